This design comes from an exercise in tuning for small area, a short achievable clock period and few clock cycles per item on the open sky130 flow, not from production work.
At most, simulation tests tie the RTL to the original design; equivalence was not proved.
Runs are listed by start time; runs that overlapped did not see each other's results, and the first one shown may already differ from the original design.
Some runs may be left out. An edit can pass the tests and still lose a function that they never use.
The RTL of runs 2 to 4, 6, 8, 9, 11 and 12 was laid out without a check of its function.
No activity file was given, so power comes from the tool's default toggle rates.

==> design/flow/constraint.sdc <==
create_clock -name core_clock -period 7.0 [get_ports {clock}]
set_input_delay 1.4000 -clock core_clock [delete_from_list [all_inputs] [get_ports {clock}]]
set_output_delay 1.4000 -clock core_clock [all_outputs]
set_load 0.01 [all_outputs]
==> design/flow/config.mk <==
export PLATFORM = sky130hd
export DESIGN_NAME = ack_retransmit_tracker
export DESIGN_NICKNAME = ack_retransmit_tracker
export VERILOG_FILES = /design/flow/design.v
export SDC_FILE = /design/flow/constraint.sdc
export NUM_CORES = 4
export LEC_CHECK = 0
export CAP_MARGIN = 20
export CORE_MARGIN = 2
export CORE_UTILIZATION = 40
export PLACE_DENSITY = 0.6
export SLEW_MARGIN = 20
==> design/flow/design.v <==
`default_nettype none
package art_pkg;
   localparam int OP_W        = 2;
   localparam int SEQ_W       = 16;
   localparam int KIND_W      = 4;
   localparam int SLOT_W      = 4;
   localparam int RETRY_W     = 8;
   localparam int AGE_W       = 16;
   localparam int CSR_INDEX_W = 4;
   localparam int CSR_DATA_W  = 16;
   localparam int SLOTS_DEFAULT = 16;
   localparam logic [OP_W-1:0] OP_SEND    = 2'd0;
   localparam logic [OP_W-1:0] OP_CONFIRM = 2'd1;
   localparam logic [OP_W-1:0] OP_TICK    = 2'd2;
   localparam logic [OP_W-1:0] OP_UNUSED  = 2'd3;
   localparam logic [KIND_W-1:0] KIND_ACCEPTED   = 4'd0;
   localparam logic [KIND_W-1:0] KIND_FULL       = 4'd1;
   localparam logic [KIND_W-1:0] KIND_CONFIRMED  = 4'd2;
   localparam logic [KIND_W-1:0] KIND_UNMATCHED  = 4'd3;
   localparam logic [KIND_W-1:0] KIND_RETRANSMIT = 4'd4;
   localparam logic [KIND_W-1:0] KIND_BYE_DONE   = 4'd5;
   localparam logic [KIND_W-1:0] KIND_BYE_FAILED = 4'd6;
   localparam logic [KIND_W-1:0] KIND_SCAN_DONE  = 4'd7;
   localparam logic [KIND_W-1:0] KIND_HALTED     = 4'd8;
   localparam logic [CSR_INDEX_W-1:0] CSR_TIMEOUT_TICKS = 4'd0;
   localparam logic [CSR_INDEX_W-1:0] CSR_MAX_RETRIES   = 4'd1;
   localparam logic [AGE_W-1:0]       TIMEOUT_RESET     = 16'd250;
   localparam logic [RETRY_W-1:0]     MAX_RETRIES_RESET = 8'd3;
   typedef struct packed {
      logic [KIND_W-1:0]  kind;
      logic [SLOT_W-1:0]  slot;
      logic [SEQ_W-1:0]   seq_out;
      logic [RETRY_W-1:0] retry_count;
      logic               last;
   } result_type;
endpackage
`default_nettype wire
`default_nettype none
module ack_retransmit_tracker #(
   parameter int SLOTS = art_pkg::SLOTS_DEFAULT
) (
   input  wire logic                   clock,
   input  wire logic                   reset,
   input  wire logic                   req_valid,
   output wire logic                   req_ready,
   input  wire logic [art_pkg::OP_W-1:0]        req_op,
   input  wire logic [art_pkg::SEQ_W-1:0]       req_seq,
   input  wire logic                   req_is_bye,
   output wire logic                   rsp_valid,
   input  wire logic                   rsp_ready,
   output wire logic [art_pkg::KIND_W-1:0]      rsp_kind,
   output wire logic [art_pkg::SLOT_W-1:0]      rsp_slot,
   output wire logic [art_pkg::SEQ_W-1:0]       rsp_seq_out,
   output wire logic [art_pkg::RETRY_W-1:0]     rsp_retry_count,
   output wire logic                   rsp_last,
   input  wire logic                   csr_valid,
   output wire logic                   csr_ready,
   input  wire logic [art_pkg::CSR_INDEX_W-1:0] csr_index,
   input  wire logic [art_pkg::CSR_DATA_W-1:0]  csr_data
);
   localparam int IW = (SLOTS > 1) ? $clog2(SLOTS) : 1;
   localparam logic [IW-1:0] LAST_IDX = IW'(SLOTS - 1);
   localparam logic [1:0] ST_IDLE  = 2'd0;
   localparam logic [1:0] ST_START = 2'd1;
   localparam logic [1:0] ST_SCAN  = 2'd2;
   localparam logic [1:0] ST_END   = 2'd3;
   logic [1:0]         state_ff, state_in;
   logic [IW-1:0]      idx_ff, idx_in;
   logic [art_pkg::OP_W-1:0]    op_ff;
   logic [art_pkg::SEQ_W-1:0]   seq_ff;
   logic               bye_ff;
   logic               halted_ff, halted_in;
   logic [art_pkg::AGE_W-1:0]   timeout_ff;
   logic [art_pkg::RETRY_W-1:0] max_retries_ff;
   logic [SLOTS-1:0]   pending_ff, pending_in;
   logic [SLOTS-1:0]   acked_ff, acked_in;
   logic [SLOTS-1:0]   byem_ff, byem_in;
   logic [art_pkg::SEQ_W-1:0]   seq_mem_ff [SLOTS];
   logic [art_pkg::AGE_W-1:0]   age_mem_ff [SLOTS];
   logic [art_pkg::RETRY_W-1:0] ret_mem_ff [SLOTS];
   logic [art_pkg::SEQ_W-1:0]   rd_seq_ff;
   logic [art_pkg::AGE_W-1:0]   rd_age_ff;
   logic [art_pkg::RETRY_W-1:0] rd_ret_ff;
   logic               rd_en;
   logic [IW-1:0]      rd_addr;
   logic               seq_we, age_we, ret_we;
   logic [art_pkg::AGE_W-1:0]   age_wdata;
   logic [art_pkg::RETRY_W-1:0] ret_wdata;
   logic               rsp_valid_ff, rsp_valid_in;
   art_pkg::result_type         rsp_ff;
   logic               emit;
   art_pkg::result_type         res;
   logic               free;
   logic               accept;
   logic [IW+art_pkg::SLOT_W-1:0] slot_wide;
   logic [art_pkg::SLOT_W-1:0]    cur_slot;
   logic                 cur_pend, cur_acked, cur_bye;
   logic [art_pkg::AGE_W-1:0]     age_inc;
   logic [art_pkg::RETRY_W-1:0]   ret_inc;
   assign req_ready = (state_ff == ST_IDLE) && !reset;
   assign accept        = req_valid && req_ready;
   assign csr_ready = !reset;
   assign free          = !rsp_valid_ff || rsp_ready;
   assign slot_wide = {{art_pkg::SLOT_W{1'b0}}, idx_ff};
   assign cur_slot  = slot_wide[art_pkg::SLOT_W-1:0];
   assign cur_pend  = pending_ff[idx_ff];
   assign cur_acked = acked_ff[idx_ff];
   assign cur_bye   = byem_ff[idx_ff];
   assign ret_inc   = rd_ret_ff + art_pkg::RETRY_W'(1);
   always_comb begin
      if (cur_pend && (rd_age_ff != {art_pkg::AGE_W{1'b1}})) begin
         age_inc = rd_age_ff + art_pkg::AGE_W'(1);
      end else begin
         age_inc = rd_age_ff;
      end
   end
   always_comb begin
      state_in   = state_ff;
      idx_in     = idx_ff;
      halted_in  = halted_ff;
      pending_in = pending_ff;
      acked_in   = acked_ff;
      byem_in    = byem_ff;
      rd_en      = 1'b0;
      rd_addr    = idx_ff;
      seq_we     = 1'b0;
      age_we     = 1'b0;
      ret_we     = 1'b0;
      age_wdata  = '0;
      ret_wdata  = '0;
      emit       = 1'b0;
      res        = '0;
      unique case (state_ff)
         ST_IDLE: begin
            if (accept) begin
               state_in = ST_START;
            end
         end
         ST_START: begin
            if (halted_ff) begin
               res.kind = art_pkg::KIND_HALTED;
               res.last = 1'b1;
               if (free) begin
                  emit     = 1'b1;
                  state_in = ST_IDLE;
               end
            end else if (op_ff == art_pkg::OP_UNUSED) begin
               state_in = ST_IDLE;
            end else begin
               rd_en    = 1'b1;
               rd_addr  = '0;
               idx_in   = '0;
               state_in = ST_SCAN;
            end
         end
         ST_SCAN: begin
            logic hit;
            logic stop;
            hit  = 1'b0;
            stop = 1'b0;
            res.slot = cur_slot;
            unique case (op_ff)
               art_pkg::OP_SEND: begin
                  hit             = !cur_pend;
                  stop            = hit;
                  res.kind        = art_pkg::KIND_ACCEPTED;
                  res.seq_out     = seq_ff;
                  res.last        = 1'b1;
               end
               art_pkg::OP_CONFIRM: begin
                  hit             = cur_pend && (rd_seq_ff == seq_ff);
                  stop            = hit;
                  res.kind        = art_pkg::KIND_CONFIRMED;
                  res.seq_out     = seq_ff;
                  res.retry_count = rd_ret_ff;
                  res.last        = 1'b1;
               end
               art_pkg::OP_TICK: begin
                  res.seq_out     = rd_seq_ff;
                  res.retry_count = rd_ret_ff;
                  if (cur_acked && cur_bye) begin
                     hit      = 1'b1;
                     stop     = 1'b1;
                     res.kind = art_pkg::KIND_BYE_DONE;
                     res.last = 1'b1;
                  end else if (cur_pend && cur_bye && (rd_ret_ff >= max_retries_ff)) begin
                     hit      = 1'b1;
                     stop     = 1'b1;
                     res.kind = art_pkg::KIND_BYE_FAILED;
                     res.last = 1'b1;
                  end else if (cur_pend && (age_inc >= timeout_ff)
                               && (rd_ret_ff < max_retries_ff)) begin
                     hit             = 1'b1;
                     res.kind        = art_pkg::KIND_RETRANSMIT;
                     res.retry_count = ret_inc;
                  end
               end
               default: begin
                  stop = 1'b1;
               end
            endcase
            if (!hit || free) begin
               emit = hit;
               if (stop) begin
                  state_in = ST_IDLE;
                  if (op_ff == art_pkg::OP_SEND && hit) begin
                     pending_in[idx_ff] = 1'b1;
                     acked_in[idx_ff]   = 1'b0;
                     byem_in[idx_ff]    = bye_ff;
                     seq_we             = 1'b1;
                     age_we             = 1'b1;
                     ret_we             = 1'b1;
                  end else if (op_ff == art_pkg::OP_CONFIRM && hit) begin
                     pending_in[idx_ff] = 1'b0;
                     acked_in[idx_ff]   = 1'b1;
                  end else if (op_ff == art_pkg::OP_TICK && hit) begin
                     halted_in = 1'b1;
                  end
               end else begin
                  if (op_ff == art_pkg::OP_TICK && cur_pend) begin
                     age_we = 1'b1;
                     if (hit) begin
                        ret_we    = 1'b1;
                        ret_wdata = ret_inc;
                     end else begin
                        age_wdata = age_inc;
                     end
                  end
                  if (idx_ff == LAST_IDX) begin
                     state_in = ST_END;
                  end else begin
                     idx_in   = idx_ff + IW'(1);
                     rd_en    = 1'b1;
                     rd_addr  = idx_in;
                  end
               end
            end
         end
         ST_END: begin
            res.last = 1'b1;
            if (op_ff == art_pkg::OP_SEND) begin
               res.kind    = art_pkg::KIND_FULL;
               res.seq_out = seq_ff;
            end else if (op_ff == art_pkg::OP_CONFIRM) begin
               res.kind    = art_pkg::KIND_UNMATCHED;
               res.seq_out = seq_ff;
            end else begin
               res.kind    = art_pkg::KIND_SCAN_DONE;
            end
            if (free) begin
               emit     = 1'b1;
               state_in = ST_IDLE;
            end
         end
         default: begin
            state_in = ST_IDLE;
         end
      endcase
   end
   always_comb begin
      if (emit) begin
         rsp_valid_in = 1'b1;
      end else if (rsp_ready) begin
         rsp_valid_in = 1'b0;
      end else begin
         rsp_valid_in = rsp_valid_ff;
      end
   end
   always_ff @(posedge clock) begin
      if (reset) begin
         state_ff       <= ST_IDLE;
         idx_ff         <= '0;
         halted_ff      <= 1'b0;
         pending_ff     <= '0;
         acked_ff       <= '0;
         byem_ff        <= '0;
         rsp_valid_ff   <= 1'b0;
         timeout_ff     <= art_pkg::TIMEOUT_RESET;
         max_retries_ff <= art_pkg::MAX_RETRIES_RESET;
      end else begin
         state_ff     <= state_in;
         idx_ff       <= idx_in;
         halted_ff    <= halted_in;
         pending_ff   <= pending_in;
         acked_ff     <= acked_in;
         byem_ff      <= byem_in;
         rsp_valid_ff <= rsp_valid_in;
         if (csr_valid && csr_ready) begin
            if (csr_index == art_pkg::CSR_TIMEOUT_TICKS) begin
               timeout_ff <= csr_data;
            end else if (csr_index == art_pkg::CSR_MAX_RETRIES) begin
               max_retries_ff <= csr_data[art_pkg::RETRY_W-1:0];
            end
         end
      end
   end
   always_ff @(posedge clock) begin
      if (accept) begin
         op_ff  <= req_op;
         seq_ff <= req_seq;
         bye_ff <= req_is_bye;
      end
      if (emit) begin
         rsp_ff <= res;
      end
   end
   always_ff @(posedge clock) begin
      if (seq_we) begin
         seq_mem_ff[idx_ff] <= seq_ff;
      end
      if (age_we) begin
         age_mem_ff[idx_ff] <= age_wdata;
      end
      if (ret_we) begin
         ret_mem_ff[idx_ff] <= ret_wdata;
      end
      if (rd_en) begin
         rd_seq_ff <= seq_mem_ff[rd_addr];
         rd_age_ff <= age_mem_ff[rd_addr];
         rd_ret_ff <= ret_mem_ff[rd_addr];
      end
   end
   assign rsp_valid       = rsp_valid_ff;
   assign rsp_kind        = rsp_ff.kind;
   assign rsp_slot        = rsp_ff.slot;
   assign rsp_seq_out     = rsp_ff.seq_out;
   assign rsp_retry_count = rsp_ff.retry_count;
   assign rsp_last        = rsp_ff.last;
endmodule
`default_nettype wire
==> design/flow/run.sh <==
#!/bin/bash
# synth_recipe.tcl (not shown) runs the flow's synth.tcl, then flattens the netlist and writes it again
# the make line also repeats each setting of config.mk as NAME=value (left out here)
make -C /OpenROAD-flow-scripts/flow DESIGN_CONFIG=/design/flow/config.mk WORK_HOME=/design/flow/orfs CLKGATE_MAP_FILE= SYNTH_SCRIPT=/design/flow/synth_recipe.tcl finish
==> results of run 1 <==
-- per-stage QoR --
step           utilization [%]  cells  hold slack (ns)  total power, W  cell area (sq um)
5_1_grt                  46.65   3735           0.4800         0.01017              38920
6_report                 46.65   3735           0.4637        0.009877              38920
3_3_place_gp             43.30   3572           0.4535        0.005657              36120
4_1_cts                  46.54   3730           0.4611        0.009956              38830
3_5_place_dp             43.30   3572           0.4524        0.005661              36120
2_1_floorplan                -   2459           0.4363        0.005538              33590
-- registers in the layout, indices dropped and copies added, names as in the netlist, 8 cells and up, named ones only --
signal          flops
age_mem_ff        256
byem_ff            16
max_retries_ff      8
rd_age_ff          16
rd_ret_ff           8
rd_seq_ff          16
ret_mem_ff        128
rsp_ff             33
seq_ff             16
seq_mem_ff        256
timeout_ff         16
-- cell families (layout without fill, tap and decap cells) --
group                    after synthesis  count (layout)  synth area share, %
AO/OA/AOI/OAI                        488             488                10.91
XOR/XNOR                              45              45                1.173
adder cells (fa/ha/maj)               40              40                1.490
buffers and inverters                184             380                2.387
flip-flops                           812             812                70.20
multiplexers                         114             114                3.862
AND/OR/NAND/NOR                      776             776                9.975
-- cell usage after synthesis (all sizes together), types with 18 or more instances --
library cell  instances
xor2                 27
buf                  49
nor2                162
a211oi               50
and2                 58
inv                  40
dfxtp                80
a22oi                34
ha                   40
nor2b                24
mux2i                97
a32oi                39
nand3                62
a22o                 39
a2111oi              41
clkbuf               94
o21ai                27
edfxtp              732
a41o                 39
a21oi               168
nand2               411
xnor2                18
-- routing by layer --
| layer | track usage (%) | up-vias | share of wire [%] |
|---|---|---|---|
| met2 | 33.44 | 665 | 49 |
| met1 | 26.93 | 10551 | 43 |
| li1 | - | 9515 | - |
| met5 | 0 | - | 0 |
| met4 | 6.259 | 0 | 2.5 |
| met3 | 2.711 | 140 | 5.5 |
-- power groups by stage --
stage | Combinational, W | Sequential, W | Clock, W
2_1_floorplan | 0.000141 | 0.00540 | 0
3_3_place_gp | 0.000238 | 0.00542 | 0
3_5_place_dp | 0.000242 | 0.00542 | 0
4_1_cts | 0.000243 | 0.00532 | 0.00439
5_1_grt | 0.000268 | 0.00532 | 0.00458
6_report | 0.000245 | 0.00532 | 0.00431
-- cell usage in the layout, fill, tap and decap left out, drive strengths merged, types with 40 or more instances in the layout --
cell type | netlist | layout
dfxtp | 80 | 80
edfxtp | 732 | 732
buf | 49 | 102
a211oi | 50 | 50
nand3 | 62 | 62
and2 | 58 | 58
clkbuf | 94 | 109
clkdlybuf4s50 | 0 | 78
a21oi | 168 | 168
ha | 40 | 40
nor2 | 162 | 162
clkinv | 1 | 45
nand2 | 411 | 411
mux2i | 97 | 97
a2111oi | 41 | 41
inv | 40 | 41
-- worst paths after layout --
check / startpoint / endpoint / slack [ns]
max: rd_age_ff[4] / rd_ret_ff[5] / 0.47
min: timeout_ff[8] / timeout_ff[8] / 0.46
max reg2reg: rd_age_ff[4] / rd_ret_ff[5] / 0.47
min reg2reg: timeout_ff[8] / timeout_ff[8] / 0.46
-- cell type report --
type | count | area [sq um]
Fill cell | 7237 | 44500
Clock inverter | 50 | 435.4
Sequential cell | 812 | 23580
Clock buffer | 108 | 2266
Multi-Input combinational cell | 1463 | 9379
Timing Repair Buffer | 181 | 1752
Inverter | 41 | 153.9
Tap cell | 1080 | 1351
-- worst max-delay path, stage by stage (launching register included) --
cell and delay [ns]:
edfxtp_1 0.47, and3_1 0.26, nand3_1 0.14, nor4_2 0.34, nand4_1 0.22, nor2_1 0.16, nor2_2 0.09, and4_1 0.24
and2_1 0.20, nand2_1 0.09, xnor2_1 0.14, ha_1 0.29, a21oi_1 0.16, a21oi_1 0.09, o21ba_2 0.21, a2111oi_1 0.32
buf_4 0.22, or4_1 0.16, nor2_1 0.12, or3_1 0.40, a221o_1 0.46, and2_4 0.34, buf_4 0.29, a22o_1 0.27
a2111oi_2 0.50, a41o_1 0.19
-- what timing repair did --
| action | CTS | global route |
|---|---|---|
| endpoints found under the setup margin | 0 | 123 |
| setup buffers | 0 | 4 |
| gates resized for setup | 0 | 8 |
==> results.sh, run 1 <==
export IMPL_finalCritPeriodShare_pct=93.32
export IMPL_hold_buffers=0
export IMPL_yosysTopAreaCell="edfxtp_1"
export IMPL_row_count=106
export IMPL_r2r_cells=25
export IMPL_cp_data_arrival_time_ns=7.03
export IMPL_synthTopCellsByArea="edfxtp_1, dfxtp_1, nand2_1"
export IMPL_status="no timing/DRC/antenna violations"
export IMPL_dp_hpwl_um=51580
export IMPL_io_pins=80
export IMPL_drt_total_wl_um=87120
export IMPL_swShare_pct=21.40
export IMPL_path_max_fanout=29
export IMPL_dr_total_vias=20871
export IMPL_nNetsFinal=2670
export IMPL_root_buffer="clkbuf_16"
export IMPL_synthArstFlopShare_pct=0
export IMPL_grt_overflow=0
export IMPL_wire_per_inst_um=23.33
export IMPL_clk_latency_ns=0.66
export IMPL_synth_distinct_cells=67
export IMPL_grt_pass1_vias=20636
export IMPL_crit_path_start_kind="flop"
export IMPL_slew_headroom_pct=24.88
export IMPL_grt_pass1_wl_um=129500
export IMPL_start_util_pct=40.27
export IMPL_gp_congestion=0.8321
export IMPL_clkPwrFrac_pct=43.7
export IMPL_die_h_um=293.8
export IMPL_grtUsageTotal_pct=19.95
export IMPL_peakVddDrop_uv=206.7
export IMPL_path_class="reg2reg"
export IMPL_p_int_w=0.007764
export IMPL_switching_power_w=0.002114
export IMPL_synth_area_sq_um=33590
export IMPL_grt_max_degree=97
export IMPL_cts_tree="done"
export IMPL_core_area_sq_um=83420
export IMPL_drv_slew=0
export IMPL_route_detailed_drc=0
export IMPL_synth_edf_count=732
export IMPL_path_clk_slew_ns=0.06
export IMPL_power_leakage_nw=13.62
export IMPL_seqPwrFrac_pct=53.8
export IMPL_synth_nets=2543
export IMPL_drtIter0Drc=1915
export IMPL_dp_worst_setup_slack_ns=0.1612
export IMPL_h_tree_depth=3
export IMPL_worstMarginPinSlew_ns=1.124
export IMPL_fin_crit_ns=6.532
export IMPL_drv_cap=0
export IMPL_power_frac_comb_pct=2.5
export IMPL_diodes=0
export IMPL_clockBufferDepth=3
export IMPL_power_per_cell_area_nw_per_um2=253.8
export IMPL_min_path_type="reg2reg"
export IMPL_grt_setup_unrepaired="no"
export IMPL_ant_nets=0
export IMPL_whs_path_depth=2
export IMPL_yosys_warnings=1
export IMPL_io_buffers=79
export IMPL_drt_first_pass_iters=6
export IMPL_fin_skew_ns=0.04383
export IMPL_setup_viol_count_final=0
export IMPL_syn_avg_cell_area_sq_um=13.66
export IMPL_syn2layout_area_growth_pct=15.86
export IMPL_max_clock_freq_ghz=0.1531
export IMPL_synth_seq_cells=812
export IMPL_hold_violations=0
export IMPL_worst_slack_ns=0.4678
export IMPL_clock_sinks=812
export IMPL_die_area_sq_um=86320
export IMPL_die_w_um=293.8
export IMPL_avgViaCountPerCell=5.588
export IMPL_cp_required_ns=7.50
export IMPL_crit_path_end_kind="flop"
export IMPL_antenna_found_initial=0
export IMPL_ys_seq_area_share_pct=70.20
export IMPL_ys_flop_type="edfxtp_1"
export IMPL_synth_top_area_share_pct=65.44
export IMPL_drive_gt1_share_pct=12.39
export IMPL_setup_tns_ns=0
export IMPL_cts_buffers=87
export IMPL_synth_cells=2459
Testbench counts, summed over its fixed seeds: cycles 43,892, items 3,200.
==> inputs of run 2 (changes only) <==
==> design/flow/design.v (replaced) <==
`default_nettype none
package art_pkg;
   localparam int OP_W        = 2;
   localparam int SEQ_W       = 16;
   localparam int KIND_W      = 4;
   localparam int SLOT_W      = 4;
   localparam int RETRY_W     = 8;
   localparam int AGE_W       = 16;
   localparam int CSR_INDEX_W = 4;
   localparam int CSR_DATA_W  = 16;
   localparam int SLOTS_DEFAULT = 16;
   localparam logic [OP_W-1:0] OP_SEND    = 2'd0;
   localparam logic [OP_W-1:0] OP_CONFIRM = 2'd1;
   localparam logic [OP_W-1:0] OP_TICK    = 2'd2;
   localparam logic [OP_W-1:0] OP_UNUSED  = 2'd3;
   localparam logic [KIND_W-1:0] KIND_ACCEPTED   = 4'd0;
   localparam logic [KIND_W-1:0] KIND_FULL       = 4'd1;
   localparam logic [KIND_W-1:0] KIND_CONFIRMED  = 4'd2;
   localparam logic [KIND_W-1:0] KIND_UNMATCHED  = 4'd3;
   localparam logic [KIND_W-1:0] KIND_RETRANSMIT = 4'd4;
   localparam logic [KIND_W-1:0] KIND_BYE_DONE   = 4'd5;
   localparam logic [KIND_W-1:0] KIND_BYE_FAILED = 4'd6;
   localparam logic [KIND_W-1:0] KIND_SCAN_DONE  = 4'd7;
   localparam logic [KIND_W-1:0] KIND_HALTED     = 4'd8;
   localparam logic [CSR_INDEX_W-1:0] CSR_TIMEOUT_TICKS = 4'd0;
   localparam logic [CSR_INDEX_W-1:0] CSR_MAX_RETRIES   = 4'd1;
   localparam logic [AGE_W-1:0]       TIMEOUT_RESET     = 16'd250;
   localparam logic [RETRY_W-1:0]     MAX_RETRIES_RESET = 8'd3;
   typedef struct packed {
      logic [KIND_W-1:0]  kind;
      logic [SLOT_W-1:0]  slot;
      logic [SEQ_W-1:0]   seq_out;
      logic [RETRY_W-1:0] retry_count;
      logic               last;
   } result_type;
endpackage
`default_nettype wire
`default_nettype none
module ack_retransmit_tracker #(
   parameter int SLOTS = art_pkg::SLOTS_DEFAULT
) (
   input  wire logic                   clock,
   input  wire logic                   reset,
   input  wire logic                   req_valid,
   output wire logic                   req_ready,
   input  wire logic [art_pkg::OP_W-1:0]        req_op,
   input  wire logic [art_pkg::SEQ_W-1:0]       req_seq,
   input  wire logic                   req_is_bye,
   output wire logic                   rsp_valid,
   input  wire logic                   rsp_ready,
   output wire logic [art_pkg::KIND_W-1:0]      rsp_kind,
   output wire logic [art_pkg::SLOT_W-1:0]      rsp_slot,
   output wire logic [art_pkg::SEQ_W-1:0]       rsp_seq_out,
   output wire logic [art_pkg::RETRY_W-1:0]     rsp_retry_count,
   output wire logic                   rsp_last,
   input  wire logic                   csr_valid,
   output wire logic                   csr_ready,
   input  wire logic [art_pkg::CSR_INDEX_W-1:0] csr_index,
   input  wire logic [art_pkg::CSR_DATA_W-1:0]  csr_data
);
   localparam int IW = (SLOTS > 1) ? $clog2(SLOTS) : 1;
   localparam int SW = art_pkg::SEQ_W;
   localparam int AW = art_pkg::AGE_W;
   localparam int RW = art_pkg::RETRY_W;
   logic               rq_v;
   logic [art_pkg::OP_W-1:0] rq_op;
   logic [SW-1:0]      rq_seq;
   logic               rq_bye;
   logic [AW-1:0]      tm1_ff;
   logic               tz_ff;
   logic [RW-1:0]      max_ff;
   logic [SLOTS-1:0]   pend_ff, acked_ff, byef_ff;
   logic [SW-1:0]      seq_ff [SLOTS];
   logic [AW-1:0]      age_ff [SLOTS];
   logic [RW-1:0]      ret_ff [SLOTS];
   logic               halted_ff;
   logic               tk_ff;
   logic [SLOTS-1:0]   rm_ff;
   logic               tkbye_ff;
   logic [IW-1:0]      tkslot_ff;
   logic               tkdone_ff;
   logic               rsp_valid_ff;
   art_pkg::result_type rsp_ff;
   logic free;
   assign free = !rsp_valid_ff || rsp_ready;
   logic [SLOTS-1:0] due, exh, byehit, nobye, rmask, freev, match;
   always_comb begin
      for (int i = 0; i < SLOTS; i++) begin
         due[i]    = tz_ff || (age_ff[i] >= tm1_ff);
         exh[i]    = ret_ff[i] >= max_ff;
         byehit[i] = byef_ff[i] && (acked_ff[i] || (pend_ff[i] && exh[i]));
         freev[i]  = !pend_ff[i];
         match[i]  = pend_ff[i] && (seq_ff[i] == rq_seq);
      end
      nobye[0] = !byehit[0];
      for (int i = 1; i < SLOTS; i++) nobye[i] = nobye[i-1] && !byehit[i];
      for (int i = 0; i < SLOTS; i++) rmask[i] = pend_ff[i] && due[i] && !exh[i] && nobye[i];
   end
   function automatic logic [SLOTS-1:0] lowest(input logic [SLOTS-1:0] v);
      logic seen;
      seen = 1'b0;
      for (int i = 0; i < SLOTS; i++) begin
         lowest[i] = v[i] && !seen;
         seen      = seen || v[i];
      end
   endfunction
   function automatic logic [IW-1:0] enc(input logic [SLOTS-1:0] oh);
      enc = '0;
      for (int i = 0; i < SLOTS; i++) if (oh[i]) enc = enc | IW'(i);
   endfunction
   logic [SLOTS-1:0] free1, match1, rm1, bye1, rmsrc, rmrest;
   logic             start, consume, emit;
   logic             tk_start;
   art_pkg::result_type res;
   logic [SLOTS-1:0] sel;          
   logic [SW-1:0]    sel_seq;
   logic [RW-1:0]    sel_ret;
   logic             ret_we;        
   logic             send_we, conf_we;
   assign free1  = lowest(freev);
   assign match1 = lowest(match);
   assign bye1   = lowest(byehit);
   assign rmsrc  = tk_ff ? rm_ff : rmask;
   assign rm1    = lowest(rmsrc);
   assign rmrest = rmsrc & ~rm1;
   always_comb begin
      sel_seq = '0;
      sel_ret = '0;
      for (int i = 0; i < SLOTS; i++) begin
         if (sel[i]) begin
            sel_seq = sel_seq | seq_ff[i];
            sel_ret = sel_ret | ret_ff[i];
         end
      end
   end
   always_comb begin
      res      = '0;
      emit     = 1'b0;
      consume  = 1'b0;
      tk_start = 1'b0;
      ret_we   = 1'b0;
      send_we  = 1'b0;
      conf_we  = 1'b0;
      sel      = '0;
      if (tk_ff) begin
         if (rm_ff != '0) begin
            sel             = rm1;
            res.kind        = art_pkg::KIND_RETRANSMIT;
            res.slot        = enc(rm1);
            res.seq_out     = sel_seq;
            res.retry_count = sel_ret + RW'(1);
            ret_we          = free;
         end else begin
            res.last = 1'b1;
            if (tkbye_ff) begin
               sel             = SLOTS'(1) << tkslot_ff;
               res.kind        = tkdone_ff ? art_pkg::KIND_BYE_DONE : art_pkg::KIND_BYE_FAILED;
               res.slot        = tkslot_ff;
               res.seq_out     = sel_seq;
               res.retry_count = sel_ret;
            end else begin
               res.kind = art_pkg::KIND_SCAN_DONE;
            end
            consume = free;
         end
         emit = free;
      end else if (rq_v) begin
         if (halted_ff) begin
            res.kind = art_pkg::KIND_HALTED;
            res.last = 1'b1;
            emit     = free;
            consume  = free;
         end else begin
            unique case (rq_op)
               art_pkg::OP_SEND: begin
                  res.seq_out = rq_seq;
                  res.last    = 1'b1;
                  if (free1 != '0) begin
                     res.kind = art_pkg::KIND_ACCEPTED;
                     res.slot = enc(free1);
                     send_we  = free;
                  end else begin
                     res.kind = art_pkg::KIND_FULL;
                  end
                  emit    = free;
                  consume = free;
               end
               art_pkg::OP_CONFIRM: begin
                  res.seq_out = rq_seq;
                  res.last    = 1'b1;
                  sel         = match1;
                  if (match1 != '0) begin
                     res.kind        = art_pkg::KIND_CONFIRMED;
                     res.slot        = enc(match1);
                     res.retry_count = sel_ret;
                     conf_we         = free;
                  end else begin
                     res.kind = art_pkg::KIND_UNMATCHED;
                  end
                  emit    = free;
                  consume = free;
               end
               art_pkg::OP_TICK: begin
                  tk_start = free;
                  emit     = free;
                  if (rmask != '0) begin
                     sel             = rm1;
                     res.kind        = art_pkg::KIND_RETRANSMIT;
                     res.slot        = enc(rm1);
                     res.seq_out     = sel_seq;
                     res.retry_count = sel_ret + RW'(1);
                     ret_we          = free;
                  end else begin
                     res.last = 1'b1;
                     if (byehit != '0) begin
                        sel             = bye1;
                        res.kind        = acked_ff[enc(bye1)] ? art_pkg::KIND_BYE_DONE
                                                              : art_pkg::KIND_BYE_FAILED;
                        res.slot        = enc(bye1);
                        res.seq_out     = sel_seq;
                        res.retry_count = sel_ret;
                     end else begin
                        res.kind = art_pkg::KIND_SCAN_DONE;
                     end
                     consume = free;
                  end
               end
               default: begin
                  consume = 1'b1;
               end
            endcase
         end
      end
   end
   assign req_ready = !rq_v || consume;
   assign csr_ready = !reset;
   always_ff @(posedge clock) begin
      if (reset) begin
         rq_v         <= 1'b0;
         tk_ff        <= 1'b0;
         rsp_valid_ff <= 1'b0;
         halted_ff    <= 1'b0;
         pend_ff      <= '0;
         acked_ff     <= '0;
         tm1_ff       <= art_pkg::TIMEOUT_RESET - AW'(1);
         tz_ff        <= 1'b0;
         max_ff       <= art_pkg::MAX_RETRIES_RESET;
      end else begin
         if (req_valid && req_ready) rq_v <= 1'b1;
         else if (consume)           rq_v <= 1'b0;
         if (emit)           rsp_valid_ff <= 1'b1;
         else if (rsp_ready) rsp_valid_ff <= 1'b0;
         if (csr_valid) begin
            if (csr_index == art_pkg::CSR_TIMEOUT_TICKS) begin
               tm1_ff <= csr_data - AW'(1);
               tz_ff  <= (csr_data == '0);
            end else if (csr_index == art_pkg::CSR_MAX_RETRIES) begin
               max_ff <= csr_data[RW-1:0];
            end
         end
         if (tk_start) begin
            tk_ff <= 1'b1;
            if (rmask == '0) tk_ff <= 1'b0;
            if (byehit != '0) halted_ff <= 1'b1;
         end else if (tk_ff && consume) begin
            tk_ff <= 1'b0;
         end
         for (int i = 0; i < SLOTS; i++) begin
            if (send_we && free1[i]) begin
               pend_ff[i]  <= 1'b1;
               acked_ff[i] <= 1'b0;
            end
            if (conf_we && match1[i]) begin
               pend_ff[i]  <= 1'b0;
               acked_ff[i] <= 1'b1;
            end
         end
      end
   end
   always_ff @(posedge clock) begin
      if (req_valid && req_ready) begin
         rq_op  <= req_op;
         rq_seq <= req_seq;
         rq_bye <= req_is_bye;
      end
      if (emit) rsp_ff <= res;
      if (tk_start || (tk_ff && emit)) rm_ff <= rmrest;
      if (tk_start) begin
         tkbye_ff  <= (byehit != '0);
         tkslot_ff <= enc(bye1);
         tkdone_ff <= acked_ff[enc(bye1)];
      end
      for (int i = 0; i < SLOTS; i++) begin
         if (send_we && free1[i]) begin
            byef_ff[i] <= rq_bye;
            seq_ff[i]  <= rq_seq;
            age_ff[i]  <= '0;
            ret_ff[i]  <= '0;
         end
         if (tk_start && pend_ff[i] && nobye[i]) begin
            if (rmask[i])                  age_ff[i] <= '0;
            else if (age_ff[i] != '1)      age_ff[i] <= age_ff[i] + AW'(1);
         end
         if (ret_we && sel[i]) ret_ff[i] <= sel_ret + RW'(1);
      end
   end
   assign rsp_valid       = rsp_valid_ff;
   assign rsp_kind        = rsp_ff.kind;
   assign rsp_slot        = rsp_ff.slot;
   assign rsp_seq_out     = rsp_ff.seq_out;
   assign rsp_retry_count = rsp_ff.retry_count;
   assign rsp_last        = rsp_ff.last;
endmodule
`default_nettype wire
==> results.sh, run 2 <==
export IMPL_ant_nets=0
export IMPL_cts_tree="done"
export IMPL_drt_first_pass_iters=8
export IMPL_path_clk_slew_ns=0.06
export IMPL_clk_latency_ns=0.77
export IMPL_reg_largest_list="age_ff (256), seq_ff (256), ret_ff (128)"
export IMPL_ys_flop_type="edfxtp_1"
export IMPL_dr_total_vias=46381
export IMPL_synthTopCellsByArea="edfxtp_1, dfxtp_1, ha_1"
export IMPL_synth_comb_area_leader="compound AO/OA/AOI/OAI gates"
export IMPL_drive_gt1_share_pct=10.95
export IMPL_synthArstFlopShare_pct=0
export IMPL_antenna_found_initial=11
export IMPL_worst_slack_ns=0.1395
export IMPL_min_path_type="reg2reg"
export IMPL_critPathBufInv=4
export IMPL_yosys_warnings=4
export IMPL_yosysMostFrequentCell="nand2_1"
export IMPL_status="no timing/DRC/antenna violations"
export IMPL_placed_cell_area_sq_um=54490
export IMPL_cts_buffers=94
export IMPL_synth_nets=5760
export IMPL_synthSimpleGateAreaFrac_pct=19.16
export IMPL_root_buffer="clkbuf_16"
export IMPL_synth_distinct_cells=100
export IMPL_cp_top_family="simple AND/OR/NAND/NOR gates"
export IMPL_grt_max_degree=39
export IMPL_power_w=0.01076
export IMPL_mostFrequentLayoutCells="nand2_1, edfxtp_1, o21ai_0"
export IMPL_worstMarginPinSlew_ns=1.210
export IMPL_die_w_um=355.8
export IMPL_row_count=129
export IMPL_crit_path_start_kind="flop"
export IMPL_slew_headroom_pct=19.32
export IMPL_slowest_delay_ns=0.56
export IMPL_synth_edf_count=473
export IMPL_h_tree_depth=3
export IMPL_ys_seq_area_share_pct=41.50
export IMPL_wire_per_inst_um=27.73
export IMPL_clock_sinks=790
export IMPL_path_class="reg2out"
export IMPL_synth_cells=5310
export IMPL_max_clock_freq_ghz=0.1458
export IMPL_mostFrequentLayoutCell="nand2_1"
export IMPL_power_per_cell_area_nw_per_um2=185.2
export IMPL_grt_pass1_vias=43089
export IMPL_die_area_sq_um=126600
export IMPL_route_detailed_drc=0
export IMPL_critPathSlowestCell="clkdlybuf4s50_1"
export IMPL_setup_viol_count_final=0
export IMPL_setup_tns_ns=0
export IMPL_post_route_util_pct=47.14
export IMPL_dp_worst_setup_slack_ns=0.2502
export IMPL_hold_violations=0
export IMPL_drv_cap=0
export IMPL_yosysTopAreaCell="edfxtp_1"
export IMPL_io_pins=80
export IMPL_fin_crit_ns=6.860
export IMPL_cp_required_ns=5.60
export IMPL_grt_pass1_wl_um=295000
export IMPL_dp_hpwl_um=157700
export IMPL_core_area_sq_um=123300
export IMPL_io_buffers=79
export IMPL_synth_top_area_share_pct=28.68
export IMPL_syn2layout_area_growth_pct=17.39
export IMPL_avgViaCountPerCell=6.283
export IMPL_drtIter0Drc=5921
export IMPL_start_util_pct=40.16
export IMPL_grt_overflow=0
export IMPL_synth_adder_area_share_pct=10.26
export IMPL_grtUsageTotal_pct=31.48
export IMPL_peakVddDrop_uv=203.8
export IMPL_finalCritPeriodShare_pct=98.01
export IMPL_nNetsFinal=6119
export IMPL_syn_avg_cell_area_sq_um=9.326
export IMPL_synth_seq_cells=790
export IMPL_synth_area_sq_um=49520
export IMPL_yosys_mux_area_fraction_pct=0.5483
export IMPL_path_max_fanout=10
export IMPL_crit_chain="clkinvlp_4 > buf_4 > ha_1 > nand3_1 > nor3_1 > a221o_1 > nor2_1 > nand4_1 > a21boi_1 > nand4_1 > nor2_1 > nor4_2 > o21ai_0 > o21ai_1 > buf_4 > nand2_1 > clkdlybuf4s50_1"
export IMPL_power_leakage_nw=22.01
export IMPL_gp_congestion=1.102
export IMPL_drt_total_wl_um=204700
export IMPL_ys_top_cells_by_count="nand2_1, o21ai_0, edfxtp_1, ha_1, nor2_1"
export IMPL_stdcell_area_sq_um=58130
export IMPL_drv_slew=0
export IMPL_synth_xor_area_share_pct=4.942
export IMPL_fin_skew_ns=0.08700
export IMPL_synth_compound_area_share_pct=20.26
export IMPL_clockBufferDepth=3
export IMPL_die_h_um=355.8
export IMPL_crit_path_end_kind="primary output"
export IMPL_cp_data_arrival_time_ns=5.46
export IMPL_hold_buffers=0
## run 2: changes by cell type after synthesis, sizes merged, moves of 179 or more
cell    change
and3      +189
dfxtp     +237
edfxtp    -259
ha        +366
inv       +179
nand3     +194
nor2      +214
o21ai     +457
## run 2: final timing paths
check,from,to,slack (ns),cells after the start
setup reg to reg,max_ff[6],rsp_ff[2],0.42,22
hold / removal,acked_ff[14],acked_ff[14],0.49,2
hold reg to reg,acked_ff[14],acked_ff[14],0.49,2
setup / recovery,max_ff[6],req_ready,0.14,17
## run 2: final cells by class
class                           count  area [sq um]
Timing Repair Buffer              452          3885
Clock inverter                     52         708.2
Antenna cell                        2         5.005
Multi-Input combinational cell   4110         27510
Clock buffer                      118          2565
Sequential cell                   790         20550
Inverter                          221         859.6
Tap cell                         1637          2048
Fill cell                       11666         65190
## run 2: layer usage
metal	global-route usage (%)	up-vias	part of all wire [%]	wire [um]
met4	14.46	12	5.1	10400
li1	-	20932	-	-
met5	0	-	0.037	75
met2	47.36	2376	43	87350
met1	43.59	22556	43	86990
met3	6.090	505	9.7	19870
## run 2: report_power, final
group	internal [W]	switching, W
registers	0.00495	0.0000497
logic	0.000190	0.000322
clock network	0.00303	0.00222
total	0.00817	0.00260
## run 2: per-stage QoR
stage,cells,hold WS [ns]
global route,7380,0.5071
detailed placement,7189,0.4750
floorplan,5310,0.4395
global placement,7186,0.4666
CTS,7367,0.4872
finish,7382,0.4875
## run 2: repair_timing
item / 4_1_cts / 5_1_grt
setup buffers: 8 / 13
endpoints found under the setup margin: 1 / 1
gates resized for setup: 20 / 19
pin swaps: 1 / 4
## run 2: worst min-delay path: cells and delay by family, from the launching register on
family	cells	cell delay, ns
flip-flops	1	0.33
AO/OA/AOI/OAI	1	0.05
AND/OR/NAND/NOR	1	0.06
## run 2: logic make-up after synthesis
group,Yosys count
XOR/XNOR,276
multiplexers,27
adder cells (fa/ha/maj),406
AND/OR/NAND/NOR,1879
AO/OA/AOI/OAI,1522
flip-flops,790
buffers and inverters,410
==> inputs of run 3 (changes only) <==
==> design/flow/design.v (replaced) <==
`default_nettype none
package art_pkg;
   localparam int OP_W        = 2;
   localparam int SEQ_W       = 16;
   localparam int KIND_W      = 4;
   localparam int SLOT_W      = 4;
   localparam int RETRY_W     = 8;
   localparam int AGE_W       = 16;
   localparam int CSR_INDEX_W = 4;
   localparam int CSR_DATA_W  = 16;
   localparam int SLOTS_DEFAULT = 16;
   localparam logic [OP_W-1:0] OP_SEND    = 2'd0;
   localparam logic [OP_W-1:0] OP_CONFIRM = 2'd1;
   localparam logic [OP_W-1:0] OP_TICK    = 2'd2;
   localparam logic [OP_W-1:0] OP_UNUSED  = 2'd3;
   localparam logic [KIND_W-1:0] KIND_ACCEPTED   = 4'd0;
   localparam logic [KIND_W-1:0] KIND_FULL       = 4'd1;
   localparam logic [KIND_W-1:0] KIND_CONFIRMED  = 4'd2;
   localparam logic [KIND_W-1:0] KIND_UNMATCHED  = 4'd3;
   localparam logic [KIND_W-1:0] KIND_RETRANSMIT = 4'd4;
   localparam logic [KIND_W-1:0] KIND_BYE_DONE   = 4'd5;
   localparam logic [KIND_W-1:0] KIND_BYE_FAILED = 4'd6;
   localparam logic [KIND_W-1:0] KIND_SCAN_DONE  = 4'd7;
   localparam logic [KIND_W-1:0] KIND_HALTED     = 4'd8;
   localparam logic [CSR_INDEX_W-1:0] CSR_TIMEOUT_TICKS = 4'd0;
   localparam logic [CSR_INDEX_W-1:0] CSR_MAX_RETRIES   = 4'd1;
   localparam logic [AGE_W-1:0]       TIMEOUT_RESET     = 16'd250;
   localparam logic [RETRY_W-1:0]     MAX_RETRIES_RESET = 8'd3;
   typedef struct packed {
      logic [KIND_W-1:0]  kind;
      logic [SLOT_W-1:0]  slot;
      logic [SEQ_W-1:0]   seq_out;
      logic [RETRY_W-1:0] retry_count;
      logic               last;
   } result_type;
endpackage
`default_nettype wire
`default_nettype none
module ack_retransmit_tracker #(
   parameter int SLOTS = art_pkg::SLOTS_DEFAULT
) (
   input  wire logic                   clock,
   input  wire logic                   reset,
   input  wire logic                   req_valid,
   output wire logic                   req_ready,
   input  wire logic [art_pkg::OP_W-1:0]        req_op,
   input  wire logic [art_pkg::SEQ_W-1:0]       req_seq,
   input  wire logic                   req_is_bye,
   output wire logic                   rsp_valid,
   input  wire logic                   rsp_ready,
   output wire logic [art_pkg::KIND_W-1:0]      rsp_kind,
   output wire logic [art_pkg::SLOT_W-1:0]      rsp_slot,
   output wire logic [art_pkg::SEQ_W-1:0]       rsp_seq_out,
   output wire logic [art_pkg::RETRY_W-1:0]     rsp_retry_count,
   output wire logic                   rsp_last,
   input  wire logic                   csr_valid,
   output wire logic                   csr_ready,
   input  wire logic [art_pkg::CSR_INDEX_W-1:0] csr_index,
   input  wire logic [art_pkg::CSR_DATA_W-1:0]  csr_data
);
   localparam int IW = (SLOTS > 1) ? $clog2(SLOTS) : 1;
   localparam int SW = art_pkg::SEQ_W;
   localparam int AW = art_pkg::AGE_W;
   localparam int RW = art_pkg::RETRY_W;
   localparam int GW = AW + 1;           
   logic               rq_v, sk_v;
   logic [art_pkg::OP_W-1:0] rq_op, sk_op;
   logic [SW-1:0]      rq_seq, sk_seq;
   logic               rq_bye, sk_bye;
   logic [RW-1:0]      max_ff;         
   logic [RW-1:0]      mm1_ff;         
   logic               mz_ff;          
   logic               d0_ff;          
   logic [GW-1:0]      g_ff;
   logic [GW-1:0]      tp_ff;
   logic               fix_ff;         
   logic               chk_ff;         
   logic               wk_ff;          
   logic [SLOTS-1:0]   pend_ff, acked_ff, byef_ff;
   logic [SLOTS-1:0]   due_ff, old_ff, exh_ff;
   logic [SW-1:0]      seq_ff [SLOTS];
   logic [GW-1:0]      stp_ff [SLOTS];
   logic [RW-1:0]      ret_ff [SLOTS];
   logic               halted_ff;
   logic               tk_ff;
   logic [SLOTS-1:0]   rm_ff;
   logic               fbye_ff, fdone_ff;
   logic [SLOTS-1:0]   fsel_ff;
   logic               rsp_valid_ff;
   art_pkg::result_type rsp_ff;
   function automatic logic [SLOTS-1:0] lowest(input logic [SLOTS-1:0] v);
      logic seen;
      seen = 1'b0;
      for (int i = 0; i < SLOTS; i++) begin
         lowest[i] = v[i] && !seen;
         seen      = seen || v[i];
      end
   endfunction
   function automatic logic [IW-1:0] enc(input logic [SLOTS-1:0] oh);
      enc = '0;
      for (int i = 0; i < SLOTS; i++) if (oh[i]) enc = enc | IW'(i);
   endfunction
   logic [GW-1:0]    cref;
   logic [SLOTS-1:0] ge;
   always_comb begin
      cref = chk_ff ? (g_ff + GW'(1) - GW'(1 << AW)) : tp_ff;
      for (int i = 0; i < SLOTS; i++) begin
         ge[i] = (cref[GW-1] ^ stp_ff[i][GW-1]) ^ (cref[GW-2:0] >= stp_ff[i][GW-2:0]);
      end
   end
   logic [SLOTS-1:0] rc, bh, eq, nobye;
   always_comb begin
      for (int i = 0; i < SLOTS; i++) begin
         rc[i] = pend_ff[i] && due_ff[i] && !exh_ff[i];
         bh[i] = byef_ff[i] && (acked_ff[i] || (pend_ff[i] && exh_ff[i]));
         eq[i] = pend_ff[i] && (seq_ff[i] == rq_seq);
      end
      nobye[0] = !bh[0];
      for (int i = 1; i < SLOTS; i++) nobye[i] = nobye[i-1] && !bh[i];
   end
   logic             free, busy, go;
   assign free = !rsp_valid_ff || rsp_ready;
   assign busy = fix_ff || chk_ff || wk_ff;
   assign go   = rq_v && free && !busy;
   logic [SLOTS-1:0] f_free, f_match, f_tick, f_bye, f_rm, rmask, sel;
   assign f_free  = lowest(~pend_ff);
   assign f_match = lowest(eq);
   assign f_tick  = lowest(rc | bh);
   assign f_bye   = lowest(bh);
   assign f_rm    = lowest(rm_ff);
   assign rmask   = rc & nobye;
   logic [SW-1:0]    sel_seq;
   logic [RW-1:0]    sel_ret;
   always_comb begin
      sel_seq = '0;
      sel_ret = '0;
      for (int i = 0; i < SLOTS; i++) begin
         if (sel[i]) begin
            sel_seq = sel_seq | seq_ff[i];
            sel_ret = sel_ret | ret_ff[i];
         end
      end
   end
   logic             emit, consume;
   logic             tk_start, retx, send_we, conf_we;
   art_pkg::result_type res;
   always_comb begin
      res      = '0;
      emit     = 1'b0;
      consume  = 1'b0;
      tk_start = 1'b0;
      retx     = 1'b0;
      send_we  = 1'b0;
      conf_we  = 1'b0;
      sel      = f_rm;
      if (wk_ff) begin
         sel = f_rm;
      end else if (tk_ff) begin
         if (rm_ff != '0) begin
            sel             = f_rm;
            res.kind        = art_pkg::KIND_RETRANSMIT;
            res.slot        = enc(f_rm);
            res.seq_out     = sel_seq;
            res.retry_count = sel_ret + RW'(1);
            retx            = free;
         end else begin
            sel      = fsel_ff;
            res.last = 1'b1;
            if (fbye_ff) begin
               res.kind        = fdone_ff ? art_pkg::KIND_BYE_DONE : art_pkg::KIND_BYE_FAILED;
               res.slot        = enc(fsel_ff);
               res.seq_out     = sel_seq;
               res.retry_count = sel_ret;
            end else begin
               res.kind = art_pkg::KIND_SCAN_DONE;
            end
            consume = free;
         end
         emit = free;
      end else if (go) begin
         emit    = 1'b1;
         consume = 1'b1;
         if (halted_ff) begin
            res.kind = art_pkg::KIND_HALTED;
            res.last = 1'b1;
         end else begin
            unique case (rq_op)
               art_pkg::OP_SEND: begin
                  res.seq_out = rq_seq;
                  res.last    = 1'b1;
                  if (f_free != '0) begin
                     res.kind = art_pkg::KIND_ACCEPTED;
                     res.slot = enc(f_free);
                     send_we  = 1'b1;
                  end else begin
                     res.kind = art_pkg::KIND_FULL;
                  end
               end
               art_pkg::OP_CONFIRM: begin
                  res.seq_out = rq_seq;
                  res.last    = 1'b1;
                  sel         = f_match;
                  if (f_match != '0) begin
                     res.kind        = art_pkg::KIND_CONFIRMED;
                     res.slot        = enc(f_match);
                     res.retry_count = sel_ret;
                     conf_we         = 1'b1;
                  end else begin
                     res.kind = art_pkg::KIND_UNMATCHED;
                  end
               end
               art_pkg::OP_TICK: begin
                  tk_start = 1'b1;
                  sel      = f_tick;
                  res.slot = enc(f_tick);
                  res.seq_out     = sel_seq;
                  if ((f_tick & rc) != '0) begin
                     res.kind        = art_pkg::KIND_RETRANSMIT;
                     res.retry_count = sel_ret + RW'(1);
                     retx            = 1'b1;
                     consume         = 1'b0;
                  end else begin
                     res.last = 1'b1;
                     res.retry_count = sel_ret;
                     if (f_tick != '0) begin
                        res.kind = ((f_tick & acked_ff) != '0) ? art_pkg::KIND_BYE_DONE
                                                               : art_pkg::KIND_BYE_FAILED;
                     end else begin
                        res.kind    = art_pkg::KIND_SCAN_DONE;
                        res.seq_out = '0;
                     end
                  end
               end
               default: begin
                  emit = 1'b0;
               end
            endcase
         end
      end
   end
   assign req_ready = !sk_v;
   assign csr_ready = !reset;
   logic accept;
   assign accept = req_valid && !sk_v;
   logic csr_to, csr_mx;
   assign csr_to = csr_valid && (csr_index == art_pkg::CSR_TIMEOUT_TICKS);
   assign csr_mx = csr_valid && (csr_index == art_pkg::CSR_MAX_RETRIES);
   logic [RW-1:0] ret_bus;
   logic          exh_bus;
   assign ret_bus = send_we ? '0 : sel_ret + RW'(1);
   assign exh_bus = send_we ? mz_ff : (wk_ff ? (sel_ret >= max_ff) : (sel_ret == mm1_ff));
   logic [GW-1:0] g_next;
   assign g_next = tk_start ? g_ff + GW'(1) : g_ff;
   always_ff @(posedge clock) begin
      if (reset) begin
         rq_v         <= 1'b0;
         sk_v         <= 1'b0;
         tk_ff        <= 1'b0;
         rsp_valid_ff <= 1'b0;
         halted_ff    <= 1'b0;
         pend_ff      <= '0;
         acked_ff     <= '0;
         max_ff       <= art_pkg::MAX_RETRIES_RESET;
         mm1_ff       <= art_pkg::MAX_RETRIES_RESET - RW'(1);
         mz_ff        <= 1'b0;
         d0_ff        <= 1'b0;
         g_ff         <= '0;
         tp_ff        <= GW'(1) - GW'(art_pkg::TIMEOUT_RESET - AW'(1));
         fix_ff       <= 1'b0;
         chk_ff       <= 1'b0;
         wk_ff        <= 1'b0;
      end else begin
         if (!rq_v || consume) begin
            rq_v <= sk_v || accept;
            sk_v <= 1'b0;
         end else if (accept) begin
            sk_v <= 1'b1;
         end
         if (emit)           rsp_valid_ff <= 1'b1;
         else if (rsp_ready) rsp_valid_ff <= 1'b0;
         if (csr_to) begin
            tp_ff  <= g_ff + GW'(1) - GW'(csr_data);
            d0_ff  <= (csr_data <= AW'(1));
            chk_ff <= 1'b1;
            fix_ff <= 1'b1;
         end else if (chk_ff) begin
            chk_ff <= 1'b0;
         end else if (fix_ff) begin
            fix_ff <= 1'b0;
            tp_ff  <= tp_ff + GW'(1);
         end else if (tk_start) begin
            tp_ff  <= tp_ff + GW'(1);
            if (g_ff[AW-1:0] == '1) chk_ff <= 1'b1;
         end
         if (csr_mx) begin
            max_ff <= csr_data[RW-1:0];
            mm1_ff <= csr_data[RW-1:0] - RW'(1);
            mz_ff  <= (csr_data[RW-1:0] == '0);
         end
         g_ff <= g_next;
         if (csr_mx) begin
            wk_ff <= (pend_ff != '0);
         end else if (wk_ff && (rm_ff & ~f_rm) == '0) begin
            wk_ff <= 1'b0;
         end
         if (tk_start) begin
            tk_ff <= retx;
            if (bh != '0) halted_ff <= 1'b1;
         end else if (tk_ff && consume) begin
            tk_ff <= 1'b0;
         end
         for (int i = 0; i < SLOTS; i++) begin
            if (send_we && f_free[i]) begin
               pend_ff[i]  <= 1'b1;
               acked_ff[i] <= 1'b0;
            end
            if (conf_we && f_match[i]) begin
               pend_ff[i]  <= 1'b0;
               acked_ff[i] <= 1'b1;
            end
         end
      end
   end
   always_ff @(posedge clock) begin
      if (!rq_v || consume) begin
         if (sk_v) begin
            rq_op  <= sk_op;
            rq_seq <= sk_seq;
            rq_bye <= sk_bye;
         end else begin
            rq_op  <= req_op;
            rq_seq <= req_seq;
            rq_bye <= req_is_bye;
         end
      end
      if (!sk_v) begin
         sk_op  <= req_op;
         sk_seq <= req_seq;
         sk_bye <= req_is_bye;
      end
      if (emit) rsp_ff <= res;
      if (csr_mx) begin
         rm_ff <= pend_ff;
      end else if (tk_start) begin
         rm_ff   <= rmask & ~f_tick;
         fbye_ff <= (bh != '0);
         fsel_ff <= f_bye;
         fdone_ff <= ((f_bye & acked_ff) != '0);
      end else if ((tk_ff && retx) || wk_ff) begin
         rm_ff <= rm_ff & ~f_rm;
      end
      for (int i = 0; i < SLOTS; i++) begin
         if (send_we && f_free[i]) begin
            byef_ff[i] <= rq_bye;
            seq_ff[i]  <= rq_seq;
         end
         if ((send_we && f_free[i]) || (tk_start && rmask[i])) stp_ff[i] <= g_next;
         if ((send_we && f_free[i]) || (retx && sel[i]))       ret_ff[i] <= ret_bus;
         if ((send_we && f_free[i]) || ((retx || wk_ff) && sel[i])) exh_ff[i] <= exh_bus;
         if ((send_we && f_free[i]) || (tk_start && rmask[i])) begin
            due_ff[i] <= d0_ff;
            old_ff[i] <= 1'b0;
         end else begin
            if (tk_start) due_ff[i] <= due_ff[i] || ge[i];
            if (fix_ff && !chk_ff) due_ff[i] <= old_ff[i] || ge[i];
            if (chk_ff && pend_ff[i] && ge[i]) old_ff[i] <= 1'b1;
         end
      end
   end
   assign rsp_valid       = rsp_valid_ff;
   assign rsp_kind        = rsp_ff.kind;
   assign rsp_slot        = rsp_ff.slot;
   assign rsp_seq_out     = rsp_ff.seq_out;
   assign rsp_retry_count = rsp_ff.retry_count;
   assign rsp_last        = rsp_ff.last;
endmodule
`default_nettype wire
==> results.sh, run 3 <==
export IMPL_status="no timing/DRC/antenna violations"
export IMPL_top_register="stp_ff"
export IMPL_dp_cells=6056
export IMPL_synth_cells=4326
export IMPL_reg2reg_from="rq_seq[9]"
export IMPL_gp_congestion=1.070
export IMPL_clk_latency_ns=0.74
export IMPL_row_count=128
export IMPL_hold_buffers=0
export IMPL_slowest_delay_ns=0.75
export IMPL_crit_path_end_kind="flop"
export IMPL_wire_per_inst_um=26.51
export IMPL_h_tree_depth=3
export IMPL_drt_total_wl_um=165600
export IMPL_postCtsSetupRepairBufs=0
export IMPL_nFillCells=11049
export IMPL_ctsResizeCount=0
export IMPL_start_util_pct=40.28
export IMPL_ys_top_cells_by_count="edfxtp_1, inv_1, nand2_1, ha_1, xnor2_1"
export IMPL_synth_area_sq_um=48960
export IMPL_synthTopCellsByArea="edfxtp_1, ha_1, dfxtp_1"
export IMPL_hold_violations=0
export IMPL_synth_seq_cells=917
export IMPL_yosysTopAreaCell="edfxtp_1"
export IMPL_cts_buffers=102
export IMPL_root_buffer="clkbuf_16"
export IMPL_synthArstFlopShare_pct=0
export IMPL_grt_overflow=0
export IMPL_grt_pass1_wl_um=242100
export IMPL_stdcell_area_sq_um=56030
export IMPL_reg_largest_list="stp_ff (272), seq_ff (256), ret_ff (128)"
export IMPL_io_buffers=79
export IMPL_antenna_found_initial=7
export IMPL_fin_crit_ns=6.480
export IMPL_min_path_type="reg2reg"
export IMPL_placed_cell_area_sq_um=52760
export IMPL_drtIter0Drc=4983
export IMPL_slew_headroom_pct=23.97
export IMPL_mostFrequentLayoutCell="edfxtp_1"
export IMPL_yosys_warnings=4
export IMPL_cts_tree="done"
export IMPL_die_w_um=353.9
export IMPL_largest_register_ffs=272
export IMPL_path_clk_slew_ns=0.06
export IMPL_clock_sinks=917
export IMPL_whs_ns=0.4555
export IMPL_syn_avg_cell_area_sq_um=11.32
export IMPL_finalCritPeriodShare_pct=92.58
export IMPL_power_per_cell_area_nw_per_um2=227.4
export IMPL_synth_top_area_share_pct=48.45
export IMPL_clockBufferDepth=3
export IMPL_ant_nets=0
export IMPL_grt_setup_unrepaired="no"
export IMPL_fin_skew_ns=0.03590
export IMPL_grt_pass1_vias=36004
export IMPL_ys_flop_type="edfxtp_1"
export IMPL_nNetsFinal=4872
export IMPL_final_cells=6246
export IMPL_critPathSlowestCell="edfxtp_1"
export IMPL_ys_seq_area_share_pct=53.64
export IMPL_dp_worst_setup_slack_ns=0.3638
export IMPL_crit_path_start_kind="flop"
export IMPL_diodes=0
export IMPL_setup_viol_count_final=0
export IMPL_io_pins=80
export IMPL_core_area_sq_um=121600
export IMPL_die_h_um=353.9
export IMPL_dr_total_vias=36938
export IMPL_synth_distinct_cells=95
export IMPL_path_max_fanout=16
export IMPL_setup_tns_ns=0
export IMPL_worstMarginPinSlew_ns=1.139
export IMPL_cp_required_ns=7.48
export IMPL_avgViaCountPerCell=5.914
export IMPL_die_area_sq_um=125200
export IMPL_grt_max_degree=52
export IMPL_path_class="reg2reg"
export IMPL_cp_data_arrival_time_ns=6.96
export IMPL_drv_slew=0
export IMPL_max_clock_freq_ghz=0.1543
export IMPL_syn2layout_area_growth_pct=14.43
export IMPL_peakVddDrop_uv=198.8
export IMPL_synth_nets=4661
export IMPL_drive_gt1_share_pct=10.06
export IMPL_drv_cap=0
export IMPL_dp_hpwl_um=123000
export IMPL_synth_edf_count=790
export IMPL_min_from="old_ff[6]"
export IMPL_drt_first_pass_iters=9
export IMPL_cp_startpoint="rq_seq[9]"
export IMPL_yosysMostFrequentCell="edfxtp_1"
export IMPL_worst_slack_ns=0.5196
export IMPL_route_detailed_drc=0
export IMPL_mostFrequentLayoutCells="edfxtp_1, inv_1, nand2_1"
export IMPL_power_leakage_nw=22.41
export IMPL_grtUsageTotal_pct=26.04
## run 3: cell types whose count changed after synthesis, sizes merged, moves of 163 or more
cell,before,now
nand2,488,315
o21ai,484,115
a21oi,313,150
nor2,376,195
edfxtp,473,790
dfxtp,317,127
## run 3: final timing paths
kind	endpoint	slack [ns]	cells past startpoint
worst max-delay path	exh_ff[7]	0.52	26
worst min-delay path	old_ff[6]	0.46	2
worst max register to register	exh_ff[7]	0.52	26
worst min register to register	old_ff[6]	0.46	2
## run 3: per-layer routing
| metal | up-vias | GRT usage (%) | wire length, um |
|---|---|---|---|
| li1 | 16626 | - | - |
| met1 | 18189 | 35.23 | 69200 |
| met2 | 1749 | 40.77 | 75020 |
| met3 | 366 | 4.851 | 14140 |
| met4 | 8 | 11.43 | 7196 |
| met5 | - | 0 | 55 |
## run 3: area by class of cell
cell class	count	area (sq um)	share of cell area, %
flip-flops and latches	917	26270	46.89
multi-input cells	2872	20810	37.15
clock buffers	133	2739	4.889
repair buffers	271	2271	4.053
well taps	1625	2033	3.629
inverters	373	1400	2.499
clock inverters	55	500.5	0.8933
## run 3: kinds of logic after synthesis
kind of cell | share of synthesized area, %
simple gates | 12.95
xor+xnor | 6.243
buf+inv | 4.224
mux | 1.661
compound gates | 13.76
flops | 53.64
fa+ha+maj | 7.513
## run 3: stage by stage
stage | utilization [%] | power (W)
global route | 46.09 | 0.01315
detailed placement | 43.41 | 0.007577
CTS | 46.07 | 0.01282
floorplan | - | 0.007013
finish | 46.09 | 0.01274
global placement | 43.39 | 0.007564
## run 3: power breakdown
group          internal [W]  switching (W)  total [W]  leakage (nW)
clock               0.00293        0.00232    0.00525          1.57
combinational      0.000479       0.000862    0.00134          12.9
sequential          0.00608      0.0000718    0.00615          7.98
total               0.00948        0.00326     0.0127          22.4
## run 3: worst max-delay path, delay by kind of cell (launching register included)
family	cells	cell delay, ns
flip-flops	1	0.75
buffers and inverters	4	0.80
XOR/XNOR	1	0.16
AO/OA/AOI/OAI	9	1.93
AND/OR/NAND/NOR	11	2.28
adder cells (fa/ha/maj)	1	0.27
==> inputs of run 4 (changes only) <==
--- a/design/flow/design.v
+++ b/design/flow/design.v
@@ -64,3 +64,30 @@
    localparam int RW = art_pkg::RETRY_W;
+   localparam int KW = art_pkg::KIND_W;
    localparam int GW = AW + 1;           
+   function automatic logic [SLOTS-1:0] lowest(input logic [SLOTS-1:0] v);
+      logic seen;
+      seen = 1'b0;
+      for (int i = 0; i < SLOTS; i++) begin
+         lowest[i] = v[i] && !seen;
+         seen      = seen || v[i];
+      end
+   endfunction
+   function automatic logic [IW-1:0] enc(input logic [SLOTS-1:0] oh);
+      enc = '0;
+      for (int i = 0; i < SLOTS; i++) if (oh[i]) enc = enc | IW'(i);
+   endfunction
+   function automatic logic geq(input logic [AW-1:0] a, input logic [AW-1:0] b);
+      logic [AW-1:0] g, e;
+      for (int i = 0; i < AW; i++) begin
+         g[i] = a[i] && !b[i];
+         e[i] = !(a[i] ^ b[i]);
+      end
+      for (int w = 1; w < AW; w = w * 2) begin
+         for (int i = 0; i + w < AW; i = i + 2 * w) begin
+            g[i] = g[i + w] || (e[i + w] && g[i]);
+            e[i] = e[i + w] && e[i];
+         end
+      end
+      geq = g[0] || e[0];
+   endfunction
    logic               rq_v, sk_v;
@@ -78,2 +105,3 @@
    logic               wk_ff;          
+   logic               wk1_ff;         
    logic [SLOTS-1:0]   pend_ff, acked_ff, byef_ff;
@@ -85,19 +113,12 @@
    logic               tk_ff;
-   logic [SLOTS-1:0]   rm_ff;
+   logic [SLOTS-1:0]   rm_ff;          
    logic               fbye_ff, fdone_ff;
    logic [SLOTS-1:0]   fsel_ff;
+   logic               d1_v;
+   logic [KW-1:0]      d1_kind;
+   logic [SLOTS-1:0]   d1_sel;
+   logic               d1_last, d1_inc, d1_rq;
+   logic [SW-1:0]      d1_seq;
    logic               rsp_valid_ff;
    art_pkg::result_type rsp_ff;
-   function automatic logic [SLOTS-1:0] lowest(input logic [SLOTS-1:0] v);
-      logic seen;
-      seen = 1'b0;
-      for (int i = 0; i < SLOTS; i++) begin
-         lowest[i] = v[i] && !seen;
-         seen      = seen || v[i];
-      end
-   endfunction
-   function automatic logic [IW-1:0] enc(input logic [SLOTS-1:0] oh);
-      enc = '0;
-      for (int i = 0; i < SLOTS; i++) if (oh[i]) enc = enc | IW'(i);
-   endfunction
    logic [GW-1:0]    cref;
@@ -105,5 +126,5 @@
    always_comb begin
-      cref = chk_ff ? (g_ff + GW'(1) - GW'(1 << AW)) : tp_ff;
+      cref = chk_ff ? {!g_ff[GW-1], g_ff[GW-2:0]} : tp_ff;
       for (int i = 0; i < SLOTS; i++) begin
-         ge[i] = (cref[GW-1] ^ stp_ff[i][GW-1]) ^ (cref[GW-2:0] >= stp_ff[i][GW-2:0]);
+         ge[i] = (cref[GW-1] ^ stp_ff[i][GW-1]) ^ geq(cref[GW-2:0], stp_ff[i][GW-2:0]);
       end
@@ -120,7 +141,3 @@
    end
-   logic             free, busy, go;
-   assign free = !rsp_valid_ff || rsp_ready;
-   assign busy = fix_ff || chk_ff || wk_ff;
-   assign go   = rq_v && free && !busy;
-   logic [SLOTS-1:0] f_free, f_match, f_tick, f_bye, f_rm, rmask, sel;
+   logic [SLOTS-1:0] f_free, f_match, f_tick, f_bye, f_rm, rmask;
    assign f_free  = lowest(~pend_ff);
@@ -131,108 +148,78 @@
    assign rmask   = rc & nobye;
-   logic [SW-1:0]    sel_seq;
-   logic [RW-1:0]    sel_ret;
+   logic tk_retx, tk_bye, rm_nz;
+   assign tk_retx = (f_tick & rc) != '0;
+   assign tk_bye  = (f_tick & bh) != '0;
+   assign rm_nz   = rm_ff != '0;
+   logic [KW-1:0]    n_kind;
+   logic [SLOTS-1:0] n_sel;
+   logic             n_last, n_inc, n_rq;
    always_comb begin
-      sel_seq = '0;
-      sel_ret = '0;
-      for (int i = 0; i < SLOTS; i++) begin
-         if (sel[i]) begin
-            sel_seq = sel_seq | seq_ff[i];
-            sel_ret = sel_ret | ret_ff[i];
-         end
+      n_kind = art_pkg::KIND_SCAN_DONE;
+      n_sel  = '0;
+      n_last = 1'b1;
+      n_inc  = 1'b0;
+      n_rq   = 1'b0;
+      if (tk_ff) begin
+         if (rm_nz) begin
+            n_kind = art_pkg::KIND_RETRANSMIT;
+            n_sel  = f_rm;
+            n_last = 1'b0;
+            n_inc  = 1'b1;
+         end else if (fbye_ff) begin
+            n_kind = fdone_ff ? art_pkg::KIND_BYE_DONE : art_pkg::KIND_BYE_FAILED;
+            n_sel  = fsel_ff;
+         end
+      end else if (wk_ff) begin
+         n_sel = f_rm;
+      end else if (halted_ff) begin
+         n_kind = art_pkg::KIND_HALTED;
+      end else begin
+         unique case (rq_op)
+            art_pkg::OP_SEND: begin
+               n_kind = (f_free != '0) ? art_pkg::KIND_ACCEPTED : art_pkg::KIND_FULL;
+               n_sel  = f_free;
+               n_rq   = 1'b1;
+            end
+            art_pkg::OP_CONFIRM: begin
+               n_kind = (f_match != '0) ? art_pkg::KIND_CONFIRMED : art_pkg::KIND_UNMATCHED;
+               n_sel  = f_match;
+               n_rq   = 1'b1;
+            end
+            default: begin
+               n_sel = f_tick;
+               if (tk_retx) begin
+                  n_kind = art_pkg::KIND_RETRANSMIT;
+                  n_last = 1'b0;
+                  n_inc  = 1'b1;
+               end else if (tk_bye) begin
+                  n_kind = ((f_tick & acked_ff) != '0) ? art_pkg::KIND_BYE_DONE
+                                                       : art_pkg::KIND_BYE_FAILED;
+               end
+            end
+         endcase
       end
    end
-   logic             emit, consume;
-   logic             tk_start, retx, send_we, conf_we;
-   art_pkg::result_type res;
+   logic rsp_free, s2_go, s1_free, busy, go;
+   logic emit1, consume, tk_start, send_we, conf_we;
+   assign rsp_free = !rsp_valid_ff || rsp_ready;
+   assign s2_go    = d1_v && rsp_free;
+   assign s1_free  = !d1_v || rsp_free;
+   assign busy     = fix_ff || chk_ff || wk_ff || wk1_ff;
+   assign go       = rq_v && s1_free && !busy && !tk_ff;
    always_comb begin
-      res      = '0;
-      emit     = 1'b0;
+      emit1    = 1'b0;
       consume  = 1'b0;
       tk_start = 1'b0;
-      retx     = 1'b0;
       send_we  = 1'b0;
       conf_we  = 1'b0;
-      sel      = f_rm;
-      if (wk_ff) begin
-         sel = f_rm;
-      end else if (tk_ff) begin
-         if (rm_ff != '0) begin
-            sel             = f_rm;
-            res.kind        = art_pkg::KIND_RETRANSMIT;
-            res.slot        = enc(f_rm);
-            res.seq_out     = sel_seq;
-            res.retry_count = sel_ret + RW'(1);
-            retx            = free;
-         end else begin
-            sel      = fsel_ff;
-            res.last = 1'b1;
-            if (fbye_ff) begin
-               res.kind        = fdone_ff ? art_pkg::KIND_BYE_DONE : art_pkg::KIND_BYE_FAILED;
-               res.slot        = enc(fsel_ff);
-               res.seq_out     = sel_seq;
-               res.retry_count = sel_ret;
-            end else begin
-               res.kind = art_pkg::KIND_SCAN_DONE;
-            end
-            consume = free;
-         end
-         emit = free;
+      if (tk_ff) begin
+         emit1   = s1_free;
+         consume = s1_free && !rm_nz;
       end else if (go) begin
-         emit    = 1'b1;
-         consume = 1'b1;
-         if (halted_ff) begin
-            res.kind = art_pkg::KIND_HALTED;
-            res.last = 1'b1;
-         end else begin
-            unique case (rq_op)
-               art_pkg::OP_SEND: begin
-                  res.seq_out = rq_seq;
-                  res.last    = 1'b1;
-                  if (f_free != '0) begin
-                     res.kind = art_pkg::KIND_ACCEPTED;
-                     res.slot = enc(f_free);
-                     send_we  = 1'b1;
-                  end else begin
-                     res.kind = art_pkg::KIND_FULL;
-                  end
-               end
-               art_pkg::OP_CONFIRM: begin
-                  res.seq_out = rq_seq;
-                  res.last    = 1'b1;
-                  sel         = f_match;
-                  if (f_match != '0) begin
-                     res.kind        = art_pkg::KIND_CONFIRMED;
-                     res.slot        = enc(f_match);
-                     res.retry_count = sel_ret;
-                     conf_we         = 1'b1;
-                  end else begin
-                     res.kind = art_pkg::KIND_UNMATCHED;
-                  end
-               end
-               art_pkg::OP_TICK: begin
-                  tk_start = 1'b1;
-                  sel      = f_tick;
-                  res.slot = enc(f_tick);
-                  res.seq_out     = sel_seq;
-                  if ((f_tick & rc) != '0) begin
-                     res.kind        = art_pkg::KIND_RETRANSMIT;
-                     res.retry_count = sel_ret + RW'(1);
-                     retx            = 1'b1;
-                     consume         = 1'b0;
-                  end else begin
-                     res.last = 1'b1;
-                     res.retry_count = sel_ret;
-                     if (f_tick != '0) begin
-                        res.kind = ((f_tick & acked_ff) != '0) ? art_pkg::KIND_BYE_DONE
-                                                               : art_pkg::KIND_BYE_FAILED;
-                     end else begin
-                        res.kind    = art_pkg::KIND_SCAN_DONE;
-                        res.seq_out = '0;
-                     end
-                  end
-               end
-               default: begin
-                  emit = 1'b0;
-               end
-            endcase
+         emit1   = halted_ff || (rq_op != art_pkg::OP_UNUSED);
+         consume = halted_ff || (rq_op != art_pkg::OP_TICK) || !tk_retx;
+         if (!halted_ff) begin
+            send_we  = (rq_op == art_pkg::OP_SEND) && (f_free != '0);
+            conf_we  = (rq_op == art_pkg::OP_CONFIRM) && (f_match != '0);
+            tk_start = (rq_op == art_pkg::OP_TICK);
          end
@@ -247,8 +234,24 @@
    assign csr_mx = csr_valid && (csr_index == art_pkg::CSR_MAX_RETRIES);
-   logic [RW-1:0] ret_bus;
-   logic          exh_bus;
-   assign ret_bus = send_we ? '0 : sel_ret + RW'(1);
-   assign exh_bus = send_we ? mz_ff : (wk_ff ? (sel_ret >= max_ff) : (sel_ret == mm1_ff));
    logic [GW-1:0] g_next;
    assign g_next = tk_start ? g_ff + GW'(1) : g_ff;
+   logic [SW-1:0]    sel_seq;
+   logic [RW-1:0]    sel_ret;
+   always_comb begin
+      sel_seq = '0;
+      sel_ret = '0;
+      for (int i = 0; i < SLOTS; i++) begin
+         if (d1_sel[i]) begin
+            sel_seq = sel_seq | seq_ff[i];
+            sel_ret = sel_ret | ret_ff[i];
+         end
+      end
+   end
+   logic [RW-1:0]    ret_inc;
+   logic             wb;              
+   logic [RW-1:0]    ret_bus;
+   logic             exh_bus;
+   assign ret_inc = sel_ret + RW'(1);
+   assign wb      = s2_go && d1_inc;
+   assign ret_bus = send_we ? '0 : ret_inc;
+   assign exh_bus = send_we ? mz_ff : (wk1_ff ? (sel_ret >= max_ff) : (sel_ret == mm1_ff));
    always_ff @(posedge clock) begin
@@ -257,4 +260,5 @@
          sk_v         <= 1'b0;
-         tk_ff        <= 1'b0;
+         d1_v         <= 1'b0;
          rsp_valid_ff <= 1'b0;
+         tk_ff        <= 1'b0;
          halted_ff    <= 1'b0;
@@ -271,2 +275,3 @@
          wk_ff        <= 1'b0;
+         wk1_ff       <= 1'b0;
       end else begin
@@ -278,3 +283,5 @@
          end
-         if (emit)           rsp_valid_ff <= 1'b1;
+         if (emit1)      d1_v <= 1'b1;
+         else if (s2_go) d1_v <= 1'b0;
+         if (s2_go)          rsp_valid_ff <= 1'b1;
          else if (rsp_ready) rsp_valid_ff <= 1'b0;
@@ -305,4 +312,5 @@
          end
+         wk1_ff <= wk_ff && !csr_mx;
          if (tk_start) begin
-            tk_ff <= retx;
+            tk_ff <= tk_retx;
             if (bh != '0) halted_ff <= 1'b1;
@@ -340,3 +348,17 @@
       end
-      if (emit) rsp_ff <= res;
+      if (emit1 || wk_ff) begin
+         d1_kind <= n_kind;
+         d1_sel  <= n_sel;
+         d1_last <= n_last;
+         d1_inc  <= n_inc;
+         d1_rq   <= n_rq;
+         d1_seq  <= rq_seq;
+      end
+      if (s2_go) begin
+         rsp_ff.kind        <= d1_kind;
+         rsp_ff.slot        <= enc(d1_sel);
+         rsp_ff.seq_out     <= d1_rq ? d1_seq : sel_seq;
+         rsp_ff.retry_count <= d1_inc ? ret_inc : sel_ret;
+         rsp_ff.last        <= d1_last;
+      end
       if (csr_mx) begin
@@ -344,7 +366,7 @@
       end else if (tk_start) begin
-         rm_ff   <= rmask & ~f_tick;
-         fbye_ff <= (bh != '0);
-         fsel_ff <= f_bye;
+         rm_ff    <= rmask & ~f_tick;
+         fbye_ff  <= (bh != '0);
+         fsel_ff  <= f_bye;
          fdone_ff <= ((f_bye & acked_ff) != '0);
-      end else if ((tk_ff && retx) || wk_ff) begin
+      end else if ((tk_ff && emit1) || wk_ff) begin
          rm_ff <= rm_ff & ~f_rm;
@@ -357,4 +379,4 @@
          if ((send_we && f_free[i]) || (tk_start && rmask[i])) stp_ff[i] <= g_next;
-         if ((send_we && f_free[i]) || (retx && sel[i]))       ret_ff[i] <= ret_bus;
-         if ((send_we && f_free[i]) || ((retx || wk_ff) && sel[i])) exh_ff[i] <= exh_bus;
+         if ((send_we && f_free[i]) || (wb && d1_sel[i]))      ret_ff[i] <= ret_bus;
+         if ((send_we && f_free[i]) || ((wb || wk1_ff) && d1_sel[i])) exh_ff[i] <= exh_bus;
          if ((send_we && f_free[i]) || (tk_start && rmask[i])) begin
@@ -364,3 +386,3 @@
             if (tk_start) due_ff[i] <= due_ff[i] || ge[i];
-            if (fix_ff && !chk_ff) due_ff[i] <= old_ff[i] || ge[i];
+            if (fix_ff && !chk_ff) due_ff[i] <= d0_ff || old_ff[i] || ge[i];
             if (chk_ff && pend_ff[i] && ge[i]) old_ff[i] <= 1'b1;
--- a/design/flow/config.mk
+++ b/design/flow/config.mk
@@ -7,2 +7,3 @@
 export LEC_CHECK = 0
+export ABC_CLOCK_PERIOD_IN_PS = 3500
 export CAP_MARGIN = 20
@@ -10,3 +11,4 @@
 export CORE_UTILIZATION = 40
-export PLACE_DENSITY = 0.6
+export PLACE_DENSITY = 0.5
+export SETUP_SLACK_MARGIN = 3.0
 export SLEW_MARGIN = 20
==> results.sh, run 4 <==
export IMPL_status="no timing/DRC/antenna violations"
export IMPL_synth_seq_cells=958
export IMPL_fin_skew_ns=0.03097
export IMPL_cts_tree="done"
export IMPL_synth_top_area_share_pct=51.22
export IMPL_placed_cell_area_sq_um=51860
export IMPL_dr_total_vias=35648
export IMPL_cp_top_family="compound AO/OA/AOI/OAI gates"
export IMPL_grt_setup_unrepaired="no"
export IMPL_row_count=127
export IMPL_hold_end="rsp_ff[30]"
export IMPL_root_buffer="clkbuf_16"
export IMPL_yosysTopAreaCell="edfxtp_1"
export IMPL_slew_headroom_pct=23.52
export IMPL_wire_per_inst_um=29.79
export IMPL_cp_startpoint="exh_ff[0]"
export IMPL_worst_slack_ns=3.037
export IMPL_synth_cells=4149
export IMPL_cp_data_arrival_time_ns=4.29
export IMPL_slowest_delay_ns=0.94
export IMPL_die_area_sq_um=124300
export IMPL_synthTopCellsByArea="edfxtp_1, ha_1, dfxtp_1"
export IMPL_crit_chain="a21o_1 > a222oi_1 > nand4_1 > nor2b_1 > nand3_1 > o31ai_4"
export IMPL_syn_avg_cell_area_sq_um=11.71
export IMPL_clockBufferDepth=3
export IMPL_stdcell_area_sq_um=56070
export IMPL_fin_crit_ns=3.963
export IMPL_power_leakage_nw=21.72
export IMPL_cp_required_ns=7.33
export IMPL_power_per_cell_area_nw_per_um2=236.6
export IMPL_highest_layer="met4"
export IMPL_mostFrequentLayoutCells="edfxtp_1, inv_1, ha_1"
export IMPL_min_path_type="reg2reg"
export IMPL_setup_viol_count_final=0
export IMPL_path_clk_slew_ns=0.06
export IMPL_grt_pass1_wl_um=252700
export IMPL_critPathBufInv=0
export IMPL_clock_sinks=958
export IMPL_mostFrequentLayoutCell="edfxtp_1"
export IMPL_ys_seq_area_share_pct=56.53
export IMPL_ys_top_cells_by_count="edfxtp_1, inv_1, ha_1, nand2_1, xor2_1"
export IMPL_largest_register_ffs=272
export IMPL_io_buffers=79
export IMPL_yosysMostFrequentCell="edfxtp_1"
export IMPL_io_pins=80
export IMPL_cts_buffers=108
export IMPL_drv_cap=0
export IMPL_dp_hpwl_um=122800
export IMPL_die_w_um=352.6
export IMPL_nFillCells=10997
export IMPL_grt_overflow=0
export IMPL_h_tree_depth=3
export IMPL_whs_ns=0.4292
export IMPL_max_clock_freq_ghz=0.2523
export IMPL_gp_congestion=0.9619
export IMPL_r2r_end="stp_ff[13][9]"
export IMPL_regArea_sq_um=27480
export IMPL_core_area_sq_um=120300
export IMPL_synthArstFlopShare_pct=0
export IMPL_worstSetupPathDepth=6
export IMPL_worstMarginPinSlew_ns=1.131
export IMPL_crit_path_end_kind="flop"
export IMPL_synth_edf_count=829
export IMPL_route_detailed_drc=0
export IMPL_drtIter0Drc=4230
export IMPL_antenna_found_initial=4
export IMPL_ys_flop_type="edfxtp_1"
export IMPL_r2r_cells=6
export IMPL_whs_path_depth=0
export IMPL_top_register="stp_ff"
export IMPL_grtUsageTotal_pct=28.21
export IMPL_synth_distinct_cells=96
export IMPL_drive_gt1_share_pct=10.42
export IMPL_nNetsFinal=4646
export IMPL_peakVddDrop_uv=225.2
export IMPL_ant_nets=0
export IMPL_finalCritPeriodShare_pct=56.61
export IMPL_synth_area_sq_um=48600
export IMPL_multiInputGateArea_sq_um=19630
export IMPL_yosys_warnings=4
export IMPL_crit_path_start_kind="flop"
export IMPL_drt_first_pass_iters=6
export IMPL_setup_tns_ns=0
export IMPL_die_h_um=352.6
export IMPL_path_class="reg2reg"
export IMPL_wl_met1_um=79420
export IMPL_grt_max_degree=44
export IMPL_drv_slew=0
export IMPL_path_max_fanout=17
export IMPL_route_met2_wl_um=78430
export IMPL_critPathSlowestCell="o31ai_4"
export IMPL_grt_pass1_vias=33735
export IMPL_reg2reg_slack_ns=3.04
export IMPL_dp_worst_setup_slack_ns=1.789
export IMPL_reg_largest_list="stp_ff (272), seq_ff (256), ret_ff (128)"
export IMPL_avgViaCountPerCell=5.920
export IMPL_min_from="d1_kind[1]"
export IMPL_syn2layout_area_growth_pct=15.36
export IMPL_start_util_pct=40.41
export IMPL_hold_violations=0
export IMPL_drt_total_wl_um=179400
export IMPL_synth_nets=4480
export IMPL_post_route_util_pct=46.61
export IMPL_wl_met3_um=14010
export IMPL_clk_latency_ns=0.74
export IMPL_reg2reg_from="exh_ff[0]"
## run 4: cell count changes after synthesis, moves of 41 or more
| cell | before | now |
|---|---|---|
| nand2_1 | 315 | 259 |
| a22oi_1 | 84 | 129 |
| a21o_1 | 146 | 79 |
| xnor2_1 | 224 | 157 |
| a21oi_1 | 150 | 191 |
| xor2_1 | 125 | 213 |
## run 4: worst reg2reg max path: stages, from the launching register on
cell and delay [ns]:
edfxtp_1 0.52, a21o_1 0.24, a222oi_1 0.62, nand4_1 0.31, nor2b_1 0.57, nand3_1 0.32
o31ai_4 0.94
## run 4: stage by stage
stage / cells / total power (W)
after floorplan: 4149 / 0.007062
after global routing: 6019 / 0.01364
after CTS: 6000 / 0.01333
final: 6022 / 0.01327
after global placement: 5778 / 0.007547
after detailed placement: 5779 / 0.007551
## run 4: timing repair
item / 4_1_cts / 5_1_grt
hold buffers: 0 / 0
setup buffers: 18 / 18
endpoints found under the setup margin: 154 / 410
pin swaps: 1 / 3
cloned: 1 / 1
endpoints found under the hold margin: 0 / 0
resized for setup: 20 / 35
## run 4: logic make-up (layout without fill, tap and decap cells)
family | Yosys count | after routing | share of synthesized area, %
muxes | 51 | 51 | 1.176
xor gates and xnor gates | 370 | 370 | 6.667
other | 0 | 3 | 0
buffers and inverters | 523 | 779 | 4.191
DFF | 958 | 958 | 56.53
and+or+nand+nor | 1129 | 1131 | 12.27
AOI/OAI and AO/OA | 828 | 828 | 11.70
adders and majority gates | 290 | 290 | 7.465
## run 4: report_power, final
part	total (W)	internal [W]	leakage, nW	switching, W
sequential	0.00637	0.00630	8.47	0.0000716
clock	0.00578	0.00334	1.73	0.00244
combinational	0.00111	0.000347	11.5	0.000767
## run 4: routing by layer
| metal | vias to the layer above | track usage (%) |
|---|---|---|
| met3 | 336 | 4.300 |
| met1 | 17804 | 40.71 |
| li1 | 15850 | - |
| met5 | - | 0 |
| met2 | 1658 | 42.67 |
| met4 | 0 | 10.72 |
## run 4: final cells by class
type / instances / share of cell area [%]
Tap cell: 1612 / 3.597
Multi-Input combinational cell: 2670 / 35.00
Sequential cell: 958 / 49.02
Inverter: 347 / 2.381
Clock inverter: 53 / 1.062
Timing Repair Buffer: 230 / 3.626
Clock buffer: 149 / 5.300
Antenna cell: 3 / 0.01339
## run 4: how the worst max path moves through the flow
| stage | to |
|---|---|
| floorplan | due_ff[8] |
| global placement | stp_ff[12][11] |
| detailed placement | stp_ff[12][10] |
| CTS | stp_ff[9][5] |
| global route | tp_ff[14] |
| finish | stp_ff[13][9] |
==> inputs of run 5 (changes only) <==
--- a/design/flow/design.v
+++ b/design/flow/design.v
@@ -64,30 +64,3 @@
    localparam int RW = art_pkg::RETRY_W;
-   localparam int KW = art_pkg::KIND_W;
    localparam int GW = AW + 1;           
-   function automatic logic [SLOTS-1:0] lowest(input logic [SLOTS-1:0] v);
-      logic seen;
-      seen = 1'b0;
-      for (int i = 0; i < SLOTS; i++) begin
-         lowest[i] = v[i] && !seen;
-         seen      = seen || v[i];
-      end
-   endfunction
-   function automatic logic [IW-1:0] enc(input logic [SLOTS-1:0] oh);
-      enc = '0;
-      for (int i = 0; i < SLOTS; i++) if (oh[i]) enc = enc | IW'(i);
-   endfunction
-   function automatic logic geq(input logic [AW-1:0] a, input logic [AW-1:0] b);
-      logic [AW-1:0] g, e;
-      for (int i = 0; i < AW; i++) begin
-         g[i] = a[i] && !b[i];
-         e[i] = !(a[i] ^ b[i]);
-      end
-      for (int w = 1; w < AW; w = w * 2) begin
-         for (int i = 0; i + w < AW; i = i + 2 * w) begin
-            g[i] = g[i + w] || (e[i + w] && g[i]);
-            e[i] = e[i + w] && e[i];
-         end
-      end
-      geq = g[0] || e[0];
-   endfunction
    logic               rq_v, sk_v;
@@ -105,3 +78,2 @@
    logic               wk_ff;          
-   logic               wk1_ff;         
    logic [SLOTS-1:0]   pend_ff, acked_ff, byef_ff;
@@ -113,12 +85,19 @@
    logic               tk_ff;
-   logic [SLOTS-1:0]   rm_ff;          
+   logic [SLOTS-1:0]   rm_ff;
    logic               fbye_ff, fdone_ff;
    logic [SLOTS-1:0]   fsel_ff;
-   logic               d1_v;
-   logic [KW-1:0]      d1_kind;
-   logic [SLOTS-1:0]   d1_sel;
-   logic               d1_last, d1_inc, d1_rq;
-   logic [SW-1:0]      d1_seq;
    logic               rsp_valid_ff;
    art_pkg::result_type rsp_ff;
+   function automatic logic [SLOTS-1:0] lowest(input logic [SLOTS-1:0] v);
+      logic seen;
+      seen = 1'b0;
+      for (int i = 0; i < SLOTS; i++) begin
+         lowest[i] = v[i] && !seen;
+         seen      = seen || v[i];
+      end
+   endfunction
+   function automatic logic [IW-1:0] enc(input logic [SLOTS-1:0] oh);
+      enc = '0;
+      for (int i = 0; i < SLOTS; i++) if (oh[i]) enc = enc | IW'(i);
+   endfunction
    logic [GW-1:0]    cref;
@@ -126,5 +105,5 @@
    always_comb begin
-      cref = chk_ff ? {!g_ff[GW-1], g_ff[GW-2:0]} : tp_ff;
+      cref = chk_ff ? (g_ff + GW'(1) - GW'(1 << AW)) : tp_ff;
       for (int i = 0; i < SLOTS; i++) begin
-         ge[i] = (cref[GW-1] ^ stp_ff[i][GW-1]) ^ geq(cref[GW-2:0], stp_ff[i][GW-2:0]);
+         ge[i] = (cref[GW-1] ^ stp_ff[i][GW-1]) ^ (cref[GW-2:0] >= stp_ff[i][GW-2:0]);
       end
@@ -141,3 +120,7 @@
    end
-   logic [SLOTS-1:0] f_free, f_match, f_tick, f_bye, f_rm, rmask;
+   logic             free, busy, go;
+   assign free = !rsp_valid_ff || rsp_ready;
+   assign busy = fix_ff || chk_ff || wk_ff || wbw_ff;
+   assign go   = rq_v && free && !busy;
+   logic [SLOTS-1:0] f_free, f_match, f_tick, f_bye, f_rm, rmask, sel;
    assign f_free  = lowest(~pend_ff);
@@ -148,29 +131,55 @@
    assign rmask   = rc & nobye;
-   logic tk_retx, tk_bye, rm_nz;
+   logic [SW-1:0]    sel_seq;
+   logic [RW-1:0]    sel_ret;
+   always_comb begin
+      sel_seq = '0;
+      sel_ret = '0;
+      for (int i = 0; i < SLOTS; i++) begin
+         if (sel[i]) begin
+            sel_seq = sel_seq | seq_ff[i];
+            sel_ret = sel_ret | ret_ff[i];
+         end
+      end
+   end
+   logic             emit, consume, tk_cont;
+   logic             tk_start, retx, send_we, conf_we;
+   logic             tk_retx, tk_bye;
+   art_pkg::result_type res;
    assign tk_retx = (f_tick & rc) != '0;
    assign tk_bye  = (f_tick & bh) != '0;
-   assign rm_nz   = rm_ff != '0;
-   logic [KW-1:0]    n_kind;
-   logic [SLOTS-1:0] n_sel;
-   logic             n_last, n_inc, n_rq;
    always_comb begin
-      n_kind = art_pkg::KIND_SCAN_DONE;
-      n_sel  = '0;
-      n_last = 1'b1;
-      n_inc  = 1'b0;
-      n_rq   = 1'b0;
       if (tk_ff) begin
-         if (rm_nz) begin
-            n_kind = art_pkg::KIND_RETRANSMIT;
-            n_sel  = f_rm;
-            n_last = 1'b0;
-            n_inc  = 1'b1;
-         end else if (fbye_ff) begin
-            n_kind = fdone_ff ? art_pkg::KIND_BYE_DONE : art_pkg::KIND_BYE_FAILED;
-            n_sel  = fsel_ff;
-         end
+         sel = (rm_ff != '0) ? f_rm : fsel_ff;
       end else if (wk_ff) begin
-         n_sel = f_rm;
+         sel = f_rm;
+      end else if (rq_op == art_pkg::OP_CONFIRM) begin
+         sel = f_match;
+      end else begin
+         sel = f_tick;
+      end
+   end
+   always_comb begin
+      res     = '0;
+      tk_cont = 1'b0;
+      if (tk_ff) begin
+         if (rm_ff != '0) begin
+            res.kind        = art_pkg::KIND_RETRANSMIT;
+            res.slot        = enc(f_rm);
+            res.seq_out     = sel_seq;
+            res.retry_count = sel_ret + RW'(1);
+            tk_cont         = 1'b1;
+         end else begin
+            res.last = 1'b1;
+            if (fbye_ff) begin
+               res.kind        = fdone_ff ? art_pkg::KIND_BYE_DONE : art_pkg::KIND_BYE_FAILED;
+               res.slot        = enc(fsel_ff);
+               res.seq_out     = sel_seq;
+               res.retry_count = sel_ret;
+            end else begin
+               res.kind = art_pkg::KIND_SCAN_DONE;
+            end
+         end
       end else if (halted_ff) begin
-         n_kind = art_pkg::KIND_HALTED;
+         res.kind = art_pkg::KIND_HALTED;
+         res.last = 1'b1;
       end else begin
@@ -178,20 +187,30 @@
             art_pkg::OP_SEND: begin
-               n_kind = (f_free != '0) ? art_pkg::KIND_ACCEPTED : art_pkg::KIND_FULL;
-               n_sel  = f_free;
-               n_rq   = 1'b1;
+               res.seq_out = rq_seq;
+               res.last    = 1'b1;
+               res.kind    = (f_free != '0) ? art_pkg::KIND_ACCEPTED : art_pkg::KIND_FULL;
+               res.slot    = enc(f_free);
             end
             art_pkg::OP_CONFIRM: begin
-               n_kind = (f_match != '0) ? art_pkg::KIND_CONFIRMED : art_pkg::KIND_UNMATCHED;
-               n_sel  = f_match;
-               n_rq   = 1'b1;
+               res.seq_out     = rq_seq;
+               res.last        = 1'b1;
+               res.kind        = (f_match != '0) ? art_pkg::KIND_CONFIRMED : art_pkg::KIND_UNMATCHED;
+               res.slot        = enc(f_match);
+               res.retry_count = sel_ret;
             end
             default: begin
-               n_sel = f_tick;
+               res.slot    = enc(f_tick);
+               res.seq_out = sel_seq;
                if (tk_retx) begin
-                  n_kind = art_pkg::KIND_RETRANSMIT;
-                  n_last = 1'b0;
-                  n_inc  = 1'b1;
-               end else if (tk_bye) begin
-                  n_kind = ((f_tick & acked_ff) != '0) ? art_pkg::KIND_BYE_DONE
-                                                       : art_pkg::KIND_BYE_FAILED;
+                  res.kind        = art_pkg::KIND_RETRANSMIT;
+                  res.retry_count = sel_ret + RW'(1);
+                  tk_cont         = 1'b1;
+               end else begin
+                  res.last        = 1'b1;
+                  res.retry_count = sel_ret;
+                  if (tk_bye) begin
+                     res.kind = ((f_tick & acked_ff) != '0) ? art_pkg::KIND_BYE_DONE
+                                                            : art_pkg::KIND_BYE_FAILED;
+                  end else begin
+                     res.kind = art_pkg::KIND_SCAN_DONE;
+                  end
                end
@@ -201,13 +220,7 @@
    end
-   logic rsp_free, s2_go, s1_free, busy, go;
-   logic emit1, consume, tk_start, send_we, conf_we;
-   assign rsp_free = !rsp_valid_ff || rsp_ready;
-   assign s2_go    = d1_v && rsp_free;
-   assign s1_free  = !d1_v || rsp_free;
-   assign busy     = fix_ff || chk_ff || wk_ff || wk1_ff;
-   assign go       = rq_v && s1_free && !busy && !tk_ff;
    always_comb begin
-      emit1    = 1'b0;
+      emit     = 1'b0;
       consume  = 1'b0;
       tk_start = 1'b0;
+      retx     = 1'b0;
       send_we  = 1'b0;
@@ -215,7 +228,8 @@
       if (tk_ff) begin
-         emit1   = s1_free;
-         consume = s1_free && !rm_nz;
+         emit    = free;
+         consume = free && !tk_cont;
+         retx    = free && tk_cont;
       end else if (go) begin
-         emit1   = halted_ff || (rq_op != art_pkg::OP_UNUSED);
          consume = halted_ff || (rq_op != art_pkg::OP_TICK) || !tk_retx;
+         emit    = halted_ff || (rq_op != art_pkg::OP_UNUSED);
          if (!halted_ff) begin
@@ -224,2 +238,3 @@
             tk_start = (rq_op == art_pkg::OP_TICK);
+            retx     = tk_start && tk_cont;
          end
@@ -234,24 +249,11 @@
    assign csr_mx = csr_valid && (csr_index == art_pkg::CSR_MAX_RETRIES);
+   logic                wb_ff, wbw_ff;
+   logic [SLOTS-1:0]    wb_sel;
+   logic [RW-1:0]       ret_bus;
+   logic                exh_bus;
+   assign wb_sel  = SLOTS'(1) << rsp_ff.slot;
+   assign ret_bus = send_we ? '0 : rsp_ff.retry_count;
+   assign exh_bus = send_we ? mz_ff : (rsp_ff.retry_count >= max_ff);
    logic [GW-1:0] g_next;
    assign g_next = tk_start ? g_ff + GW'(1) : g_ff;
-   logic [SW-1:0]    sel_seq;
-   logic [RW-1:0]    sel_ret;
-   always_comb begin
-      sel_seq = '0;
-      sel_ret = '0;
-      for (int i = 0; i < SLOTS; i++) begin
-         if (d1_sel[i]) begin
-            sel_seq = sel_seq | seq_ff[i];
-            sel_ret = sel_ret | ret_ff[i];
-         end
-      end
-   end
-   logic [RW-1:0]    ret_inc;
-   logic             wb;              
-   logic [RW-1:0]    ret_bus;
-   logic             exh_bus;
-   assign ret_inc = sel_ret + RW'(1);
-   assign wb      = s2_go && d1_inc;
-   assign ret_bus = send_we ? '0 : ret_inc;
-   assign exh_bus = send_we ? mz_ff : (wk1_ff ? (sel_ret >= max_ff) : (sel_ret == mm1_ff));
    always_ff @(posedge clock) begin
@@ -260,5 +262,4 @@
          sk_v         <= 1'b0;
-         d1_v         <= 1'b0;
-         rsp_valid_ff <= 1'b0;
          tk_ff        <= 1'b0;
+         rsp_valid_ff <= 1'b0;
          halted_ff    <= 1'b0;
@@ -275,4 +276,7 @@
          wk_ff        <= 1'b0;
-         wk1_ff       <= 1'b0;
+         wb_ff        <= 1'b0;
+         wbw_ff       <= 1'b0;
       end else begin
+         wb_ff  <= retx;
+         wbw_ff <= wk_ff;
          if (!rq_v || consume) begin
@@ -283,5 +287,3 @@
          end
-         if (emit1)      d1_v <= 1'b1;
-         else if (s2_go) d1_v <= 1'b0;
-         if (s2_go)          rsp_valid_ff <= 1'b1;
+         if (emit)           rsp_valid_ff <= 1'b1;
          else if (rsp_ready) rsp_valid_ff <= 1'b0;
@@ -312,5 +314,4 @@
          end
-         wk1_ff <= wk_ff && !csr_mx;
          if (tk_start) begin
-            tk_ff <= tk_retx;
+            tk_ff <= retx;
             if (bh != '0) halted_ff <= 1'b1;
@@ -348,16 +349,7 @@
       end
-      if (emit1 || wk_ff) begin
-         d1_kind <= n_kind;
-         d1_sel  <= n_sel;
-         d1_last <= n_last;
-         d1_inc  <= n_inc;
-         d1_rq   <= n_rq;
-         d1_seq  <= rq_seq;
-      end
-      if (s2_go) begin
-         rsp_ff.kind        <= d1_kind;
-         rsp_ff.slot        <= enc(d1_sel);
-         rsp_ff.seq_out     <= d1_rq ? d1_seq : sel_seq;
-         rsp_ff.retry_count <= d1_inc ? ret_inc : sel_ret;
-         rsp_ff.last        <= d1_last;
+      if (emit) begin
+         rsp_ff <= res;
+      end else if (wk_ff) begin
+         rsp_ff.slot        <= enc(f_rm);
+         rsp_ff.retry_count <= sel_ret;
       end
@@ -366,7 +358,7 @@
       end else if (tk_start) begin
-         rm_ff    <= rmask & ~f_tick;
-         fbye_ff  <= (bh != '0);
-         fsel_ff  <= f_bye;
+         rm_ff   <= rmask & ~f_tick;
+         fbye_ff <= (bh != '0);
+         fsel_ff <= f_bye;
          fdone_ff <= ((f_bye & acked_ff) != '0);
-      end else if ((tk_ff && emit1) || wk_ff) begin
+      end else if ((tk_ff && retx) || wk_ff) begin
          rm_ff <= rm_ff & ~f_rm;
@@ -379,4 +371,4 @@
          if ((send_we && f_free[i]) || (tk_start && rmask[i])) stp_ff[i] <= g_next;
-         if ((send_we && f_free[i]) || (wb && d1_sel[i]))      ret_ff[i] <= ret_bus;
-         if ((send_we && f_free[i]) || ((wb || wk1_ff) && d1_sel[i])) exh_ff[i] <= exh_bus;
+         if ((send_we && f_free[i]) || (wb_ff && wb_sel[i]))            ret_ff[i] <= ret_bus;
+         if ((send_we && f_free[i]) || ((wb_ff || wbw_ff) && wb_sel[i])) exh_ff[i] <= exh_bus;
          if ((send_we && f_free[i]) || (tk_start && rmask[i])) begin
@@ -386,3 +378,3 @@
             if (tk_start) due_ff[i] <= due_ff[i] || ge[i];
-            if (fix_ff && !chk_ff) due_ff[i] <= d0_ff || old_ff[i] || ge[i];
+            if (fix_ff && !chk_ff) due_ff[i] <= old_ff[i] || ge[i];
             if (chk_ff && pend_ff[i] && ge[i]) old_ff[i] <= 1'b1;
==> results.sh, run 5 <==
export IMPL_yosysTopAreaCell="edfxtp_1"
export IMPL_root_buffer="clkbuf_16"
export IMPL_largest_register_ffs=272
export IMPL_gp_congestion=0.9918
export IMPL_io_pins=80
export IMPL_status="no timing/DRC/antenna violations"
export IMPL_fin_skew_ns=0.06236
export IMPL_hold_violations=0
export IMPL_path_max_fanout=8
export IMPL_ys_flop_type="edfxtp_1"
export IMPL_mostFrequentLayoutCell="edfxtp_1"
export IMPL_syn2layout_area_growth_pct=25.12
export IMPL_core_area_sq_um=117800
export IMPL_drive_gt1_share_pct=21.54
export IMPL_cp_data_arrival_time_ns=4.89
export IMPL_synthArstFlopShare_pct=0
export IMPL_wire_per_inst_um=29.50
export IMPL_die_w_um=348.3
export IMPL_setup_tns_ns=0
export IMPL_grt_max_degree=47
export IMPL_ant_nets=0
export IMPL_fin_crit_ns=4.406
export IMPL_whs_ns=0.4548
export IMPL_power_per_cell_area_nw_per_um2=223.2
export IMPL_synth_seq_cells=911
export IMPL_grt_overflow=0
export IMPL_peakVddDrop_uv=190.2
export IMPL_top_register="stp_ff"
export IMPL_yosys_warnings=4
export IMPL_io_buffers=79
export IMPL_ys_seq_area_share_pct=55.13
export IMPL_cts_tree="done"
export IMPL_route_detailed_drc=0
export IMPL_drv_cap=0
export IMPL_grt_pass1_wl_um=256000
export IMPL_path_class="reg2reg"
export IMPL_synth_cells=4087
export IMPL_synth_area_sq_um=47430
export IMPL_min_from="max_ff[5]"
export IMPL_grt_pass1_vias=35102
export IMPL_synth_edf_count=790
export IMPL_reg_largest_list="stp_ff (272), seq_ff (256), ret_ff (128)"
export IMPL_clock_sinks=911
export IMPL_reg2reg_from="rq_seq[14]"
export IMPL_worstMarginPinSlew_ns=1.152
export IMPL_dp_hpwl_um=122600
export IMPL_synthTopCellsByArea="edfxtp_1, ha_1, dfxtp_1"
export IMPL_crit_path_start_kind="flop"
export IMPL_drv_slew=0
export IMPL_nNetsFinal=4849
export IMPL_ys_top_cells_by_count="edfxtp_1, inv_1, ha_1, nand2_1, xnor2_1"
export IMPL_drt_first_pass_iters=6
export IMPL_slew_headroom_pct=22.49
export IMPL_diodes=0
export IMPL_clk_latency_ns=0.74
export IMPL_synth_distinct_cells=94
export IMPL_drt_total_wl_um=181300
export IMPL_syn_avg_cell_area_sq_um=11.60
export IMPL_start_util_pct=40.27
export IMPL_max_clock_freq_ghz=0.2269
export IMPL_antenna_found_initial=3
export IMPL_avgViaCountPerCell=5.930
export IMPL_drtIter0Drc=4554
export IMPL_grt_setup_unrepaired="yes"
export IMPL_min_path_type="reg2reg"
export IMPL_mostFrequentLayoutCells="edfxtp_1, buf_4, inv_1"
export IMPL_finalCritPeriodShare_pct=62.95
export IMPL_die_h_um=348.3
export IMPL_h_tree_depth=3
export IMPL_die_area_sq_um=121300
export IMPL_clockBufferDepth=3
export IMPL_cp_required_ns=7.48
export IMPL_synth_nets=4415
export IMPL_crit_path_end_kind="flop"
export IMPL_dr_total_vias=36439
export IMPL_cp_startpoint="rq_seq[14]"
export IMPL_cts_buffers=104
export IMPL_grtUsageTotal_pct=29.14
export IMPL_yosysMostFrequentCell="edfxtp_1"
export IMPL_path_clk_slew_ns=0.07
export IMPL_setup_viol_count_final=0
export IMPL_synth_top_area_share_pct=50.02
export IMPL_power_leakage_nw=23.87
export IMPL_row_count=126
run 5: final cells by class:
class / count / area, sq um
inverters: 324 / 1242
clock buffers: 135 / 2799
repair buffers: 486 / 4690
flip-flops and latches: 911 / 26170
multi-input cells: 2694 / 21750
clock inverters: 59 / 773.2
fillers: 10448 / 58420
well taps: 1536 / 1922
run 5: per-layer routing:
metal	wire length, um	track usage, %	part of all wire, %
met2	77840	43.45	43
met4	6339	9.515	3.5
met3	17380	6.267	9.6
met5	13	0	0.0072
met1	79730	42.03	44
run 5: worst paths after layout:
| path | to | slack (ns) | depth (start not counted) |
|---|---|---|---|
| setup / recovery | rsp_ff[7] | 2.59 | 16 |
| setup reg to reg | rsp_ff[7] | 2.59 | 16 |
| hold / removal | max_ff[5] | 0.45 | 2 |
| hold reg to reg | max_ff[5] | 0.45 | 2 |
run 5: what timing repair did:
| item | in CTS | in global routing |
|---|---|---|
| hold buffers | 0 | 0 |
| pin swaps | 89 | 84 |
| setup endpoints to repair | 587 | 339 |
| setup buffers | 195 | 62 |
| cloned | 12 | 5 |
| gates resized for setup | 335 | 194 |
run 5: kinds of logic after synthesis:
kind of cell	count (synthesis)	synth area share, %
buf+inv	488	4.163
simple gates	1048	11.52
compound gates	941	13.70
flops	911	55.13
fa+ha+maj	286	7.550
xor+xnor	344	6.353
mux	69	1.583
run 5: critical path, stage by stage (launching register included):
cell      delay (ns)
edfxtp_1        0.51
buf_6           0.20
buf_4           0.13
xor2_1          0.17
nor4_2          0.27
nand2_1         0.13
or4_4           0.61
nor2b_2         0.24
a31oi_4         0.19
nor2_4          0.12
a22oi_1         0.26
nand4_1         0.12
a2111o_1        0.43
ha_2            0.23
nand3_4         0.09
and3b_1         0.18
a221o_1         0.25
run 5: metrics by stage:
step	util (%)	worst slack (ns)	power (W)	cells	cell area, sq um
floorplan	-	2.950	0.006765	4087	47540
global placement	42.99	1.452	0.007204	5676	50620
detailed placement	42.99	1.371	0.007201	5676	50630
CTS	49.02	2.683	0.01322	6077	57730
global route	50.39	2.502	0.01361	6145	59340
finish	50.39	2.594	0.01325	6145	59340
run 5: power breakdown:
group / internal, W / switching (W)
sequential: 0.00600 / 0.0000773
clock: 0.00339 / 0.00241
combinational: 0.000576 / 0.000804
total: 0.00996 / 0.00329
Testbench counts for the RTL of run 5, summed over its fixed seeds: cycles 4,874, items 3,200.
==> inputs of run 6 (changes only) <==
==> design/flow/design.v: back to that of run 4 <==
--- a/design/flow/config.mk
+++ b/design/flow/config.mk
@@ -7,3 +7,3 @@
 export LEC_CHECK = 0
-export ABC_CLOCK_PERIOD_IN_PS = 3500
+export ABC_CLOCK_PERIOD_IN_PS = 2500
 export CAP_MARGIN = 20
@@ -12,3 +12,3 @@
 export PLACE_DENSITY = 0.5
-export SETUP_SLACK_MARGIN = 3.0
+export SETUP_SLACK_MARGIN = 4.0
 export SLEW_MARGIN = 20
==> results.sh, run 6 <==
export IMPL_crit_path_start_kind="flop"
export IMPL_clkPwrFrac_pct=42.7
export IMPL_fin_skew_ns=0.03503
export IMPL_switching_power_w=0.003559
export IMPL_synth_cells=4149
export IMPL_path_clk_slew_ns=0.07
export IMPL_syn2layout_area_growth_pct=32.66
export IMPL_nFillCells=10409
export IMPL_use_met3_pct=5.413
export IMPL_synth_seq_cells=958
export IMPL_io_pins=80
export IMPL_multiInputGateArea_sq_um=23340
export IMPL_root_buffer="clkbuf_16"
export IMPL_ys_seq_area_share_pct=56.53
export IMPL_start_util_pct=40.41
export IMPL_reg2reg_slack_ns=3.65
export IMPL_die_area_sq_um=124300
export IMPL_die_w_um=352.6
export IMPL_yosys_mux_area_fraction_pct=1.176
export IMPL_grt_pass1_wl_um=277900
export IMPL_synth_xor_area_share_pct=6.667
export IMPL_drive_gt1_share_pct=27.99
export IMPL_yosysMostFrequentCell="edfxtp_1"
export IMPL_synthTopCellsByArea="edfxtp_1, ha_1, dfxtp_1"
export IMPL_swShare_pct=25.94
export IMPL_synth_distinct_cells=96
export IMPL_grt_max_degree=52
export IMPL_top_register="stp_ff"
export IMPL_cts_tree="done"
export IMPL_synth_area_sq_um=48600
export IMPL_wire_per_inst_um=31.69
export IMPL_use_met1_pct=39.29
export IMPL_h_tree_depth=3
export IMPL_nNetsFinal=5047
export IMPL_placed_cell_area_sq_um=52410
export IMPL_yosysTopAreaCell="edfxtp_1"
export IMPL_grt_pass1_vias=36497
export IMPL_seqPwrFrac_pct=46.3
export IMPL_path_class="reg2reg"
export IMPL_yosys_warnings=4
export IMPL_cts_buffers=110
export IMPL_clk_latency_ns=0.74
export IMPL_ys_flop_type="edfxtp_1"
export IMPL_hold_end="rsp_ff[31]"
export IMPL_cp_required_ns=7.57
export IMPL_power_per_cell_area_nw_per_um2=212.8
export IMPL_hold_buffers=0
export IMPL_synth_nets=4480
export IMPL_gp_congestion=0.9663
export IMPL_ant_nets=0
export IMPL_p_int_w=0.01016
export IMPL_slew_headroom_pct=29.72
export IMPL_synthArstFlopShare_pct=0
export IMPL_max_clock_freq_ghz=0.2985
export IMPL_power_frac_comb_pct=11.0
export IMPL_min_from="d1_kind[2]"
export IMPL_grt_overflow=0
export IMPL_synth_compound_area_share_pct=11.70
export IMPL_drtIter0Drc=4382
export IMPL_antenna_found_initial=6
export IMPL_die_h_um=352.6
export IMPL_synth_adder_area_share_pct=7.465
export IMPL_crit_path_end_kind="flop"
export IMPL_grt_setup_unrepaired="yes"
export IMPL_regArea_sq_um=27530
export IMPL_ys_top_cells_by_count="edfxtp_1, inv_1, ha_1, nand2_1, xor2_1"
export IMPL_dp_cells=5768
export IMPL_drv_slew=0
export IMPL_grtUsageTotal_pct=31.47
export IMPL_drv_cap=0
export IMPL_final_cells=6426
export IMPL_synth_comb_area_leader="simple AND/OR/NAND/NOR gates"
export IMPL_use_met2_pct=51.70
export IMPL_peakVddDrop_uv=211.6
export IMPL_setup_tns_ns=0
export IMPL_synth_edf_count=829
export IMPL_dr_total_vias=38491
export IMPL_route_detailed_drc=0
export IMPL_largest_register_ffs=272
export IMPL_path_max_fanout=8
export IMPL_row_count=127
export IMPL_worstMarginPinSlew_ns=1.052
export IMPL_syn_avg_cell_area_sq_um=11.71
export IMPL_core_area_sq_um=120300
export IMPL_mostFrequentLayoutCell="edfxtp_1"
export IMPL_synthSimpleGateAreaFrac_pct=12.27
export IMPL_drt_total_wl_um=203700
export IMPL_r2r_cells=12
export IMPL_stdcell_area_sq_um=64480
export IMPL_io_buffers=79
export IMPL_fin_crit_ns=3.350
export IMPL_power_leakage_nw=25.27
export IMPL_whs_path_depth=0
export IMPL_busiest_layer="met2"
export IMPL_hold_violations=0
export IMPL_synth_top_area_share_pct=51.22
export IMPL_clock_sinks=958
export IMPL_mostFrequentLayoutCells="edfxtp_1, buf_4, inv_1"
export IMPL_dp_hpwl_um=125400
export IMPL_cp_data_arrival_time_ns=3.92
export IMPL_min_path_type="reg2reg"
export IMPL_setup_viol_count_final=0
export IMPL_clockBufferDepth=3
export IMPL_drt_first_pass_iters=8
export IMPL_r2r_end="exh_ff[7]"
export IMPL_avgViaCountPerCell=5.990
export IMPL_status="no timing/DRC/antenna violations"
export IMPL_reg2reg_from="d1_sel[7]"
export IMPL_finalCritPeriodShare_pct=47.86
export IMPL_reg_largest_list="stp_ff (272), seq_ff (256), ret_ff (128)"
[run 6: cell count changes after synthesis, sizes merged, moves of 15 or more]
cell	previous run	this run
nor2b	32	17
xor2	142	213
xnor2	202	157
nor3	55	78
edfxtp	790	829
nor4	71	103
mux2i	21	2
o21ai	143	114
a21o	156	79
inv	324	344
nand3	107	122
[run 6: how the worst max path moves through the flow]
stage,depth (start not counted),startpoint,to
3_5_place_dp,8,rsp_ready,due_ff[8]
2_1_floorplan,9,rsp_ready,due_ff[7]
3_3_place_gp,7,rsp_ready,stp_ff[12][8]
5_1_grt,13,d1_sel[7],exh_ff[7]
6_report,12,d1_sel[7],exh_ff[7]
4_1_cts,16,d1_sel[7],exh_ff[7]
[run 6: cell type report]
class                   count  share of cell area (%)
well taps                1612                   3.128
multi-input cells        2681                   36.19
diodes                      2                0.007762
clock inverters            68                   1.075
clock buffers             140                   4.553
repair inverters            5                 0.06598
flip-flops and latches    958                   42.70
inverters                 347                   2.175
repair buffers            613                   10.10
[run 6: logic make-up after synthesis]
family | count (synthesis)
and+or+nand+nor | 1129
muxes | 51
AOI/OAI and AO/OA | 828
DFF | 958
adders and majority gates | 290
xor gates and xnor gates | 370
buffers and inverters | 523
[run 6: stage by stage]
step / power [W] / hold WS [ns] / setup slack (ns) / util (%)
floorplan: 0.007083 / 0.4003 / 2.958 / -
global placement: 0.007549 / 0.4032 / 2.092 / 43.56
detailed placement: 0.007549 / 0.4061 / 2.035 / 43.57
CTS: 0.01365 / 0.4197 / 3.659 / 51.10
global route: 0.01406 / 0.4316 / 3.610 / 53.60
finish: 0.01372 / 0.4192 / 3.650 / 53.60
[run 6: metal layers]
metal	part of all wire, %	up-vias
met2	47	1973
met3	8.1	581
li1	-	16681
met1	38	19254
met4	7.3	2
met5	0.0069	-
[run 6: repair_timing]
item | CTS | global route
gates resized for setup | 557 | 350
endpoints found under the setup margin | 1352 | 907
cloned | 30 | 4
setup buffers | 273 | 141
pin swaps | 164 | 222
[run 6: power by group through the flow]
stage	Clock, W	Combinational [W]	Sequential, W
5_1_grt	0.00614	0.00156	0.00636
2_1_floorplan	0	0.000613	0.00647
3_5_place_dp	0	0.00103	0.00651
3_3_place_gp	0	0.00103	0.00651
6_report	0.00586	0.00151	0.00636
4_1_cts	0.00592	0.00136	0.00637
[run 6: critical path: stages, from the launching register on]
cell and delay, ns:
edfxtp_1 0.53, buf_6 0.19, buf_4 0.16, buf_6 0.13, a22oi_1 0.17, nand4_1 0.31, nor2_2 0.38, xnor2_1 0.11
nor4_1 0.36, a211o_1 0.23, o21ai_2 0.08, a21oi_4 0.29, buf_12 0.20
==> inputs of run 7 (changes only) <==
--- a/design/flow/design.v
+++ b/design/flow/design.v
@@ -92,2 +92,16 @@
    endfunction
+   function automatic logic geq_r(input logic [RW-1:0] a, input logic [RW-1:0] b);
+      logic [RW-1:0] g, e;
+      for (int i = 0; i < RW; i++) begin
+         g[i] = a[i] && !b[i];
+         e[i] = !(a[i] ^ b[i]);
+      end
+      for (int w = 1; w < RW; w = w * 2) begin
+         for (int i = 0; i + w < RW; i = i + 2 * w) begin
+            g[i] = g[i + w] || (e[i + w] && g[i]);
+            e[i] = e[i + w] && e[i];
+         end
+      end
+      geq_r = g[0] || e[0];
+   endfunction
    logic               rq_v, sk_v;
@@ -106,3 +120,3 @@
    logic               wk1_ff;         
-   logic [SLOTS-1:0]   pend_ff, acked_ff, byef_ff;
+   logic [SLOTS-1:0]   pend_ff, byef_ff;    
    logic [SLOTS-1:0]   due_ff, old_ff, exh_ff;
@@ -115,3 +129,3 @@
    logic               fbye_ff, fdone_ff;
-   logic [SLOTS-1:0]   fsel_ff;
+   logic [IW-1:0]      fidx_ff;        
    logic               d1_v;
@@ -135,3 +149,3 @@
          rc[i] = pend_ff[i] && due_ff[i] && !exh_ff[i];
-         bh[i] = byef_ff[i] && (acked_ff[i] || (pend_ff[i] && exh_ff[i]));
+         bh[i] = byef_ff[i] && (!pend_ff[i] || exh_ff[i]);
          eq[i] = pend_ff[i] && (seq_ff[i] == rq_seq);
@@ -149,3 +163,3 @@
    logic tk_retx, tk_bye, rm_nz;
-   assign tk_retx = (f_tick & rc) != '0;
+   assign tk_retx = rmask != '0;
    assign tk_bye  = (f_tick & bh) != '0;
@@ -169,3 +183,3 @@
             n_kind = fdone_ff ? art_pkg::KIND_BYE_DONE : art_pkg::KIND_BYE_FAILED;
-            n_sel  = fsel_ff;
+            n_sel  = SLOTS'(1) << fidx_ff;
          end
@@ -194,3 +208,3 @@
                end else if (tk_bye) begin
-                  n_kind = ((f_tick & acked_ff) != '0) ? art_pkg::KIND_BYE_DONE
+                  n_kind = ((f_tick & ~pend_ff) != '0) ? art_pkg::KIND_BYE_DONE
                                                        : art_pkg::KIND_BYE_FAILED;
@@ -255,3 +269,3 @@
    assign ret_bus = send_we ? '0 : ret_inc;
-   assign exh_bus = send_we ? mz_ff : (wk1_ff ? (sel_ret >= max_ff) : (sel_ret == mm1_ff));
+   assign exh_bus = send_we ? mz_ff : (wk1_ff ? geq_r(sel_ret, max_ff) : (sel_ret == mm1_ff));
    always_ff @(posedge clock) begin
@@ -265,3 +279,3 @@
          pend_ff      <= '0;
-         acked_ff     <= '0;
+         byef_ff      <= '0;
          max_ff       <= art_pkg::MAX_RETRIES_RESET;
@@ -321,9 +335,6 @@
             if (send_we && f_free[i]) begin
-               pend_ff[i]  <= 1'b1;
-               acked_ff[i] <= 1'b0;
-            end
-            if (conf_we && f_match[i]) begin
-               pend_ff[i]  <= 1'b0;
-               acked_ff[i] <= 1'b1;
+               pend_ff[i] <= 1'b1;
+               byef_ff[i] <= rq_bye;
             end
+            if (conf_we && f_match[i]) pend_ff[i] <= 1'b0;
          end
@@ -368,4 +379,4 @@
          fbye_ff  <= (bh != '0);
-         fsel_ff  <= f_bye;
-         fdone_ff <= ((f_bye & acked_ff) != '0);
+         fidx_ff  <= enc(f_bye);
+         fdone_ff <= ((f_bye & ~pend_ff) != '0);
       end else if ((tk_ff && emit1) || wk_ff) begin
@@ -374,6 +385,3 @@
       for (int i = 0; i < SLOTS; i++) begin
-         if (send_we && f_free[i]) begin
-            byef_ff[i] <= rq_bye;
-            seq_ff[i]  <= rq_seq;
-         end
+         if (send_we && f_free[i]) seq_ff[i] <= rq_seq;
          if ((send_we && f_free[i]) || (tk_start && rmask[i])) stp_ff[i] <= g_next;
--- a/design/flow/config.mk
+++ b/design/flow/config.mk
@@ -7,8 +7,7 @@
 export LEC_CHECK = 0
-export ABC_CLOCK_PERIOD_IN_PS = 2500
 export CAP_MARGIN = 20
 export CORE_MARGIN = 2
-export CORE_UTILIZATION = 40
-export PLACE_DENSITY = 0.5
-export SETUP_SLACK_MARGIN = 4.0
+export CORE_UTILIZATION = 55
+export PLACE_DENSITY = 0.65
+export SETUP_SLACK_MARGIN = 3.5
 export SLEW_MARGIN = 20
==> results.sh, run 7 <==
export IMPL_status="no timing/DRC/antenna violations"
export IMPL_avgViaCountPerCell=6.287
export IMPL_hold_end="rsp_ff[32]"
export IMPL_peakVddDrop_uv=234.0
export IMPL_yosysTopAreaCell="edfxtp_1"
export IMPL_ant_nets=0
export IMPL_grt_overflow=0
export IMPL_reg_largest_list="stp_ff (272), seq_ff (256), ret_ff (128)"
export IMPL_multiInputGateArea_sq_um=19130
export IMPL_post_route_util_pct=63.86
export IMPL_synth_seq_cells=930
export IMPL_crit_path_end_kind="flop"
export IMPL_clockBufferDepth=3
export IMPL_dp_hpwl_um=101400
export IMPL_synth_cells=3940
export IMPL_cp_data_arrival_time_ns=3.95
export IMPL_syn_avg_cell_area_sq_um=11.92
export IMPL_row_count=107
export IMPL_die_h_um=296.2
export IMPL_hold_violations=0
export IMPL_yosys_warnings=4
export IMPL_drv_slew=0
export IMPL_grt_max_degree=45
export IMPL_drt_first_pass_iters=8
export IMPL_crit_path_start_kind="primary input"
export IMPL_io_pins=80
export IMPL_top_register="stp_ff"
export IMPL_gp_congestion=0.9884
export IMPL_drive_gt1_share_pct=13.43
export IMPL_fin_crit_ns=3.548
export IMPL_slew_headroom_pct=28.66
export IMPL_path_max_fanout=12
export IMPL_setup_tns_ns=0
export IMPL_synthArstFlopShare_pct=0
export IMPL_synth_area_sq_um=46970
export IMPL_synth_top_area_share_pct=51.21
export IMPL_die_w_um=296.2
export IMPL_dp_cells=5091
export IMPL_largest_register_ffs=272
export IMPL_cp_required_ns=7.40
export IMPL_worstMarginPinSlew_ns=1.070
export IMPL_regArea_sq_um=26650
export IMPL_start_util_pct=55.34
export IMPL_ys_top_cells_by_count="edfxtp_1, inv_1, ha_1, nand2_1, xnor2_1"
export IMPL_drtIter0Drc=3999
export IMPL_whs_path_depth=0
export IMPL_grtUsageTotal_pct=34.86
export IMPL_root_buffer="clkbuf_16"
export IMPL_max_clock_freq_ghz=0.2819
export IMPL_synth_distinct_cells=108
export IMPL_path_class="in2reg"
export IMPL_io_buffers=79
export IMPL_die_area_sq_um=87760
export IMPL_wire_per_inst_um=28.88
export IMPL_reg2reg_slack_ns=3.51
export IMPL_drt_total_wl_um=154300
export IMPL_synth_edf_count=801
export IMPL_fin_skew_ns=0.04853
export IMPL_ys_seq_area_share_pct=56.70
export IMPL_cts_tree="done"
export IMPL_min_path_type="reg2reg"
export IMPL_synthTopCellsByArea="edfxtp_1, ha_1, dfxtp_1"
export IMPL_min_from="d1_kind[3]"
export IMPL_r2r_end="d1_kind[0]"
export IMPL_grt_pass1_wl_um=219300
export IMPL_finalCritPeriodShare_pct=50.68
export IMPL_synth_nets=4271
export IMPL_power_per_cell_area_nw_per_um2=228.2
export IMPL_route_detailed_drc=0
export IMPL_h_tree_depth=3
export IMPL_r2r_cells=10
export IMPL_nNetsFinal=4450
export IMPL_clock_sinks=930
export IMPL_reg2reg_from="rq_seq[15]"
export IMPL_grt_pass1_vias=31910
export IMPL_yosysMostFrequentCell="edfxtp_1"
export IMPL_clk_latency_ns=0.69
export IMPL_nFillCells=6617
export IMPL_final_cells=5344
export IMPL_mostFrequentLayoutCell="edfxtp_1"
export IMPL_cts_buffers=96
export IMPL_syn2layout_area_growth_pct=15.39
export IMPL_mostFrequentLayoutCells="edfxtp_1, inv_1, ha_1"
export IMPL_drv_cap=0
export IMPL_power_leakage_nw=21.07
export IMPL_antenna_found_initial=2
export IMPL_setup_viol_count_final=0
export IMPL_grt_setup_unrepaired="yes"
export IMPL_ys_flop_type="edfxtp_1"
export IMPL_dr_total_vias=33599
export IMPL_core_area_sq_um=84880
export IMPL_path_clk_slew_ns=0.06
-- run 7: cell types whose count changed in the layout (fill, tap and decap cells not counted), sizes merged, moves of 24 or more --
cell	before	now
clkdlybuf4s50	33	73
nor4	103	65
edfxtp	829	801
nand3	122	85
xnor2	157	196
nor2	208	170
buf	526	153
dlygate4sd2	39	1
a21oi	191	158
xor2	213	178
clkbuf	144	120
-- run 7: metal layers --
| layer | part of all wire (%) | vias to the layer above | track usage (%) |
|---|---|---|---|
| li1 | - | 14944 | - |
| met1 | 41 | 16446 | 48.29 |
| met2 | 44 | 1827 | 53.08 |
| met3 | 10 | 380 | 7.847 |
| met4 | 4.7 | 2 | 14.58 |
| met5 | 0.0084 | - | 0 |
-- run 7: logic make-up (layout without fill, tap and decap cells) --
| group | count (synthesis) | count (layout) | synth area share (%) |
|---|---|---|---|
| AO/OA/AOI/OAI | 786 | 786 | 11.71 |
| XOR/XNOR | 374 | 374 | 6.973 |
| adder cells (fa/ha/maj) | 290 | 290 | 7.724 |
| buffers and inverters | 516 | 769 | 4.613 |
| flip-flops | 930 | 930 | 56.70 |
| multiplexers | 51 | 51 | 1.231 |
| other | 0 | 1 | 0 |
| AND/OR/NAND/NOR | 993 | 999 | 11.05 |
-- run 7: critical path: stages --
cell,delay (ns)
clkdlybuf4s50_1,0.51
nand3b_1,0.24
nand3_4,0.17
nor2_4,0.46
nand3_1,0.57
nand2_8,0.32
o21ai_0,0.12
o2bb2ai_1,0.15
-- run 7: worst max-delay path by stage --
| stage | start | to | cells after the start |
|---|---|---|---|
| 2_1_floorplan | rsp_ready | stp_ff[7][0] | 6 |
| 3_3_place_gp | rsp_ready | due_ff[2] | 9 |
| 3_5_place_dp | rsp_ready | ret_ff[2][3] | 7 |
| 4_1_cts | chk_ff | due_ff[7] | 12 |
| 5_1_grt | g_ff[1] | tp_ff[15] | 15 |
| 6_report | rsp_ready | due_ff[14] | 8 |
-- run 7: area by class of cell --
cell class / count / share of cell area (%)
Multi-Input combinational cell: 2500 / 35.30
Tap cell: 1144 / 2.641
Sequential cell: 930 / 49.16
Inverter: 352 / 2.521
Clock inverter: 63 / 1.170
Antenna cell: 1 / 0.004617
Timing Repair Buffer: 239 / 4.501
Clock buffer: 115 / 4.697
-- run 7: power breakdown --
part	total [W]	internal, W	switching, W
registers	0.00616	0.00611	0.0000564
logic	0.00100	0.000340	0.000661
clock network	0.00521	0.00298	0.00223
total	0.0124	0.00942	0.00295
-- run 7: stage by stage --
| stage | hold WS [ns] | worst slack [ns] | total power [W] | area [sq um] |
|---|---|---|---|---|
| final | 0.4161 | 3.452 | 0.01237 | 54200 |
| after global routing | 0.4259 | 3.368 | 0.01268 | 54200 |
| after CTS | 0.4174 | 3.444 | 0.01237 | 53460 |
| after detailed placement | 0.4063 | 1.828 | 0.007187 | 49290 |
| after global placement | 0.4028 | 1.930 | 0.007175 | 49280 |
| after floorplan | 0.4003 | 3.370 | 0.006838 | 47170 |
-- run 7: timing repair --
item | 4_1_cts | 5_1_grt
gates cloned | 8 | 5
gates resized for setup | 113 | 102
endpoints found under the setup margin | 797 | 380
pin swaps | 19 | 27
hold buffers | 0 | 0
setup buffers | 39 | 21
Testbench counts for the RTL of run 7, summed over its fixed seeds: cycles 4,882, items 3,200.
==> inputs of run 8 (changes only) <==
--- a/design/flow/design.v
+++ b/design/flow/design.v
@@ -230,6 +230,5 @@
          emit1   = s1_free;
-         consume = s1_free && !rm_nz;
       end else if (go) begin
          emit1   = halted_ff || (rq_op != art_pkg::OP_UNUSED);
-         consume = halted_ff || (rq_op != art_pkg::OP_TICK) || !tk_retx;
+         consume = 1'b1;
          if (!halted_ff) begin
@@ -330,3 +329,3 @@
             if (bh != '0) halted_ff <= 1'b1;
-         end else if (tk_ff && consume) begin
+         end else if (tk_ff && emit1 && !rm_nz) begin
             tk_ff <= 1'b0;
--- a/design/flow/config.mk
+++ b/design/flow/config.mk
@@ -9,4 +9,4 @@
 export CORE_MARGIN = 2
-export CORE_UTILIZATION = 55
-export PLACE_DENSITY = 0.65
+export CORE_UTILIZATION = 40
+export PLACE_DENSITY = 0.5
 export SETUP_SLACK_MARGIN = 3.5
==> results.sh, run 8 <==
export IMPL_grt_pass1_wl_um=235300
export IMPL_path_class="reg2reg"
export IMPL_min_path_type="reg2reg"
export IMPL_clk_latency_ns=0.74
export IMPL_drt_total_wl_um=165900
export IMPL_synthArstFlopShare_pct=0
export IMPL_yosys_warnings=4
export IMPL_finalCritPeriodShare_pct=50.65
export IMPL_dp_hpwl_um=108000
export IMPL_row_count=125
export IMPL_avgViaCountPerCell=5.784
export IMPL_core_area_sq_um=116400
export IMPL_critPathSlowestCell="edfxtp_1"
export IMPL_die_w_um=346.6
export IMPL_placed_cell_area_sq_um=49900
export IMPL_antenna_found_initial=2
export IMPL_crit_path_end_kind="flop"
export IMPL_syn_avg_cell_area_sq_um=11.79
export IMPL_nNetsFinal=4544
export IMPL_syn2layout_area_growth_pct=18.32
export IMPL_drt_first_pass_iters=6
export IMPL_top_register="stp_ff"
export IMPL_ys_top_cells_by_count="edfxtp_1, inv_1, ha_1, nand2_1, xnor2_1"
export IMPL_synth_top_area_share_pct=51.23
export IMPL_yosysMostFrequentCell="edfxtp_1"
export IMPL_synth_edf_count=801
export IMPL_clock_sinks=930
export IMPL_gp_congestion=0.9816
export IMPL_multiInputGateArea_sq_um=19050
export IMPL_crit_chain="buf_12 > a22o_1 > a221oi_2 > nand3_1 > nor2_4 > inv_2 > ha_4 > o21a_1 > o21a_1 > o21a_1 > o21a_1 > o21ai_1 > a21oi_1 > o21ai_1 > o21ai_2 > mux2_4"
export IMPL_max_clock_freq_ghz=0.2820
export IMPL_power_per_cell_area_nw_per_um2=241.2
export IMPL_synthTopCellsByArea="edfxtp_1, ha_1, dfxtp_1"
export IMPL_dp_cells=5521
export IMPL_fin_skew_ns=0.07101
export IMPL_reg_largest_list="stp_ff (272), seq_ff (256), ret_ff (128)"
export IMPL_fin_crit_ns=3.546
export IMPL_grt_max_degree=42
export IMPL_grt_overflow=0
export IMPL_nFillCells=10544
export IMPL_synth_distinct_cells=96
export IMPL_largest_register_ffs=272
export IMPL_yosysTopAreaCell="edfxtp_1"
export IMPL_die_area_sq_um=120100
export IMPL_io_pins=80
export IMPL_ant_nets=0
export IMPL_synth_area_sq_um=46950
export IMPL_dr_total_vias=33718
export IMPL_mostFrequentLayoutCell="edfxtp_1"
export IMPL_drv_cap=0
export IMPL_cp_required_ns=7.39
export IMPL_peakVddDrop_uv=246.3
export IMPL_drtIter0Drc=3819
export IMPL_synth_cells=3984
export IMPL_cts_buffers=105
export IMPL_drv_slew=0
export IMPL_start_util_pct=40.35
export IMPL_grtUsageTotal_pct=27.06
export IMPL_setup_viol_count_final=0
export IMPL_final_cells=5830
export IMPL_cpMostUsedCell="o21a_1"
export IMPL_slowest_delay_ns=0.44
export IMPL_crit_path_start_kind="flop"
export IMPL_cp_data_arrival_time_ns=3.94
export IMPL_worstMarginPinSlew_ns=1.154
export IMPL_ys_seq_area_share_pct=56.73
export IMPL_h_tree_depth=3
export IMPL_die_h_um=346.6
export IMPL_path_max_fanout=8
export IMPL_slew_headroom_pct=22.73
export IMPL_synth_nets=4315
export IMPL_status="no timing/DRC/antenna violations"
export IMPL_route_detailed_drc=0
export IMPL_hold_violations=0
export IMPL_io_buffers=79
export IMPL_path_clk_slew_ns=0.06
export IMPL_mostFrequentLayoutCells="edfxtp_1, inv_1, ha_1"
export IMPL_post_route_util_pct=47.74
export IMPL_setup_tns_ns=0
export IMPL_wire_per_inst_um=28.45
export IMPL_root_buffer="clkbuf_16"
export IMPL_power_leakage_nw=21.93
export IMPL_cts_tree="done"
export IMPL_grt_setup_unrepaired="yes"
export IMPL_ys_flop_type="edfxtp_1"
export IMPL_clockBufferDepth=3
export IMPL_stdcell_area_sq_um=55560
export IMPL_grt_pass1_vias=32102
export IMPL_synth_seq_cells=930
export IMPL_regArea_sq_um=26650
export IMPL_drive_gt1_share_pct=14.24
## run 8: stage by stage
stage,total power [W],hold slack (ns),setup slack (ns)
after CTS,0.01343,0.4230,3.370
after global placement,0.007439,0.4059,1.880
after floorplan,0.006962,0.4003,3.395
final,0.01340,0.4222,3.454
after global routing,0.01374,0.4396,3.383
after detailed placement,0.007440,0.4093,1.803
## run 8: area by class of cell
type | instances | share of cell area [%]
diodes | 2 | 0.009009
inverters | 369 | 2.673
flip-flops and latches | 930 | 47.97
clock inverters | 60 | 1.430
multi-input cells | 2521 | 34.28
clock buffers | 138 | 5.207
repair inverters | 4 | 0.03603
repair buffers | 282 | 4.957
well taps | 1524 | 3.432
## run 8: cells by family after synthesis
| kind of cell | synth area share, % |
|---|---|
| buffers and inverters | 4.509 |
| AOI/OAI and AO/OA | 11.83 |
| DFF | 56.73 |
| and+or+nand+nor | 10.94 |
| xor gates and xnor gates | 6.958 |
| muxes | 1.311 |
| adders and majority gates | 7.728 |
## run 8: final timing paths
| check | from | endpoint | slack [ns] | depth (start not counted) |
|---|---|---|---|---|
| max | d1_sel[4] | exh_ff[13] | 3.45 | 16 |
| max reg2reg | d1_sel[4] | exh_ff[13] | 3.45 | 16 |
| min reg2reg | d1_kind[2] | rsp_ff[31] | 0.42 | 0 |
| min | d1_kind[2] | rsp_ff[31] | 0.42 | 0 |
## run 8: report_power, final
group	leakage (nW)	internal (W)	switching [W]
clock	1.81	0.00348	0.00243
combinational	12.1	0.000434	0.000838
sequential	8.03	0.00615	0.0000702
total	21.9	0.0101	0.00333
## run 8: what timing repair did
action,CTS,global route
pin swaps,20,18
resized for setup,138,69
hold buffers,0,0
gates cloned,12,0
setup buffers,73,24
endpoints found under the setup margin,672,390
## run 8: layer usage
metal  global-route usage (%)  wire [um]
met1                    39.53      75360
met2                    40.97      71710
met3                    4.768      13190
met4                    8.101       5587
met5                        0          0
## run 8: worst max-delay path: cells and delay by family (launching register included)
kind / cells / cell delay [ns]
muxes: 1 / 0.40
AOI/OAI and AO/OA: 10 / 1.59
adders and majority gates: 1 / 0.21
buffers and inverters: 2 / 0.22
DFF: 1 / 0.44
and+or+nand+nor: 2 / 0.36
==> inputs of run 9 (changes only) <==
--- a/design/flow/design.v
+++ b/design/flow/design.v
@@ -145,2 +145,3 @@
    end
+   logic [SLOTS-1:0] eqr_ff;
    logic [SLOTS-1:0] rc, bh, eq, nobye;
@@ -150,3 +151,3 @@
          bh[i] = byef_ff[i] && (!pend_ff[i] || exh_ff[i]);
-         eq[i] = pend_ff[i] && (seq_ff[i] == rq_seq);
+         eq[i] = pend_ff[i] && eqr_ff[i];
       end
@@ -301,3 +302,3 @@
          if (csr_to) begin
-            tp_ff  <= g_ff + GW'(1) - GW'(csr_data);
+            tp_ff  <= {1'b1, ~csr_data};    
             d0_ff  <= (csr_data <= AW'(1));
@@ -307,2 +308,3 @@
             chk_ff <= 1'b0;
+            if (fix_ff) tp_ff <= tp_ff + g_ff + GW'(2);    
          end else if (fix_ff) begin
@@ -341,3 +343,8 @@
    end
+   logic [SW-1:0] rqn_seq;
+   assign rqn_seq = (!rq_v || consume) ? (sk_v ? sk_seq : req_seq) : rq_seq;
    always_ff @(posedge clock) begin
+      for (int i = 0; i < SLOTS; i++) begin
+         eqr_ff[i] <= (send_we && f_free[i]) ? (rq_seq == rqn_seq) : (seq_ff[i] == rqn_seq);
+      end
       if (!rq_v || consume) begin
--- a/design/flow/config.mk
+++ b/design/flow/config.mk
@@ -9,5 +9,5 @@
 export CORE_MARGIN = 2
-export CORE_UTILIZATION = 40
-export PLACE_DENSITY = 0.5
-export SETUP_SLACK_MARGIN = 3.5
+export CORE_UTILIZATION = 55
+export PLACE_DENSITY = 0.65
+export SETUP_SLACK_MARGIN = 4.0
 export SLEW_MARGIN = 20
==> results.sh, run 9 <==
export IMPL_status="no timing/DRC/antenna violations"
export IMPL_grtUsageTotal_pct=39.18
export IMPL_hold_buffers=0
export IMPL_placed_cell_area_sq_um=50820
export IMPL_drtIter0Drc=6262
export IMPL_avgViaCountPerCell=6.600
export IMPL_drv_cap=0
export IMPL_synth_top_area_share_pct=49.43
export IMPL_crit_path_start_kind="primary input"
export IMPL_grt_max_degree=42
export IMPL_cp_data_arrival_time_ns=4.22
export IMPL_ant_nets=0
export IMPL_path_class="in2reg"
export IMPL_clock_sinks=946
export IMPL_io_pins=80
export IMPL_mostFrequentLayoutCells="edfxtp_1, inv_1, buf_4"
export IMPL_grt_pass1_wl_um=252900
export IMPL_finalCritPeriodShare_pct=51.25
export IMPL_core_area_sq_um=85550
export IMPL_crit_chain="buf_6 > nand3b_1 > buf_4 > buf_6 > buf_6 > a31o_4 > buf_12 > buf_12 > o21ai_4 > buf_6 > buf_12 > xor2_2 > nand4_1 > nor4_4 > nand2_1 > o21ai_1"
export IMPL_cp_required_ns=7.63
export IMPL_synth_area_sq_um=47690
export IMPL_yosysTopAreaCell="edfxtp_1"
export IMPL_synth_seq_cells=946
export IMPL_whs_ns=0.4006
export IMPL_peakVddDrop_uv=209.7
export IMPL_yosysMostFrequentCell="edfxtp_1"
export IMPL_min_path_type="reg2reg"
export IMPL_synth_cells=4143
export IMPL_power_w=0.01357
export IMPL_reg2reg_slack_ns=3.66
export IMPL_wire_per_inst_um=30.78
export IMPL_crit_path_end_kind="flop"
export IMPL_cpMostUsedCell="buf_6"
export IMPL_top_register="stp_ff"
export IMPL_drt_total_wl_um=182100
export IMPL_antenna_found_initial=3
export IMPL_ys_seq_area_share_pct=56.18
export IMPL_ys_flop_type="edfxtp_1"
export IMPL_critPathCapture="eqr_ff[6]"
export IMPL_cts_buffers=100
export IMPL_start_util_pct=55.75
export IMPL_fin_skew_ns=0.05094
export IMPL_die_h_um=298.5
export IMPL_synth_distinct_cells=91
export IMPL_grt_setup_unrepaired="yes"
export IMPL_hold_violations=0
export IMPL_synthArstFlopShare_pct=0
export IMPL_nNetsFinal=5028
export IMPL_clk_latency_ns=0.74
export IMPL_critPathSlowestCell="a31o_4"
export IMPL_gp_congestion=1.048
export IMPL_slew_headroom_pct=15.26
export IMPL_path_clk_slew_ns=0.06
export IMPL_critPathBufInv=8
export IMPL_whs_path_depth=0
export IMPL_dp_hpwl_um=107900
export IMPL_route_detailed_drc=0
export IMPL_slowest_delay_ns=0.31
export IMPL_die_w_um=298.5
export IMPL_reg_largest_list="stp_ff (272), seq_ff (256), ret_ff (128)"
export IMPL_mostFrequentLayoutCell="edfxtp_1"
export IMPL_drt_first_pass_iters=9
export IMPL_r2r_end="eqr_ff[6]"
export IMPL_cp_top_family="buffers and inverters"
export IMPL_r2r_cells=17
export IMPL_largest_register_ffs=272
export IMPL_drive_gt1_share_pct=25.20
export IMPL_cp_startpoint="rsp_ready"
export IMPL_fin_crit_ns=3.588
export IMPL_root_buffer="clkbuf_16"
export IMPL_dr_total_vias=39046
export IMPL_die_area_sq_um=89080
export IMPL_power_per_cell_area_nw_per_um2=216.9
export IMPL_synth_edf_count=785
export IMPL_worstSetupPathDepth=16
export IMPL_syn2layout_area_growth_pct=31.17
export IMPL_worstMarginPinSlew_ns=1.269
export IMPL_clockBufferDepth=3
export IMPL_reg2reg_from="chk_ff"
export IMPL_setup_tns_ns=0
export IMPL_drv_slew=0
export IMPL_yosys_warnings=4
export IMPL_max_clock_freq_ghz=0.2787
export IMPL_h_tree_depth=3
export IMPL_setup_viol_count_final=0
export IMPL_synthTopCellsByArea="edfxtp_1, ha_1, dfxtp_1"
export IMPL_row_count=107
export IMPL_cts_tree="done"
export IMPL_power_leakage_nw=24.99
export IMPL_grt_pass1_vias=36426
export IMPL_syn_avg_cell_area_sq_um=11.51
export IMPL_stdcell_area_sq_um=62560
export IMPL_synth_nets=4489
export IMPL_grt_overflow=0
export IMPL_path_max_fanout=6
export IMPL_ys_top_cells_by_count="edfxtp_1, inv_1, nand2_1, ha_1, xor2_1"
export IMPL_io_buffers=79
[run 9: changes by cell type after synthesis, sizes merged, moves of 22 or more]
cell / before / now
a21oi: 158 / 184
clkbuf: 102 / 124
dfxtp: 129 / 161
nand4: 76 / 131
nor2: 179 / 201
nor4: 83 / 49
o21ai: 100 / 160
xnor2: 187 / 78
xor2: 186 / 287
[run 9: layout make-up]
cell class,count,area (sq um)
timing repair buffer,595,7037
inverter,373,1466
fill,5642,22990
clock buffer,135,2755
tap,1144,1431
multi-input combinational,2662,22290
antenna,2,5.005
timing repair inverter,4,28.78
sequential,946,26840
clock inverter,55,699.4
[run 9: power by group]
part	internal [W]	switching, W
registers	0.00621	0.000108
clock network	0.00320	0.00241
logic	0.000659	0.000972
total	0.0101	0.00349
[run 9: kinds of logic after synthesis]
family | share of synthesized area [%]
xor+xnor | 6.703
simple gates | 11.35
buf+inv | 4.478
fa+ha+maj | 8.023
flops | 56.18
mux | 1.005
compound gates | 12.26
[run 9: metrics by stage]
| step | instances | worst slack, ns | utilization, % |
|---|---|---|---|
| finish | 5916 | 3.412 | 73.13 |
| global route | 5914 | 3.383 | 73.12 |
| CTS | 5803 | 3.635 | 70.13 |
| detailed placement | 5272 | 1.798 | 59.40 |
| global placement | 5272 | 1.854 | 59.40 |
| floorplan | 4143 | 3.088 | - |
[run 9: routing by layer]
metal	share of wire, %	GRT usage, %
met5	0.013	0
met4	6.7	20.81
met3	14	10.08
met2	42	57.12
met1	37	53.95
[run 9: how the worst min path moves through the flow]
stage,to,slack [ns],start
2_1_floorplan,rsp_ff[0],0.40,d1_last
3_3_place_gp,rsp_ff[30],0.40,d1_kind[1]
3_5_place_dp,rsp_ff[31],0.40,d1_kind[2]
4_1_cts,rsp_ff[29],0.41,d1_kind[0]
5_1_grt,rsp_ff[29],0.41,d1_kind[0]
6_report,rsp_ff[29],0.40,d1_kind[0]
[run 9: repair_timing]
| item | in CTS | in global routing |
|---|---|---|
| gates cloned | 36 | 11 |
| setup buffers | 305 | 100 |
| gates resized for setup | 472 | 296 |
| endpoints found under the setup margin | 1245 | 862 |
| pin swaps | 180 | 180 |
==> inputs of run 10 (changes only) <==
--- a/design/flow/design.v
+++ b/design/flow/design.v
@@ -145,3 +145,2 @@
    end
-   logic [SLOTS-1:0] eqr_ff;
    logic [SLOTS-1:0] rc, bh, eq, nobye;
@@ -151,3 +150,3 @@
          bh[i] = byef_ff[i] && (!pend_ff[i] || exh_ff[i]);
-         eq[i] = pend_ff[i] && eqr_ff[i];
+         eq[i] = pend_ff[i] && (seq_ff[i] == rq_seq);
       end
@@ -231,5 +230,6 @@
          emit1   = s1_free;
+         consume = s1_free && !rm_nz;
       end else if (go) begin
          emit1   = halted_ff || (rq_op != art_pkg::OP_UNUSED);
-         consume = 1'b1;
+         consume = halted_ff || (rq_op != art_pkg::OP_TICK) || !tk_retx;
          if (!halted_ff) begin
@@ -302,3 +302,3 @@
          if (csr_to) begin
-            tp_ff  <= {1'b1, ~csr_data};    
+            tp_ff  <= g_ff + GW'(1) - GW'(csr_data);
             d0_ff  <= (csr_data <= AW'(1));
@@ -308,3 +308,2 @@
             chk_ff <= 1'b0;
-            if (fix_ff) tp_ff <= tp_ff + g_ff + GW'(2);    
          end else if (fix_ff) begin
@@ -331,3 +330,3 @@
             if (bh != '0) halted_ff <= 1'b1;
-         end else if (tk_ff && emit1 && !rm_nz) begin
+         end else if (tk_ff && consume) begin
             tk_ff <= 1'b0;
@@ -343,8 +342,3 @@
    end
-   logic [SW-1:0] rqn_seq;
-   assign rqn_seq = (!rq_v || consume) ? (sk_v ? sk_seq : req_seq) : rq_seq;
    always_ff @(posedge clock) begin
-      for (int i = 0; i < SLOTS; i++) begin
-         eqr_ff[i] <= (send_we && f_free[i]) ? (rq_seq == rqn_seq) : (seq_ff[i] == rqn_seq);
-      end
       if (!rq_v || consume) begin
--- a/design/flow/config.mk
+++ b/design/flow/config.mk
@@ -9,5 +9,5 @@
 export CORE_MARGIN = 2
-export CORE_UTILIZATION = 55
-export PLACE_DENSITY = 0.65
-export SETUP_SLACK_MARGIN = 4.0
+export CORE_UTILIZATION = 40
+export PLACE_DENSITY = 0.5
+export SETUP_SLACK_MARGIN = 3.5
 export SLEW_MARGIN = 20
==> results.sh, run 10 <==
export IMPL_swShare_pct=24.60
export IMPL_grt_pass1_vias=31693
export IMPL_yosys_warnings=4
export IMPL_power_frac_comb_pct=8.1
export IMPL_h_tree_depth=3
export IMPL_drv_slew=0
export IMPL_synth_top_area_share_pct=51.21
export IMPL_ys_top_cells_by_count="edfxtp_1, inv_1, ha_1, nand2_1, xnor2_1"
export IMPL_synth_distinct_cells=108
export IMPL_reg2reg_from="rq_seq[3]"
export IMPL_grt_setup_unrepaired="yes"
export IMPL_cp_required_ns=7.43
export IMPL_slowest_delay_ns=0.51
export IMPL_core_area_sq_um=116400
export IMPL_synthTopCellsByArea="edfxtp_1, ha_1, dfxtp_1"
export IMPL_avgViaCountPerCell=5.743
export IMPL_min_path_type="reg2reg"
export IMPL_grt_max_degree=45
export IMPL_drv_cap=0
export IMPL_synth_compound_area_share_pct=11.71
export IMPL_mostFrequentLayoutCells="edfxtp_1, inv_1, ha_1"
export IMPL_post_route_util_pct=47.54
export IMPL_crit_chain="clkdlybuf4s50_1 > nand3b_1 > nand3_4 > nor4_4 > o21ai_4 > buf_4 > nor3_4 > nor2_2 > inv_4 > a22oi_2"
export IMPL_max_clock_freq_ghz=0.2846
export IMPL_crit_path_start_kind="primary input"
export IMPL_nNetsFinal=4500
export IMPL_grt_overflow=0
export IMPL_hold_violations=0
export IMPL_ys_flop_type="edfxtp_1"
export IMPL_grt_pass1_wl_um=231600
export IMPL_largest_register_ffs=272
export IMPL_wire_per_inst_um=27.97
export IMPL_row_count=125
export IMPL_critPathSlowestCell="clkdlybuf4s50_1"
export IMPL_status="no timing/DRC/antenna violations"
export IMPL_dp_hpwl_um=108100
export IMPL_seqPwrFrac_pct=48.4
export IMPL_cp_top_family="simple AND/OR/NAND/NOR gates"
export IMPL_min_from="d1_kind[1]"
export IMPL_synth_edf_count=801
export IMPL_mostFrequentLayoutCell="edfxtp_1"
export IMPL_fin_crit_ns=3.513
export IMPL_reg2reg_slack_ns=3.56
export IMPL_slew_headroom_pct=30.91
export IMPL_clk_latency_ns=0.73
export IMPL_gp_congestion=0.9565
export IMPL_root_buffer="clkbuf_16"
export IMPL_worstMarginPinSlew_ns=1.022
export IMPL_start_util_pct=40.37
export IMPL_whs_path_depth=0
export IMPL_grtUsageTotal_pct=26.51
export IMPL_setup_viol_count_final=0
export IMPL_setup_tns_ns=0
export IMPL_top_register="stp_ff"
export IMPL_synth_cells=3940
export IMPL_synth_nets=4271
export IMPL_route_detailed_drc=0
export IMPL_antenna_found_initial=1
export IMPL_clkPwrFrac_pct=43.5
export IMPL_die_w_um=346.7
export IMPL_final_cells=5786
export IMPL_die_area_sq_um=120200
export IMPL_die_h_um=346.7
export IMPL_dp_cells=5484
export IMPL_yosysTopAreaCell="edfxtp_1"
export IMPL_path_max_fanout=18
export IMPL_reg_largest_list="stp_ff (272), seq_ff (256), ret_ff (128)"
export IMPL_fin_skew_ns=0.05546
export IMPL_synth_seq_cells=930
export IMPL_syn_avg_cell_area_sq_um=11.92
export IMPL_io_buffers=79
export IMPL_yosys_mux_area_fraction_pct=1.231
export IMPL_dr_total_vias=33230
export IMPL_path_clk_slew_ns=0.06
export IMPL_drtIter0Drc=3266
export IMPL_switching_power_w=0.003133
export IMPL_power_per_cell_area_nw_per_um2=230.2
export IMPL_clock_sinks=930
export IMPL_crit_path_end_kind="flop"
export IMPL_synthSimpleGateAreaFrac_pct=11.05
export IMPL_synth_adder_area_share_pct=7.724
export IMPL_synth_area_sq_um=46970
export IMPL_synth_xor_area_share_pct=6.973
export IMPL_peakVddDrop_uv=206.8
export IMPL_ys_seq_area_share_pct=56.70
export IMPL_clockBufferDepth=3
export IMPL_synthArstFlopShare_pct=0
export IMPL_r2r_cells=11
export IMPL_drt_total_wl_um=161900
export IMPL_p_int_w=0.009601
export IMPL_syn2layout_area_growth_pct=17.77
export IMPL_io_pins=80
export IMPL_cts_buffers=107
export IMPL_drive_gt1_share_pct=14.69
export IMPL_finalCritPeriodShare_pct=50.19
export IMPL_path_class="in2reg"
export IMPL_r2r_end="d1_kind[0]"
export IMPL_power_leakage_nw=21.42
export IMPL_cp_data_arrival_time_ns=3.94
export IMPL_drt_first_pass_iters=6
export IMPL_cts_tree="done"
export IMPL_ant_nets=0
export IMPL_cp_startpoint="rsp_ready"
export IMPL_critPathBufInv=3
export IMPL_synth_comb_area_leader="compound AO/OA/AOI/OAI gates"
export IMPL_whs_ns=0.4164
export IMPL_hold_end="rsp_ff[30]"
export IMPL_yosysMostFrequentCell="edfxtp_1"
[run 10: routing by layer]
| layer | vias to the layer above | share of wire, % | GRT usage (%) |
|---|---|---|---|
| met5 | - | 0 | 0 |
| met4 | 0 | 3.2 | 7.542 |
| met3 | 277 | 6.6 | 3.911 |
| met2 | 1264 | 46 | 42.33 |
| met1 | 16628 | 44 | 37.47 |
| li1 | 15061 | - | - |
[run 10: logic make-up (layout without fill, tap and decap cells)]
kind of cell | count (synthesis) | count (layout)
xor gates and xnor gates | 374 | 374
buffers and inverters | 516 | 834
and+or+nand+nor | 993 | 996
adders and majority gates | 290 | 290
other | 0 | 1
AOI/OAI and AO/OA | 786 | 786
muxes | 51 | 51
DFF | 930 | 930
[run 10: final cells by class]
class,instances,area (sq um)
sequential,930,26650
antenna,1,2.502
clock inverter,65,598.1
multi-input combinational,2497,19200
fill,10658,61040
timing repair buffer,281,2739
inverter,352,1358
tap,1524,1907
clock buffer,136,2868
[run 10: power groups by stage]
stage / Sequential (W) / Combinational [W] / Clock (W)
detailed placement: 0.00630 / 0.000912 / 0
floorplan: 0.00628 / 0.000559 / 0
global route: 0.00617 / 0.00110 / 0.00585
finish: 0.00617 / 0.00103 / 0.00554
global placement: 0.00630 / 0.000912 / 0
CTS: 0.00617 / 0.000995 / 0.00564
[run 10: what timing repair did]
item	in CTS	in global routing
gates cloned	6	1
endpoints found under the setup margin	873	403
gates resized for setup	134	98
pin swaps	22	41
setup buffers	56	37
hold buffers	0	0
[run 10: metrics by stage]
stage | setup WS, ns | area (sq um) | total power (W)
floorplan | 3.370 | 47170 | 0.006838
global placement | 2.006 | 49850 | 0.007215
detailed placement | 1.812 | 49850 | 0.007216
CTS | 3.455 | 54580 | 0.01280
global route | 3.384 | 55320 | 0.01312
finish | 3.487 | 55320 | 0.01273
[run 10: worst max-delay path by stage]
stage / endpoint / cells past startpoint
finish: due_ff[4] / 10
global route: tp_ff[16] / 13
CTS: due_ff[7] / 13
detailed placement: exh_ff[2] / 8
global placement: exh_ff[2] / 8
floorplan: stp_ff[7][0] / 6
Testbench counts for the RTL of run 10, summed over its fixed seeds: cycles 4,882, items 3,200.
==> inputs of run 11 (changes only) <==
--- a/design/flow/design.v
+++ b/design/flow/design.v
@@ -145,2 +145,3 @@
    end
+   logic [SLOTS-1:0] eqr_ff;
    logic [SLOTS-1:0] rc, bh, eq, nobye;
@@ -150,3 +151,3 @@
          bh[i] = byef_ff[i] && (!pend_ff[i] || exh_ff[i]);
-         eq[i] = pend_ff[i] && (seq_ff[i] == rq_seq);
+         eq[i] = pend_ff[i] && eqr_ff[i];
       end
@@ -230,6 +231,5 @@
          emit1   = s1_free;
-         consume = s1_free && !rm_nz;
       end else if (go) begin
          emit1   = halted_ff || (rq_op != art_pkg::OP_UNUSED);
-         consume = halted_ff || (rq_op != art_pkg::OP_TICK) || !tk_retx;
+         consume = 1'b1;
          if (!halted_ff) begin
@@ -302,3 +302,3 @@
          if (csr_to) begin
-            tp_ff  <= g_ff + GW'(1) - GW'(csr_data);
+            tp_ff  <= {1'b1, ~csr_data};    
             d0_ff  <= (csr_data <= AW'(1));
@@ -308,2 +308,3 @@
             chk_ff <= 1'b0;
+            if (fix_ff) tp_ff <= tp_ff + g_ff + GW'(2);    
          end else if (fix_ff) begin
@@ -330,3 +331,3 @@
             if (bh != '0) halted_ff <= 1'b1;
-         end else if (tk_ff && consume) begin
+         end else if (tk_ff && emit1 && !rm_nz) begin
             tk_ff <= 1'b0;
@@ -342,3 +343,8 @@
    end
+   logic [SW-1:0] rqn_seq;
+   assign rqn_seq = (!rq_v || consume) ? (sk_v ? sk_seq : req_seq) : rq_seq;
    always_ff @(posedge clock) begin
+      for (int i = 0; i < SLOTS; i++) begin
+         eqr_ff[i] <= (send_we && f_free[i]) ? (rq_seq == rqn_seq) : (seq_ff[i] == rqn_seq);
+      end
       if (!rq_v || consume) begin
--- a/design/flow/config.mk
+++ b/design/flow/config.mk
@@ -10,2 +10,5 @@
 export CORE_UTILIZATION = 40
+export CTS_BUF_LIST = sky130_fd_sc_hd__clkbuf_8
+export CTS_CLUSTER_DIAMETER = 50
+export CTS_CLUSTER_SIZE = 20
 export PLACE_DENSITY = 0.5
==> results.sh, run 11 <==
export IMPL_fin_crit_ns=3.509
export IMPL_worst_slack_ns=3.491
export IMPL_grt_pass1_wl_um=254200
export IMPL_reg2reg_from="pend_ff[4]"
export IMPL_min_path_type="reg2reg"
export IMPL_hold_buffers=0
export IMPL_whs_path_depth=0
export IMPL_die_area_sq_um=122000
export IMPL_power_leakage_nw=22.22
export IMPL_reg_largest_list="stp_ff (272), seq_ff (256), ret_ff (128)"
export IMPL_yosys_warnings=4
export IMPL_grt_setup_unrepaired="yes"
export IMPL_clockBufferDepth=3
export IMPL_die_w_um=349.3
export IMPL_finalCritPeriodShare_pct=50.13
export IMPL_max_clock_freq_ghz=0.2850
export IMPL_gp_congestion=0.9568
export IMPL_avgViaCountPerCell=5.902
export IMPL_dp_worst_setup_slack_ns=1.563
export IMPL_drt_total_wl_um=181200
export IMPL_cp_data_arrival_time_ns=4.09
export IMPL_synthTopCellsByArea="edfxtp_1, ha_1, dfxtp_1"
export IMPL_fin_skew_ns=0.05186
export IMPL_io_buffers=79
export IMPL_status="no timing/DRC/antenna violations"
export IMPL_yosysTopAreaCell="edfxtp_1"
export IMPL_placed_cell_area_sq_um=50980
export IMPL_antenna_found_initial=7
export IMPL_io_pins=80
export IMPL_top_register="stp_ff"
export IMPL_die_h_um=349.3
export IMPL_path_max_fanout=12
export IMPL_clock_sinks=946
export IMPL_wire_per_inst_um=29.96
export IMPL_mostFrequentLayoutCell="edfxtp_1"
export IMPL_hold_violations=0
export IMPL_crit_path_end_kind="flop"
export IMPL_route_detailed_drc=0
export IMPL_h_tree_depth=3
export IMPL_stdcell_area_sq_um=56290
export IMPL_post_route_util_pct=47.67
export IMPL_dp_hpwl_um=120900
export IMPL_synth_top_area_share_pct=49.43
export IMPL_synth_distinct_cells=91
export IMPL_mostFrequentLayoutCells="edfxtp_1, inv_1, ha_1"
export IMPL_worstMarginPinSlew_ns=1.068
export IMPL_slew_headroom_pct=28.64
export IMPL_setup_tns_ns=0
export IMPL_grt_pass1_vias=34227
export IMPL_min_from="d1_kind[3]"
export IMPL_synth_cells=4143
export IMPL_synth_area_sq_um=47690
export IMPL_yosysMostFrequentCell="edfxtp_1"
export IMPL_ant_nets=0
export IMPL_path_clk_slew_ns=0.08
export IMPL_reg2reg_slack_ns=3.49
export IMPL_syn2layout_area_growth_pct=18.03
export IMPL_dr_total_vias=35697
export IMPL_power_w=0.01250
export IMPL_peakVddDrop_uv=167.5
export IMPL_syn_avg_cell_area_sq_um=11.51
export IMPL_nNetsFinal=4750
export IMPL_start_util_pct=40.39
export IMPL_setup_viol_count_final=0
export IMPL_hold_end="rsp_ff[32]"
export IMPL_crit_path_start_kind="flop"
export IMPL_drt_first_pass_iters=19
export IMPL_grtUsageTotal_pct=29.16
export IMPL_grt_max_degree=67
export IMPL_clk_latency_ns=0.89
export IMPL_drv_slew=0
export IMPL_grt_overflow=0
export IMPL_synthArstFlopShare_pct=0
export IMPL_ys_top_cells_by_count="edfxtp_1, inv_1, nand2_1, ha_1, xor2_1"
export IMPL_drv_cap=0
export IMPL_r2r_cells=9
export IMPL_largest_register_ffs=272
export IMPL_synth_seq_cells=946
export IMPL_r2r_end="d1_kind[0]"
export IMPL_drtIter0Drc=4181
export IMPL_ys_flop_type="edfxtp_1"
export IMPL_path_class="reg2reg"
export IMPL_cp_required_ns=7.58
export IMPL_synth_nets=4489
export IMPL_synth_edf_count=785
export IMPL_root_buffer="clkbuf_8"
export IMPL_row_count=126
export IMPL_ys_seq_area_share_pct=56.18
export IMPL_power_per_cell_area_nw_per_um2=222.1
export IMPL_cts_tree="done"
export IMPL_core_area_sq_um=118100
export IMPL_drive_gt1_share_pct=15.19
export IMPL_cts_buffers=119
==> run 11: layer usage <==
| layer | track usage (%) | share of wire, % | wire, um | vias to the layer above |
|---|---|---|---|---|
| li1 | - | - | - | 15826 |
| met2 | 45.87 | 45 | 81550 | 1705 |
| met5 | 0 | 0.0072 | 13 | - |
| met1 | 40.77 | 43 | 78600 | 17798 |
| met4 | 10.74 | 4.0 | 7299 | 2 |
| met3 | 4.333 | 7.6 | 13740 | 366 |
==> run 11: metrics by stage <==
stage / hold slack [ns] / instances
5_1_grt: 0.4482 / 6047
6_report: 0.4373 / 6048
2_1_floorplan: 0.4003 / 4143
4_1_cts: 0.4358 / 6001
3_3_place_gp: 0.4250 / 5689
3_5_place_dp: 0.4234 / 5690
==> run 11: timing repair <==
item,CTS,global route
hold endpoints to repair,0,0
resized for setup,135,77
setup buffers,82,38
cloned,3,6
pin swaps,27,33
setup endpoints to repair,934,398
==> run 11: layout make-up <==
class / count / area, sq um
fillers: 10821 / 61790
flip-flops and latches: 946 / 26810
multi-input cells: 2648 / 20050
repair buffers: 314 / 3171
well taps: 1536 / 1922
clock buffers: 126 / 1734
inverters: 373 / 1445
clock inverters: 100 / 1140
repair inverters: 2 / 12.51
diodes: 3 / 7.507
==> run 11: how the worst max path moves through the flow <==
stage / slack [ns] / cells past startpoint / end / startpoint
after floorplan: 3.09 / 8 / due_ff[12] / rsp_ready
final: 3.49 / 9 / d1_kind[0] / pend_ff[4]
after global placement: 1.63 / 10 / eqr_ff[0] / rsp_ready
after CTS: 3.45 / 13 / eqr_ff[8] / rsp_ready
after detailed placement: 1.56 / 7 / ret_ff[8][3] / rsp_ready
after global routing: 3.46 / 11 / due_ff[5] / chk_ff
==> run 11: cells by family (layout without fill, tap and decap cells) <==
logic type	after synthesis	after routing	share of synthesized area, %
mux	45	45	1.005
compound gates	857	857	12.26
other cells	0	3	0
simple gates	1075	1075	11.35
xor+xnor	365	365	6.703
fa+ha+maj	306	306	8.023
flops	946	946	56.18
buf+inv	549	915	4.478
==> run 11: power by group <==
part	internal, W	switching, W	total, W
sequential	0.00620	0.000101	0.00631
combinational	0.000475	0.000872	0.00135
clock	0.00230	0.00254	0.00485
total	0.00898	0.00352	0.0125
==> run 11: worst max-delay path, stage by stage, from the launching register on <==
cell and delay (ns):
dfxtp_2 0.54, inv_1 0.23, or3_1 0.48, nand4_1 0.26, nor3_1 0.12, a41oi_1 0.18
o2111ai_1 0.22, a221oi_1 0.64, a21boi_1 0.40, o41ai_1 0.13
==> inputs of run 12 (changes only) <==
--- a/design/flow/config.mk
+++ b/design/flow/config.mk
@@ -10,5 +10,2 @@
 export CORE_UTILIZATION = 40
-export CTS_BUF_LIST = sky130_fd_sc_hd__clkbuf_8
-export CTS_CLUSTER_DIAMETER = 50
-export CTS_CLUSTER_SIZE = 20
 export PLACE_DENSITY = 0.5
==> results.sh, run 12 <==
export IMPL_gp_congestion=0.9568
export IMPL_wl_met3_um=13400
export IMPL_synth_xor_area_share_pct=6.703
export IMPL_ys_top_cells_by_count="edfxtp_1, inv_1, nand2_1, ha_1, xor2_1"
export IMPL_clk_latency_ns=0.72
export IMPL_avgViaCountPerCell=5.898
export IMPL_synth_edf_count=785
export IMPL_ys_flop_type="edfxtp_1"
export IMPL_final_cells=6018
export IMPL_yosys_warnings=4
export IMPL_min_path_type="reg2reg"
export IMPL_power_leakage_nw=22.42
export IMPL_ant_nets=0
export IMPL_setup_tns_ns=0
export IMPL_crit_path_end_kind="flop"
export IMPL_synthTopCellsByArea="edfxtp_1, ha_1, dfxtp_1"
export IMPL_setup_viol_count_final=0
export IMPL_cp_data_arrival_time_ns=3.94
export IMPL_yosys_mux_area_fraction_pct=1.005
export IMPL_cts_buffers=107
export IMPL_synth_comb_area_leader="compound AO/OA/AOI/OAI gates"
export IMPL_io_buffers=79
export IMPL_synth_area_sq_um=47690
export IMPL_row_count=126
export IMPL_h_tree_depth=3
export IMPL_fin_skew_ns=0.03819
export IMPL_dp_cells=5690
export IMPL_synthArstFlopShare_pct=0
export IMPL_synth_distinct_cells=91
export IMPL_wl_met1_um=78670
export IMPL_synth_adder_area_share_pct=8.023
export IMPL_die_w_um=349.3
export IMPL_start_util_pct=40.39
export IMPL_grt_overflow=0
export IMPL_worstMarginPinSlew_ns=1.066
export IMPL_grt_setup_unrepaired="yes"
export IMPL_post_route_util_pct=48.18
export IMPL_power_w=0.01334
export IMPL_grtUsageTotal_pct=29.19
export IMPL_io_pins=80
export IMPL_highest_layer="met5"
export IMPL_status="no timing/DRC/antenna violations"
export IMPL_root_buffer="clkbuf_16"
export IMPL_cp_required_ns=7.43
export IMPL_wire_per_inst_um=30.08
export IMPL_drive_gt1_share_pct=14.15
export IMPL_dr_total_vias=35493
export IMPL_clock_sinks=946
export IMPL_grt_max_degree=67
export IMPL_synthSimpleGateAreaFrac_pct=11.35
export IMPL_mostFrequentLayoutCell="edfxtp_1"
export IMPL_grt_pass1_wl_um=254700
export IMPL_yosysTopAreaCell="edfxtp_1"
export IMPL_clockBufferDepth=3
export IMPL_max_clock_freq_ghz=0.2850
export IMPL_route_detailed_drc=0
export IMPL_antenna_found_initial=8
export IMPL_dp_hpwl_um=120900
export IMPL_path_clk_slew_ns=0.06
export IMPL_path_max_fanout=12
export IMPL_yosysMostFrequentCell="edfxtp_1"
export IMPL_mostFrequentLayoutCells="edfxtp_1, inv_1, ha_1"
export IMPL_path_class="reg2reg"
export IMPL_syn_avg_cell_area_sq_um=11.51
export IMPL_synth_compound_area_share_pct=12.26
export IMPL_peakVddDrop_uv=217.2
export IMPL_crit_path_start_kind="flop"
export IMPL_slew_headroom_pct=28.94
export IMPL_finalCritPeriodShare_pct=50.13
export IMPL_ys_seq_area_share_pct=56.18
export IMPL_top_register="stp_ff"
export IMPL_hold_violations=0
export IMPL_die_h_um=349.3
export IMPL_power_per_cell_area_nw_per_um2=234.4
export IMPL_cts_tree="done"
export IMPL_drtIter0Drc=4275
export IMPL_largest_register_ffs=272
export IMPL_synth_nets=4489
export IMPL_reg_largest_list="stp_ff (272), seq_ff (256), ret_ff (128)"
export IMPL_reg2reg_from="pend_ff[4]"
export IMPL_route_met2_wl_um=81690
export IMPL_drv_slew=0
export IMPL_synth_cells=4143
export IMPL_drv_cap=0
export IMPL_min_from="d1_kind[1]"
export IMPL_die_area_sq_um=122000
export IMPL_core_area_sq_um=118100
export IMPL_grt_pass1_vias=34152
export IMPL_cp_startpoint="pend_ff[4]"
export IMPL_syn2layout_area_growth_pct=19.30
export IMPL_drt_first_pass_iters=5
export IMPL_fin_crit_ns=3.509
export IMPL_synth_seq_cells=946
export IMPL_synth_top_area_share_pct=49.43
export IMPL_nNetsFinal=4733
export IMPL_drt_total_wl_um=181000
-- run 12: cell families (layout without fill, tap and decap cells) --
logic type | Yosys count | in the layout
AOI/OAI and AO/OA | 857 | 858
DFF | 946 | 946
muxes | 45 | 45
xor gates and xnor gates | 365 | 365
buffers and inverters | 549 | 886
adders and majority gates | 306 | 306
other | 0 | 1
and+or+nand+nor | 1075 | 1075
-- run 12: what timing repair did --
action | 4_1_cts | 5_1_grt
setup buffers | 89 | 27
hold buffers | 0 | 0
endpoints found under the setup margin | 1106 | 441
gates cloned | 4 | 3
pin swaps | 23 | 23
gates resized for setup | 144 | 71
-- run 12: worst paths after layout --
kind	end	slack, ns	cells after the start
setup / recovery	d1_kind[0]	3.49	10
hold / removal	rsp_ff[30]	0.44	0
setup reg to reg	d1_kind[0]	3.49	10
hold reg to reg	rsp_ff[30]	0.44	0
-- run 12: final cells by class --
class / count / area [sq um]
clock buffers: 151 / 3014
well taps: 1536 / 1922
multi-input cells: 2649 / 20070
fillers: 10742 / 61190
clock inverters: 52 / 544.3
flip-flops and latches: 946 / 26810
diodes: 1 / 2.502
repair buffers: 308 / 3075
repair inverters: 2 / 12.51
inverters: 373 / 1448
-- run 12: stage by stage --
| step | area [sq um] | worst slack (ns) | hold WS (ns) |
|---|---|---|---|
| floorplan | 47900 | 3.088 | 0.4003 |
| global placement | 50960 | 1.632 | 0.4250 |
| detailed placement | 50980 | 1.563 | 0.4234 |
| CTS | 56200 | 3.392 | 0.4389 |
| global route | 56890 | 3.392 | 0.4497 |
| finish | 56890 | 3.491 | 0.4360 |
-- run 12: power by group --
| group | internal (W) | switching (W) |
|---|---|---|
| Sequential | 0.00621 | 0.0000997 |
| Clock | 0.00328 | 0.00242 |
| Combinational | 0.000459 | 0.000867 |
| Total | 0.00995 | 0.00339 |
-- run 12: worst max-delay path, stage by stage (launching register included) --
cell and delay (ns):
dfxtp_2 0.54, inv_1 0.24, or3_1 0.49, nand4_1 0.25, nor4_4 0.06, buf_4 0.17, buf_4 0.15, and2_1 0.17
a221oi_1 0.64, a21boi_1 0.40, o41ai_1 0.12
-- run 12: routing by layer --
| metal | track usage, % | up-vias |
|---|---|---|
| li1 | - | 15780 |
| met1 | 41.13 | 17679 |
| met2 | 46.04 | 1679 |
| met3 | 4.040 | 353 |
| met4 | 10.20 | 2 |
| met5 | 0 | - |
==> inputs of run 13 (changes only) <==
--- a/design/flow/design.v
+++ b/design/flow/design.v
@@ -145,3 +145,2 @@
    end
-   logic [SLOTS-1:0] eqr_ff;
    logic [SLOTS-1:0] rc, bh, eq, nobye;
@@ -151,3 +150,3 @@
          bh[i] = byef_ff[i] && (!pend_ff[i] || exh_ff[i]);
-         eq[i] = pend_ff[i] && eqr_ff[i];
+         eq[i] = pend_ff[i] && (seq_ff[i] == rq_seq);
       end
@@ -231,5 +230,6 @@
          emit1   = s1_free;
+         consume = s1_free && !rm_nz;
       end else if (go) begin
          emit1   = halted_ff || (rq_op != art_pkg::OP_UNUSED);
-         consume = 1'b1;
+         consume = halted_ff || (rq_op != art_pkg::OP_TICK) || !tk_retx;
          if (!halted_ff) begin
@@ -302,3 +302,3 @@
          if (csr_to) begin
-            tp_ff  <= {1'b1, ~csr_data};    
+            tp_ff  <= g_ff + GW'(1) - GW'(csr_data);
             d0_ff  <= (csr_data <= AW'(1));
@@ -308,3 +308,2 @@
             chk_ff <= 1'b0;
-            if (fix_ff) tp_ff <= tp_ff + g_ff + GW'(2);    
          end else if (fix_ff) begin
@@ -331,3 +330,3 @@
             if (bh != '0) halted_ff <= 1'b1;
-         end else if (tk_ff && emit1 && !rm_nz) begin
+         end else if (tk_ff && consume) begin
             tk_ff <= 1'b0;
@@ -343,8 +342,3 @@
    end
-   logic [SW-1:0] rqn_seq;
-   assign rqn_seq = (!rq_v || consume) ? (sk_v ? sk_seq : req_seq) : rq_seq;
    always_ff @(posedge clock) begin
-      for (int i = 0; i < SLOTS; i++) begin
-         eqr_ff[i] <= (send_we && f_free[i]) ? (rq_seq == rqn_seq) : (seq_ff[i] == rqn_seq);
-      end
       if (!rq_v || consume) begin
--- a/design/flow/config.mk
+++ b/design/flow/config.mk
@@ -10,2 +10,5 @@
 export CORE_UTILIZATION = 40
+export CTS_BUF_LIST = sky130_fd_sc_hd__clkbuf_8
+export CTS_CLUSTER_DIAMETER = 50
+export CTS_CLUSTER_SIZE = 20
 export PLACE_DENSITY = 0.5
==> results.sh, run 13 <==
export IMPL_status="no timing/DRC/antenna violations"
export IMPL_core_area_sq_um=116400
export IMPL_h_tree_depth=3
export IMPL_whs_path_depth=0
export IMPL_r2r_cells=10
export IMPL_fin_crit_ns=3.567
export IMPL_hold_end="rsp_ff[32]"
export IMPL_synth_distinct_cells=108
export IMPL_ys_top_cells_by_count="edfxtp_1, inv_1, ha_1, nand2_1, xnor2_1"
export IMPL_io_buffers=79
export IMPL_grtUsageTotal_pct=26.31
export IMPL_avgViaCountPerCell=5.693
export IMPL_drive_gt1_share_pct=15.02
export IMPL_yosysTopAreaCell="edfxtp_1"
export IMPL_top_register="stp_ff"
export IMPL_grt_max_degree=45
export IMPL_p_int_w=0.008648
export IMPL_whs_ns=0.4260
export IMPL_cp_required_ns=7.51
export IMPL_reg2reg_slack_ns=3.50
export IMPL_power_per_cell_area_nw_per_um2=217.8
export IMPL_dr_total_vias=32942
export IMPL_setup_tns_ns=0
export IMPL_r2r_end="rq_seq[13]"
export IMPL_route_detailed_drc=0
export IMPL_regArea_sq_um=26650
export IMPL_multiInputGateArea_sq_um=19070
export IMPL_hold_violations=0
export IMPL_reg2reg_from="pend_ff[1]"
export IMPL_yosysMostFrequentCell="edfxtp_1"
export IMPL_crit_path_end_kind="flop"
export IMPL_reg_largest_list="stp_ff (272), seq_ff (256), ret_ff (128)"
export IMPL_drtIter0Drc=3392
export IMPL_drt_total_wl_um=160800
export IMPL_grt_pass1_vias=31517
export IMPL_nFillCells=10760
export IMPL_switching_power_w=0.003184
export IMPL_row_count=125
export IMPL_drt_first_pass_iters=8
export IMPL_worstMarginPinSlew_ns=1.062
export IMPL_crit_path_start_kind="primary input"
export IMPL_ys_seq_area_share_pct=56.70
export IMPL_swShare_pct=26.91
export IMPL_synth_nets=4271
export IMPL_synthTopCellsByArea="edfxtp_1, ha_1, dfxtp_1"
export IMPL_synth_seq_cells=930
export IMPL_syn_avg_cell_area_sq_um=11.92
export IMPL_peakVddDrop_uv=159.2
export IMPL_io_pins=80
export IMPL_cp_data_arrival_time_ns=4.08
export IMPL_mostFrequentLayoutCell="edfxtp_1"
export IMPL_wire_per_inst_um=27.80
export IMPL_synth_area_sq_um=46970
export IMPL_mostFrequentLayoutCells="edfxtp_1, inv_1, ha_1"
export IMPL_setup_viol_count_final=0
export IMPL_nNetsFinal=4488
export IMPL_ys_flop_type="edfxtp_1"
export IMPL_path_clk_slew_ns=0.09
export IMPL_finalCritPeriodShare_pct=50.95
export IMPL_min_path_type="reg2reg"
export IMPL_antenna_found_initial=2
export IMPL_clockBufferDepth=3
export IMPL_drv_cap=0
export IMPL_drv_slew=0
export IMPL_grt_overflow=0
export IMPL_clock_sinks=930
export IMPL_synth_edf_count=801
export IMPL_die_h_um=346.7
export IMPL_dp_hpwl_um=108100
export IMPL_grt_pass1_wl_um=230400
export IMPL_syn2layout_area_growth_pct=15.67
export IMPL_cts_tree="done"
export IMPL_clk_latency_ns=0.87
export IMPL_slew_headroom_pct=29.17
export IMPL_die_w_um=346.7
export IMPL_power_leakage_nw=21.01
export IMPL_start_util_pct=40.37
export IMPL_fin_skew_ns=0.07093
export IMPL_grt_setup_unrepaired="yes"
export IMPL_largest_register_ffs=272
export IMPL_ant_nets=0
export IMPL_clkPwrFrac_pct=39.4
export IMPL_yosys_warnings=4
export IMPL_power_frac_comb_pct=8.6
export IMPL_cts_buffers=116
export IMPL_seqPwrFrac_pct=52.0
export IMPL_path_class="in2reg"
export IMPL_path_max_fanout=19
export IMPL_root_buffer="clkbuf_8"
export IMPL_synth_top_area_share_pct=51.21
export IMPL_die_area_sq_um=120200
export IMPL_min_from="d1_kind[3]"
export IMPL_synth_cells=3940
export IMPL_power_w=0.01183
export IMPL_synthArstFlopShare_pct=0
export IMPL_max_clock_freq_ghz=0.2804
export IMPL_gp_congestion=0.9565
[run 13: changes by cell type after synthesis, moves of 27 or more]
cell	previous run	this run
a21oi_1	184	157
dfxtp_1	161	129
nand4_1	129	74
nor2_1	199	168
o21ai_0	139	100
xnor2_1	78	196
xor2_1	287	178
[run 13: area by class of cell]
cell class | instances | area share (%)
Sequential cell | 930 | 49.05
Multi-Input combinational cell | 2496 | 35.10
Timing Repair Buffer | 261 | 4.758
Tap cell | 1524 | 3.509
Clock buffer | 121 | 3.065
Inverter | 352 | 2.485
Clock inverter | 101 | 2.029
Antenna cell | 1 | 0.004606
[run 13: logic make-up (layout without fill, tap and decap cells)]
group                      count (synthesis)  in the layout  synth area share [%]
xor gates and xnor gates                 374            374                 6.973
adders and majority gates                290            290                 7.724
AOI/OAI and AO/OA                        786            786                 11.71
buffers and inverters                    516            835                 4.613
and+or+nand+nor                          993            995                 11.05
other                                      0              1                     0
muxes                                     51             51                 1.231
DFF                                      930            930                 56.70
[run 13: worst max-delay path by stage]
stage	startpoint	end	slack (ns)	cells past startpoint
detailed placement	rsp_ready	exh_ff[2]	1.81	8
CTS	tp_ff[2]	due_ff[7]	3.48	12
finish	rsp_ready	stp_ff[10][2]	3.43	9
floorplan	rsp_ready	stp_ff[7][0]	3.37	6
global route	chk_ff	due_ff[10]	3.44	14
global placement	rsp_ready	exh_ff[2]	2.01	8
[run 13: power groups by stage]
stage	Sequential [W]	Combinational (W)	Clock [W]
5_1_grt	0.00616	0.00109	0.00497
3_5_place_dp	0.00630	0.000912	0
3_3_place_gp	0.00630	0.000912	0
6_report	0.00616	0.00102	0.00466
2_1_floorplan	0.00628	0.000559	0
4_1_cts	0.00616	0.000985	0.00476
[run 13: stage by stage]
step	worst slack, ns	utilization, %	area (sq um)	instances
2_1_floorplan	3.370	-	47170	3940
3_3_place_gp	2.006	42.84	49850	5484
3_5_place_dp	1.812	42.84	49850	5484
4_1_cts	3.475	46.05	53590	5753
5_1_grt	3.438	46.69	54330	5786
6_report	3.433	46.69	54330	5786
[run 13: routing by layer]
metal / part of all wire (%) / vias up / GRT usage [%]
li1: - / 15029 / -
met1: 45 / 16485 / 37.16
met2: 45 / 1188 / 41.88
met3: 6.7 / 240 / 3.954
met4: 3.1 / 0 / 7.702
met5: 0 / - / 0
[run 13: worst max-delay path, stage by stage]
cell             delay, ns
clkdlybuf4s50_1       0.51
nand3b_1              0.21
nand3_4               0.18
or4_4                 0.61
buf_2                 0.22
nor3_4                0.11
buf_4                 0.39
nand2b_4              0.23
buf_12                0.17
[run 13: what timing repair did]
action	in CTS	in global routing
hold buffers	0	0
endpoints found under the hold margin	0	0
cloned	4	1
endpoints found under the setup margin	795	504
setup buffers	43	30
pin swaps	25	38
gates resized for setup	101	115
Testbench counts for the RTL of run 13, summed over its fixed seeds: cycles 4,882, items 3,200.
==> inputs of run 14 (changes only) <==
--- a/design/flow/config.mk
+++ b/design/flow/config.mk
@@ -14,3 +14,3 @@
 export PLACE_DENSITY = 0.5
-export SETUP_SLACK_MARGIN = 3.5
+export SETUP_SLACK_MARGIN = 3.7
 export SLEW_MARGIN = 20
==> results.sh, run 14 <==
export IMPL_die_area_sq_um=120200
export IMPL_hold_violations=0
export IMPL_gp_congestion=0.9604
export IMPL_antenna_found_initial=4
export IMPL_critPathBufInv=2
export IMPL_synth_distinct_cells=108
export IMPL_dp_hpwl_um=108400
export IMPL_grt_max_degree=53
export IMPL_wire_per_inst_um=28.19
export IMPL_cp_startpoint="rq_seq[0]"
export IMPL_ys_flop_type="edfxtp_1"
export IMPL_clockBufferDepth=3
export IMPL_ys_seq_area_share_pct=56.70
export IMPL_synth_edf_count=801
export IMPL_crit_chain="buf_12 > xor2_2 > nor4_4 > nand4_1 > buf_6 > o22a_1 > nor4b_4 > and4_4 > nor4bb_4 > a211o_1 > a221o_1"
export IMPL_path_max_fanout=7
export IMPL_mostFrequentLayoutCell="edfxtp_1"
export IMPL_status="no timing/DRC/antenna violations"
export IMPL_power_leakage_nw=21.75
export IMPL_core_area_sq_um=116400
export IMPL_row_count=125
export IMPL_path_class="reg2reg"
export IMPL_worstMarginPinSlew_ns=1.062
export IMPL_max_clock_freq_ghz=0.2979
export IMPL_route_detailed_drc=0
export IMPL_synth_top_area_share_pct=51.21
export IMPL_slowest_delay_ns=0.51
export IMPL_critPathSlowestCell="edfxtp_1"
export IMPL_dr_total_vias=33708
export IMPL_grt_setup_unrepaired="yes"
export IMPL_synthArstFlopShare_pct=0
export IMPL_yosysMostFrequentCell="edfxtp_1"
export IMPL_yosysTopAreaCell="edfxtp_1"
export IMPL_io_pins=80
export IMPL_largest_register_ffs=272
export IMPL_min_path_type="reg2reg"
export IMPL_clk_latency_ns=0.89
export IMPL_drt_first_pass_iters=8
export IMPL_root_buffer="clkbuf_8"
export IMPL_path_clk_slew_ns=0.11
export IMPL_syn2layout_area_growth_pct=19.56
export IMPL_finalCritPeriodShare_pct=47.96
export IMPL_slew_headroom_pct=29.20
export IMPL_cts_buffers=118
export IMPL_reg2reg_from="rq_seq[0]"
export IMPL_peakVddDrop_uv=156.2
export IMPL_grt_pass1_wl_um=234600
export IMPL_clock_sinks=930
export IMPL_drv_cap=0
export IMPL_nNetsFinal=4570
export IMPL_dp_worst_setup_slack_ns=2.019
export IMPL_crit_path_end_kind="flop"
export IMPL_drv_slew=0
export IMPL_power_w=0.01202
export IMPL_syn_avg_cell_area_sq_um=11.92
export IMPL_ant_nets=0
export IMPL_synthTopCellsByArea="edfxtp_1, ha_1, dfxtp_1"
export IMPL_synth_seq_cells=930
export IMPL_post_route_util_pct=48.26
export IMPL_drive_gt1_share_pct=18.88
export IMPL_die_h_um=346.7
export IMPL_setup_tns_ns=0
export IMPL_reg_largest_list="stp_ff (272), seq_ff (256), ret_ff (128)"
export IMPL_grt_overflow=0
export IMPL_top_register="stp_ff"
export IMPL_setup_viol_count_final=0
export IMPL_drtIter0Drc=3281
export IMPL_fin_skew_ns=0.1103
export IMPL_synth_cells=3940
export IMPL_start_util_pct=40.37
export IMPL_synth_nets=4271
export IMPL_mostFrequentLayoutCells="edfxtp_1, inv_1, ha_1"
export IMPL_min_from="d1_last"
export IMPL_drt_total_wl_um=165500
export IMPL_ys_top_cells_by_count="edfxtp_1, inv_1, ha_1, nand2_1, xnor2_1"
export IMPL_worst_slack_ns=3.643
export IMPL_synth_area_sq_um=46970
export IMPL_crit_path_start_kind="flop"
export IMPL_cp_data_arrival_time_ns=3.96
export IMPL_cp_top_family="simple AND/OR/NAND/NOR gates"
export IMPL_power_per_cell_area_nw_per_um2=214.1
export IMPL_cp_required_ns=7.60
export IMPL_whs_ns=0.4316
export IMPL_grtUsageTotal_pct=26.89
export IMPL_cts_tree="done"
export IMPL_die_w_um=346.7
export IMPL_h_tree_depth=3
export IMPL_fin_crit_ns=3.357
export IMPL_io_buffers=79
export IMPL_grt_pass1_vias=32414
export IMPL_avgViaCountPerCell=5.742
export IMPL_yosys_warnings=4
==> run 14: changes by cell type in the layout (fill, tap and decap cells not counted), sizes merged, moves of 2 or more <==
cell / before / now
clkinv: 37 / 35
clkdlybuf4s15: 0 / 2
clkdlybuf4s50: 75 / 72
inv: 389 / 391
buf: 179 / 253
bufbuf: 2 / 8
diode: 1 / 3
==> run 14: timing repair <==
| item | CTS | global route |
|---|---|---|
| hold buffers | 0 | 0 |
| setup endpoints to repair | 948 | 500 |
| pin swaps | 47 | 70 |
| setup buffers | 105 | 47 |
| gates resized for setup | 212 | 146 |
| cloned | 10 | 2 |
==> run 14: worst paths after layout <==
path	to	slack (ns)	depth (start not counted)
max	d1_kind[0]	3.64	11
min	rsp_ff[0]	0.43	0
max reg2reg	d1_kind[0]	3.64	11
min reg2reg	rsp_ff[0]	0.43	0
==> run 14: layout make-up <==
type,count,area [sq um]
antenna,3,7.507
clock buffer,122,1679
clock inverter,102,1147
fill,10599,60200
inverter,352,1361
multi-input combinational,2497,19860
sequential,930,26670
tap,1524,1907
timing repair buffer,340,3533
==> run 14: logic make-up (layout without fill, tap and decap cells) <==
kind of cell    after synthesis  in the layout  share of synthesized area, %
simple gates                993            995                         11.05
flops                       930            930                         56.70
compound gates              786            786                         11.71
mux                          51             52                         1.231
other cells                   0              3                             0
buf+inv                     516            916                         4.613
fa+ha+maj                   290            290                         7.724
xor+xnor                    374            374                         6.973
==> run 14: routing by layer <==
metal  up-vias  wire [um]  track usage (%)
li1      15181          -                -
met1     16879      71320            36.87
met2      1361      76830            43.43
met3       287      12100            4.902
met4         0       5205            7.941
met5         -          0                0
==> run 14: per-stage QoR <==
stage	std cells	instance area, sq um
2_1_floorplan	3940	47380
3_3_place_gp	5477	50010
3_5_place_dp	5479	50040
4_1_cts	5818	55070
5_1_grt	5870	56160
6_report	5870	56160
==> run 14: where the power goes <==
part / switching (W) / leakage, nW / internal [W]
Clock: 0.00251 / 1.44 / 0.00223
Sequential: 0.0000573 / 8.18 / 0.00610
Combinational: 0.000708 / 12.1 / 0.000412
==> inputs of run 15 (changes only) <==
--- a/design/flow/config.mk
+++ b/design/flow/config.mk
@@ -14,3 +14,3 @@
 export PLACE_DENSITY = 0.5
-export SETUP_SLACK_MARGIN = 3.7
+export SETUP_SLACK_MARGIN = 3.9
 export SLEW_MARGIN = 20
==> results.sh, run 15 <==
export IMPL_status="no timing/DRC/antenna violations"
export IMPL_start_util_pct=40.37
export IMPL_setup_viol_count_final=0
export IMPL_fin_crit_ns=3.346
export IMPL_crit_path_start_kind="flop"
export IMPL_avgViaCountPerCell=5.735
export IMPL_mostFrequentLayoutCell="edfxtp_1"
export IMPL_grt_pass1_vias=32880
export IMPL_power_leakage_nw=22.53
export IMPL_clkPwrFrac_pct=38.4
export IMPL_io_buffers=79
export IMPL_syn_avg_cell_area_sq_um=11.92
export IMPL_p_int_w=0.008719
export IMPL_drv_cap=0
export IMPL_drt_first_pass_iters=8
export IMPL_use_met3_pct=4.131
export IMPL_yosysTopAreaCell="edfxtp_1"
export IMPL_power_frac_comb_pct=10.0
export IMPL_slowest_delay_ns=0.71
export IMPL_grtUsageTotal_pct=27.52
export IMPL_drt_total_wl_um=171300
export IMPL_peakVddDrop_uv=174.6
export IMPL_mostFrequentLayoutCells="edfxtp_1, inv_1, nand2_1"
export IMPL_die_area_sq_um=120200
export IMPL_grt_max_degree=40
export IMPL_route_detailed_drc=0
export IMPL_drive_gt1_share_pct=23.86
export IMPL_syn2layout_area_growth_pct=24.26
export IMPL_cts_buffers=118
export IMPL_path_max_fanout=4
export IMPL_swShare_pct=26.93
export IMPL_ys_top_cells_by_count="edfxtp_1, inv_1, ha_1, nand2_1, xnor2_1"
export IMPL_hold_violations=0
export IMPL_grt_setup_unrepaired="yes"
export IMPL_min_path_type="reg2reg"
export IMPL_h_tree_depth=3
export IMPL_synth_nets=4271
export IMPL_nFillCells=10419
export IMPL_max_clock_freq_ghz=0.2988
export IMPL_synthArstFlopShare_pct=0
export IMPL_min_from="d1_last"
export IMPL_core_area_sq_um=116400
export IMPL_seqPwrFrac_pct=51.6
export IMPL_critPathSlowestCell="nor4_1"
export IMPL_synth_area_sq_um=46970
export IMPL_cp_startpoint="rq_seq[15]"
export IMPL_stdcell_area_sq_um=58370
export IMPL_crit_path_end_kind="flop"
export IMPL_synthTopCellsByArea="edfxtp_1, ha_1, dfxtp_1"
export IMPL_regArea_sq_um=26690
export IMPL_reg_largest_list="stp_ff (272), seq_ff (256), ret_ff (128)"
export IMPL_slew_headroom_pct=29.83
export IMPL_drtIter0Drc=3419
export IMPL_reg2reg_from="rq_seq[15]"
export IMPL_yosysMostFrequentCell="edfxtp_1"
export IMPL_io_pins=80
export IMPL_cp_top_family="simple AND/OR/NAND/NOR gates"
export IMPL_yosys_warnings=4
export IMPL_path_clk_slew_ns=0.09
export IMPL_drv_slew=0
export IMPL_use_met1_pct=37.20
export IMPL_wire_per_inst_um=28.76
export IMPL_worstMarginPinSlew_ns=1.053
export IMPL_dp_worst_setup_slack_ns=2.071
export IMPL_clock_sinks=930
export IMPL_ys_flop_type="edfxtp_1"
export IMPL_row_count=125
export IMPL_reg2reg_slack_ns=3.65
export IMPL_placed_cell_area_sq_um=50140
export IMPL_synth_cells=3940
export IMPL_root_buffer="clkbuf_8"
export IMPL_cts_tree="done"
export IMPL_ant_nets=0
export IMPL_ys_seq_area_share_pct=56.70
export IMPL_switching_power_w=0.003213
export IMPL_r2r_end="d1_kind[0]"
export IMPL_cp_required_ns=7.55
export IMPL_worst_slack_ns=3.654
export IMPL_r2r_cells=10
export IMPL_synth_top_area_share_pct=51.21
export IMPL_die_w_um=346.7
export IMPL_hold_end="rsp_ff[0]"
export IMPL_path_class="reg2reg"
export IMPL_clk_latency_ns=0.85
export IMPL_hold_buffers=0
export IMPL_use_met2_pct=45.40
export IMPL_synth_distinct_cells=108
export IMPL_finalCritPeriodShare_pct=47.80
export IMPL_busiest_layer="met2"
export IMPL_whs_path_depth=0
export IMPL_nNetsFinal=4659
export IMPL_critPathBufInv=3
export IMPL_multiInputGateArea_sq_um=21200
export IMPL_antenna_found_initial=2
export IMPL_top_register="stp_ff"
export IMPL_setup_tns_ns=0
export IMPL_fin_skew_ns=0.07219
export IMPL_crit_chain="buf_6 > buf_12 > buf_4 > xnor2_1 > nand4_1 > nor4_1 > nand3_1 > nor4bb_4 > a211o_1 > a221o_1"
export IMPL_dp_cells=5453
export IMPL_dp_hpwl_um=106800
export IMPL_power_per_cell_area_nw_per_um2=204.4
export IMPL_grt_pass1_wl_um=239300
export IMPL_final_cells=5957
export IMPL_synth_seq_cells=930
export IMPL_synth_edf_count=801
export IMPL_grt_overflow=0
export IMPL_die_h_um=346.7
export IMPL_largest_register_ffs=272
export IMPL_gp_congestion=0.9414
export IMPL_cp_data_arrival_time_ns=3.90
export IMPL_whs_ns=0.4269
export IMPL_clockBufferDepth=3
export IMPL_dr_total_vias=34161
==> run 15: cell counts after synthesis <==
Identical to the previous run, type by type.
==> run 15: final cells by class <==
type / instances / share of cell area (%)
Antenna cell: 3 / 0.01286
Clock buffer: 121 / 2.853
Clock inverter: 101 / 1.756
Inverter: 352 / 2.418
Multi-Input combinational cell: 2504 / 36.32
Sequential cell: 930 / 45.73
Tap cell: 1524 / 3.267
Timing Repair Buffer: 418 / 7.567
Timing Repair inverter: 4 / 0.07288
==> run 15: cells by family after synthesis <==
group                    Yosys count  synth area share (%)
AND/OR/NAND/NOR                  993                 11.05
flip-flops                       930                 56.70
multiplexers                      51                 1.231
XOR/XNOR                         374                 6.973
buffers and inverters            516                 4.613
adder cells (fa/ha/maj)          290                 7.724
AO/OA/AOI/OAI                    786                 11.71
==> run 15: per-stage QoR <==
stage / power [W] / utilization (%)
final: 0.01193 / 50.16
after global routing: 0.01229 / 50.16
after CTS: 0.01192 / 48.29
after detailed placement: 0.007218 / 43.09
after global placement: 0.007217 / 43.08
after floorplan: 0.006851 / -
==> run 15: worst max path at each step <==
stage | to | depth (start not counted)
after CTS | d1_kind[0] | 10
after detailed placement | exh_ff[9] | 7
after floorplan | stp_ff[7][0] | 6
after global routing | due_ff[14] | 14
final | d1_kind[0] | 10
after global placement | exh_ff[9] | 7
==> run 15: layer usage <==
| metal | wire, um | vias to the layer above | share of wire (%) |
|---|---|---|---|
| met1 | 72630 | 17105 | 42 |
| met4 | 6504 | 0 | 3.8 |
| met5 | 0 | - | 0 |
| li1 | - | 15381 | - |
| met3 | 11670 | 325 | 6.8 |
| met2 | 80530 | 1350 | 47 |
==> run 15: power by group through the flow <==
| stage | clock network, W | logic (W) | registers, W |
|---|---|---|---|
| detailed placement | 0 | 0.000913 | 0.00631 |
| floorplan | 0 | 0.000573 | 0.00628 |
| CTS | 0.00466 | 0.00110 | 0.00615 |
| global placement | 0 | 0.000912 | 0.00630 |
| global route | 0.00487 | 0.00126 | 0.00616 |
| finish | 0.00458 | 0.00119 | 0.00615 |
==> run 15: what timing repair did <==
| item | CTS | global route |
|---|---|---|
| resized for setup | 367 | 255 |
| setup buffers | 165 | 90 |
| cloned | 20 | 4 |
| setup endpoints to repair | 1262 | 391 |
| pin swaps | 99 | 174 |
==> inputs of run 16 (changes only) <==
--- a/design/flow/config.mk
+++ b/design/flow/config.mk
@@ -10,7 +10,4 @@
 export CORE_UTILIZATION = 40
-export CTS_BUF_LIST = sky130_fd_sc_hd__clkbuf_8
-export CTS_CLUSTER_DIAMETER = 50
-export CTS_CLUSTER_SIZE = 20
 export PLACE_DENSITY = 0.5
-export SETUP_SLACK_MARGIN = 3.9
+export SETUP_SLACK_MARGIN = 3.7
 export SLEW_MARGIN = 20
==> results.sh, run 16 <==
export IMPL_peakVddDrop_uv=185.6
export IMPL_max_clock_freq_ghz=0.2999
export IMPL_drv_slew=0
export IMPL_mostFrequentLayoutCell="edfxtp_1"
export IMPL_synth_distinct_cells=108
export IMPL_drt_total_wl_um=164700
export IMPL_grt_pass1_wl_um=232900
export IMPL_die_h_um=346.7
export IMPL_route_detailed_drc=0
export IMPL_setup_tns_ns=0
export IMPL_row_count=125
export IMPL_io_buffers=79
export IMPL_crit_chain="buf_12 > xor2_2 > nor4_4 > nand4_1 > nor3_4 > nor4_4 > buf_4 > nand2_1 > nor2_1 > a21oi_1 > o221ai_1"
export IMPL_drive_gt1_share_pct=17.32
export IMPL_avgViaCountPerCell=5.757
export IMPL_grtUsageTotal_pct=26.67
export IMPL_drtIter0Drc=3097
export IMPL_synth_nets=4271
export IMPL_clk_latency_ns=0.73
export IMPL_synth_top_area_share_pct=51.21
export IMPL_synth_edf_count=801
export IMPL_grt_max_degree=53
export IMPL_io_pins=80
export IMPL_synth_xor_area_share_pct=6.973
export IMPL_synthArstFlopShare_pct=0
export IMPL_syn_avg_cell_area_sq_um=11.92
export IMPL_cp_top_family="simple AND/OR/NAND/NOR gates"
export IMPL_yosysTopAreaCell="edfxtp_1"
export IMPL_cts_tree="done"
export IMPL_grt_setup_unrepaired="yes"
export IMPL_syn2layout_area_growth_pct=20.76
export IMPL_clockBufferDepth=3
export IMPL_die_w_um=346.7
export IMPL_nNetsFinal=4562
export IMPL_antenna_found_initial=2
export IMPL_cpMostUsedCell="nor4_4"
export IMPL_dr_total_vias=33635
export IMPL_grt_pass1_vias=32252
export IMPL_reg2reg_slack_ns=3.67
export IMPL_clock_sinks=930
export IMPL_crit_path_start_kind="flop"
export IMPL_hold_violations=0
export IMPL_ys_flop_type="edfxtp_1"
export IMPL_synth_area_sq_um=46970
export IMPL_critPathCapture="d1_sel[10]"
export IMPL_critPathBufInv=2
export IMPL_ys_seq_area_share_pct=56.70
export IMPL_synth_adder_area_share_pct=7.724
export IMPL_path_clk_slew_ns=0.06
export IMPL_grt_overflow=0
export IMPL_critPathSlowestCell="a21oi_1"
export IMPL_reg_largest_list="stp_ff (272), seq_ff (256), ret_ff (128)"
export IMPL_ys_top_cells_by_count="edfxtp_1, inv_1, ha_1, nand2_1, xnor2_1"
export IMPL_largest_register_ffs=272
export IMPL_power_leakage_nw=22.02
export IMPL_slew_headroom_pct=26.51
export IMPL_stdcell_area_sq_um=56730
export IMPL_setup_viol_count_final=0
export IMPL_yosys_mux_area_fraction_pct=1.231
export IMPL_synth_compound_area_share_pct=11.71
export IMPL_start_util_pct=40.37
export IMPL_yosysMostFrequentCell="edfxtp_1"
export IMPL_cts_buffers=106
export IMPL_drv_cap=0
export IMPL_slowest_delay_ns=0.44
export IMPL_fin_skew_ns=0.04516
export IMPL_core_area_sq_um=116400
export IMPL_h_tree_depth=3
export IMPL_drt_first_pass_iters=5
export IMPL_r2r_cells=11
export IMPL_worstSetupPathDepth=11
export IMPL_placed_cell_area_sq_um=50040
export IMPL_root_buffer="clkbuf_16"
export IMPL_die_area_sq_um=120200
export IMPL_ant_nets=0
export IMPL_reg2reg_from="rq_seq[3]"
export IMPL_mostFrequentLayoutCells="edfxtp_1, inv_1, ha_1"
export IMPL_min_path_type="reg2reg"
export IMPL_wire_per_inst_um=28.19
export IMPL_cp_data_arrival_time_ns=3.76
export IMPL_power_per_cell_area_nw_per_um2=226.7
export IMPL_finalCritPeriodShare_pct=47.63
export IMPL_top_register="stp_ff"
export IMPL_synthSimpleGateAreaFrac_pct=11.05
export IMPL_synthTopCellsByArea="edfxtp_1, ha_1, dfxtp_1"
export IMPL_crit_path_end_kind="flop"
export IMPL_diodes=0
export IMPL_synth_cells=3940
export IMPL_hold_buffers=0
export IMPL_synth_seq_cells=930
export IMPL_status="no timing/DRC/antenna violations"
export IMPL_path_max_fanout=15
export IMPL_yosys_warnings=4
export IMPL_r2r_end="d1_sel[10]"
export IMPL_path_class="reg2reg"
export IMPL_cp_required_ns=7.42
export IMPL_synth_comb_area_leader="compound AO/OA/AOI/OAI gates"
export IMPL_cp_startpoint="rq_seq[3]"
export IMPL_gp_congestion=0.9604
export IMPL_worstMarginPinSlew_ns=1.102
export IMPL_dp_hpwl_um=108400
export IMPL_fin_crit_ns=3.334
-- run 16: cell counts after synthesis --
Identical to the previous run, type by type.
-- run 16: per-stage QoR --
step | instances | setup WS [ns] | hold slack [ns] | total power (W) | util [%]
6_report | 5842 | 3.666 | 0.4206 | 0.01286 | 48.75
3_3_place_gp | 5477 | 2.062 | 0.4055 | 0.007217 | 42.98
5_1_grt | 5842 | 3.578 | 0.4346 | 0.01322 | 48.75
3_5_place_dp | 5479 | 2.019 | 0.4071 | 0.007218 | 43.01
2_1_floorplan | 3940 | 3.360 | 0.4003 | 0.006844 | -
4_1_cts | 5774 | 3.662 | 0.4215 | 0.01287 | 47.62
-- run 16: logic make-up after synthesis --
group                      after synthesis
buffers and inverters                  516
and+or+nand+nor                        993
muxes                                   51
DFF                                    930
xor gates and xnor gates               374
adders and majority gates              290
AOI/OAI and AO/OA                      786
-- run 16: power by group --
| group | internal (W) | total (W) | switching [W] | leakage (nW) |
|---|---|---|---|---|
| Sequential | 0.00611 | 0.00616 | 0.0000578 | 8.18 |
| Clock | 0.00318 | 0.00555 | 0.00237 | 1.67 |
| Combinational | 0.000426 | 0.00114 | 0.000716 | 12.2 |
-- run 16: worst min-delay path by stage --
| stage | from | to | cells past startpoint |
|---|---|---|---|
| 2_1_floorplan | d1_last | rsp_ff[0] | 0 |
| 3_3_place_gp | d1_kind[2] | rsp_ff[31] | 0 |
| 3_5_place_dp | d1_last | rsp_ff[0] | 0 |
| 4_1_cts | d1_last | rsp_ff[0] | 0 |
| 5_1_grt | d1_last | rsp_ff[0] | 0 |
| 6_report | d1_kind[1] | rsp_ff[30] | 0 |
-- run 16: layout make-up --
cell class,instances,area [sq um]
clock buffer,141,2865
clock inverter,54,585.6
fill,10539,59630
inverter,352,1359
timing repair buffer,346,3606
tap,1524,1907
multi-input combinational,2495,19740
sequential,930,26670
-- run 16: what timing repair did --
| action | CTS | global route |
|---|---|---|
| setup buffers | 92 | 64 |
| pin swaps | 38 | 65 |
| cloned | 8 | 4 |
| gates resized for setup | 192 | 150 |
| endpoints found under the setup margin | 1012 | 381 |
-- run 16: metal layers --
layer | up-vias | share of wire (%) | track usage (%)
met4 | 2 | 3.3 | 7.604
met1 | 16793 | 43 | 36.73
li1 | 15153 | - | -
met5 | - | 0.012 | 0
met3 | 316 | 7.1 | 4.479
met2 | 1371 | 46 | 43.33
==> inputs of run 17 (changes only) <==
--- a/design/flow/config.mk
+++ b/design/flow/config.mk
@@ -9,4 +9,4 @@
 export CORE_MARGIN = 2
-export CORE_UTILIZATION = 40
-export PLACE_DENSITY = 0.5
+export CORE_UTILIZATION = 50
+export PLACE_DENSITY = 0.6
 export SETUP_SLACK_MARGIN = 3.7
==> results.sh, run 17 <==
export IMPL_status="no timing/DRC/antenna violations"
export IMPL_power_frac_comb_pct=9.1
export IMPL_synth_edf_count=801
export IMPL_synth_cells=3940
export IMPL_drv_slew=0
export IMPL_yosysMostFrequentCell="edfxtp_1"
export IMPL_largest_register_ffs=272
export IMPL_dp_hpwl_um=102100
export IMPL_mostFrequentLayoutCells="edfxtp_1, inv_1, ha_1"
export IMPL_fin_skew_ns=0.03507
export IMPL_reg2reg_slack_ns=3.63
export IMPL_max_clock_freq_ghz=0.2828
export IMPL_setup_viol_count_final=0
export IMPL_cp_data_arrival_time_ns=2.14
export IMPL_syn_avg_cell_area_sq_um=11.92
export IMPL_grt_pass1_vias=32034
export IMPL_cp_required_ns=5.60
export IMPL_use_met1_pct=43.56
export IMPL_h_tree_depth=3
export IMPL_path_class="in2out"
export IMPL_drive_gt1_share_pct=17.86
export IMPL_power_per_cell_area_nw_per_um2=224.3
export IMPL_finalCritPeriodShare_pct=50.51
export IMPL_nFillCells=7454
export IMPL_power_leakage_nw=22.12
export IMPL_root_buffer="clkbuf_16"
export IMPL_seqPwrFrac_pct=48.6
export IMPL_cts_buffers=100
export IMPL_antenna_found_initial=3
export IMPL_ant_nets=0
export IMPL_slew_headroom_pct=30.93
export IMPL_p_int_w=0.009633
export IMPL_top_register="stp_ff"
export IMPL_avgViaCountPerCell=6.117
export IMPL_use_met3_pct=5.560
export IMPL_drt_first_pass_iters=8
export IMPL_grt_overflow=0
export IMPL_grt_max_degree=41
export IMPL_grt_pass1_wl_um=222800
export IMPL_clockBufferDepth=3
export IMPL_dr_total_vias=34225
export IMPL_switching_power_w=0.003059
export IMPL_post_route_util_pct=60.71
export IMPL_synthTopCellsByArea="edfxtp_1, ha_1, dfxtp_1"
export IMPL_synth_distinct_cells=108
export IMPL_row_count=112
export IMPL_ys_seq_area_share_pct=56.70
export IMPL_clock_sinks=930
export IMPL_setup_tns_ns=0
export IMPL_clkPwrFrac_pct=42.3
export IMPL_path_max_fanout=12
export IMPL_drtIter0Drc=4759
export IMPL_synth_nets=4271
export IMPL_drv_cap=0
export IMPL_grtUsageTotal_pct=31.54
export IMPL_synth_top_area_share_pct=51.21
export IMPL_yosysTopAreaCell="edfxtp_1"
export IMPL_min_path_type="reg2reg"
export IMPL_path_clk_slew_ns=0.06
export IMPL_swShare_pct=24.10
export IMPL_synth_area_sq_um=46970
export IMPL_die_h_um=310.5
export IMPL_drt_total_wl_um=162200
export IMPL_syn2layout_area_growth_pct=20.44
export IMPL_peakVddDrop_uv=203.2
export IMPL_clk_latency_ns=0.71
export IMPL_gp_congestion=0.9572
export IMPL_use_met2_pct=49.67
export IMPL_io_pins=80
export IMPL_synth_seq_cells=930
export IMPL_worstMarginPinSlew_ns=1.028
export IMPL_yosys_warnings=4
export IMPL_start_util_pct=50.41
export IMPL_ys_flop_type="edfxtp_1"
export IMPL_crit_path_end_kind="primary output"
export IMPL_grt_setup_unrepaired="yes"
export IMPL_synthArstFlopShare_pct=0
export IMPL_wire_per_inst_um=28.98
export IMPL_crit_path_start_kind="primary input"
export IMPL_cts_tree="done"
export IMPL_route_detailed_drc=0
export IMPL_core_area_sq_um=93190
export IMPL_die_area_sq_um=96420
export IMPL_fin_crit_ns=3.536
export IMPL_reg_largest_list="stp_ff (272), seq_ff (256), ret_ff (128)"
export IMPL_busiest_layer="met2"
export IMPL_hold_violations=0
export IMPL_ys_top_cells_by_count="edfxtp_1, inv_1, ha_1, nand2_1, xnor2_1"
export IMPL_nNetsFinal=4583
export IMPL_io_buffers=79
export IMPL_mostFrequentLayoutCell="edfxtp_1"
export IMPL_die_w_um=310.5
[run 17: layer usage]
metal | part of all wire [%] | vias up
met3 | 9.4 | 402
met1 | 40 | 16823
met4 | 4.5 | 2
met2 | 46 | 1782
met5 | 0.0055 | -
li1 | - | 15216
[run 17: path summary, 6_finish.rpt]
path,startpoint,to,cells past startpoint
hold / removal,d1_kind[0],rsp_ff[29],0
setup / recovery,reset,csr_ready,5
setup reg to reg,rq_seq[7],d1_kind[0],8
hold reg to reg,d1_kind[0],rsp_ff[29],0
[run 17: worst max-delay path, cell delays in order]
cell and delay, ns:
buf_4 0.15, buf_12 0.11, clkinv_2 0.13, buf_12 0.20
clkbuf_2 0.13
[run 17: area by class of cell]
type                    count  area [sq um]  area share (%)
clock inverters            47         510.5          0.9023
inverters                 352          1358           2.400
diodes                      2         5.005        0.008846
clock buffers             142          2791           4.934
flip-flops and latches    930         26660           47.12
repair buffers            368          3896           6.887
multi-input cells        2500         19790           34.97
well taps                1254          1569           2.773
[run 17: power groups by stage]
| stage | clock network [W] | logic, W | registers, W |
|---|---|---|---|
| final | 0.00536 | 0.00116 | 0.00617 |
| after global placement | 0 | 0.000889 | 0.00630 |
| after detailed placement | 0 | 0.000893 | 0.00630 |
| after global routing | 0.00562 | 0.00121 | 0.00617 |
| after CTS | 0.00541 | 0.00102 | 0.00617 |
| after floorplan | 0 | 0.000565 | 0.00628 |
[run 17: cells by family after synthesis]
family                   count (synthesis)  share of synthesized area (%)
buffers and inverters                  516                          4.613
AO/OA/AOI/OAI                          786                          11.71
AND/OR/NAND/NOR                        993                          11.05
XOR/XNOR                               374                          6.973
flip-flops                             930                          56.70
adder cells (fa/ha/maj)                290                          7.724
multiplexers                            51                          1.231
[run 17: metrics by stage]
step	area, sq um	power, W	cells	setup WS [ns]	hold WS, ns
final	56580	0.01269	5595	3.464	0.4188
after global routing	56570	0.01301	5593	3.470	0.4288
after CTS	54770	0.01260	5488	3.352	0.4200
after detailed placement	49600	0.007195	5197	2.073	0.4063
after global placement	49600	0.007189	5197	2.102	0.4052
after floorplan	47380	0.006844	3940	3.360	0.4003
[run 17: repair_timing]
item / 4_1_cts / 5_1_grt
cloned: 9 / 15
hold buffers: 0 / 0
pin swaps: 39 / 72
resized for setup: 176 / 175
endpoints found under the setup margin: 1088 / 360
setup buffers: 93 / 90

afterwards: timing with drivers on the ports:
The flow's constraints put no driver on any port. The routed layouts listed below were extracted and timed again, unchanged, in two steps. Step 1: set_driving_cell puts a clkbuf_16 on clock and a buf_2 on each other input, an assumption about the parent block. Step 2 also shifts input and output timing later by t, the mid clock arrival at the registers, as if the neighbouring blocks saw the same clock. a / b / c = ideal / step 1 / step 2; a / b = the first two.
| run | t, ns | slack for setup (ns) | worst hold slack (ns) | latest minus earliest clock arrival (ns) | worst slew at a driven data input, ns |
|---|---|---|---|---|---|
| run 1 | 0.697 | 0.468 / 0.468 / 0.468 | 0.464 / 0.464 / 0.464 | 0.044 / 0.044 | 0.05 |
| run 2 | 0.795 | 0.140 / 0.066 / 0.421 | 0.488 / 0.488 / 0.488 | 0.087 / 0.087 | 0.04 |
| run 3 | 0.797 | 0.520 / 0.520 / 0.109 | 0.455 / 0.455 / 0.455 | 0.035 / 0.036 | 0.08 |
| run 4 | 0.800 | 3.037 / 3.037 / 2.346 | 0.429 / 0.429 / 0.429 | 0.032 / 0.031 | 0.08 |
| run 5 | 0.792 | 2.594 / 2.594 / 2.244 | 0.455 / 0.455 / 0.455 | 0.063 / 0.063 | 0.10 |
| run 6 | 0.800 | 3.650 / 3.650 / 3.018 | 0.419 / 0.419 / 0.419 | 0.040 / 0.039 | 0.08 |
| run 7 | 0.740 | 3.452 / 3.499 / 2.758 | 0.416 / 0.416 / 0.416 | 0.049 / 0.049 | 0.07 |
| run 8 | 0.785 | 3.454 / 3.454 / 2.835 | 0.422 / 0.422 / 0.422 | 0.075 / 0.075 | 0.04 |
| run 9 | 0.790 | 3.412 / 3.453 / 2.663 | 0.401 / 0.401 / 0.401 | 0.051 / 0.052 | 0.06 |
| run 10 | 0.780 | 3.487 / 3.532 / 2.756 | 0.416 / 0.416 / 0.416 | 0.056 / 0.055 | 0.04 |
| run 11 | 0.936 | 3.491 / 3.491 / 2.618 | 0.437 / 0.437 / 0.437 | 0.060 / 0.060 | 0.05 |
| run 12 | 0.771 | 3.491 / 3.491 / 2.761 | 0.436 / 0.436 / 0.436 | 0.045 / 0.046 | 0.05 |
| run 13 | 0.896 | 3.433 / 3.475 / 2.579 | 0.426 / 0.426 / 0.426 | 0.072 / 0.072 | 0.04 |
| run 14 | 0.903 | 3.643 / 3.643 / 2.893 | 0.432 / 0.432 / 0.432 | 0.110 / 0.111 | 0.04 |
| run 15 | 0.885 | 3.654 / 3.654 / 3.064 | 0.427 / 0.427 / 0.427 | 0.079 / 0.078 | 0.07 |
| run 16 | 0.784 | 3.666 / 3.666 / 2.969 | 0.421 / 0.421 / 0.421 | 0.049 / 0.050 | 0.04 |
| run 17 | 0.770 | 3.464 / 3.438 / 3.024 | 0.419 / 0.419 / 0.419 | 0.037 / 0.038 | 0.04 |
After both steps setup and hold are still met in every run listed. The setup slack of run 11, which loses most, moves by 0.000 ns with the drivers and by -0.873 ns with both steps.
